What follows belongs to an exercise in optimizing a design on an open flow for small area and a short achievable clock period; a production flow would make more cautious choices. At most, simulation tests tie the RTL to the original design; equivalence was not proved. Runs are listed by start time; runs that overlapped did not see each other's results, and the first one shown may already differ from the original design. Not every run is shown, and edits may drop behaviour that the tests do not exercise. Only the layout flow was run in runs 3, 5 to 10, 12, 13, 15, 16, 18, 21, 23 to 25 and 28; the RTL was not checked for function there.

[flow/design.v]
package dma_pkg;
  localparam int DMA_BEAT_W = 128;
  localparam int DMA_WORD_W = 32;
  localparam int DMA_LANES  = 4;
  localparam logic [15:0] DMA_HDR_MAGIC = 16'hD5A7;
  localparam int MAGIC_HI = 31;
  localparam int MAGIC_LO = 16;
  localparam int LEN_HI   = 15;
  localparam int LEN_LO   = 0;
  typedef enum logic {
    RX_HDR,
    RX_PAYLOAD
  } rx_state_e;
  function automatic logic [DMA_WORD_W-1:0] beat_lane(
    input logic [DMA_BEAT_W-1:0] beat,
    input logic [1:0]            lane
  );
    beat_lane = beat[lane*DMA_WORD_W +: DMA_WORD_W];
  endfunction
endpackage
module dma_rx_fifo #(
  parameter int DEPTH = 16,
  parameter int WIDTH = 128,
  localparam int AW    = $clog2(DEPTH),
  localparam int LVL_W = $clog2(DEPTH) + 1
) (
  input  logic             clk,
  input  logic             reset_n,
  input  logic             push,
  input  logic [WIDTH-1:0] wdata,
  input  logic             pop,
  output logic [WIDTH-1:0] rdata,
  output logic             full,
  output logic             empty,
  output logic [LVL_W-1:0] level
);
  logic [WIDTH-1:0] mem [DEPTH];
  logic [AW-1:0]    wr_ptr;
  logic [AW-1:0]    rd_ptr;
  logic             do_push;
  logic             do_pop;
  assign full    = (level == LVL_W'(DEPTH));
  assign empty   = (level == '0);
  assign do_push = push & ~full;
  assign do_pop  = pop & ~empty;
  assign rdata   = mem[rd_ptr];
  always_ff @(posedge clk) begin
    if (do_push) mem[wr_ptr] <= wdata;
  end
  always_ff @(posedge clk or negedge reset_n) begin
    if (!reset_n) begin
      wr_ptr <= '0;
      rd_ptr <= '0;
      level  <= '0;
    end else begin
      if (do_push) wr_ptr <= wr_ptr + 1'b1;
      if (do_pop)  rd_ptr <= rd_ptr + 1'b1;
      case ({do_push, do_pop})
        2'b10:   level <= level + 1'b1;
        2'b01:   level <= level - 1'b1;
        default: level <= level;
      endcase
    end
  end
endmodule
module dma_rx_unpacker #(
  parameter int          FIFO_DEPTH = 16,
  parameter logic [15:0] HDR_MAGIC  = dma_pkg::DMA_HDR_MAGIC,
  localparam int         LVL_W      = $clog2(FIFO_DEPTH) + 1
) (
  input  logic                  clk,
  input  logic                  reset_n,
  input  logic [dma_pkg::DMA_BEAT_W-1:0] dma_read_data,
  input  logic                  dma_read_valid,
  output logic [dma_pkg::DMA_WORD_W-1:0] out_data,
  output logic                  out_valid,
  input  logic                  out_ready,
  output logic                  out_last,
  output logic [LVL_W-1:0]      fifo_level,
  output logic                  overflow,
  input  logic                  ovf_clr,
  output logic                  frame_err,
  output logic [31:0]           frame_cnt,
  output logic [31:0]           drop_cnt
);
  logic [dma_pkg::DMA_BEAT_W-1:0] head;
  logic                  full;
  logic                  empty;
  logic                  pop;
  logic                  hdr_bad;
  logic                  hs;
  dma_pkg::rx_state_e             state;
  logic [1:0]            lane;
  logic [15:0]           rem;
  logic [15:0]           hdr_len;
  dma_rx_fifo #(
    .DEPTH (FIFO_DEPTH),
    .WIDTH (dma_pkg::DMA_BEAT_W)
  ) u_fifo (
    .clk     (clk),
    .reset_n (reset_n),
    .push    (dma_read_valid),
    .wdata   (dma_read_data),
    .pop     (pop),
    .rdata   (head),
    .full    (full),
    .empty   (empty),
    .level   (fifo_level)
  );
  assign hdr_len   = head[dma_pkg::LEN_HI:dma_pkg::LEN_LO];
  assign hdr_bad   = (state == dma_pkg::RX_HDR) & ~empty & (head[dma_pkg::MAGIC_HI:dma_pkg::MAGIC_LO] != HDR_MAGIC);
  assign out_valid = (state == dma_pkg::RX_PAYLOAD) & ~empty;
  assign out_last  = out_valid & (rem == 16'd1);
  assign out_data  = out_valid ? dma_pkg::beat_lane(head, lane) : '0;
  assign hs        = out_valid & out_ready;
  always_comb begin
    pop = 1'b0;
    case (state)
      dma_pkg::RX_HDR:     pop = hdr_bad | (~empty & (hdr_len == 16'd0));
      dma_pkg::RX_PAYLOAD: pop = hs & ((rem == 16'd1) | (lane == 2'(dma_pkg::DMA_LANES - 1)));
      default:    pop = 1'b0;
    endcase
  end
  always_ff @(posedge clk or negedge reset_n) begin
    if (!reset_n) begin
      state     <= dma_pkg::RX_HDR;
      lane      <= '0;
      rem       <= '0;
      frame_err <= 1'b0;
    end else begin
      frame_err <= hdr_bad;
      case (state)
        dma_pkg::RX_HDR: begin
          if (~empty && !hdr_bad && hdr_len != 16'd0) begin
            rem   <= hdr_len;
            lane  <= 2'd1;
            state <= dma_pkg::RX_PAYLOAD;
          end
        end
        dma_pkg::RX_PAYLOAD: begin
          if (hs) begin
            rem <= rem - 16'd1;
            if (rem == 16'd1) begin
              lane  <= '0;
              state <= dma_pkg::RX_HDR;
            end else begin
              lane <= lane + 2'd1;
            end
          end
        end
        default: state <= dma_pkg::RX_HDR;
      endcase
    end
  end
  always_ff @(posedge clk or negedge reset_n) begin
    if (!reset_n)                  overflow <= 1'b0;
    else if (dma_read_valid & full) overflow <= 1'b1;
    else if (ovf_clr)              overflow <= 1'b0;
  end
  logic frame_done;
  assign frame_done = ((state == dma_pkg::RX_HDR) & ~empty & ~hdr_bad & (hdr_len == 16'd0)) |
                      (hs & (rem == 16'd1));
  always_ff @(posedge clk or negedge reset_n) begin
    if (!reset_n) begin
      frame_cnt <= '0;
      drop_cnt  <= '0;
    end else begin
      if (frame_done)            frame_cnt <= frame_cnt + 32'd1;
      if (dma_read_valid & full) drop_cnt  <= drop_cnt + 32'd1;
    end
  end
endmodule
[flow/config.mk]
export PLATFORM = sky130hd
export DESIGN_NAME = dma_rx_unpacker
export DESIGN_NICKNAME = dma_rx_unpacker
export VERILOG_FILES = /design/flow/design.v
export SDC_FILE = /design/flow/constraint.sdc
export NUM_CORES = 4
export LEC_CHECK = 0
export CAP_MARGIN = 20
export CORE_MARGIN = 2
export CORE_UTILIZATION = 40
export SLEW_MARGIN = 20
[flow/constraint.sdc]
create_clock -name core_clock -period 5.5 [get_ports {clk}]
set_input_delay 1.1000 -clock core_clock [delete_from_list [all_inputs] [get_ports {clk}]]
set_output_delay 1.1000 -clock core_clock [all_outputs]
set_load 0.01 [all_outputs]
[flow/run.sh]
#!/bin/bash
# synth_recipe.tcl (not shown) runs the flow's synth.tcl, then flattens the netlist and writes it again
# the make line also repeats each setting of config.mk as NAME=value (left out here)
make -C /OpenROAD-flow-scripts/flow DESIGN_CONFIG=/design/flow/config.mk WORK_HOME=/design/flow/orfs CLKGATE_MAP_FILE= SYNTH_SCRIPT=/design/flow/synth_recipe.tcl finish
==> impl_metrics.ini, run 1 <==
[clock_tree]
cts_sinks = 2146
cts_buffers = 214
cts_max_level = 4
root_buffer = clkbuf_16
clk_pin_slew_ps = 60
cts_buffer_depth = 3
clkLatencyLatePin_ps = 850
cts_tree = built

[worst_setup_path]
max_stage_delay_ps = 650
worstPathArrival_ps = 4300
reg2reg_from = u_fifo.rd_ptr[0]$_DFFE_PN0P_
rrSetupSlack_ps = 540
crit_path_end_kind = output port
worstSetupPathType = reg -> out
crit_fanout = 37
slowest_stage = clkdlybuf4s50_1
startpoint = u_fifo.rd_ptr[1]$_DFFE_PN0P_
cp.required_ps = 4400
r2r-end = u_fifo.level[4]$_DFFE_PN0P_
start_kind = flop
worstPathCellList = and2_4 > buf_4 > a221oi_1 > o21ai_0 > a21oi_1 > a21oi_1 > a211oi_1 > clkdlybuf4s50_1
path_common_cell = a21oi_1
crit_path_end = out_data[1]
ff2ff_path_depth = 20

[route]
drt_first_pass_iters = 6
wire_per_inst_um = 30.1
ant_nets = 0
drc = 0
num_vias = 44400
drt_iter0_drc = 5084
routed_wl_um = 229000
vias_per_cell = 5.82

[synth]
ys_warn_count = 2
yosysUniqueCellTypes = 59
synth-compound-area-share = 0.0550
netlist_top_cells_area = edfxtp_1, mux4_2, mux2i_1
ys_ff_latch = 2146
syn_avg_cell_area_um2 = 19.7
synth_comb_area_leader = multiplexers
ys_top_cells_by_count = edfxtp_1, mux2i_1, mux4_2
postSynthCellCount = 4242
syn_nets = 4390
synth_area_um2 = 83500
synth.most_common_cell = edfxtp_1
synth-simple-area-share = 0.0211
synth_top_flop_cell = edfxtp_1
synth_fa_ha_area_frac = 0.00234
synth_edf_count = 2048
synth_area_leader_cell = edfxtp_1
synth_top_area_frac = 0.737
muxShareOfSynthArea = 0.133
ys_async_sr_fraction = 0.0457
synthXorXnorAreaFrac = 0.00766
seq_area_frac_synth = 0.766

[sta]
fmax_ghz = 0.185
final_max_slew_viol_count = 0
fin_tns_setup_ps = 0
rsz0062_at_grt = true
setup_violations = 0
min_period_ps = 5400
whs_ps = 338
worst_pin_slew_ps = 1070
hold_viol = 0
fin_skew_ps = 46.9
fin_ws_ps = 102
fin_crit_sh = 0.981
relSlewSlack = 0.285

[global_routing]
grt_usage = 0.213
grt_pass1_wl_um = 325000
grt_max_degree = 83
overflow = 0
first_global_vias = 43500
antenna_found_initial = 46

[floorplan]
row_count = 167
die_area_um2 = 212000
core_area_um2 = 207000
fp.dieH_um = 461
initial_core_util = 0.403
die_x_um = 461
ios = 238

[placed_design]
io_buffers = 237
dp.cells = 7215
dp_hpwl_um = 130000
routabilityCongestion = 0.819
pre_cts_slack_ps = 137

[status]
status = finished clean

[final_layout]
areaGrowthSynthToFinish_pct = 17.5
drive_gt1_frac = 0.182
stdcell_count = 7631
finalNetCount = 4812

[hold_path]
min_path_type = in -> async

[run]
cap_violations = 0
## timing repair
item	CTS	global route
endpoints found under the setup margin	23	22
hold buffers	0	0
pin swaps	2	0
resized for setup	28	21
gates cloned	4	4
setup buffers	0	13
## state kept, by name (all words and copies together) (netlist names)
register,flops
u_fifo.wr_ptr,4
u_fifo.rd_ptr,4
drop_cnt,32
frame_err,1
lane,2
rem,16
overflow,1
state,1
u_fifo.mem,2048
frame_cnt,32
u_fifo.level,5
## critical path, delay by kind of cell (launching register included)
kind	cells	cell delay (ps)
buf+inv	2	1000
simple gates	1	330
flops	1	600
compound gates	5	1440
## layout by cell type, fill, tap and decap left out, types with 98 or more instances in the layout
master,count
a221oi_1,98
a21oi_1,119
edfxtp_1,2048
o221ai_1,129
clkdlybuf4s50_1,235
buf_4,128
mux2i_1,444
mux4_2,292
clkbuf_16,218
## through the flow
stage / utilization / instance area (µm²)
finish: 0.473 / 98100
floorplan: - / 83600
global placement: 0.438 / 90800
global route: 0.473 / 98100
CTS: 0.472 / 97800
detailed placement: 0.438 / 90800
## how the worst min path moves through the flow
stage                          endpoint                     start
2_1_floorplan        rem[9]$_DFFE_PN0P_        rem[9]$_DFFE_PN0P_
3_3_place_gp   drop_cnt[31]$_DFFE_PN0P_  drop_cnt[31]$_DFFE_PN0P_
3_5_place_dp   drop_cnt[31]$_DFFE_PN0P_  drop_cnt[31]$_DFFE_PN0P_
4_1_cts         drop_cnt[6]$_DFFE_PN0P_                   reset_n
5_1_grt        drop_cnt[10]$_DFFE_PN0P_                   reset_n
6_report       drop_cnt[10]$_DFFE_PN0P_                   reset_n
## logic make-up after synthesis
group,after synthesis
AO/OA/AOI/OAI,638
XOR/XNOR,73
adder cells (fa/ha/maj),15
buffers and inverters,271
flip-flops,2146
multiplexers,741
AND/OR/NAND/NOR,358
## cell type report
cell class                 instances  area, µm²
fill                           17200     109000
sequential                      2146      64000
multi-input combinational       1826      18600
clock buffer                     268       5610
timing repair buffer             454       5230
tap                             2788       3490
clock inverter                   121       1130
inverter                          22       92.6
antenna                            6       15.0
## layer usage
layer  part of all wire  wire, µm  track usage  vias up
met5             0.0011       254            0        -
met4              0.029      6730       0.0677       36
met3              0.073     16700       0.0408      360
met2               0.47    109000        0.337     1753
met1               0.42     96900        0.299    23700
li1                   -         -            -    18600
Power of run 1 is not shown: the default activity estimate is doubtful for this run.
==> run 2, diff against run 1 <==
==> flow/design.v (replaced) <==
package dma_pkg;
  localparam int DMA_BEAT_W = 128;
  localparam int DMA_WORD_W = 32;
  localparam int DMA_LANES  = 4;
  localparam logic [15:0] DMA_HDR_MAGIC = 16'hD5A7;
  localparam int MAGIC_HI = 31;
  localparam int MAGIC_LO = 16;
  localparam int LEN_HI   = 15;
  localparam int LEN_LO   = 0;
  typedef enum logic {
    RX_HDR,
    RX_PAYLOAD
  } rx_state_e;
  function automatic logic [DMA_WORD_W-1:0] beat_lane(
    input logic [DMA_BEAT_W-1:0] beat,
    input logic [1:0]            lane
  );
    beat_lane = beat[lane*DMA_WORD_W +: DMA_WORD_W];
  endfunction
endpackage
module dma_rx_fifo #(
  parameter int DEPTH = 16,
  parameter int WIDTH = 128
) (
  input  logic                   clk,
  input  logic [DEPTH-1:0]       we,
  input  logic [WIDTH-1:0]       wdata,
  input  logic [DEPTH-1:0]       rd_oh,
  input  logic [2:0]             lsel,      
  output logic [WIDTH/4-1:0]     nxt_word,
  output logic [WIDTH/4-1:0]     hdr_word
);
  localparam int WW = WIDTH / 4;
  logic [DEPTH*WIDTH-1:0] mem;
  always_ff @(posedge clk) begin
    for (int e = 0; e < DEPTH; e++)
      if (we[e]) mem[e*WIDTH +: WIDTH] <= wdata;
  end
  always_comb begin
    nxt_word = '0;
    hdr_word = '0;
    for (int e = 0; e < DEPTH; e++) begin
      for (int l = 1; l < 4; l++)
        nxt_word = nxt_word | ({WW{rd_oh[e] & lsel[l-1]}} & mem[e*WIDTH + l*WW +: WW]);
      hdr_word = hdr_word | ({WW{rd_oh[(e+DEPTH-1)%DEPTH]}} & mem[e*WIDTH +: WW]);
    end
  end
endmodule
module dma_rx_unpacker #(
  parameter int          FIFO_DEPTH = 16,
  parameter logic [15:0] HDR_MAGIC  = dma_pkg::DMA_HDR_MAGIC,
  localparam int         LVL_W      = $clog2(FIFO_DEPTH) + 1
) (
  input  logic                  clk,
  input  logic                  reset_n,
  input  logic [dma_pkg::DMA_BEAT_W-1:0] dma_read_data,
  input  logic                  dma_read_valid,
  output logic [dma_pkg::DMA_WORD_W-1:0] out_data,
  output logic                  out_valid,
  input  logic                  out_ready,
  output logic                  out_last,
  output logic [LVL_W-1:0]      fifo_level,
  output logic                  overflow,
  input  logic                  ovf_clr,
  output logic                  frame_err,
  output logic [31:0]           frame_cnt,
  output logic [31:0]           drop_cnt
);
  localparam int AW = $clog2(FIFO_DEPTH);
  logic [AW-1:0]         wr_ptr;
  logic [FIFO_DEPTH-1:0] rd_oh;
  logic [FIFO_DEPTH-1:0] we;
  logic                  full, empty, lvl_le1, lvl_1;
  logic                  push, pop;
  logic                  pay;         
  logic [1:0]            lane;
  logic [15:0]           rem;
  logic                  rem1;        
  logic                  hdr_ok;      
  logic [15:0]           hdr_len;
  logic                  hdr_len0, hdr_len1;
  logic [31:0]           nxt_word, hdr_word, w_word;
  logic                  hs, hdr_act, accept, last, lane3;
  assign full    = fifo_level[LVL_W-1];
  assign empty   = (fifo_level == '0);
  assign lvl_le1 = (fifo_level[LVL_W-1:1] == '0);
  assign lvl_1   = lvl_le1 & fifo_level[0];
  assign push    = dma_read_valid & ~full;
  always_comb begin
    we = '0;
    we[wr_ptr] = push;
  end
  dma_rx_fifo #(
    .DEPTH (FIFO_DEPTH),
    .WIDTH (dma_pkg::DMA_BEAT_W)
  ) u_fifo (
    .clk      (clk),
    .we       (we),
    .wdata    (dma_read_data),
    .rd_oh    (rd_oh),
    .lsel     ({lane == 2'd2, lane == 2'd1, lane == 2'd0}),
    .nxt_word (nxt_word),
    .hdr_word (hdr_word)
  );
  assign w_word  = dma_read_data[31:0];
  assign hs      = out_valid & out_ready;    
  assign hdr_act = ~pay & ~empty;
  assign accept  = hdr_act & hdr_ok & ~hdr_len0;
  assign last    = rem1;
  assign lane3   = (lane == 2'd3);
  assign pop     = (hdr_act & (~hdr_ok | hdr_len0)) | (hs & (last | lane3));
  logic sel_nxt, sel_hdr, sel_w, sel_hold;
  logic pay_d, empty_d, valid_d, rem1_d;
  assign sel_nxt  = accept | (hs & ~last & ~lane3);
  assign sel_hdr  = hs & ~last & lane3 & ~lvl_le1;
  assign sel_w    = pay & dma_read_valid & (empty | (hs & ~last & lane3 & lvl_1));
  assign sel_hold = out_valid & ~out_ready;
  assign pay_d   = accept | (pay & ~(hs & last));
  assign empty_d = ~push & (empty | (lvl_1 & pop));
  assign valid_d = pay_d & ~empty_d;
  assign rem1_d  = accept ? hdr_len1 : (hs ? (rem == 16'd2) : rem1);
  always_ff @(posedge clk or negedge reset_n) begin
    if (!reset_n) begin
      out_data  <= '0;
      out_valid <= 1'b0;
      out_last  <= 1'b0;
    end else begin
      out_data  <= ({32{sel_nxt}}  & nxt_word) |
                   ({32{sel_hdr}}  & hdr_word) |
                   ({32{sel_w}}    & w_word)   |
                   ({32{sel_hold}} & out_data);
      out_valid <= valid_d;
      out_last  <= valid_d & rem1_d;
    end
  end
  logic [31:0] hdr_src;
  assign hdr_src = lvl_le1 ? w_word : hdr_word;
  always_ff @(posedge clk) begin
    hdr_ok   <= (hdr_src[31:16] == HDR_MAGIC);
    hdr_len  <= hdr_src[15:0];
    hdr_len0 <= (hdr_src[15:0] == 16'd0);
    hdr_len1 <= (hdr_src[15:0] == 16'd1);
  end
  always_ff @(posedge clk or negedge reset_n) begin
    if (!reset_n) begin
      pay        <= 1'b0;
      lane       <= '0;
      rem        <= '0;
      rem1       <= 1'b0;
      frame_err  <= 1'b0;
      wr_ptr     <= '0;
      rd_oh      <= FIFO_DEPTH'(1);
      fifo_level <= '0;
    end else begin
      frame_err <= hdr_act & ~hdr_ok;
      pay       <= pay_d;
      rem1      <= rem1_d;
      if (accept) begin
        rem  <= hdr_len;
        lane <= 2'd1;
      end else if (hs) begin
        rem  <= rem - 16'd1;
        lane <= last ? 2'd0 : lane + 2'd1;
      end
      if (push) wr_ptr <= wr_ptr + 1'b1;
      if (pop)  rd_oh  <= {rd_oh[FIFO_DEPTH-2:0], rd_oh[FIFO_DEPTH-1]};
      case ({push, pop})
        2'b10:   fifo_level <= fifo_level + 1'b1;
        2'b01:   fifo_level <= fifo_level - 1'b1;
        default: fifo_level <= fifo_level;
      endcase
    end
  end
  always_ff @(posedge clk or negedge reset_n) begin
    if (!reset_n)                   overflow <= 1'b0;
    else if (dma_read_valid & full) overflow <= 1'b1;
    else if (ovf_clr)               overflow <= 1'b0;
  end
  logic frame_done;
  assign frame_done = (hdr_act & hdr_ok & hdr_len0) | (hs & last);
  always_ff @(posedge clk or negedge reset_n) begin
    if (!reset_n) begin
      frame_cnt <= '0;
      drop_cnt  <= '0;
    end else begin
      if (frame_done)            frame_cnt <= frame_cnt + 32'd1;
      if (dma_read_valid & full) drop_cnt  <= drop_cnt + 32'd1;
    end
  end
endmodule
==> impl_metrics.ini, run 2 <==
[final_layout]
nFillCells = 16700
top_register = u_fifo.mem
final_common_cell = edfxtp_1
drive_gt1_frac = 0.123
largest_reg_flops = 2048
areaGrowthSynthToFinish_pct = 16.5
finalNetCount = 4790
final_cell_mix = edfxtp_1, a221oi_1, a22o_1, clkdlybuf4s50_1, a22oi_1

[sta]
fin_tns_setup_ps = 0
fin_skew_ps = 33.7
fmax_ghz = 0.249
fin_crit_sh = 0.731
hold_viol = 0
worst_pin_slew_ps = 1270
setup_violations = 0
rsz0062_at_grt = false
final_max_slew_viol_count = 0
relSlewSlack = 0.152
min_period_ps = 4020

[floorplan]
die_x_um = 452
fp.dieH_um = 452
die_area_um2 = 204000
initial_core_util = 0.402
row_count = 164
core_area_um2 = 200000
ios = 238

[route]
wire_per_inst_um = 36.6
routed_wl_um = 274000
ant_nets = 0
drt_first_pass_iters = 6
drc = 0
num_vias = 48400
vias_per_cell = 6.47
drt_iter0_drc = 8231

[placed_design]
dp_hpwl_um = 150000
routabilityCongestion = 0.813
io_buffers = 237

[synth]
syn_nets = 4458
synth_top_flop_cell = edfxtp_1
synth_top_area_frac = 0.766
synth_edf_count = 2048
synth.most_common_cell = edfxtp_1
seq_area_frac_synth = 0.816
synth_area_um2 = 80300
yosysUniqueCellTypes = 61
netlist_top_cells_area = edfxtp_1, a221oi_1, dfrtp_1
ys_top_cells_by_count = edfxtp_1, a221oi_1, a22o_1
postSynthCellCount = 4310
syn_avg_cell_area_um2 = 18.6
ys_ff_latch = 2212
synth_area_leader_cell = edfxtp_1
ys_warn_count = 2
ys_async_sr_fraction = 0.0656

[global_routing]
grt_use_met3 = 0.0605
antenna_found_initial = 17
grt_busiest_layer = met2
grt_usage = 0.262
first_global_vias = 46600
grt_max_degree = 88
overflow = 0
use_met2 = 0.406
grt_pass1_wl_um = 376000
use_met1 = 0.360

[clock_tree]
post_cts_resized = 0
clkLatencyLatePin_ps = 850
cts_buffers = 212
clk_pin_slew_ps = 70
cts_buffer_depth = 3
cts_sinks = 2212
root_buffer = clkbuf_16
cts_tree = built
cts_max_level = 4
hold_buffers = 0
postCtsSetupRepairBufs = 0

[worst_setup_path]
start_kind = flop
reg2reg_from = lane[0]$_DFFE_PN0P_
rrSetupSlack_ps = 1480
worstSetupPathType = reg -> reg
worstPathArrival_ps = 4690
ff2ff_path_depth = 9
startpoint = lane[0]$_DFFE_PN0P_
crit_fanout = 17
cp.required_ps = 6170
crit_path_end_kind = flop

[hold_path]
min_path_type = in -> async

[status]
status = finished clean

[run]
cap_violations = 0
-- run 2: cell count changes after synthesis, moves of 64 or more --
cell,previous run,this run
mux4_2,292,0
mux2i_1,444,3
a21oi_1,125,25
o22ai_1,64,0
o221ai_1,129,0
a221oi_1,102,427
a22o_1,12,395
clkbuf_1,133,202
nand4_1,32,116
a22oi_1,59,234
-- run 2: layout make-up --
type                       instances  area [µm²]  area share
tap                             2656        3320      0.0355
timing repair buffer             406        4090      0.0437
clock buffer                     294        5790      0.0619
sequential                      2212       65500       0.701
multi-input combinational       1795       13900       0.149
clock inverter                    97         802     0.00858
antenna                            4        10.0    0.000107
inverter                          15        56.3    0.000602
-- run 2: worst paths after layout --
check | end
min reg2reg | rem[6]$_DFFE_PN0P_
min in group core_clock | rem[6]$_DFFE_PN0P_
max | out_data[25]$_DFF_PN0_
min | drop_cnt[23]$_DFFE_PN0P_
max in group asynchronous | rd_oh[3]$_DFFE_PN0P_
max reg2reg | out_data[25]$_DFF_PN0_
-- run 2: logic make-up (layout without fill, tap and decap cells) --
| logic type | Yosys count | after routing | synth area share |
|---|---|---|---|
| and+or+nand+nor | 529 | 529 | 0.0368 |
| AOI/OAI and AO/OA | 1144 | 1144 | 0.118 |
| other | 0 | 4 | 0 |
| xor gates and xnor gates | 85 | 85 | 0.00927 |
| adders and majority gates | 15 | 15 | 0.00243 |
| buffers and inverters | 303 | 812 | 0.0151 |
| muxes | 22 | 22 | 0.00304 |
| DFF | 2212 | 2212 | 0.816 |
-- run 2: metrics by stage --
| step | hold slack, ps | cell area [µm²] | setup WS, ps | std cells | utilization |
|---|---|---|---|---|---|
| after floorplan | 401 | 80400 | -375 | 4310 | - |
| after global placement | 417 | 86900 | 1040 | 7079 | 0.435 |
| after detailed placement | 429 | 86900 | 1130 | 7084 | 0.435 |
| after CTS | 268 | 93500 | 1580 | 7475 | 0.468 |
| after global routing | 290 | 93500 | 1400 | 7476 | 0.468 |
| final | 276 | 93500 | 1480 | 7479 | 0.468 |
-- run 2: worst max-delay path, cell delays in order (launching register included) --
cell      delay, ps
dfrtp_1         500
inv_1           120
ha_1            370
and2_2          540
buf_4           460
a22o_1          240
a221oi_1        250
nand4_1         210
nor3_1          960
o21ai_0         160
-- run 2: routing by layer --
metal,up-vias,part of all wire
li1,18800,-
met1,25200,0.38
met2,3734,0.46
met3,639,0.12
met4,14,0.042
met5,-,0.00037
Power of run 2 is not shown: the default activity estimate is doubtful for this run.
==> run 3, diff against run 2 <==
--- a/flow/design.v
+++ b/flow/design.v
@@ -24,5 +24,6 @@
 ) (
   input  logic                   clk,
-  input  logic [DEPTH-1:0]       we,
+  input  logic [DEPTH-1:0]       we,        
+  input  logic [DEPTH-1:0]       hold,      
   input  logic [WIDTH-1:0]       wdata,
   input  logic [DEPTH-1:0]       rd_oh,
@@ -35,5 +36,6 @@
   always_ff @(posedge clk) begin
     for (int e = 0; e < DEPTH; e++)
-      if (we[e]) mem[e*WIDTH +: WIDTH] <= wdata;
+      mem[e*WIDTH +: WIDTH] <= ({WIDTH{hold[e]}} & mem[e*WIDTH +: WIDTH]) |
+                               ({WIDTH{we[e]}}   & wdata);
   end
   always_comb begin
@@ -67,6 +69,7 @@
   output logic [31:0]           drop_cnt
 );
-  localparam int AW = $clog2(FIFO_DEPTH);
-  logic [AW-1:0]         wr_ptr;
+  logic [FIFO_DEPTH-1:0] wr_oh;       
+  logic [FIFO_DEPTH-1:0] wr_ohn;      
+  logic [FIFO_DEPTH-1:0] hold;
   logic [FIFO_DEPTH-1:0] rd_oh;
   logic [FIFO_DEPTH-1:0] we;
@@ -87,8 +90,6 @@
   assign lvl_1   = lvl_le1 & fifo_level[0];
   assign push    = dma_read_valid & ~full;
-  always_comb begin
-    we = '0;
-    we[wr_ptr] = push;
-  end
+  assign we   = {FIFO_DEPTH{push}} & wr_oh;
+  assign hold = {FIFO_DEPTH{~push}} | wr_ohn;
   dma_rx_fifo #(
     .DEPTH (FIFO_DEPTH),
@@ -97,4 +98,5 @@
     .clk      (clk),
     .we       (we),
+    .hold     (hold),
     .wdata    (dma_read_data),
     .rd_oh    (rd_oh),
@@ -149,5 +151,6 @@
       rem1       <= 1'b0;
       frame_err  <= 1'b0;
-      wr_ptr     <= '0;
+      wr_oh      <= FIFO_DEPTH'(1);
+      wr_ohn     <= ~FIFO_DEPTH'(1);
       rd_oh      <= FIFO_DEPTH'(1);
       fifo_level <= '0;
@@ -163,5 +166,8 @@
         lane <= last ? 2'd0 : lane + 2'd1;
       end
-      if (push) wr_ptr <= wr_ptr + 1'b1;
+      if (push) begin
+        wr_oh  <= {wr_oh[FIFO_DEPTH-2:0], wr_oh[FIFO_DEPTH-1]};
+        wr_ohn <= {wr_ohn[FIFO_DEPTH-2:0], wr_ohn[FIFO_DEPTH-1]};
+      end
       if (pop)  rd_oh  <= {rd_oh[FIFO_DEPTH-2:0], rd_oh[FIFO_DEPTH-1]};
       case ({push, pop})
==> impl_metrics.ini, run 3 <==
[placed_design]
dp_hpwl_um = 200000
routabilityCongestion = 0.881
io_buffers = 237

[route]
routed_wl_um = 370000
drc = 0
drt_first_pass_iters = 8
ant_nets = 0
drt_iter0_drc = 12200
vias_per_cell = 7.21
wire_per_inst_um = 37.9
num_vias = 70400

[clock_tree]
cts_tree = built
cts_max_level = 4
cts_sinks = 2240
root_buffer = clkbuf_16
postCtsSetupRepairBufs = 0
clk_pin_slew_ps = 60
cts_buffers = 221
hold_buffers = 0
cts_buffer_depth = 3
clkLatencyLatePin_ps = 910
post_cts_resized = 0

[synth]
synth_top_area_frac = 0.508
synth.most_common_cell = a22o_1
muxShareOfSynthArea = 0.00261
postSynthCellCount = 7165
netlist_top_cells_area = dfxtp_1, a22o_1, dfrtp_1
syn_avg_cell_area_um2 = 11.4
synth_area_leader_cell = dfxtp_1
synth_edf_count = 0
synth_comb_area_leader = compound AO/OA/AOI/OAI gates
synth-simple-area-share = 0.0395
synth_area_um2 = 81500
synthXorXnorAreaFrac = 0.00881
synth_top_flop_cell = dfxtp_1
ys_warn_count = 2
synth_fa_ha_area_frac = 0.00209
seq_area_frac_synth = 0.561
ys_async_sr_fraction = 0.0772
syn_nets = 7311
ys_ff_latch = 2240
ys_top_cells_by_count = a22o_1, dfxtp_1, clkbuf_1
synth-compound-area-share = 0.337
yosysUniqueCellTypes = 53

[floorplan]
core_area_um2 = 202000
die_x_um = 455
fp.dieH_um = 455
die_area_um2 = 207000
initial_core_util = 0.403
ios = 238
row_count = 165

[worst_setup_path]
worst-path-stages = 9
start_kind = flop
crit_fanout = 16
ff2ff_path_depth = 9
slowest_stage = nor4_2
reg2reg_from = lane[1]$_DFFE_PN0P_
crit_path_end_kind = flop
rrSetupSlack_ps = 1300
critical-path-top-delay-family = simple AND/OR/NAND/NOR gates
max_stage_delay_ps = 1090
r2r-end = out_data[11]$_DFF_PN0_
worstPathArrival_ps = 4910
startpoint = lane[1]$_DFFE_PN0P_
path_buf_inv = 2
worstPathCellList = inv_1 > ha_1 > and2_2 > buf_4 > a22o_1 > a221oi_1 > nand4_1 > nor4_2 > o21ai_0
crit_path_end = out_data[11]$_DFF_PN0_
cp.required_ps = 6220
worstSetupPathType = reg -> reg

[sta]
fin_skew_ps = 81.2
relSlewSlack = 0.155
hold_viol = 0
rsz0062_at_grt = false
fin_crit_sh = 0.763
min_period_ps = 4200
fin_tns_setup_ps = 0
setup_violations = 0
worst_pin_slew_ps = 1260
fmax_ghz = 0.238
final_max_slew_viol_count = 0

[global_routing]
antenna_found_initial = 44
grt_pass1_wl_um = 516000
overflow = 0
grt_max_degree = 123
grt_usage = 0.342
first_global_vias = 66100

[final_layout]
final_common_cell = a22o_1
top_register = u_fifo.mem
final_cell_mix = a22o_1, dfxtp_1, a221oi_1, a22oi_1, clkdlybuf4s50_1
finalNetCount = 7035
largest_reg_flops = 2048
drive_gt1_frac = 0.109
areaGrowthSynthToFinish_pct = 15.6

[run]
cap_violations = 0

[hold_path]
min_path_type = in -> async

[status]
status = finished clean
==> run 3: cell types whose count changed in the layout (fill, tap and decap cells not counted), sizes merged, moves of 13 or more <==
cell,before,now
xnor2,73,46
nand2,52,98
clkinv,76,45
edfxtp,2048,0
clkbuf,294,333
dfxtp,19,2067
buf,170,262
diode,4,26
xor2,12,36
a22o,395,2439
a21o,4,19
nand2b,2,20
dfrtp,144,170
and2,53,66
==> run 3: cells by family (layout without fill, tap and decap cells) <==
family | Yosys count | in the layout
DFF | 2240 | 2240
AOI/OAI and AO/OA | 3204 | 3204
other | 0 | 26
buffers and inverters | 1016 | 920
adders and majority gates | 13 | 13
and+or+nand+nor | 591 | 591
muxes | 19 | 19
xor gates and xnor gates | 82 | 82
==> run 3: worst min path at each step <==
stage / from / endpoint / cells after the start
2_1_floorplan: hdr_ok$_DFF_P_ / frame_err$_DFF_PN0_ / 1
3_3_place_gp: hdr_len[8]$_DFF_P_ / rem[8]$_DFFE_PN0P_ / 2
3_5_place_dp: hdr_len[13]$_DFF_P_ / rem[13]$_DFFE_PN0P_ / 2
4_1_cts: reset_n / frame_cnt[2]$_DFFE_PN0P_ / 1
5_1_grt: reset_n / frame_cnt[2]$_DFFE_PN0P_ / 1
6_report: reset_n / frame_cnt[2]$_DFFE_PN0P_ / 1
==> run 3: metal layers <==
metal | part of all wire | vias to the layer above | global-route usage
met5 | 0.00050 | - | 0.00643
met3 | 0.14 | 1313 | 0.103
li1 | - | 27600 | -
met4 | 0.064 | 30 | 0.201
met1 | 0.38 | 35400 | 0.450
met2 | 0.42 | 6048 | 0.494
==> run 3: layout make-up <==
| class | instances | area, µm² |
|---|---|---|
| antenna | 26 | 65.1 |
| clock buffer | 332 | 6530 |
| clock inverter | 71 | 1080 |
| fill | 18100 | 108000 |
| inverter | 18 | 67.6 |
| multi-input combinational | 3909 | 32300 |
| sequential | 2240 | 45700 |
| tap | 2672 | 3340 |
| timing repair buffer | 499 | 5100 |
==> run 3: through the flow <==
stage / std cells / setup WS [ps] / cell area, µm² / hold slack (ps) / utilization
after floorplan: 7165 / 2150 / 81500 / 399 / -
after global placement: 9337 / 1170 / 86500 / 417 / 0.427
after detailed placement: 9337 / 1320 / 86500 / 426 / 0.427
after CTS: 9740 / 1460 / 94100 / 217 / 0.465
after global routing: 9760 / 1250 / 94200 / 271 / 0.465
final: 9767 / 1300 / 94200 / 247 / 0.466
==> run 3: worst reg2reg max path, stage by stage, from the launching register on <==
cell and delay, ps:
dfrtp_1 480, inv_1 100, ha_1 380, and2_2 570
buf_4 430, a22o_1 350, a221oi_1 280, nand4_1 160
nor4_2 1090, o21ai_0 190
Power of run 3 is not shown: the default activity estimate is doubtful for this run.
==> run 4, diff against run 3 <==
--- a/flow/design.v
+++ b/flow/design.v
@@ -24,6 +24,5 @@
 ) (
   input  logic                   clk,
-  input  logic [DEPTH-1:0]       we,        
-  input  logic [DEPTH-1:0]       hold,      
+  input  logic [DEPTH-1:0]       we,
   input  logic [WIDTH-1:0]       wdata,
   input  logic [DEPTH-1:0]       rd_oh,
@@ -36,6 +35,5 @@
   always_ff @(posedge clk) begin
     for (int e = 0; e < DEPTH; e++)
-      mem[e*WIDTH +: WIDTH] <= ({WIDTH{hold[e]}} & mem[e*WIDTH +: WIDTH]) |
-                               ({WIDTH{we[e]}}   & wdata);
+      if (we[e]) mem[e*WIDTH +: WIDTH] <= wdata;
   end
   always_comb begin
@@ -69,7 +67,6 @@
   output logic [31:0]           drop_cnt
 );
-  logic [FIFO_DEPTH-1:0] wr_oh;       
-  logic [FIFO_DEPTH-1:0] wr_ohn;      
-  logic [FIFO_DEPTH-1:0] hold;
+  localparam int AW = $clog2(FIFO_DEPTH);
+  logic [AW-1:0]         wr_ptr;
   logic [FIFO_DEPTH-1:0] rd_oh;
   logic [FIFO_DEPTH-1:0] we;
@@ -90,6 +87,8 @@
   assign lvl_1   = lvl_le1 & fifo_level[0];
   assign push    = dma_read_valid & ~full;
-  assign we   = {FIFO_DEPTH{push}} & wr_oh;
-  assign hold = {FIFO_DEPTH{~push}} | wr_ohn;
+  always_comb begin
+    we = '0;
+    we[wr_ptr] = push;
+  end
   dma_rx_fifo #(
     .DEPTH (FIFO_DEPTH),
@@ -98,5 +97,4 @@
     .clk      (clk),
     .we       (we),
-    .hold     (hold),
     .wdata    (dma_read_data),
     .rd_oh    (rd_oh),
@@ -151,6 +149,5 @@
       rem1       <= 1'b0;
       frame_err  <= 1'b0;
-      wr_oh      <= FIFO_DEPTH'(1);
-      wr_ohn     <= ~FIFO_DEPTH'(1);
+      wr_ptr     <= '0;
       rd_oh      <= FIFO_DEPTH'(1);
       fifo_level <= '0;
@@ -166,8 +163,5 @@
         lane <= last ? 2'd0 : lane + 2'd1;
       end
-      if (push) begin
-        wr_oh  <= {wr_oh[FIFO_DEPTH-2:0], wr_oh[FIFO_DEPTH-1]};
-        wr_ohn <= {wr_ohn[FIFO_DEPTH-2:0], wr_ohn[FIFO_DEPTH-1]};
-      end
+      if (push) wr_ptr <= wr_ptr + 1'b1;
       if (pop)  rd_oh  <= {rd_oh[FIFO_DEPTH-2:0], rd_oh[FIFO_DEPTH-1]};
       case ({push, pop})
--- a/flow/config.mk
+++ b/flow/config.mk
@@ -9,3 +9,4 @@
 export CORE_MARGIN = 2
 export CORE_UTILIZATION = 40
+export SETUP_SLACK_MARGIN = 2.7
 export SLEW_MARGIN = 20
==> impl_metrics.ini, run 4 <==
[status]
status = finished clean

[synth]
ys_ff_latch = 2212
synth_area_leader_cell = edfxtp_1
seq_area_frac_synth = 0.816
ys_top_cells_by_count = edfxtp_1, a221oi_1, a22o_1
synth_top_flop_cell = edfxtp_1
syn_avg_cell_area_um2 = 18.6
ys_async_sr_fraction = 0.0656
syn_nets = 4458
synth.most_common_cell = edfxtp_1
ys_warn_count = 2
postSynthCellCount = 4310
synth_edf_count = 2048
yosysUniqueCellTypes = 61
synth_top_area_frac = 0.766
netlist_top_cells_area = edfxtp_1, a221oi_1, dfrtp_1
synth_area_um2 = 80300

[clock_tree]
clk_pin_slew_ps = 60
clkLatencyLatePin_ps = 880
cts_max_level = 4
cts_buffer_depth = 3
cts_tree = built
cts_buffers = 210
cts_sinks = 2212
hold_buffers = 0
root_buffer = clkbuf_16

[route]
wire_per_inst_um = 38.4
vias_per_cell = 6.53
ant_nets = 0
routed_wl_um = 299000
drt_iter0_drc = 9234
drt_first_pass_iters = 8
num_vias = 50900
drc = 0

[sta]
fin_tns_setup_ps = 0
rsz0062_at_grt = true
fin_skew_ps = 46.5
setup_violations = 0
hold_viol = 0
relSlewSlack = 0.260
fin_crit_sh = 0.569
min_period_ps = 3130
final_max_slew_viol_count = 0
fmax_ghz = 0.320
worst_pin_slew_ps = 1110

[final_layout]
finalInstanceArea_um2 = 99700
finalNetCount = 5090
areaGrowthSynthToFinish_pct = 24.1
final_cell_mix = edfxtp_1, a22o_1, a221oi_1, buf_4, a22oi_1
top_register = u_fifo.mem
drive_gt1_frac = 0.226
post-route-util = 0.499
final_common_cell = edfxtp_1
largest_reg_flops = 2048

[worst_setup_path]
worstPathArrival_ps = 3830
ff2ff_path_depth = 11
reg2reg_from = lane[1]$_DFFE_PN0P_
crit_path_end_kind = flop
r2r-end = out_data[23]$_DFF_PN0_
crit_path_end = out_data[23]$_DFF_PN0_
worstSetupPathType = reg -> reg
startpoint = lane[1]$_DFFE_PN0P_
start_kind = flop
rrSetupSlack_ps = 2370
cp.required_ps = 6200
crit_fanout = 11

[floorplan]
die_area_um2 = 204000
row_count = 164
fp.dieH_um = 452
die_x_um = 452
core_area_um2 = 200000
ios = 238
initial_core_util = 0.402

[placed_design]
dp_hpwl_um = 151000
io_buffers = 237
routabilityCongestion = 0.840
placed_cell_area_um2 = 86900

[global_routing]
first_global_vias = 47600
grt_pass1_wl_um = 402000
use_met1 = 0.380
grt_max_degree = 91
grt_use_met3 = 0.0859
grt_usage = 0.283
overflow = 0
grt_busiest_layer = met2
antenna_found_initial = 29
use_met2 = 0.423

[run]
cap_violations = 0

[hold_path]
min_path_type = in -> async
## run 4: kinds of logic (layout without fill, tap and decap cells)
kind of cell	count (synthesis)	in the layout	synth area share
AOI/OAI and AO/OA	1144	1144	0.118
DFF	2212	2212	0.816
muxes	22	22	0.00304
other	0	18	0
buffers and inverters	303	1106	0.0151
and+or+nand+nor	529	540	0.0368
xor gates and xnor gates	85	85	0.00927
adders and majority gates	15	15	0.00243
## run 4: cell type report
class	count	area (µm²)
inverter	15	61.3
timing repair buffer	697	8090
clock inverter	132	1250
sequential	2212	65600
multi-input combinational	1806	15800
fill	16000	100000
tap	2656	3320
clock buffer	262	5560
antenna	18	45.0
## run 4: what timing repair did
action | 4_1_cts | 5_1_grt
pin swaps | 104 | 78
resized for setup | 539 | 156
setup buffers | 193 | 63
cloned | 34 | 6
setup endpoints to repair | 2064 | 1714
## run 4: worst min-delay path by stage
stage | from | to | slack [ps]
after floorplan | hdr_ok$_DFF_P_ | frame_err$_DFF_PN0_ | 400
after global placement | hdr_len[0]$_DFF_P_ | rem[0]$_DFFE_PN0P_ | 420
after detailed placement | hdr_len[6]$_DFF_P_ | rem[6]$_DFFE_PN0P_ | 420
after CTS | reset_n | drop_cnt[19]$_DFFE_PN0P_ | 220
after global routing | reset_n | drop_cnt[31]$_DFFE_PN0P_ | 260
final | reset_n | drop_cnt[17]$_DFFE_PN0P_ | 240
## run 4: stage by stage
step,setup WS [ps],std cells,hold WS [ps]
floorplan,-375,4310,401
detailed placement,968,7090,423
global placement,1020,7090,418
CTS,2550,7711,217
global route,2410,7789,257
finish,2370,7798,235
## run 4: worst max-delay path: stages (launching register included)
cell and delay, ps:
dfrtp_2 480, buf_6 150, ha_4 170, buf_4 190, and2_4 250, buf_6 220
a22o_1 240, a221oi_2 340, nand4_1 240, nor4_2 310, buf_4 250, o21ai_0 100
## run 4: routing by layer
| layer | routed length [µm] | vias up |
|---|---|---|
| li1 | - | 19500 |
| met1 | 108000 | 26200 |
| met2 | 133000 | 4403 |
| met3 | 41900 | 831 |
| met4 | 15700 | 22 |
| met5 | 155 | - |
Power of run 4 is not shown: the default activity estimate is doubtful for this run.
==> run 5, diff against run 4 <==
--- a/flow/design.v
+++ b/flow/design.v
@@ -74,5 +74,5 @@
   logic                  push, pop;
   logic                  pay;         
-  logic [1:0]            lane;
+  logic [3:0]            lane;        
   logic [15:0]           rem;
   logic                  rem1;        
@@ -99,5 +99,5 @@
     .wdata    (dma_read_data),
     .rd_oh    (rd_oh),
-    .lsel     ({lane == 2'd2, lane == 2'd1, lane == 2'd0}),
+    .lsel     (lane[2:0]),
     .nxt_word (nxt_word),
     .hdr_word (hdr_word)
@@ -108,5 +108,5 @@
   assign accept  = hdr_act & hdr_ok & ~hdr_len0;
   assign last    = rem1;
-  assign lane3   = (lane == 2'd3);
+  assign lane3   = lane[3];
   assign pop     = (hdr_act & (~hdr_ok | hdr_len0)) | (hs & (last | lane3));
   logic sel_nxt, sel_hdr, sel_w, sel_hold;
@@ -145,5 +145,5 @@
     if (!reset_n) begin
       pay        <= 1'b0;
-      lane       <= '0;
+      lane       <= 4'b0001;
       rem        <= '0;
       rem1       <= 1'b0;
@@ -158,8 +158,8 @@
       if (accept) begin
         rem  <= hdr_len;
-        lane <= 2'd1;
+        lane <= 4'b0010;
       end else if (hs) begin
         rem  <= rem - 16'd1;
-        lane <= last ? 2'd0 : lane + 2'd1;
+        lane <= last ? 4'b0001 : {lane[2:0], lane[3]};
       end
       if (push) wr_ptr <= wr_ptr + 1'b1;
--- a/flow/config.mk
+++ b/flow/config.mk
@@ -8,5 +8,6 @@
 export CAP_MARGIN = 20
 export CORE_MARGIN = 2
-export CORE_UTILIZATION = 40
-export SETUP_SLACK_MARGIN = 2.7
+export CORE_UTILIZATION = 65
+export PLACE_DENSITY = 0.75
+export SETUP_SLACK_MARGIN = 2.9
 export SLEW_MARGIN = 20
==> impl_metrics.ini, run 5 <==
[synth]
muxShareOfSynthArea = 0.00296
yosysUniqueCellTypes = 57
synth.most_common_cell = edfxtp_1
synth_top_area_frac = 0.766
ys_top_cells_by_count = edfxtp_1, a221oi_1, a22o_1
syn_nets = 4430
ys_warn_count = 2
synth_fa_ha_area_frac = 0.00181
synth_area_leader_cell = edfxtp_1
synth_comb_area_leader = compound AO/OA/AOI/OAI gates
syn_avg_cell_area_um2 = 18.7
ys_ff_latch = 2214
postSynthCellCount = 4286
synth_top_flop_cell = edfxtp_1
synth-compound-area-share = 0.119
synth_edf_count = 2048
synth_area_um2 = 80300
synth-simple-area-share = 0.0347
ys_async_sr_fraction = 0.0664
netlist_top_cells_area = edfxtp_1, dfrtp_1, a221oi_1
synthXorXnorAreaFrac = 0.00938
seq_area_frac_synth = 0.816

[placed_design]
routabilityCongestion = 0.881
io_buffers = 237
dp_hpwl_um = 141000

[worst_setup_path]
worstPathCellList = buf_12 > and2_4 > buf_12 > a22o_1 > a221oi_1 > nand3_1 > nor4_4 > o221ai_1
worstSetupPathType = reg -> reg
critical-path-top-delay-family = simple AND/OR/NAND/NOR gates
r2r-end = out_data[19]$_DFF_PN0_
crit_path_end_kind = flop
path_buf_inv = 2
cp.required_ps = 6180
crit_fanout = 17
path_common_cell = buf_12
ff2ff_path_depth = 8
max_stage_delay_ps = 950
startpoint = lane[1]$_DFFE_PN0P_
start_kind = flop
slowest_stage = nor4_4
reg2reg_from = lane[1]$_DFFE_PN0P_
worstPathArrival_ps = 4190
rrSetupSlack_ps = 1980

[floorplan]
row_count = 128
core_area_um2 = 122000
fp.dieH_um = 356
ios = 238
die_area_um2 = 126000
die_x_um = 356
initial_core_util = 0.657

[route]
ant_nets = 0
wire_per_inst_um = 46.5
drc = 0
vias_per_cell = 8.31
routed_wl_um = 318000
num_vias = 56800
drt_first_pass_iters = 13
drt_iter0_drc = 13100

[clock_tree]
cts_buffers = 204
cts_max_level = 4
cts_sinks = 2214
cts_buffer_depth = 3
clk_pin_slew_ps = 60
hold_buffers = 0
cts_tree = built
clkLatencyLatePin_ps = 880
root_buffer = clkbuf_16

[sta]
fin_tns_setup_ps = 0
rsz0062_at_grt = true
hold_viol = 0
setup_violations = 0
final_max_slew_viol_count = 0
fin_crit_sh = 0.639
whs_ps = 305
min_period_ps = 3520
fmax_ghz = 0.284
relSlewSlack = 0.205
worst_pin_slew_ps = 1190
fin_skew_ps = 47.6

[final_layout]
final_cell_mix = edfxtp_1, a22o_1, buf_4, a22oi_1, clkbuf_16
register_area_um2 = 65600
areaGrowthSynthToFinish_pct = 24.0
drive_gt1_frac = 0.267
finalNetCount = 5154
multi_input_area_um2 = 16300
nFillCells = 5220
final_common_cell = edfxtp_1
largest_reg_flops = 2048
top_register = u_fifo.mem

[hold_path]
min_path_type = in -> async

[global_routing]
grt_max_degree = 75
antenna_found_initial = 32
overflow = 0
grt_usage = 0.460
grt_pass1_wl_um = 399000
first_global_vias = 51600

[status]
status = finished clean

[run]
cap_violations = 0
run 5: cell types whose count changed in the layout (fill, tap and decap cells not counted), moves of 29 or more:
cell,change
clkdlybuf4s15_1,+39
dlygate4sd2_1,-106
buf_4,+69
nor2_1,-32
a22oi_1,+34
a221oi_2,+63
a221oi_1,-99
clkdlybuf4s15_2,+29
run 5: worst register-to-register path: cells and delay by family (launching register included):
kind,cells,cell delay (ps)
flip-flops,1,520
AO/OA/AOI/OAI,3,790
buffers and inverters,2,370
AND/OR/NAND/NOR,3,1680
run 5: logic make-up after synthesis:
logic type / Yosys count
flip-flops: 2214
XOR/XNOR: 86
AO/OA/AOI/OAI: 1147
AND/OR/NAND/NOR: 501
multiplexers: 21
buffers and inverters: 306
adder cells (fa/ha/maj): 11
run 5: worst max-delay path by stage:
stage / to / cells after the start / slack (ps)
3_5_place_dp: u_fifo.mem[341]$_DFFE_PP_ / 7 / 1110
3_3_place_gp: u_fifo.mem[331]$_DFFE_PP_ / 7 / 1130
6_report: out_data[19]$_DFF_PN0_ / 8 / 1980
2_1_floorplan: u_fifo.mem[384]$_DFFE_PP_ / 5 / 1190
4_1_cts: out_data[21]$_DFF_PN0_ / 7 / 2710
5_1_grt: out_data[19]$_DFF_PN0_ / 8 / 2100
run 5: metal layers:
metal  share of wire  wire length [µm]  GRT usage
met1            0.29             90600      0.569
met2            0.41            130000      0.649
met4            0.11             33400      0.322
met5          0.0011               360    0.00340
met3            0.20             63100      0.207
run 5: stage by stage:
step | utilization | cell area (µm²) | worst slack, ps | std cells
after global routing | 0.815 | 99500 | 2100 | 6815
after global placement | 0.700 | 85500 | 1130 | 6028
after floorplan | - | 80500 | 1190 | 4286
after detailed placement | 0.700 | 85500 | 1110 | 6028
after CTS | 0.794 | 97000 | 2710 | 6718
final | 0.815 | 99600 | 1980 | 6841
run 5: final cells by class:
class	instances	share of cell area
clock buffer	256	0.0540
clock inverter	127	0.0107
multi-input combinational	1775	0.163
sequential	2214	0.659
tap	1625	0.0204
timing repair buffer	800	0.0913
inverter	15	0.000641
antenna	29	0.000729
run 5: timing repair:
action | in CTS | in global routing
pin swaps | 129 | 108
endpoints found under the setup margin | 2223 | 1435
resized for setup | 690 | 316
setup buffers | 281 | 81
cloned | 26 | 13
Power of run 5 is not shown: the default activity estimate is doubtful for this run.
==> run 6, diff against run 5 <==
--- a/flow/config.mk
+++ b/flow/config.mk
@@ -8,6 +8,5 @@
 export CAP_MARGIN = 20
 export CORE_MARGIN = 2
-export CORE_UTILIZATION = 65
-export PLACE_DENSITY = 0.75
+export CORE_UTILIZATION = 40
 export SETUP_SLACK_MARGIN = 2.9
 export SLEW_MARGIN = 20
==> impl_metrics.ini, run 6 <==
[route]
drt_first_pass_iters = 5
drc = 0
drt_iter0_drc = 9167
wl_met1_um = 110000
routed_wl_um = 305000
wl_met2_um = 136000
ant_nets = 0
routed.top_layer = met5
wire_per_inst_um = 38.6
vias_per_cell = 6.53
num_vias = 51600
dr_wl_met3_um = 44800

[floorplan]
die_x_um = 452
initial_core_util = 0.402
fp.dieH_um = 452
core_area_um2 = 200000
die_area_um2 = 204000
ios = 238
row_count = 164

[sta]
fin_tns_setup_ps = 0
hold_viol = 0
fin_crit_sh = 0.542
worst_pin_slew_ps = 1030
fin_ws_ps = 2520
setup_violations = 0
fmax_ghz = 0.335
relSlewSlack = 0.313
final_max_slew_viol_count = 0
rsz0062_at_grt = true
min_period_ps = 2980
fin_skew_ps = 58.5

[worst_setup_path]
cp.required_ps = 6180
worstPathArrival_ps = 3660
crit_path_end = out_data[9]$_DFF_PN0_
rrSetupSlack_ps = 2520
reg2reg_from = rd_oh[6]$_DFFE_PN0P_
crit_fanout = 15
start_kind = flop
worstSetupPathType = reg -> reg
ff2ff_path_depth = 7
r2r-end = out_data[9]$_DFF_PN0_
crit_path_end_kind = flop
startpoint = rd_oh[6]$_DFFE_PN0P_

[clock_tree]
clk_pin_slew_ps = 60
clkLatencyLatePin_ps = 880
cts_buffers = 206
root_buffer = clkbuf_16
cts_sinks = 2214
cts_buffer_depth = 3
hold_buffers = 0
cts_tree = built
cts_max_level = 4

[global_routing]
grt_usage = 0.283
grt_pass1_wl_um = 402000
antenna_found_initial = 19
first_global_vias = 47700
grt_max_degree = 102
overflow = 0

[run]
cap_violations = 0

[synth]
yosysUniqueCellTypes = 57
synth_top_flop_cell = edfxtp_1
synth_area_um2 = 80300
ys_ff_latch = 2214
synth_area_leader_cell = edfxtp_1
synth_edf_count = 2048
syn_nets = 4430
ys_warn_count = 2
synth_top_area_frac = 0.766
seq_area_frac_synth = 0.816
ys_top_cells_by_count = edfxtp_1, a221oi_1, a22o_1
synth.most_common_cell = edfxtp_1
syn_avg_cell_area_um2 = 18.7
ys_async_sr_fraction = 0.0664
netlist_top_cells_area = edfxtp_1, dfrtp_1, a221oi_1
postSynthCellCount = 4286

[final_layout]
final_cell_mix = edfxtp_1, a22o_1, buf_4, a22oi_1, clkbuf_16
nFillCells = 15800
drive_gt1_frac = 0.274
largest_reg_flops = 2048
areaGrowthSynthToFinish_pct = 26.8
final_common_cell = edfxtp_1
finalNetCount = 5208
top_register = u_fifo.mem

[placed_design]
io_buffers = 237
routabilityCongestion = 0.822
dp_hpwl_um = 152000
pre_cts_slack_ps = 941

[hold_path]
min_path_type = in -> async

[status]
status = finished clean
## run 6: cell counts after synthesis
No cell type changed its count.
## run 6: metal layers
layer  global-route usage  vias to the layer above
met1                0.383                    26600
met2                0.428                     4517
li1                     -                    19700
met3               0.0841                      746
met4                0.116                       12
met5                    0                        -
## run 6: final cells by class
| class | instances | area, µm² | area share |
|---|---|---|---|
| repair buffers | 853 | 9980 | 0.0980 |
| inverters | 15 | 68.8 | 0.000676 |
| clock inverters | 132 | 1220 | 0.0120 |
| clock buffers | 254 | 5450 | 0.0535 |
| well taps | 2656 | 3320 | 0.0326 |
| multi-input cells | 1774 | 16200 | 0.159 |
| flip-flops and latches | 2214 | 65600 | 0.644 |
| diodes | 11 | 27.5 | 0.000270 |
## run 6: worst min-delay path by stage
| stage | start | to | slack, ps |
|---|---|---|---|
| 2_1_floorplan | hdr_ok$_DFF_P_ | frame_err$_DFF_PN0_ | 400 |
| 6_report | reset_n | frame_cnt[26]$_DFFE_PN0P_ | 160 |
| 3_3_place_gp | hdr_len[9]$_DFF_P_ | rem[9]$_DFFE_PN0P_ | 420 |
| 5_1_grt | reset_n | frame_cnt[21]$_DFFE_PN0P_ | 180 |
| 3_5_place_dp | hdr_len[8]$_DFF_P_ | rem[8]$_DFFE_PN0P_ | 420 |
| 4_1_cts | reset_n | frame_cnt[21]$_DFFE_PN0P_ | 140 |
## run 6: logic make-up (layout without fill, tap and decap cells)
group                      count (synthesis)  after routing  synth area share
DFF                                     2214           2214             0.816
AOI/OAI and AO/OA                       1147           1147             0.119
and+or+nand+nor                          501            509            0.0347
buffers and inverters                    306           1254            0.0161
xor gates and xnor gates                  86             86           0.00938
muxes                                     21             21           0.00296
adders and majority gates                 11             11           0.00181
other                                      0             11                 0
## run 6: metrics by stage
stage / std cells / util / instance area, µm² / hold slack [ps]
2_1_floorplan: 4286 / - / 80500 / 399
3_3_place_gp: 7072 / 0.437 / 87200 / 419
3_5_place_dp: 7075 / 0.437 / 87300 / 422
4_1_cts: 7774 / 0.497 / 99200 / 142
5_1_grt: 7903 / 0.510 / 102000 / 181
6_report: 7909 / 0.510 / 102000 / 158
## run 6: critical path: stages (launching register included)
cell      delay (ps)
dfrtp_4          610
and2_4           300
buf_12           180
a22o_1           250
a221oi_2         210
nand4_1          260
nor4_4           750
o221ai_1         230
## run 6: timing repair
action / CTS / global route
gates resized for setup: 788 / 249
cloned: 43 / 14
pin swaps: 142 / 142
setup buffers: 270 / 110
hold endpoints to repair: 0 / 0
setup endpoints to repair: 2215 / 1035
Power of run 6 is not shown: the default activity estimate is doubtful for this run.
==> run 7, diff against run 6 <==
--- a/flow/design.v
+++ b/flow/design.v
@@ -27,5 +27,5 @@
   input  logic [WIDTH-1:0]       wdata,
   input  logic [DEPTH-1:0]       rd_oh,
-  input  logic [2:0]             lsel,      
+  input  logic [3*DEPTH-1:0]     nsel,      
   output logic [WIDTH/4-1:0]     nxt_word,
   output logic [WIDTH/4-1:0]     hdr_word
@@ -42,5 +42,5 @@
     for (int e = 0; e < DEPTH; e++) begin
       for (int l = 1; l < 4; l++)
-        nxt_word = nxt_word | ({WW{rd_oh[e] & lsel[l-1]}} & mem[e*WIDTH + l*WW +: WW]);
+        nxt_word = nxt_word | ({WW{nsel[3*e+l-1]}} & mem[e*WIDTH + l*WW +: WW]);
       hdr_word = hdr_word | ({WW{rd_oh[(e+DEPTH-1)%DEPTH]}} & mem[e*WIDTH +: WW]);
     end
@@ -69,10 +69,11 @@
   localparam int AW = $clog2(FIFO_DEPTH);
   logic [AW-1:0]         wr_ptr;
-  logic [FIFO_DEPTH-1:0] rd_oh;
+  logic [FIFO_DEPTH-1:0] rd_oh, rd_oh_d;
+  logic [3*FIFO_DEPTH-1:0] nsel;      
   logic [FIFO_DEPTH-1:0] we;
   logic                  full, empty, lvl_le1, lvl_1;
   logic                  push, pop;
   logic                  pay;         
-  logic [3:0]            lane;        
+  logic [3:0]            lane, lane_d;   
   logic [15:0]           rem;
   logic                  rem1;        
@@ -99,5 +100,5 @@
     .wdata    (dma_read_data),
     .rd_oh    (rd_oh),
-    .lsel     (lane[2:0]),
+    .nsel     (nsel),
     .nxt_word (nxt_word),
     .hdr_word (hdr_word)
@@ -120,4 +121,6 @@
   assign valid_d = pay_d & ~empty_d;
   assign rem1_d  = accept ? hdr_len1 : (hs ? (rem == 16'd2) : rem1);
+  assign lane_d  = accept ? 4'b0010 : (hs ? (last ? 4'b0001 : {lane[2:0], lane[3]}) : lane);
+  assign rd_oh_d = pop ? {rd_oh[FIFO_DEPTH-2:0], rd_oh[FIFO_DEPTH-1]} : rd_oh;
   always_ff @(posedge clk or negedge reset_n) begin
     if (!reset_n) begin
@@ -151,4 +154,5 @@
       wr_ptr     <= '0;
       rd_oh      <= FIFO_DEPTH'(1);
+      nsel       <= (3*FIFO_DEPTH)'(1);
       fifo_level <= '0;
     end else begin
@@ -156,13 +160,12 @@
       pay       <= pay_d;
       rem1      <= rem1_d;
-      if (accept) begin
-        rem  <= hdr_len;
-        lane <= 4'b0010;
-      end else if (hs) begin
-        rem  <= rem - 16'd1;
-        lane <= last ? 4'b0001 : {lane[2:0], lane[3]};
-      end
+      lane      <= lane_d;
+      rd_oh     <= rd_oh_d;
+      for (int e = 0; e < FIFO_DEPTH; e++)
+        for (int l = 0; l < 3; l++)
+          nsel[3*e+l] <= rd_oh_d[e] & lane_d[l];
+      if (accept)  rem <= hdr_len;
+      else if (hs) rem <= rem - 16'd1;
       if (push) wr_ptr <= wr_ptr + 1'b1;
-      if (pop)  rd_oh  <= {rd_oh[FIFO_DEPTH-2:0], rd_oh[FIFO_DEPTH-1]};
       case ({push, pop})
         2'b10:   fifo_level <= fifo_level + 1'b1;
--- a/flow/config.mk
+++ b/flow/config.mk
@@ -9,4 +9,4 @@
 export CORE_MARGIN = 2
 export CORE_UTILIZATION = 40
-export SETUP_SLACK_MARGIN = 2.9
+export SETUP_SLACK_MARGIN = 2.85
 export SLEW_MARGIN = 20
==> impl_metrics.ini, run 7 <==
[global_routing]
grt_pass1_wl_um = 395000
overflow = 0
grt_usage = 0.275
grt_max_degree = 112
antenna_found_initial = 24
first_global_vias = 47700

[route]
drc = 0
drt_iter0_drc = 9176
drt_first_pass_iters = 8
wire_per_inst_um = 38.4
routed_wl_um = 299000
num_vias = 51100
ant_nets = 0
vias_per_cell = 6.55

[synth]
ys_top_cells_by_count = edfxtp_1, a221oi_1, a22o_1
synth.most_common_cell = edfxtp_1
syn_avg_cell_area_um2 = 19.0
yosysUniqueCellTypes = 65
synth_area_leader_cell = edfxtp_1
ys_ff_latch = 2262
synth_edf_count = 2048
ys_async_sr_fraction = 0.0862
synth_top_area_frac = 0.755
netlist_top_cells_area = edfxtp_1, dfrtp_1, a221oi_1
syn_nets = 4421
seq_area_frac_synth = 0.820
ys_warn_count = 2
synth_top_flop_cell = edfxtp_1
synth_area_um2 = 81400
postSynthCellCount = 4277

[worst_setup_path]
worst-path-stages = 10
crit_path_end_kind = flop
critical-path-top-delay-family = buffers and inverters
slowest_stage = or4_4
max_stage_delay_ps = 560
crit_path_end = u_fifo.mem[1984]$_DFFE_PP_
worstSetupPathType = in -> reg
path_common_cell = buf_12
reg2reg_from = wr_ptr[0]$_DFFE_PN0P_
crit_fanout = 7
path_buf_inv = 7
r2r-end = u_fifo.mem[1984]$_DFFE_PP_
cp.required_ps = 6050
rrSetupSlack_ps = 2710
worstPathCellList = clkdlybuf4s15_1 > nor2b_4 > buf_6 > inv_8 > or4_4 > buf_12 > nor2_4 > buf_12 > buf_12 > buf_16
start_kind = input port
startpoint = dma_read_valid
worstPathArrival_ps = 3360
ff2ff_path_depth = 8

[clock_tree]
cts_max_level = 4
cts_tree = built
clkLatencyLatePin_ps = 870
root_buffer = clkbuf_16
cts_buffers = 212
clk_pin_slew_ps = 60
cts_buffer_depth = 3
cts_sinks = 2262

[floorplan]
die_x_um = 455
initial_core_util = 0.402
fp.dieH_um = 455
ios = 238
row_count = 165
core_area_um2 = 202000
die_area_um2 = 207000

[sta]
fin_crit_sh = 0.510
fin_tns_setup_ps = 0
relSlewSlack = 0.249
final_max_slew_viol_count = 0
min_period_ps = 2800
hold_viol = 0
fin_skew_ps = 41.2
fin_ws_ps = 2700
setup_violations = 0
fmax_ghz = 0.357
rsz0062_at_grt = true
worst_pin_slew_ps = 1120

[placed_design]
dp_hpwl_um = 147000
pre_cts_slack_ps = 1030
io_buffers = 237
routabilityCongestion = 0.818
dp.cells = 7096

[final_layout]
final_cell_mix = edfxtp_1, a22o_1, a221oi_1, clkbuf_16, buf_4
reg_top3 = u_fifo.mem x2048, nsel x48
stdcell_count = 7790
areaGrowthSynthToFinish_pct = 22.6
final_common_cell = edfxtp_1
top_register = u_fifo.mem
finalNetCount = 5068
nFillCells = 16400
drive_gt1_frac = 0.192
post-route-util = 0.493
largest_reg_flops = 2048

[hold_path]
min_path_type = in -> async

[status]
status = finished clean

[run]
cap_violations = 0
[run 7: logic make-up after synthesis]
logic type | synth area share
buffers and inverters | 0.0141
XOR/XNOR | 0.00914
flip-flops | 0.820
AO/OA/AOI/OAI | 0.120
multiplexers | 0.00375
adder cells (fa/ha/maj) | 0.00178
AND/OR/NAND/NOR | 0.0311
[run 7: worst min path at each step]
stage | endpoint | slack (ps) | cells past startpoint
after detailed placement | rem[13]$_DFFE_PN0P_ | 420 | 2
after floorplan | frame_err$_DFF_PN0_ | 400 | 1
final | drop_cnt[26]$_DFFE_PN0P_ | 350 | 1
after global placement | rem[15]$_DFFE_PN0P_ | 420 | 2
after global routing | drop_cnt[26]$_DFFE_PN0P_ | 450 | 1
after CTS | drop_cnt[26]$_DFFE_PN0P_ | 400 | 1
[run 7: final cells by class]
cell class | count | area (µm²) | share of cell area
clock buffer | 292 | 5720 | 0.0573
timing repair buffer | 673 | 8590 | 0.0860
tap | 2672 | 3340 | 0.0335
multi-input combinational | 1740 | 14200 | 0.142
inverter | 35 | 141 | 0.00142
antenna | 7 | 17.5 | 0.000175
sequential | 2262 | 67000 | 0.671
clock inverter | 109 | 888 | 0.00890
[run 7: metrics by stage]
step / hold slack (ps) / cell area [µm²]
global route: 448 / 99800
detailed placement: 425 / 88100
finish: 353 / 99800
global placement: 420 / 88100
floorplan: 401 / 81500
CTS: 396 / 97700
[run 7: per-layer routing]
metal	share of wire	wire, µm	global-route usage
met5	0.00071	212	0
met4	0.044	13300	0.103
met3	0.13	40200	0.0728
met2	0.46	137000	0.430
met1	0.36	109000	0.370
[run 7: what timing repair did]
item / CTS / global route
cloned: 33 / 47
pin swaps: 30 / 29
resized for setup: 483 / 174
setup buffers: 158 / 48
setup endpoints to repair: 2267 / 1180
hold buffers: 0 / 0
Power of run 7 is not shown: the default activity estimate is doubtful for this run.
==> run 8, diff against run 7 <==
--- a/flow/design.v
+++ b/flow/design.v
@@ -68,28 +68,24 @@
 );
   localparam int AW = $clog2(FIFO_DEPTH);
-  logic [AW-1:0]         wr_ptr;
-  logic [FIFO_DEPTH-1:0] rd_oh, rd_oh_d;
-  logic [3*FIFO_DEPTH-1:0] nsel;      
-  logic [FIFO_DEPTH-1:0] we;
-  logic                  full, empty, lvl_le1, lvl_1;
-  logic                  push, pop;
-  logic                  pay;         
-  logic [3:0]            lane, lane_d;   
-  logic [15:0]           rem;
-  logic                  rem1;        
-  logic                  hdr_ok;      
-  logic [15:0]           hdr_len;
-  logic                  hdr_len0, hdr_len1;
-  logic [31:0]           nxt_word, hdr_word, w_word;
-  logic                  hs, hdr_act, accept, last, lane3;
-  assign full    = fifo_level[LVL_W-1];
-  assign empty   = (fifo_level == '0);
-  assign lvl_le1 = (fifo_level[LVL_W-1:1] == '0);
-  assign lvl_1   = lvl_le1 & fifo_level[0];
-  assign push    = dma_read_valid & ~full;
-  always_comb begin
-    we = '0;
-    we[wr_ptr] = push;
-  end
+  logic [AW-1:0]           wr_ptr, wr_ptr_d;
+  logic [FIFO_DEPTH-1:0]   wr_en;       
+  logic [FIFO_DEPTH-1:0]   rd_oh, rd_oh_d;
+  logic [3*FIFO_DEPTH-1:0] nsel;        
+  logic [FIFO_DEPTH-1:0]   we;
+  logic [LVL_W-1:0]        level_d;
+  logic                    full, empty, lvl_le1, lvl_1;
+  logic                    push, pop;
+  logic                    pay;         
+  logic                    ov;          
+  logic [3:0]              lane, lane_d;   
+  logic [15:0]             rem;
+  logic                    rem1;        
+  logic                    hdr_ok;      
+  logic [15:0]             hdr_len;
+  logic                    hdr_len0, hdr_len1;
+  logic [31:0]             nxt_word, hdr_word, w_word;
+  logic                    hs, hdr_act, accept, last, lane3;
+  assign push = dma_read_valid & ~full;
+  assign we   = {FIFO_DEPTH{dma_read_valid}} & wr_en;
   dma_rx_fifo #(
     .DEPTH (FIFO_DEPTH),
@@ -105,5 +101,5 @@
   );
   assign w_word  = dma_read_data[31:0];
-  assign hs      = out_valid & out_ready;    
+  assign hs      = ov & out_ready;
   assign hdr_act = ~pay & ~empty;
   assign accept  = hdr_act & hdr_ok & ~hdr_len0;
@@ -116,11 +112,13 @@
   assign sel_hdr  = hs & ~last & lane3 & ~lvl_le1;
   assign sel_w    = pay & dma_read_valid & (empty | (hs & ~last & lane3 & lvl_1));
-  assign sel_hold = out_valid & ~out_ready;
-  assign pay_d   = accept | (pay & ~(hs & last));
-  assign empty_d = ~push & (empty | (lvl_1 & pop));
-  assign valid_d = pay_d & ~empty_d;
-  assign rem1_d  = accept ? hdr_len1 : (hs ? (rem == 16'd2) : rem1);
-  assign lane_d  = accept ? 4'b0010 : (hs ? (last ? 4'b0001 : {lane[2:0], lane[3]}) : lane);
-  assign rd_oh_d = pop ? {rd_oh[FIFO_DEPTH-2:0], rd_oh[FIFO_DEPTH-1]} : rd_oh;
+  assign sel_hold = ov & ~out_ready;
+  assign level_d  = fifo_level + LVL_W'(push) - LVL_W'(pop);
+  assign wr_ptr_d = wr_ptr + AW'(push);
+  assign pay_d    = accept | (pay & ~(hs & last));
+  assign empty_d  = (level_d == '0);
+  assign valid_d  = pay_d & ~empty_d;
+  assign rem1_d   = accept ? hdr_len1 : (hs ? (rem == 16'd2) : rem1);
+  assign lane_d   = accept ? 4'b0010 : (hs ? (last ? 4'b0001 : {lane[2:0], lane[3]}) : lane);
+  assign rd_oh_d  = pop ? {rd_oh[FIFO_DEPTH-2:0], rd_oh[FIFO_DEPTH-1]} : rd_oh;
   always_ff @(posedge clk or negedge reset_n) begin
     if (!reset_n) begin
@@ -128,4 +126,5 @@
       out_valid <= 1'b0;
       out_last  <= 1'b0;
+      ov        <= 1'b0;
     end else begin
       out_data  <= ({32{sel_nxt}}  & nxt_word) |
@@ -134,4 +133,5 @@
                    ({32{sel_hold}} & out_data);
       out_valid <= valid_d;
+      ov        <= valid_d;
       out_last  <= valid_d & rem1_d;
     end
@@ -153,7 +153,12 @@
       frame_err  <= 1'b0;
       wr_ptr     <= '0;
+      wr_en      <= FIFO_DEPTH'(1);
       rd_oh      <= FIFO_DEPTH'(1);
       nsel       <= (3*FIFO_DEPTH)'(1);
       fifo_level <= '0;
+      full       <= 1'b0;
+      empty      <= 1'b1;
+      lvl_le1    <= 1'b1;
+      lvl_1      <= 1'b0;
     end else begin
       frame_err <= hdr_act & ~hdr_ok;
@@ -167,10 +172,12 @@
       if (accept)  rem <= hdr_len;
       else if (hs) rem <= rem - 16'd1;
-      if (push) wr_ptr <= wr_ptr + 1'b1;
-      case ({push, pop})
-        2'b10:   fifo_level <= fifo_level + 1'b1;
-        2'b01:   fifo_level <= fifo_level - 1'b1;
-        default: fifo_level <= fifo_level;
-      endcase
+      wr_ptr     <= wr_ptr_d;
+      for (int e = 0; e < FIFO_DEPTH; e++)
+        wr_en[e] <= (wr_ptr_d == AW'(e)) & (level_d != LVL_W'(FIFO_DEPTH));
+      fifo_level <= level_d;
+      full       <= (level_d == LVL_W'(FIFO_DEPTH));
+      empty      <= empty_d;
+      lvl_le1    <= (level_d[LVL_W-1:1] == '0);
+      lvl_1      <= (level_d == LVL_W'(1));
     end
   end
--- a/flow/config.mk
+++ b/flow/config.mk
@@ -9,4 +9,4 @@
 export CORE_MARGIN = 2
 export CORE_UTILIZATION = 40
-export SETUP_SLACK_MARGIN = 2.85
+export SETUP_SLACK_MARGIN = 2.95
 export SLEW_MARGIN = 20
==> impl_metrics.ini, run 8 <==
[clock_tree]
cts_buffer_depth = 3
cts_max_level = 4
cts_sinks = 2282
clkLatencyLatePin_ps = 880
root_buffer = clkbuf_16
clk_pin_slew_ps = 60
cts_tree = built
cts_buffers = 219

[synth]
yosysUniqueCellTypes = 56
ys_top_cells_by_count = edfxtp_1, a221oi_1, a22o_1
netlist_top_cells_area = edfxtp_1, dfrtp_1, a221oi_1
synth_area_leader_cell = edfxtp_1
synth_area_um2 = 81900
postSynthCellCount = 4326
ys_async_sr_fraction = 0.0942
synth_edf_count = 2048
syn_avg_cell_area_um2 = 18.9
synth_top_flop_cell = edfxtp_1
seq_area_frac_synth = 0.821
ys_warn_count = 2
synth.most_common_cell = edfxtp_1
ys_ff_latch = 2282
synth_top_area_frac = 0.751
syn_nets = 4471

[route]
drt_first_pass_iters = 9
routed_wl_um = 278000
drt_iter0_drc = 7932
num_vias = 49300
drc = 0
ant_nets = 0
wire_per_inst_um = 36.1
vias_per_cell = 6.39

[global_routing]
antenna_found_initial = 28
overflow = 0
grt_max_degree = 107
grt_usage = 0.260
grt_pass1_wl_um = 382000
first_global_vias = 47100

[final_layout]
areaGrowthSynthToFinish_pct = 18.4
finalNetCount = 4969
post-route-util = 0.475
final_common_cell = edfxtp_1
drive_gt1_frac = 0.174
top_register = u_fifo.mem
reg_top3 = u_fifo.mem x2048, nsel x48
largest_reg_flops = 2048
final_cell_mix = edfxtp_1, a221oi_1, a22o_1, clkbuf_16, buf_4

[floorplan]
die_x_um = 457
row_count = 166
die_area_um2 = 208000
ios = 238
initial_core_util = 0.401
fp.dieH_um = 457
core_area_um2 = 204000

[worst_setup_path]
cp.required_ps = 6300
max_stage_delay_ps = 430
path_buf_inv = 4
worstPathArrival_ps = 3520
worstSetupPathType = in -> reg
crit_path_end_kind = flop
worstPathCellList = clkdlybuf4s18_2 > nand2_8 > o32ai_4 > ha_4 > inv_2 > ha_4 > inv_2 > fa_2 > inv_2 > a21o_1 > a21oi_2 > xnor2_2 > nand3b_1 > or3b_4 > nor2_1
crit_fanout = 11
slowest_stage = or3b_4
path_common_cell = inv_2
critical-path-top-delay-family = simple AND/OR/NAND/NOR gates
start_kind = input port

[sta]
fin_skew_ps = 49.5
rsz0062_at_grt = true
hold_viol = 0
setup_violations = 0
min_period_ps = 2720
fin_crit_sh = 0.494
fin_tns_setup_ps = 0
final_max_slew_viol_count = 0
worst_pin_slew_ps = 1170
relSlewSlack = 0.220
fin_ws_ps = 2780
fmax_ghz = 0.368

[run]
cap_violations = 0

[hold_path]
min_path_type = in -> async

[status]
status = finished clean

[placed_design]
io_buffers = 237
pre_cts_slack_ps = 1460
dp_hpwl_um = 141000
routabilityCongestion = 0.797
[run 8: cell types whose count changed in the layout (fill, tap and decap cells not counted), moves of 20 or more]
cell / change
buf_16: -53
a22oi_1: -23
mux2i_1: +23
a221oi_1: +28
buf_2: +50
clkdlybuf4s15_1: -59
inv_1: +24
buf_12: -20
clkbuf_16: -30
buf_4: -25
nor2_1: +24
o221ai_1: -27
[run 8: kinds of logic after synthesis]
group / after synthesis / share of synthesized area
simple gates: 489 / 0.0318
flops: 2282 / 0.821
mux: 34 / 0.00420
xor+xnor: 83 / 0.00887
buf+inv: 296 / 0.0150
compound gates: 1130 / 0.117
fa+ha+maj: 12 / 0.00192
[run 8: path summary, 6_finish.rpt]
check	startpoint	to	slack, ps	depth (start not counted)
setup / recovery	out_ready	wr_en[0]$_DFF_PN1_	2780	15
hold / removal	reset_n	frame_cnt[7]$_DFFE_PN0P_	310	1
setup reg to reg	hdr_ok$_DFF_P_	wr_en[0]$_DFF_PN1_	2790	14
hold reg to reg	hdr_len[7]$_DFF_P_	rem[7]$_DFFE_PN0P_	440	2
max in group asynchronous	reset_n	nsel[25]$_DFF_PN0_	4050	2
min in group core_clock	hdr_len[7]$_DFF_P_	rem[7]$_DFFE_PN0P_	440	2
[run 8: through the flow]
stage          instances  hold slack, ps  area [µm²]
2_1_floorplan       4326             392       82100
3_3_place_gp        7140             415       88300
3_5_place_dp        7140             421       88300
4_1_cts             7657             302       96300
5_1_grt             7711             353       97000
6_report            7716             309       97000
[run 8: layout make-up]
class / instances / area [µm²]
clock buffer: 289 / 5820
tap: 2688 / 3360
multi-input combinational: 1749 / 14000
inverter: 58 / 218
fill: 16900 / 107000
sequential: 2282 / 67500
timing repair buffer: 514 / 5080
clock inverter: 121 / 1010
antenna: 15 / 37.5
[run 8: timing repair]
action / CTS / global route
gates resized for setup: 627 / 68
endpoints found under the hold margin: 0 / 0
pin swaps: 19 / 18
gates cloned: 2 / 0
hold buffers: 0 / 0
setup endpoints to repair: 518 / 88
setup buffers: 105 / 44
[run 8: metal layers]
layer | track usage | wire [µm]
met3 | 0.0505 | 33600
met1 | 0.370 | 108000
met4 | 0.0811 | 8540
met2 | 0.406 | 128000
met5 | 0 | 78
Power of run 8 is not shown: the default activity estimate is doubtful for this run.
==> run 9, diff against run 8 <==
--- a/flow/config.mk
+++ b/flow/config.mk
@@ -9,4 +9,6 @@
 export CORE_MARGIN = 2
 export CORE_UTILIZATION = 40
+export CTS_CLUSTER_DIAMETER = 80
+export CTS_CLUSTER_SIZE = 25
 export SETUP_SLACK_MARGIN = 2.95
 export SLEW_MARGIN = 20
==> impl_metrics.ini, run 9 <==
[sta]
fin_crit_sh = 0.498
fin_tns_setup_ps = 0
fin_skew_ps = 50.1
worst_pin_slew_ps = 1130
hold_viol = 0
min_period_ps = 2740
rsz0062_at_grt = true
fin_ws_ps = 2760
fmax_ghz = 0.365
final_max_slew_viol_count = 0
relSlewSlack = 0.244
setup_violations = 0

[placed_design]
dp_hpwl_um = 141000
pre_cts_slack_ps = 1460
io_buffers = 237
routabilityCongestion = 0.797

[final_layout]
finalNetCount = 4883
top_register = u_fifo.mem
final_cell_mix = edfxtp_1, a221oi_1, a22o_1, buf_4, clkdlybuf4s50_1
largest_reg_flops = 2048
final_common_cell = edfxtp_1
areaGrowthSynthToFinish_pct = 14.4
drive_gt1_frac = 0.157
reg_top3 = u_fifo.mem x2048, nsel x48

[worst_setup_path]
critical-path-top-delay-family = simple AND/OR/NAND/NOR gates
start_kind = input port
crit_fanout = 4
path_buf_inv = 4
worstPathArrival_ps = 3460
worstPathCellList = clkdlybuf4s15_2 > buf_8 > nand2b_1 > ha_4 > inv_2 > ha_4 > inv_2 > fa_2 > xnor2_1 > nor3_4 > nand3b_1 > or3b_4 > nor2_1
crit_path_end_kind = flop
reg2reg_from = hdr_ok$_DFF_P_
worstSetupPathType = in -> reg
slowest_stage = or3b_4
cp.required_ps = 6220
startpoint = dma_read_valid
max_stage_delay_ps = 420

[global_routing]
grt_max_degree = 107
overflow = 0
grt_pass1_wl_um = 380000
antenna_found_initial = 31
grt_usage = 0.259
first_global_vias = 45900

[route]
routed_wl_um = 280000
num_vias = 48900
vias_per_cell = 6.52
drt_first_pass_iters = 8
drc = 0
wire_per_inst_um = 37.4
ant_nets = 0
drt_iter0_drc = 8143

[synth]
ys_top_cells_by_count = edfxtp_1, a221oi_1, a22o_1
synth_top_area_frac = 0.751
netlist_top_cells_area = edfxtp_1, dfrtp_1, a221oi_1
synth_edf_count = 2048
syn_avg_cell_area_um2 = 18.9
seq_area_frac_synth = 0.821
ys_warn_count = 2
syn_nets = 4471
synth.most_common_cell = edfxtp_1
synth_top_flop_cell = edfxtp_1
yosysUniqueCellTypes = 56
synth_area_um2 = 81900
ys_ff_latch = 2282
ys_async_sr_fraction = 0.0942
postSynthCellCount = 4326
synth_area_leader_cell = edfxtp_1

[floorplan]
core_area_um2 = 204000
fp.dieH_um = 457
die_area_um2 = 208000
initial_core_util = 0.401
ios = 238
row_count = 166
die_x_um = 457

[status]
status = finished clean

[clock_tree]
root_buffer = clkbuf_16
cts_buffers = 109
cts_buffer_depth = 3
clk_pin_slew_ps = 90
cts_sinks = 2282
cts_max_level = 3
cts_tree = built
hold_buffers = 0
clkLatencyLatePin_ps = 810

[hold_path]
min_path_type = in -> async

[run]
cap_violations = 0
run 9: cell counts after synthesis:
Identical to the previous run, type by type.
run 9: cell type report:
cell class                      instances  area, µm²
Clock inverter                         38        473
Clock buffer                          134       2870
Fill cell                           17200     110000
Timing Repair Buffer                  532       5200
Antenna cell                           14       35.0
Inverter                               58        218
Tap cell                             2688       3360
Sequential cell                      2282      67500
Multi-Input combinational cell       1755      14100
run 9: metal layers:
layer | vias up | share of wire | track usage
met5 | - | 0.00042 | 0
met4 | 18 | 0.032 | 0.0785
met3 | 485 | 0.12 | 0.0481
met2 | 3495 | 0.46 | 0.401
met1 | 26000 | 0.39 | 0.374
li1 | 18900 | - | -
run 9: timing repair:
item,in CTS,in global routing
pin swaps,21,25
resized for setup,588,78
setup endpoints to repair,869,226
setup buffers,141,26
gates cloned,4,4
run 9: cell families (layout without fill, tap and decap cells):
logic type / Yosys count / in the layout / synth area share
AO/OA/AOI/OAI: 1130 / 1130 / 0.117
multiplexers: 34 / 34 / 0.00420
buffers and inverters: 296 / 762 / 0.0150
flip-flops: 2282 / 2282 / 0.821
AND/OR/NAND/NOR: 489 / 496 / 0.0318
other: 0 / 14 / 0
adder cells (fa/ha/maj): 12 / 12 / 0.00192
XOR/XNOR: 83 / 83 / 0.00887
run 9: metrics by stage:
stage	util	instance area [µm²]	std cells	hold WS (ps)
global placement	0.432	88300	7140	415
detailed placement	0.432	88300	7140	421
finish	0.459	93700	7501	374
global route	0.459	93700	7498	404
CTS	0.457	93300	7457	359
floorplan	-	82100	4326	392
run 9: path summary, 6_finish.rpt:
path	to	slack, ps	cells past startpoint
setup / recovery	wr_en[0]$_DFF_PN1_	2760	13
hold / removal	frame_cnt[13]$_DFFE_PN0P_	370	1
setup reg to reg	wr_en[0]$_DFF_PN1_	2780	12
hold reg to reg	rem[15]$_DFFE_PN0P_	440	2
max in group asynchronous	nsel[4]$_DFF_PN0_	4060	2
min in group core_clock	rem[15]$_DFFE_PN0P_	440	2
run 9: worst reg2reg max path, delay by kind of cell (launching register included):
kind | cells | cell delay [ps]
AO/OA/AOI/OAI | 1 | 250
XOR/XNOR | 1 | 310
adder cells (fa/ha/maj) | 3 | 720
buffers and inverters | 2 | 90
flip-flops | 1 | 390
AND/OR/NAND/NOR | 5 | 910
Power of run 9 is not shown: the default activity estimate is doubtful for this run.
==> run 10, diff against run 9 <==
--- a/flow/config.mk
+++ b/flow/config.mk
@@ -9,6 +9,6 @@
 export CORE_MARGIN = 2
 export CORE_UTILIZATION = 40
-export CTS_CLUSTER_DIAMETER = 80
-export CTS_CLUSTER_SIZE = 25
+export CTS_CLUSTER_DIAMETER = 100
+export CTS_CLUSTER_SIZE = 30
 export SETUP_SLACK_MARGIN = 2.95
 export SLEW_MARGIN = 20
==> impl_metrics.ini, run 10 <==
[status]
status = finished clean

[floorplan]
row_count = 166
initial_core_util = 0.401
fp.dieH_um = 457
core_area_um2 = 204000
ios = 238
die_x_um = 457
die_area_um2 = 208000

[synth]
synth_area_um2 = 81900
synth_edf_count = 2048
synth.most_common_cell = edfxtp_1
netlist_top_cells_area = edfxtp_1, dfrtp_1, a221oi_1
ys_warn_count = 2
synth_area_leader_cell = edfxtp_1
synth_top_flop_cell = edfxtp_1
yosysUniqueCellTypes = 56
syn_avg_cell_area_um2 = 18.9
postSynthCellCount = 4326
ys_async_sr_fraction = 0.0942
ys_ff_latch = 2282
syn_nets = 4471
synth_top_area_frac = 0.751
ys_top_cells_by_count = edfxtp_1, a221oi_1, a22o_1
seq_area_frac_synth = 0.821

[placed_design]
dp.cells = 7140
routabilityCongestion = 0.797
dp_hpwl_um = 141000
placed_cell_area_um2 = 88300
io_buffers = 237

[final_layout]
finalNetCount = 4853
areaGrowthSynthToFinish_pct = 13.2
finalInstanceArea_um2 = 92800
largest_reg_flops = 2048
reg_top3 = u_fifo.mem x2048, nsel x48
final_cell_mix = edfxtp_1, a221oi_1, a22o_1, buf_4, clkdlybuf4s50_1
top_register = u_fifo.mem
drive_gt1_frac = 0.141
nFillCells = 17300
register_area_um2 = 67500
multi_input_area_um2 = 14100
stdcell_count = 7455
final_common_cell = edfxtp_1

[global_routing]
grt_max_degree = 107
first_global_vias = 45900
antenna_found_initial = 32
grt_pass1_wl_um = 383000
overflow = 0
grt_usage = 0.262

[clock_tree]
hold_buffers = 0
clk_pin_slew_ps = 110
cts_tree = built
cts_sinks = 2282
root_buffer = clkbuf_16
cts_max_level = 3
cts_buffer_depth = 3
cts_buffers = 86
clkLatencyLatePin_ps = 790

[route]
ant_nets = 0
vias_per_cell = 6.54
drt_first_pass_iters = 6
wire_per_inst_um = 37.6
num_vias = 48800
routed_wl_um = 281000
drc = 0
drt_iter0_drc = 8061

[sta]
min_period_ps = 2770
hold_viol = 0
fin_crit_sh = 0.504
final_max_slew_viol_count = 0
fin_tns_setup_ps = 0
whs_ps = 370
rsz0062_at_grt = true
fmax_ghz = 0.361
relSlewSlack = 0.232
fin_skew_ps = 39.5
worst_pin_slew_ps = 1150
setup_violations = 0

[worst_setup_path]
startpoint = dma_read_valid
crit_path_end_kind = flop
ff2ff_path_depth = 14
crit_fanout = 4
r2r-end = wr_en[0]$_DFF_PN1_
worstPathArrival_ps = 3470
rrSetupSlack_ps = 2770
start_kind = input port
reg2reg_from = hdr_ok$_DFF_P_
cp.required_ps = 6190
worstSetupPathType = in -> reg

[hold_path]
min_path_type = in -> async

[run]
cap_violations = 0
run 10: cell counts after synthesis:
Identical to the previous run, type by type.
run 10: worst max-delay path by stage:
| stage | cells after the start | slack, ps | endpoint |
|---|---|---|---|
| floorplan | 17 | 1970 | wr_en[0]$_DFF_PN1_ |
| global placement | 15 | 1470 | wr_en[0]$_DFF_PN1_ |
| detailed placement | 15 | 1460 | wr_en[0]$_DFF_PN1_ |
| CTS | 12 | 2770 | wr_en[0]$_DFF_PN1_ |
| global route | 12 | 2650 | wr_en[0]$_DFF_PN1_ |
| finish | 15 | 2730 | wr_en[0]$_DFF_PN1_ |
run 10: repair_timing:
action	CTS	global route
gates resized for setup	506	82
setup buffers	137	22
pin swaps	25	25
endpoints found under the setup margin	924	108
cloned	9	0
run 10: final cells by class:
cell class | count | share of cell area
antenna | 14 | 0.000378
clock buffer | 124 | 0.0255
clock inverter | 9 | 0.00159
inverter | 58 | 0.00235
multi-input combinational | 1756 | 0.152
sequential | 2282 | 0.727
tap | 2688 | 0.0362
timing repair buffer | 524 | 0.0551
run 10: kinds of logic after synthesis:
kind of cell	count (synthesis)	share of synthesized area
flip-flops	2282	0.821
AO/OA/AOI/OAI	1130	0.117
AND/OR/NAND/NOR	489	0.0318
buffers and inverters	296	0.0150
XOR/XNOR	83	0.00887
multiplexers	34	0.00420
adder cells (fa/ha/maj)	12	0.00192
run 10: layer usage:
metal,track usage,up-vias,wire [µm]
met1,0.374,25900,109000
met2,0.406,3497,128000
met3,0.0523,498,34000
met5,0,-,137
li1,-,18800,-
met4,0.0779,20,9630
run 10: critical path, cell delays in order:
cell	delay, ps
clkdlybuf4s15_2	230
buf_8	140
nand2b_1	130
ha_4	220
inv_2	60
ha_4	120
inv_2	30
fa_2	350
inv_2	60
a21o_1	110
a21oi_2	60
xnor2_2	150
nand3b_1	160
or3b_4	420
nor2_1	110
run 10: stage by stage:
stage | util | setup slack, ps
2_1_floorplan | - | 1970
3_3_place_gp | 0.432 | 1470
3_5_place_dp | 0.432 | 1460
4_1_cts | 0.453 | 2770
5_1_grt | 0.454 | 2650
6_report | 0.454 | 2730
Power of run 10 is not shown: the default activity estimate is doubtful for this run.
==> run 11, diff against run 10 <==
--- a/flow/design.v
+++ b/flow/design.v
@@ -113,8 +113,23 @@
   assign sel_w    = pay & dma_read_valid & (empty | (hs & ~last & lane3 & lvl_1));
   assign sel_hold = ov & ~out_ready;
-  assign level_d  = fifo_level + LVL_W'(push) - LVL_W'(pop);
+  logic inc, dec, keep;
+  logic full_d, lvl_1_d, lvl_le1_d;
+  logic lvl_2, lvl_top;
+  logic [LVL_W-1:0] level_inc, level_dec;
+  assign lvl_2     = (fifo_level == LVL_W'(2));
+  assign lvl_top   = (fifo_level == LVL_W'(FIFO_DEPTH - 1));
+  assign level_inc = fifo_level + 1'b1;
+  assign level_dec = fifo_level - 1'b1;
+  assign inc       = push & ~pop;
+  assign dec       = pop & ~push;
+  assign keep      = ~(inc | dec);
+  assign level_d   = ({LVL_W{inc}} & level_inc) | ({LVL_W{dec}} & level_dec) |
+                     ({LVL_W{keep}} & fifo_level);
+  assign full_d    = ~pop & (full | (lvl_top & push));
+  assign empty_d   = ~push & (empty | (lvl_1 & pop));
+  assign lvl_1_d   = (empty & push) | (lvl_1 & keep) | (lvl_2 & dec);
+  assign lvl_le1_d = empty_d | lvl_1_d;
   assign wr_ptr_d = wr_ptr + AW'(push);
   assign pay_d    = accept | (pay & ~(hs & last));
-  assign empty_d  = (level_d == '0);
   assign valid_d  = pay_d & ~empty_d;
   assign rem1_d   = accept ? hdr_len1 : (hs ? (rem == 16'd2) : rem1);
@@ -174,10 +189,10 @@
       wr_ptr     <= wr_ptr_d;
       for (int e = 0; e < FIFO_DEPTH; e++)
-        wr_en[e] <= (wr_ptr_d == AW'(e)) & (level_d != LVL_W'(FIFO_DEPTH));
+        wr_en[e] <= (wr_ptr_d == AW'(e)) & ~full_d;
       fifo_level <= level_d;
-      full       <= (level_d == LVL_W'(FIFO_DEPTH));
+      full       <= full_d;
       empty      <= empty_d;
-      lvl_le1    <= (level_d[LVL_W-1:1] == '0);
-      lvl_1      <= (level_d == LVL_W'(1));
+      lvl_le1    <= lvl_le1_d;
+      lvl_1      <= lvl_1_d;
     end
   end
--- a/flow/config.mk
+++ b/flow/config.mk
@@ -9,6 +9,6 @@
 export CORE_MARGIN = 2
 export CORE_UTILIZATION = 40
-export CTS_CLUSTER_DIAMETER = 100
-export CTS_CLUSTER_SIZE = 30
+export CTS_CLUSTER_DIAMETER = 80
+export CTS_CLUSTER_SIZE = 25
 export SETUP_SLACK_MARGIN = 2.95
 export SLEW_MARGIN = 20
==> impl_metrics.ini, run 11 <==
[floorplan]
initial_core_util = 0.401
fp.dieH_um = 456
ios = 238
die_area_um2 = 208000
core_area_um2 = 204000
row_count = 166
die_x_um = 456

[synth]
ys_top_cells_by_count = edfxtp_1, a221oi_1, a22o_1
ys_ff_latch = 2282
synth.most_common_cell = edfxtp_1
syn_avg_cell_area_um2 = 18.8
postSynthCellCount = 4350
ys_async_sr_fraction = 0.0942
yosysUniqueCellTypes = 54
syn_nets = 4495
synth_top_area_frac = 0.751
synth_area_leader_cell = edfxtp_1
synth_area_um2 = 81800
seq_area_frac_synth = 0.822
ys_warn_count = 2
netlist_top_cells_area = edfxtp_1, dfrtp_1, a221oi_1
synth_top_flop_cell = edfxtp_1
synth_edf_count = 2048

[route]
drt_iter0_drc = 7934
vias_per_cell = 6.50
wl_met1_um = 106000
drt_first_pass_iters = 6
wire_per_inst_um = 36.9
routed.top_layer = met5
dr_wl_met3_um = 33700
num_vias = 48900
ant_nets = 0
routed_wl_um = 278000
wl_met2_um = 129000
drc = 0

[placed_design]
io_buffers = 237
routabilityCongestion = 0.825
dp_hpwl_um = 146000

[global_routing]
overflow = 0
antenna_found_initial = 24
grt_max_degree = 116
grt_usage = 0.259
first_global_vias = 46500
grt_pass1_wl_um = 380000

[final_layout]
nFillCells = 17200
reg_top3 = u_fifo.mem x2048, nsel x48
top_register = u_fifo.mem
largest_reg_flops = 2048
finalNetCount = 4913
areaGrowthSynthToFinish_pct = 14.7
drive_gt1_frac = 0.159
final_cell_mix = edfxtp_1, a22o_1, a221oi_1, buf_4, nor2_1
final_common_cell = edfxtp_1

[sta]
fin_skew_ps = 53.6
fin_tns_setup_ps = 0
fin_crit_sh = 0.475
fmax_ghz = 0.383
final_max_slew_viol_count = 0
hold_viol = 0
worst_pin_slew_ps = 1190
relSlewSlack = 0.209
rsz0062_at_grt = true
setup_violations = 0
min_period_ps = 2610

[hold_path]
min_path_type = in -> async

[worst_setup_path]
rrSetupSlack_ps = 2890
r2r-end = out_data[15]$_DFF_PN0_
slowest_stage = nor3_4
worstPathArrival_ps = 3260
critical-path-top-delay-family = simple AND/OR/NAND/NOR gates
startpoint = nsel[4]$_DFF_PN0_
reg2reg_from = nsel[4]$_DFF_PN0_
cp.required_ps = 6150
start_kind = flop
worstPathCellList = buf_4 > buf_16 > a22o_1 > a221oi_2 > nand4_1 > nor3_4 > o21ai_0
worstSetupPathType = reg -> reg
crit_fanout = 15
ff2ff_path_depth = 7
max_stage_delay_ps = 570
path_buf_inv = 2
crit_path_end_kind = flop

[clock_tree]
cts_max_level = 3
cts_sinks = 2282
cts_tree = built
clkLatencyLatePin_ps = 820
cts_buffers = 105
root_buffer = clkbuf_16
cts_buffer_depth = 3
clk_pin_slew_ps = 100

[run]
cap_violations = 0

[status]
status = finished clean
## run 11: cell count changes after synthesis, moves of 7 or more
cell / before / now
a22oi_1: 72 / 80
buf_6: 8 / 0
nand2_1: 56 / 63
xnor2_1: 68 / 58
inv_1: 58 / 51
buf_2: 43 / 4
clkbuf_1: 172 / 223
and3_1: 9 / 16
o21ai_0: 44 / 52
nor2_1: 130 / 141
o21ai_1: 9 / 1
nor3_1: 41 / 48
## run 11: stage by stage
stage | std cells | setup slack (ps) | hold WS (ps) | instance area, µm² | utilization
CTS | 7476 | 2900 | 318 | 93200 | 0.457
finish | 7520 | 2890 | 311 | 93800 | 0.460
floorplan | 4350 | 2770 | 410 | 82000 | -
global placement | 7166 | 1480 | 418 | 88300 | 0.433
detailed placement | 7166 | 1470 | 420 | 88300 | 0.433
global route | 7520 | 2870 | 343 | 93800 | 0.460
## run 11: cell type report
class	instances	area (µm²)	share of cell area
Sequential cell	2282	67500	0.719
Multi-Input combinational cell	1777	14300	0.152
Timing Repair Buffer	551	5330	0.0568
Tap cell	2688	3360	0.0358
Clock buffer	146	2890	0.0308
Clock inverter	22	275	0.00293
Inverter	51	191	0.00204
Antenna cell	3	7.51	0.0000800
## run 11: metal layers
layer | global-route usage | vias to the layer above
li1 | - | 19000
met1 | 0.368 | 25700
met2 | 0.408 | 3650
met3 | 0.0495 | 479
met4 | 0.0745 | 10
met5 | 0 | -
## run 11: logic make-up after synthesis
family | after synthesis | synth area share
flops | 2282 | 0.822
compound gates | 1140 | 0.118
simple gates | 510 | 0.0323
buf+inv | 294 | 0.0135
xor+xnor | 78 | 0.00835
mux | 34 | 0.00420
fa+ha+maj | 12 | 0.00183
## run 11: timing repair
item                        CTS  global route
gates cloned                  3             0
setup buffers               139            41
hold buffers                  0             0
gates resized for setup     530           112
pin swaps                    22            29
setup endpoints to repair  1945           145
## run 11: worst reg2reg max path, cell delays in order (launching register included)
cell and delay, ps:
dfrtp_2 400, buf_4 280, buf_16 270, a22o_1 250, a221oi_2 250, nand4_1 230, nor3_4 570, o21ai_0 190
## run 11: worst max path at each step
| stage | endpoint | slack, ps | cells after the start |
|---|---|---|---|
| floorplan | u_fifo.mem[1000]$_DFFE_PP_ | 2770 | 3 |
| global placement | u_fifo.mem[360]$_DFFE_PP_ | 1480 | 3 |
| detailed placement | out_data[31]$_DFF_PN0_ | 1470 | 8 |
| CTS | hdr_len0$_DFF_P_ | 2900 | 8 |
| global route | hdr_len0$_DFF_P_ | 2870 | 8 |
| finish | out_data[15]$_DFF_PN0_ | 2890 | 7 |
Power of run 11 is not shown: the default activity estimate is doubtful for this run.
==> run 12, diff against run 11 <==
--- a/flow/design.v
+++ b/flow/design.v
@@ -86,4 +86,8 @@
   logic [31:0]             nxt_word, hdr_word, w_word;
   logic                    hs, hdr_act, accept, last, lane3;
+  logic                    hact;        
+  logic                    hdr_acc;     
+  logic                    step, wrap;   
+  logic [3*FIFO_DEPTH-1:0] nsel_d;
   assign push = dma_read_valid & ~full;
   assign we   = {FIFO_DEPTH{dma_read_valid}} & wr_en;
@@ -102,12 +106,14 @@
   assign w_word  = dma_read_data[31:0];
   assign hs      = ov & out_ready;
-  assign hdr_act = ~pay & ~empty;
-  assign accept  = hdr_act & hdr_ok & ~hdr_len0;
+  assign hdr_act = hact;
+  assign accept  = hact & hdr_acc;
   assign last    = rem1;
   assign lane3   = lane[3];
-  assign pop     = (hdr_act & (~hdr_ok | hdr_len0)) | (hs & (last | lane3));
+  assign step    = hs & ~last & ~lane3;
+  assign wrap    = hs & (last | lane3);
+  assign pop     = (hact & ~hdr_acc) | wrap;
   logic sel_nxt, sel_hdr, sel_w, sel_hold;
   logic pay_d, empty_d, valid_d, rem1_d;
-  assign sel_nxt  = accept | (hs & ~last & ~lane3);
+  assign sel_nxt  = accept | step;
   assign sel_hdr  = hs & ~last & lane3 & ~lvl_le1;
   assign sel_w    = pay & dma_read_valid & (empty | (hs & ~last & lane3 & lvl_1));
@@ -134,6 +140,13 @@
   assign valid_d  = pay_d & ~empty_d;
   assign rem1_d   = accept ? hdr_len1 : (hs ? (rem == 16'd2) : rem1);
-  assign lane_d   = accept ? 4'b0010 : (hs ? (last ? 4'b0001 : {lane[2:0], lane[3]}) : lane);
+  assign lane_d   = accept ? 4'b0010 : step ? {lane[2:0], 1'b0} : pop ? 4'b0001 : lane;
   assign rd_oh_d  = pop ? {rd_oh[FIFO_DEPTH-2:0], rd_oh[FIFO_DEPTH-1]} : rd_oh;
+  always_comb begin
+    for (int e = 0; e < FIFO_DEPTH; e++) begin
+      nsel_d[3*e]   = pop ? rd_oh[(e+FIFO_DEPTH-1)%FIFO_DEPTH] : (~accept & ~step & nsel[3*e]);
+      nsel_d[3*e+1] = accept ? rd_oh[e] : step ? nsel[3*e] : (~pop & nsel[3*e+1]);
+      nsel_d[3*e+2] = step ? nsel[3*e+1] : (~accept & ~pop & nsel[3*e+2]);
+    end
+  end
   always_ff @(posedge clk or negedge reset_n) begin
     if (!reset_n) begin
@@ -159,4 +172,5 @@
     hdr_len0 <= (hdr_src[15:0] == 16'd0);
     hdr_len1 <= (hdr_src[15:0] == 16'd1);
+    hdr_acc  <= (hdr_src[31:16] == HDR_MAGIC) & (hdr_src[15:0] != 16'd0);
   end
   always_ff @(posedge clk or negedge reset_n) begin
@@ -171,4 +185,5 @@
       rd_oh      <= FIFO_DEPTH'(1);
       nsel       <= (3*FIFO_DEPTH)'(1);
+      hact       <= 1'b0;
       fifo_level <= '0;
       full       <= 1'b0;
@@ -182,7 +197,6 @@
       lane      <= lane_d;
       rd_oh     <= rd_oh_d;
-      for (int e = 0; e < FIFO_DEPTH; e++)
-        for (int l = 0; l < 3; l++)
-          nsel[3*e+l] <= rd_oh_d[e] & lane_d[l];
+      nsel      <= nsel_d;
+      hact      <= ~pay_d & ~empty_d;
       if (accept)  rem <= hdr_len;
       else if (hs) rem <= rem - 16'd1;
--- a/flow/config.mk
+++ b/flow/config.mk
@@ -11,4 +11,4 @@
 export CTS_CLUSTER_DIAMETER = 80
 export CTS_CLUSTER_SIZE = 25
-export SETUP_SLACK_MARGIN = 2.95
+export SETUP_SLACK_MARGIN = 3.05
 export SLEW_MARGIN = 20
==> impl_metrics.ini, run 12 <==
[status]
status = finished clean

[floorplan]
row_count = 166
die_area_um2 = 210000
initial_core_util = 0.403
ios = 238
fp.dieH_um = 458
die_x_um = 458
core_area_um2 = 205000

[final_layout]
top_register = u_fifo.mem
finalNetCount = 5102
drive_gt1_frac = 0.192
final_cell_mix = edfxtp_1, a22o_1, a221oi_1, buf_4, nand2_1
areaGrowthSynthToFinish_pct = 17.0
largest_reg_flops = 2048
reg_top3 = u_fifo.mem x2048, nsel x48
final_common_cell = edfxtp_1
nFillCells = 17000

[worst_setup_path]
ff2ff_path_depth = 8
worst-path-stages = 8
critical-path-top-delay-family = compound AO/OA/AOI/OAI gates
worstSetupPathType = reg -> reg
worstPathArrival_ps = 3260
crit_path_end = hdr_acc$_DFF_P_
start_kind = flop
max_stage_delay_ps = 590
worstPathCellList = buf_12 > a22o_1 > a221oi_1 > and4_1 > mux2i_2 > nor4_2 > nand2_1 > o31a_1
cp.required_ps = 6170
rrSetupSlack_ps = 2910
r2r-end = hdr_acc$_DFF_P_
startpoint = rd_oh[15]$_DFFE_PN0N_
path_buf_inv = 1
reg2reg_from = rd_oh[15]$_DFFE_PN0N_
crit_path_end_kind = flop
crit_fanout = 6
slowest_stage = dfrtp_4

[synth]
synth_top_flop_cell = edfxtp_1
postSynthCellCount = 4450
ys_top_cells_by_count = edfxtp_1, a221oi_1, a22o_1
synth_area_leader_cell = edfxtp_1
synth.most_common_cell = edfxtp_1
syn_nets = 4595
ys_async_sr_fraction = 0.0946
synth_area_um2 = 82600
yosysUniqueCellTypes = 61
ys_ff_latch = 2284
synth_top_area_frac = 0.745
netlist_top_cells_area = edfxtp_1, dfrtp_1, a221oi_1
seq_area_frac_synth = 0.815
synth_edf_count = 2048
ys_warn_count = 2
syn_avg_cell_area_um2 = 18.6

[sta]
worst_pin_slew_ps = 1150
min_period_ps = 2590
fmax_ghz = 0.386
relSlewSlack = 0.236
setup_violations = 0
fin_tns_setup_ps = 0
final_max_slew_viol_count = 0
rsz0062_at_grt = true
fin_skew_ps = 30.5
fin_crit_sh = 0.471
hold_viol = 0

[route]
ant_nets = 0
wire_per_inst_um = 38.4
vias_per_cell = 6.58
drc = 0
drt_iter0_drc = 9239
drt_first_pass_iters = 6
routed_wl_um = 297000
num_vias = 50900

[placed_design]
routabilityCongestion = 0.824
io_buffers = 237
dp_hpwl_um = 154000

[clock_tree]
root_buffer = clkbuf_16
cts_max_level = 3
cts_buffer_depth = 3
clkLatencyLatePin_ps = 800
cts_buffers = 107
clk_pin_slew_ps = 110
cts_tree = built
cts_sinks = 2284
hold_buffers = 0

[global_routing]
grt_pass1_wl_um = 402000
overflow = 0
first_global_vias = 47800
grt_max_degree = 121
antenna_found_initial = 32
grt_usage = 0.274

[run]
cap_violations = 0

[hold_path]
min_path_type = in -> async
==> run 12: changes by cell type after synthesis, sizes merged, moves of 8 or more <==
cell,delta
inv,-16
nor2,-51
mux2i,-15
a221oi,+34
a22o,+48
nand2,+99
a22oi,-47
and4,+16
nand4,-8
buf,+47
==> run 12: how the worst min path moves through the flow <==
stage / startpoint / slack (ps) / endpoint
floorplan: hdr_ok$_DFF_P_ / 380 / frame_err$_DFF_PN0_
global placement: hdr_len[14]$_DFF_P_ / 430 / rem[14]$_DFFE_PN0P_
detailed placement: hdr_len[15]$_DFF_P_ / 430 / rem[15]$_DFFE_PN0P_
CTS: hdr_len[15]$_DFF_P_ / 430 / rem[15]$_DFFE_PN0P_
global route: reset_n / 140 / out_data[6]$_DFF_PN0_
finish: reset_n / 170 / out_data[16]$_DFF_PN0_
==> run 12: layer usage <==
metal  vias to the layer above  share of wire  global-route usage
li1                      19600              -                   -
met1                     26700           0.37               0.378
met2                      3940           0.46               0.433
met3                       593           0.12              0.0614
met4                        18          0.037              0.0891
met5                         -        0.00035                   0
==> run 12: cell type report <==
type | count | area, µm² | share of cell area
antenna | 11 | 27.5 | 0.000285
clock buffer | 162 | 2980 | 0.0308
clock inverter | 22 | 285 | 0.00295
inverter | 36 | 138 | 0.00142
multi-input combinational | 1835 | 14800 | 0.154
sequential | 2284 | 67600 | 0.699
tap | 2688 | 3360 | 0.0348
timing repair buffer | 693 | 7410 | 0.0767
==> run 12: worst reg2reg max path, delay by kind of cell (launching register included) <==
family	cells	cell delay, ps
buffers and inverters	1	190
AOI/OAI and AO/OA	3	800
muxes	1	160
and+or+nand+nor	3	760
DFF	1	590
==> run 12: cell families (layout without fill, tap and decap cells) <==
logic type	Yosys count	in the layout	synth area share
other	0	11	0
adders and majority gates	12	12	0.00182
xor gates and xnor gates	79	79	0.00838
buffers and inverters	332	913	0.0169
DFF	2284	2284	0.815
and+or+nand+nor	552	553	0.0343
muxes	18	18	0.00221
AOI/OAI and AO/OA	1173	1173	0.121
==> run 12: repair_timing <==
item,in CTS,in global routing
setup buffers,230,63
setup endpoints to repair,2087,149
gates resized for setup,788,92
pin swaps,37,47
gates cloned,5,3
==> run 12: stage by stage <==
stage                     cell area [µm²]  worst slack (ps)  instances  utilization  hold slack, ps
after floorplan                     82800              2770       4450            -             381
after detailed placement            89000              1480       7234        0.434             426
final                               96600              2910       7731        0.471             174
after global routing                96600              2870       7728        0.471             143
after CTS                           95500              2930       7653        0.466             434
after global placement              89000              1470       7234        0.434             427
Power of run 12 is not shown: the default activity estimate is doubtful for this run.
==> run 13, diff against run 12 <==
--- a/flow/config.mk
+++ b/flow/config.mk
@@ -11,4 +11,4 @@
 export CTS_CLUSTER_DIAMETER = 80
 export CTS_CLUSTER_SIZE = 25
-export SETUP_SLACK_MARGIN = 3.05
+export SETUP_SLACK_MARGIN = 3.15
 export SLEW_MARGIN = 20
==> impl_metrics.ini, run 13 <==
[status]
status = finished clean

[sta]
fin_tns_setup_ps = 0
setup_violations = 0
hold_viol = 0
rsz0062_at_grt = true
final_max_slew_viol_count = 0
worst_pin_slew_ps = 1220
relSlewSlack = 0.185
min_period_ps = 2570
fin_skew_ps = 37.3
fin_crit_sh = 0.467
fmax_ghz = 0.389

[final_layout]
drive_gt1_frac = 0.229
areaGrowthSynthToFinish_pct = 19.1
top_register = u_fifo.mem
largest_reg_flops = 2048
finalNetCount = 5161
final_cell_mix = edfxtp_1, a22o_1, a221oi_1, buf_4, a221oi_2
final_common_cell = edfxtp_1
reg_top3 = u_fifo.mem x2048, nsel x48

[worst_setup_path]
crit_fanout = 4
cp.required_ps = 6180
start_kind = flop
worstSetupPathType = reg -> reg
worstPathArrival_ps = 3250
crit_path_end_kind = flop

[clock_tree]
clk_pin_slew_ps = 100
root_buffer = clkbuf_16
clkLatencyLatePin_ps = 800
cts_buffers = 108
cts_max_level = 3
cts_buffer_depth = 3
hold_buffers = 0
cts_tree = built
cts_sinks = 2284

[floorplan]
ios = 238
initial_core_util = 0.403
fp.dieH_um = 458
die_area_um2 = 210000
row_count = 166
core_area_um2 = 205000
die_x_um = 458

[route]
vias_per_cell = 6.59
drt_first_pass_iters = 6
wire_per_inst_um = 38.9
num_vias = 51300
drt_iter0_drc = 8820
routed_wl_um = 302000
drc = 0
ant_nets = 0

[synth]
syn_avg_cell_area_um2 = 18.6
synth_top_area_frac = 0.745
syn_nets = 4595
yosysUniqueCellTypes = 61
synth.most_common_cell = edfxtp_1
synth_top_flop_cell = edfxtp_1
synth_edf_count = 2048
ys_ff_latch = 2284
ys_warn_count = 2
seq_area_frac_synth = 0.815
postSynthCellCount = 4450
synth_area_um2 = 82600
ys_async_sr_fraction = 0.0946
ys_top_cells_by_count = edfxtp_1, a221oi_1, a22o_1
netlist_top_cells_area = edfxtp_1, dfrtp_1, a221oi_1
synth_area_leader_cell = edfxtp_1

[run]
cap_violations = 0

[global_routing]
grt_pass1_wl_um = 406000
grt_max_degree = 92
grt_usage = 0.277
antenna_found_initial = 36
first_global_vias = 47900
overflow = 0

[hold_path]
min_path_type = in -> async

[placed_design]
io_buffers = 237
dp_hpwl_um = 156000
routabilityCongestion = 0.829
==> run 13: repair_timing <==
item | in CTS | in global routing
setup buffers | 265 | 76
resized for setup | 853 | 257
gates cloned | 10 | 9
setup endpoints to repair | 2286 | 156
pin swaps | 67 | 116
==> run 13: final cells by class <==
type                    count  area, µm²
diodes                     13       32.5
flip-flops and latches   2284      67600
inverters                  36        140
fillers                 16800     107000
well taps                2688       3360
multi-input cells        1836      15800
clock buffers             141       2930
repair buffers            750       8240
clock inverters            33        339
==> run 13: routing by layer <==
layer	wire length [µm]	part of all wire	vias to the layer above	GRT usage
met2	138000	0.46	4071	0.429
met1	111000	0.37	26800	0.376
met5	182	0.00060	-	0
met4	13900	0.046	24	0.111
met3	39800	0.13	677	0.0700
li1	-	-	19700	-
==> run 13: kinds of logic (layout without fill, tap and decap cells) <==
| group | after synthesis | in the layout | share of synthesized area |
|---|---|---|---|
| flops | 2284 | 2284 | 0.815 |
| compound gates | 1173 | 1173 | 0.121 |
| simple gates | 552 | 554 | 0.0343 |
| buf+inv | 332 | 960 | 0.0169 |
| xor+xnor | 79 | 79 | 0.00838 |
| mux | 18 | 18 | 0.00221 |
| fa+ha+maj | 12 | 12 | 0.00182 |
| other cells | 0 | 13 | 0 |
==> run 13: path summary, 6_finish.rpt <==
check                                 startpoint                  endpoint  slack [ps]  cells after the start
max in group asynchronous                reset_n   fifo_level[3]$_DFF_PN0_        3770                      2
hold / removal                           reset_n  drop_cnt[28]$_DFFE_PN0P_         320                      1
setup / recovery           rd_oh[10]$_DFFE_PN0N_           hdr_acc$_DFF_P_        2930                      9
min in group core_clock       hdr_len[9]$_DFF_P_        rem[9]$_DFFE_PN0P_         440                      2
hold reg to reg               hdr_len[9]$_DFF_P_        rem[9]$_DFFE_PN0P_         440                      2
setup reg to reg           rd_oh[10]$_DFFE_PN0N_           hdr_acc$_DFF_P_        2930                      9
==> run 13: stage by stage <==
stage	instance area, µm²	worst slack (ps)	utilization	cells	hold slack (ps)
floorplan	82900	2770	-	4450	381
global placement	89000	1350	0.434	7234	427
detailed placement	89000	1330	0.434	7234	426
CTS	96200	2940	0.469	7683	317
global route	98400	2880	0.480	7777	360
finish	98400	2930	0.480	7781	316
==> run 13: critical path: stages (launching register included) <==
cell	delay (ps)
dfrtp_4	530
buf_12	160
clkbuf_16	150
a22o_1	210
a221oi_2	230
and4_4	290
mux2i_1	110
nor4_1	310
nand2_1	150
o31a_1	310
Power of run 13 is not shown: the default activity estimate is doubtful for this run.
==> run 14, diff against run 13 <==
==> flow/design.v: back to that of run 11 <==
--- a/flow/config.mk
+++ b/flow/config.mk
@@ -11,4 +11,4 @@
 export CTS_CLUSTER_DIAMETER = 80
 export CTS_CLUSTER_SIZE = 25
-export SETUP_SLACK_MARGIN = 3.15
+export SETUP_SLACK_MARGIN = 3.05
 export SLEW_MARGIN = 20
==> impl_metrics.ini, run 14 <==
[status]
status = finished clean

[floorplan]
die_x_um = 456
fp.dieH_um = 456
die_area_um2 = 208000
core_area_um2 = 204000
initial_core_util = 0.401
row_count = 166
ios = 238

[sta]
setup_violations = 0
relSlewSlack = 0.204
worst_pin_slew_ps = 1190
min_period_ps = 2560
hold_viol = 0
rsz0062_at_grt = true
fin_tns_setup_ps = 0
fin_crit_sh = 0.465
fmax_ghz = 0.391
final_max_slew_viol_count = 0
fin_skew_ps = 59.6

[worst_setup_path]
worstPathCellList = buf_6
critical-path-top-delay-family = flip-flops
slowest_stage = dfrtp_2
worstSetupPathType = reg -> out
crit_fanout = 2
start_kind = flop
path_buf_inv = 1
max_stage_delay_ps = 510
worstPathArrival_ps = 1460
cp.required_ps = 4400
crit_path_end_kind = output port

[final_layout]
multi_input_area_um2 = 14600
nFillCells = 17000
register_area_um2 = 67500
finalNetCount = 4981
areaGrowthSynthToFinish_pct = 16.4
drive_gt1_frac = 0.187
reg_top3 = u_fifo.mem x2048, nsel x48
largest_reg_flops = 2048
final_cell_mix = edfxtp_1, a22o_1, a221oi_1, buf_4, dfrtp_1
final_common_cell = edfxtp_1
stdcell_count = 7597
finalInstanceArea_um2 = 95300
post-route-util = 0.467
top_register = u_fifo.mem

[synth]
synth.most_common_cell = edfxtp_1
syn_nets = 4495
netlist_top_cells_area = edfxtp_1, dfrtp_1, a221oi_1
synth_area_um2 = 81800
ys_warn_count = 2
syn_avg_cell_area_um2 = 18.8
ys_async_sr_fraction = 0.0942
synth_top_flop_cell = edfxtp_1
ys_top_cells_by_count = edfxtp_1, a221oi_1, a22o_1
ys_ff_latch = 2282
seq_area_frac_synth = 0.822
synth_top_area_frac = 0.751
synth_area_leader_cell = edfxtp_1
synth_edf_count = 2048
yosysUniqueCellTypes = 54
postSynthCellCount = 4350

[route]
ant_nets = 0
routed_wl_um = 284000
drt_iter0_drc = 8427
vias_per_cell = 6.54
drt_first_pass_iters = 5
wire_per_inst_um = 37.4
drc = 0
num_vias = 49700

[clock_tree]
root_buffer = clkbuf_16
clkLatencyLatePin_ps = 820
hold_buffers = 0
clk_pin_slew_ps = 100
cts_buffer_depth = 3
cts_sinks = 2282
cts_tree = built
cts_buffers = 110
cts_max_level = 3

[global_routing]
overflow = 0
grt_usage = 0.263
first_global_vias = 46700
antenna_found_initial = 30
grt_max_degree = 70
grt_pass1_wl_um = 386000

[run]
cap_violations = 0

[placed_design]
placed_cell_area_um2 = 88500
routabilityCongestion = 0.830
io_buffers = 237
dp_hpwl_um = 150000
dp.cells = 7178

[hold_path]
min_path_type = in -> async
## run 14: logic make-up after synthesis
family                   synth area share
buffers and inverters              0.0135
AND/OR/NAND/NOR                    0.0323
XOR/XNOR                          0.00835
flip-flops                          0.822
multiplexers                      0.00420
AO/OA/AOI/OAI                       0.118
adder cells (fa/ha/maj)           0.00183
## run 14: layout make-up
cell class	count	area share
Timing Repair Buffer	613	0.0652
Tap cell	2688	0.0353
Inverter	51	0.00201
Clock buffer	131	0.0305
Clock inverter	43	0.00534
Sequential cell	2282	0.708
Multi-Input combinational cell	1778	0.153
Antenna cell	11	0.000289
## run 14: worst paths after layout
kind	start	end	slack (ps)	cells after the start
hold reg to reg	hdr_len[2]$_DFF_P_	rem[2]$_DFFE_PN0P_	440	1
min in group core_clock	hdr_len[2]$_DFF_P_	rem[2]$_DFFE_PN0P_	440	1
hold / removal	reset_n	rem[9]$_DFFE_PN0P_	290	1
setup / recovery	out_data[0]$_DFF_PN0_	out_data[0]	2940	1
setup reg to reg	rd_oh[10]$_DFF_PN0_	hdr_len1$_DFF_P_	3010	8
max in group asynchronous	reset_n	nsel[36]$_DFF_PN0_	4010	2
## run 14: routing by layer
metal  wire length [µm]  global-route usage  share of wire  up-vias
met1             108000               0.371           0.38    26200
met2             132000               0.411           0.46     3795
met5                 91                   0        0.00032        -
li1                   -                   -              -    19200
met3              34100              0.0533           0.12      527
met4               9630              0.0819          0.034       12
## run 14: what timing repair did
item | 4_1_cts | 5_1_grt
setup buffers | 166 | 58
pin swaps | 35 | 38
setup endpoints to repair | 2200 | 258
gates cloned | 4 | 6
resized for setup | 713 | 129
## run 14: metrics by stage
step	hold slack, ps	setup WS, ps
after floorplan	410	2770
after global placement	417	1480
after detailed placement	419	1410
after CTS	253	2900
after global routing	308	2900
final	291	2940
Power of run 14 is not shown: the default activity estimate is doubtful for this run.
==> run 15, diff against run 14 <==
--- a/flow/design.v
+++ b/flow/design.v
@@ -86,4 +86,7 @@
   logic [31:0]             nxt_word, hdr_word, w_word;
   logic                    hs, hdr_act, accept, last, lane3;
+  logic                    hact;        
+  logic                    step, wrap;   
+  logic [3*FIFO_DEPTH-1:0] nsel_d;
   assign push = dma_read_valid & ~full;
   assign we   = {FIFO_DEPTH{dma_read_valid}} & wr_en;
@@ -102,12 +105,14 @@
   assign w_word  = dma_read_data[31:0];
   assign hs      = ov & out_ready;
-  assign hdr_act = ~pay & ~empty;
-  assign accept  = hdr_act & hdr_ok & ~hdr_len0;
+  assign hdr_act = hact;
+  assign accept  = hact & hdr_ok & ~hdr_len0;
   assign last    = rem1;
   assign lane3   = lane[3];
-  assign pop     = (hdr_act & (~hdr_ok | hdr_len0)) | (hs & (last | lane3));
+  assign step    = hs & ~last & ~lane3;
+  assign wrap    = hs & (last | lane3);
+  assign pop     = (hact & (~hdr_ok | hdr_len0)) | wrap;
   logic sel_nxt, sel_hdr, sel_w, sel_hold;
   logic pay_d, empty_d, valid_d, rem1_d;
-  assign sel_nxt  = accept | (hs & ~last & ~lane3);
+  assign sel_nxt  = accept | step;
   assign sel_hdr  = hs & ~last & lane3 & ~lvl_le1;
   assign sel_w    = pay & dma_read_valid & (empty | (hs & ~last & lane3 & lvl_1));
@@ -134,6 +139,13 @@
   assign valid_d  = pay_d & ~empty_d;
   assign rem1_d   = accept ? hdr_len1 : (hs ? (rem == 16'd2) : rem1);
-  assign lane_d   = accept ? 4'b0010 : (hs ? (last ? 4'b0001 : {lane[2:0], lane[3]}) : lane);
+  assign lane_d   = accept ? 4'b0010 : step ? {lane[2:0], 1'b0} : pop ? 4'b0001 : lane;
   assign rd_oh_d  = pop ? {rd_oh[FIFO_DEPTH-2:0], rd_oh[FIFO_DEPTH-1]} : rd_oh;
+  always_comb begin
+    for (int e = 0; e < FIFO_DEPTH; e++) begin
+      nsel_d[3*e]   = pop ? rd_oh[(e+FIFO_DEPTH-1)%FIFO_DEPTH] : (~accept & ~step & nsel[3*e]);
+      nsel_d[3*e+1] = accept ? rd_oh[e] : step ? nsel[3*e] : (~pop & nsel[3*e+1]);
+      nsel_d[3*e+2] = step ? nsel[3*e+1] : (~accept & ~pop & nsel[3*e+2]);
+    end
+  end
   always_ff @(posedge clk or negedge reset_n) begin
     if (!reset_n) begin
@@ -171,4 +183,5 @@
       rd_oh      <= FIFO_DEPTH'(1);
       nsel       <= (3*FIFO_DEPTH)'(1);
+      hact       <= 1'b0;
       fifo_level <= '0;
       full       <= 1'b0;
@@ -182,7 +195,6 @@
       lane      <= lane_d;
       rd_oh     <= rd_oh_d;
-      for (int e = 0; e < FIFO_DEPTH; e++)
-        for (int l = 0; l < 3; l++)
-          nsel[3*e+l] <= rd_oh_d[e] & lane_d[l];
+      nsel      <= nsel_d;
+      hact      <= ~pay_d & ~empty_d;
       if (accept)  rem <= hdr_len;
       else if (hs) rem <= rem - 16'd1;
==> impl_metrics.ini, run 15 <==
[synth]
synth_area_leader_cell = edfxtp_1
yosysUniqueCellTypes = 59
netlist_top_cells_area = edfxtp_1, dfrtp_1, a22o_1
ys_top_cells_by_count = edfxtp_1, a22o_1, a221oi_1
synth_area_um2 = 82500
ys_warn_count = 2
seq_area_frac_synth = 0.815
syn_nets = 4534
ys_async_sr_fraction = 0.0946
synth.most_common_cell = edfxtp_1
synth_top_area_frac = 0.745
postSynthCellCount = 4389
syn_avg_cell_area_um2 = 18.8
synth_edf_count = 2048
ys_ff_latch = 2283
synth_top_flop_cell = edfxtp_1

[worst_setup_path]
crit_fanout = 12
crit_path_end_kind = flop
start_kind = flop
worstSetupPathType = reg -> reg
cp.required_ps = 6170
worstPathArrival_ps = 3230

[floorplan]
die_area_um2 = 210000
initial_core_util = 0.403
die_x_um = 458
ios = 238
fp.dieH_um = 458
core_area_um2 = 205000
row_count = 166

[global_routing]
overflow = 0
grt_max_degree = 97
antenna_found_initial = 25
grt_pass1_wl_um = 390000
first_global_vias = 46800
grt_usage = 0.266

[sta]
relSlewSlack = 0.317
rsz0062_at_grt = true
fin_tns_setup_ps = 0
fin_crit_sh = 0.464
setup_violations = 0
min_period_ps = 2550
final_max_slew_viol_count = 0
fin_skew_ps = 68.2
hold_viol = 0
fmax_ghz = 0.392
worst_pin_slew_ps = 1020

[route]
drt_iter0_drc = 8162
drt_first_pass_iters = 9
num_vias = 49600
vias_per_cell = 6.56
routed_wl_um = 287000
drc = 0
wire_per_inst_um = 38.0
ant_nets = 0

[run]
cap_violations = 0

[clock_tree]
cts_max_level = 3
hold_buffers = 0
clkLatencyLatePin_ps = 840
cts_buffer_depth = 3
clk_pin_slew_ps = 100
cts_sinks = 2283
cts_buffers = 107
cts_tree = built
root_buffer = clkbuf_16

[final_layout]
largest_reg_flops = 2048
top_register = u_fifo.mem
finalNetCount = 4959
areaGrowthSynthToFinish_pct = 16.0
reg_top3 = u_fifo.mem x2048, nsel x48
final_common_cell = edfxtp_1
drive_gt1_frac = 0.188
final_cell_mix = edfxtp_1, a22o_1, a221oi_1, buf_4, clkdlybuf4s50_1

[placed_design]
dp_hpwl_um = 154000
routabilityCongestion = 0.821
io_buffers = 237

[hold_path]
min_path_type = in -> async

[status]
status = finished clean
## run 15: timing repair
| item | in CTS | in global routing |
|---|---|---|
| setup buffers | 166 | 36 |
| gates resized for setup | 757 | 137 |
| pin swaps | 36 | 39 |
| hold endpoints to repair | 0 | 0 |
| endpoints found under the setup margin | 2262 | 136 |
| gates cloned | 2 | 4 |
## run 15: worst max-delay path: stages, from the launching register on
cell      delay [ps]
dfrtp_4          530
buf_12           170
buf_4            140
a22o_1           220
a221oi_4         270
nand4_1          250
nor4b_4          450
a21oi_2          140
a221oi_4         250
## run 15: path summary, 6_finish.rpt
check	from	end	slack, ps	depth (start not counted)
worst max-delay path	rd_oh[10]$_DFFE_PN0P_	hdr_ok$_DFF_P_	2950	8
worst min-delay path	reset_n	rem[10]$_DFFE_PN0P_	280	1
worst max register to register	rd_oh[10]$_DFFE_PN0P_	hdr_ok$_DFF_P_	2950	8
worst min register to register	hdr_len[10]$_DFF_P_	rem[10]$_DFFE_PN0P_	430	2
max in group asynchronous	reset_n	frame_cnt[4]$_DFFE_PN0P_	3780	2
min in group core_clock	hdr_len[10]$_DFF_P_	rem[10]$_DFFE_PN0P_	430	2
## run 15: stage by stage
stage	setup WS (ps)	utilization	instances	hold slack [ps]	instance area, µm²
after floorplan	2770	-	4389	406	82700
after global placement	1420	0.435	7184	412	89000
after detailed placement	1400	0.435	7184	422	89000
after CTS	2910	0.462	7513	335	94600
after global routing	2920	0.467	7555	323	95700
final	2950	0.467	7559	282	95700
## run 15: area by class of cell
type,count,area [µm²]
fill,17100,109000
timing repair buffer,605,6420
inverter,29,109
clock buffer,132,2830
multi-input combinational,1788,15000
sequential,2283,67500
antenna,5,12.5
tap,2688,3360
clock inverter,29,464
## run 15: logic make-up (layout without fill, tap and decap cells)
family	count (synthesis)	in the layout	share of synthesized area
AND/OR/NAND/NOR	476	478	0.0309
AO/OA/AOI/OAI	1184	1184	0.122
flip-flops	2283	2283	0.815
adder cells (fa/ha/maj)	12	12	0.00182
other	0	5	0
multiplexers	34	34	0.00441
buffers and inverters	320	795	0.0167
XOR/XNOR	80	80	0.00849
## run 15: per-layer routing
| layer | vias to the layer above | share of wire | track usage |
|---|---|---|---|
| met5 | - | 0.00075 | 0 |
| met4 | 28 | 0.034 | 0.0800 |
| met3 | 543 | 0.12 | 0.0626 |
| met2 | 3650 | 0.46 | 0.416 |
| met1 | 26100 | 0.38 | 0.370 |
| li1 | 19200 | - | - |
Power of run 15 is not shown: the default activity estimate is doubtful for this run.
==> run 16, diff against run 15 <==
--- a/flow/config.mk
+++ b/flow/config.mk
@@ -8,5 +8,5 @@
 export CAP_MARGIN = 20
 export CORE_MARGIN = 2
-export CORE_UTILIZATION = 40
+export CORE_UTILIZATION = 50
 export CTS_CLUSTER_DIAMETER = 80
 export CTS_CLUSTER_SIZE = 25
==> impl_metrics.ini, run 16 <==
[synth]
synth_top_area_frac = 0.745
synth_edf_count = 2048
postSynthCellCount = 4389
muxShareOfSynthArea = 0.00441
synth_comb_area_leader = compound AO/OA/AOI/OAI gates
syn_avg_cell_area_um2 = 18.8
synth_top_flop_cell = edfxtp_1
syn_nets = 4534
synthXorXnorAreaFrac = 0.00849
synth-compound-area-share = 0.122
ys_async_sr_fraction = 0.0946
ys_warn_count = 2
synth_fa_ha_area_frac = 0.00182
netlist_top_cells_area = edfxtp_1, dfrtp_1, a22o_1
yosysUniqueCellTypes = 59
synth_area_leader_cell = edfxtp_1
seq_area_frac_synth = 0.815
synth-simple-area-share = 0.0309
synth_area_um2 = 82500
ys_top_cells_by_count = edfxtp_1, a22o_1, a221oi_1
ys_ff_latch = 2283
synth.most_common_cell = edfxtp_1

[route]
num_vias = 49800
wire_per_inst_um = 39.8
routed.top_layer = met5
vias_per_cell = 7.01
dr_wl_met3_um = 34700
wl_met1_um = 106000
wl_met2_um = 129000
drt_first_pass_iters = 9
drt_iter0_drc = 8719
drc = 0
routed_wl_um = 282000
ant_nets = 0

[placed_design]
routabilityCongestion = 0.832
io_buffers = 237
dp.cells = 6688
dp_hpwl_um = 150000

[clock_tree]
hold_buffers = 0
cts_buffers = 110
cts_buffer_depth = 3
clk_pin_slew_ps = 100
cts_max_level = 3
cts_sinks = 2283
root_buffer = clkbuf_16
clkLatencyLatePin_ps = 790
cts_tree = built

[final_layout]
reg_top3 = u_fifo.mem x2048, nsel x48
largest_reg_flops = 2048
final_cell_mix = edfxtp_1, a22o_1, a221oi_1, buf_4, clkdlybuf4s50_1
areaGrowthSynthToFinish_pct = 14.8
finalNetCount = 4984
post-route-util = 0.576
drive_gt1_frac = 0.188
nFillCells = 12200
final_common_cell = edfxtp_1
register_area_um2 = 67500
multi_input_area_um2 = 14800
top_register = u_fifo.mem
stdcell_count = 7101

[worst_setup_path]
ff2ff_path_depth = 8
crit_fanout = 2
critical-path-top-delay-family = flip-flops
start_kind = flop
r2r-end = hdr_ok$_DFF_P_
max_stage_delay_ps = 490
worstPathCellList = buf_6
worstPathArrival_ps = 1430
cp.required_ps = 4400
worstSetupPathType = reg -> out
path_buf_inv = 1
crit_path_end_kind = output port
slowest_stage = dfrtp_2
rrSetupSlack_ps = 2990
reg2reg_from = rd_oh[1]$_DFFE_PN0P_

[sta]
hold_viol = 0
relSlewSlack = 0.300
min_period_ps = 2530
rsz0062_at_grt = true
whs_ps = 391
final_max_slew_viol_count = 0
fmax_ghz = 0.396
fin_crit_sh = 0.460
setup_violations = 0
fin_skew_ps = 41.6
worst_pin_slew_ps = 1050
fin_tns_setup_ps = 0

[floorplan]
ios = 238
die_x_um = 410
die_area_um2 = 168000
initial_core_util = 0.502
fp.dieH_um = 410
row_count = 149
core_area_um2 = 164000

[global_routing]
grt_usage = 0.331
grt_max_degree = 110
first_global_vias = 46900
antenna_found_initial = 19
overflow = 0
grt_pass1_wl_um = 388000

[hold_path]
min_path_type = in -> async

[run]
cap_violations = 0

[status]
status = finished clean
-- run 16: worst max path at each step --
stage / depth (start not counted) / to / from
after floorplan: 3 / u_fifo.mem[1000]$_DFFE_PP_ / dma_read_valid
after global placement: 3 / u_fifo.mem[210]$_DFFE_PP_ / dma_read_valid
after detailed placement: 3 / u_fifo.mem[253]$_DFFE_PP_ / dma_read_valid
after CTS: 1 / out_data[19] / out_data[19]$_DFF_PN0_
after global routing: 1 / out_data[30] / out_data[30]$_DFF_PN0_
final: 1 / out_data[30] / out_data[30]$_DFF_PN0_
-- run 16: per-layer routing --
layer,global-route usage,vias up
met5,0,-
met3,0.0677,616
li1,-,19300
met1,0.467,26100
met2,0.510,3719
met4,0.126,22
-- run 16: cell type report --
class / count / share of cell area
multi-input combinational: 1789 / 0.156
tap: 2189 / 0.0289
inverter: 29 / 0.00115
clock inverter: 41 / 0.00499
timing repair buffer: 626 / 0.0653
sequential: 2283 / 0.713
antenna: 3 / 0.0000792
clock buffer: 141 / 0.0308
-- run 16: stage by stage --
step           setup slack, ps  cell area (µm²)
2_1_floorplan             2770            82700
3_3_place_gp              1400            88300
3_5_place_dp              1420            88300
4_1_cts                   2940            93900
5_1_grt                   2950            94700
6_report                  2970            94700
-- run 16: kinds of logic after synthesis --
| group | after synthesis |
|---|---|
| buffers and inverters | 320 |
| flip-flops | 2283 |
| multiplexers | 34 |
| adder cells (fa/ha/maj) | 12 |
| AND/OR/NAND/NOR | 476 |
| AO/OA/AOI/OAI | 1184 |
| XOR/XNOR | 80 |
-- run 16: timing repair --
action	4_1_cts	5_1_grt
pin swaps	27	33
setup buffers	179	43
endpoints found under the setup margin	2236	311
resized for setup	695	90
cloned	3	3
Power of run 16 is not shown: the default activity estimate is doubtful for this run.
==> run 17, diff against run 16 <==
==> flow/design.v: back to that of run 11 <==
--- a/flow/config.mk
+++ b/flow/config.mk
@@ -8,7 +8,8 @@
 export CAP_MARGIN = 20
 export CORE_MARGIN = 2
-export CORE_UTILIZATION = 50
+export CORE_UTILIZATION = 40
 export CTS_CLUSTER_DIAMETER = 80
 export CTS_CLUSTER_SIZE = 25
-export SETUP_SLACK_MARGIN = 3.05
+export PLACE_DENSITY = 0.7
+export SETUP_SLACK_MARGIN = 3.1
 export SLEW_MARGIN = 20
==> impl_metrics.ini, run 17 <==
[synth]
ys_ff_latch = 2282
seq_area_frac_synth = 0.822
syn_nets = 4495
ys_async_sr_fraction = 0.0942
synth_area_leader_cell = edfxtp_1
synth_top_flop_cell = edfxtp_1
netlist_top_cells_area = edfxtp_1, dfrtp_1, a221oi_1
synth_area_um2 = 81800
yosysUniqueCellTypes = 54
synth.most_common_cell = edfxtp_1
synth_top_area_frac = 0.751
synth_edf_count = 2048
ys_warn_count = 2
syn_avg_cell_area_um2 = 18.8
postSynthCellCount = 4350
ys_top_cells_by_count = edfxtp_1, a221oi_1, a22o_1

[sta]
final_max_slew_viol_count = 0
fin_skew_ps = 38.5
setup_violations = 0
hold_viol = 0
fin_ws_ps = 2960
whs_ps = 266
rsz0062_at_grt = true
fin_crit_sh = 0.462
worst_pin_slew_ps = 1170
fin_tns_setup_ps = 0
min_period_ps = 2540
relSlewSlack = 0.221
fmax_ghz = 0.393

[worst_setup_path]
crit_fanout = 10
ff2ff_path_depth = 7
startpoint = nsel[27]$_DFF_PN0_
rrSetupSlack_ps = 2960
slowest_stage = nor3_4
worstSetupPathType = reg -> reg
max_stage_delay_ps = 580
cp.required_ps = 6120
reg2reg_from = nsel[27]$_DFF_PN0_
crit_path_end_kind = flop
start_kind = flop
r2r-end = out_data[29]$_DFF_PN0_
worstPathArrival_ps = 3160
crit_path_end = out_data[29]$_DFF_PN0_
worstPathCellList = buf_12 > buf_16 > a22o_1 > a221oi_2 > nand4_1 > nor3_4 > o21ai_0

[placed_design]
routabilityCongestion = 0.843
dp_hpwl_um = 146000
io_buffers = 237
placed_cell_area_um2 = 88400
pre_cts_slack_ps = 1360

[final_layout]
largest_reg_flops = 2048
finalNetCount = 4985
drive_gt1_frac = 0.184
final_common_cell = edfxtp_1
top_register = u_fifo.mem
areaGrowthSynthToFinish_pct = 16.4
finalInstanceArea_um2 = 95300
final_cell_mix = edfxtp_1, a22o_1, a221oi_1, buf_4, nor2_1
reg_top3 = u_fifo.mem x2048, nsel x48

[route]
routed_wl_um = 278000
dr_wl_met3_um = 43600
drt_first_pass_iters = 6
drc = 0
wl_met2_um = 125000
routed.top_layer = met5
vias_per_cell = 6.60
drt_iter0_drc = 9969
ant_nets = 0
num_vias = 50200
wire_per_inst_um = 36.6
wl_met1_um = 96100

[clock_tree]
clkLatencyLatePin_ps = 810
root_buffer = clkbuf_16
cts_sinks = 2282
cts_max_level = 3
clk_pin_slew_ps = 100
cts_buffer_depth = 3
cts_buffers = 104
cts_tree = built

[floorplan]
die_x_um = 456
die_area_um2 = 208000
core_area_um2 = 204000
ios = 238
row_count = 166
fp.dieH_um = 456
initial_core_util = 0.401

[run]
cap_violations = 0

[status]
status = finished clean

[global_routing]
antenna_found_initial = 32
grt_max_degree = 84
overflow = 0
grt_usage = 0.255
first_global_vias = 47500
grt_pass1_wl_um = 376000

[hold_path]
min_path_type = in -> async
[run 17: changes by cell type after synthesis, moves of 21 or more]
cell and delta:
a22o_1 -46, a22oi_1 +21, buf_2 -24, inv_1 +22, nor2_1 +45, o21ai_0 +27, o21ai_1 -28
[run 17: area by class of cell]
class / instances / area [µm²]
diodes: 16 / 40.0
clock inverters: 11 / 191
fillers: 16700 / 109000
multi-input cells: 1785 / 14700
clock buffers: 153 / 2850
flip-flops and latches: 2282 / 67500
inverters: 51 / 194
well taps: 2688 / 3360
repair buffers: 616 / 6450
[run 17: through the flow]
step | utilization | cells
finish | 0.467 | 7602
global route | 0.467 | 7594
CTS | 0.460 | 7518
detailed placement | 0.433 | 7164
global placement | 0.433 | 7164
floorplan | - | 4350
[run 17: cell families (layout without fill, tap and decap cells)]
logic type / count (synthesis) / after routing / synth area share
DFF: 2282 / 2282 / 0.822
AOI/OAI and AO/OA: 1140 / 1142 / 0.118
and+or+nand+nor: 510 / 519 / 0.0323
buffers and inverters: 294 / 831 / 0.0135
xor gates and xnor gates: 78 / 78 / 0.00835
muxes: 34 / 34 / 0.00420
adders and majority gates: 12 / 12 / 0.00183
other: 0 / 16 / 0
[run 17: how the worst min path moves through the flow]
| stage | start | end | slack, ps | cells after the start |
|---|---|---|---|---|
| final | reset_n | out_data[5]$_DFF_PN0_ | 270 | 1 |
| after global routing | reset_n | out_data[5]$_DFF_PN0_ | 300 | 1 |
| after CTS | reset_n | out_data[5]$_DFF_PN0_ | 280 | 1 |
| after detailed placement | hdr_len[12]$_DFF_P_ | rem[12]$_DFFE_PN0P_ | 420 | 2 |
| after global placement | hdr_len[13]$_DFF_P_ | rem[13]$_DFFE_PN0P_ | 420 | 2 |
| after floorplan | hdr_len[2]$_DFF_P_ | rem[2]$_DFFE_PN0P_ | 410 | 1 |
[run 17: what timing repair did]
| action | in CTS | in global routing |
|---|---|---|
| setup endpoints to repair | 2301 | 197 |
| setup buffers | 179 | 62 |
| pin swaps | 43 | 53 |
| hold buffers | 0 | 0 |
| cloned | 11 | 6 |
| resized for setup | 749 | 139 |
[run 17: routing by layer]
metal  global-route usage  vias up
met5                    0        -
met4                0.101       20
met3               0.0802      692
met2                0.390     4639
met1                0.340    25600
li1                     -    19200
[run 17: critical path, delay by kind of cell (launching register included)]
family,cells,cell delay (ps)
DFF,1,530
AOI/OAI and AO/OA,3,640
buffers and inverters,2,330
and+or+nand+nor,2,850
Power of run 17 is not shown: the default activity estimate is doubtful for this run.
==> run 18, diff against run 17 <==
--- a/flow/design.v
+++ b/flow/design.v
@@ -81,9 +81,13 @@
   logic [15:0]             rem;
   logic                    rem1;        
-  logic                    hdr_ok;      
+  logic [15:0]             hdr_magic;   
   logic [15:0]             hdr_len;
-  logic                    hdr_len0, hdr_len1;
+  logic                    hdr_ok, hdr_len0, hdr_len1;
+  logic [31:0]             od;          
   logic [31:0]             nxt_word, hdr_word, w_word;
   logic                    hs, hdr_act, accept, last, lane3;
+  logic                    hact;        
+  logic                    step, wrap;   
+  logic [3*FIFO_DEPTH-1:0] nsel_d;
   assign push = dma_read_valid & ~full;
   assign we   = {FIFO_DEPTH{dma_read_valid}} & wr_en;
@@ -102,15 +106,20 @@
   assign w_word  = dma_read_data[31:0];
   assign hs      = ov & out_ready;
-  assign hdr_act = ~pay & ~empty;
-  assign accept  = hdr_act & hdr_ok & ~hdr_len0;
+  assign hdr_act = hact;
+  assign accept  = hact & hdr_ok & ~hdr_len0;
   assign last    = rem1;
   assign lane3   = lane[3];
-  assign pop     = (hdr_act & (~hdr_ok | hdr_len0)) | (hs & (last | lane3));
+  assign step    = hs & ~last & ~lane3;
+  assign wrap    = hs & (last | lane3);
+  assign pop     = (hact & (~hdr_ok | hdr_len0)) | wrap;
   logic sel_nxt, sel_hdr, sel_w, sel_hold;
   logic pay_d, empty_d, valid_d, rem1_d;
-  assign sel_nxt  = accept | (hs & ~last & ~lane3);
+  assign sel_nxt  = accept | step;
   assign sel_hdr  = hs & ~last & lane3 & ~lvl_le1;
   assign sel_w    = pay & dma_read_valid & (empty | (hs & ~last & lane3 & lvl_1));
   assign sel_hold = ov & ~out_ready;
+  assign hdr_ok   = (hdr_magic == HDR_MAGIC);
+  assign hdr_len0 = (hdr_len == 16'd0);
+  assign hdr_len1 = (hdr_len == 16'd1);
   logic inc, dec, keep;
   logic full_d, lvl_1_d, lvl_le1_d;
@@ -134,6 +143,13 @@
   assign valid_d  = pay_d & ~empty_d;
   assign rem1_d   = accept ? hdr_len1 : (hs ? (rem == 16'd2) : rem1);
-  assign lane_d   = accept ? 4'b0010 : (hs ? (last ? 4'b0001 : {lane[2:0], lane[3]}) : lane);
+  assign lane_d   = accept ? 4'b0010 : step ? {lane[2:0], 1'b0} : pop ? 4'b0001 : lane;
   assign rd_oh_d  = pop ? {rd_oh[FIFO_DEPTH-2:0], rd_oh[FIFO_DEPTH-1]} : rd_oh;
+  always_comb begin
+    for (int e = 0; e < FIFO_DEPTH; e++) begin
+      nsel_d[3*e]   = pop ? rd_oh[(e+FIFO_DEPTH-1)%FIFO_DEPTH] : (~accept & ~step & nsel[3*e]);
+      nsel_d[3*e+1] = accept ? rd_oh[e] : step ? nsel[3*e] : (~pop & nsel[3*e+1]);
+      nsel_d[3*e+2] = step ? nsel[3*e+1] : (~accept & ~pop & nsel[3*e+2]);
+    end
+  end
   always_ff @(posedge clk or negedge reset_n) begin
     if (!reset_n) begin
@@ -146,5 +162,5 @@
                    ({32{sel_hdr}}  & hdr_word) |
                    ({32{sel_w}}    & w_word)   |
-                   ({32{sel_hold}} & out_data);
+                   ({32{sel_hold}} & od);
       out_valid <= valid_d;
       ov        <= valid_d;
@@ -152,11 +168,12 @@
     end
   end
+  always_ff @(posedge clk) begin
+    od <= sel_hold ? od : (sel_hdr ? hdr_word : (sel_w ? w_word : nxt_word));
+  end
   logic [31:0] hdr_src;
   assign hdr_src = lvl_le1 ? w_word : hdr_word;
   always_ff @(posedge clk) begin
-    hdr_ok   <= (hdr_src[31:16] == HDR_MAGIC);
-    hdr_len  <= hdr_src[15:0];
-    hdr_len0 <= (hdr_src[15:0] == 16'd0);
-    hdr_len1 <= (hdr_src[15:0] == 16'd1);
+    hdr_magic <= hdr_src[31:16];
+    hdr_len   <= hdr_src[15:0];
   end
   always_ff @(posedge clk or negedge reset_n) begin
@@ -171,4 +188,5 @@
       rd_oh      <= FIFO_DEPTH'(1);
       nsel       <= (3*FIFO_DEPTH)'(1);
+      hact       <= 1'b0;
       fifo_level <= '0;
       full       <= 1'b0;
@@ -182,7 +200,6 @@
       lane      <= lane_d;
       rd_oh     <= rd_oh_d;
-      for (int e = 0; e < FIFO_DEPTH; e++)
-        for (int l = 0; l < 3; l++)
-          nsel[3*e+l] <= rd_oh_d[e] & lane_d[l];
+      nsel      <= nsel_d;
+      hact      <= ~pay_d & ~empty_d;
       if (accept)  rem <= hdr_len;
       else if (hs) rem <= rem - 16'd1;
--- a/flow/config.mk
+++ b/flow/config.mk
@@ -11,5 +11,4 @@
 export CTS_CLUSTER_DIAMETER = 80
 export CTS_CLUSTER_SIZE = 25
-export PLACE_DENSITY = 0.7
 export SETUP_SLACK_MARGIN = 3.1
 export SLEW_MARGIN = 20
==> impl_metrics.ini, run 18 <==
[clock_tree]
cts_buffers = 111
hold_buffers = 0
clk_pin_slew_ps = 100
cts_tree = built
cts_buffer_depth = 3
clkLatencyLatePin_ps = 820
root_buffer = clkbuf_16
cts_sinks = 2328
cts_max_level = 3

[final_layout]
finalNetCount = 5122
areaGrowthSynthToFinish_pct = 14.6
final_cell_mix = edfxtp_1, a22o_1, a221oi_1, buf_4, clkdlybuf4s50_1
final_common_cell = edfxtp_1
top_register = u_fifo.mem
finalInstanceArea_um2 = 97900
largest_reg_flops = 2048
drive_gt1_frac = 0.181
reg_top3 = u_fifo.mem x2048, nsel x48

[route]
routed_wl_um = 301000
num_vias = 51800
ant_nets = 0
drc = 0
wire_per_inst_um = 38.3
drt_first_pass_iters = 5
drt_iter0_drc = 8744
vias_per_cell = 6.58

[sta]
fin_skew_ps = 52.1
fin_crit_sh = 0.465
min_period_ps = 2560
hold_viol = 0
final_max_slew_viol_count = 0
fin_ws_ps = 2940
setup_violations = 0
worst_pin_slew_ps = 982
rsz0062_at_grt = true
fmax_ghz = 0.391
fin_tns_setup_ps = 0
relSlewSlack = 0.345

[global_routing]
first_global_vias = 48400
antenna_found_initial = 19
overflow = 0
grt_pass1_wl_um = 408000
grt_max_degree = 133
grt_usage = 0.269

[run]
cap_violations = 0

[floorplan]
core_area_um2 = 212000
die_area_um2 = 217000
die_x_um = 466
row_count = 169
ios = 238
fp.dieH_um = 466
initial_core_util = 0.403

[synth]
synth_area_leader_cell = edfxtp_1
yosysUniqueCellTypes = 65
ys_top_cells_by_count = edfxtp_1, a22o_1, a221oi_1
netlist_top_cells_area = edfxtp_1, dfrtp_1, a22o_1
ys_warn_count = 2
syn_nets = 4754
ys_ff_latch = 2328
synth.most_common_cell = edfxtp_1
syn_avg_cell_area_um2 = 18.5
seq_area_frac_synth = 0.802
synth_top_area_frac = 0.731
ys_async_sr_fraction = 0.0928
postSynthCellCount = 4609
synth_top_flop_cell = edfxtp_1
synth_area_um2 = 85500
synth_edf_count = 2080

[worst_setup_path]
worstSetupPathType = reg -> out
worstPathArrival_ps = 1460
crit_path_end_kind = output port
slowest_stage = dfrtp_2
path_buf_inv = 1
max_stage_delay_ps = 480
start_kind = flop
critical-path-top-delay-family = flip-flops
cp.required_ps = 4400
crit_fanout = 1
worstPathCellList = buf_6
ff2ff_path_depth = 6
worst-path-stages = 1

[hold_path]
min_path_type = in -> async

[placed_design]
pre_cts_slack_ps = 1450
dp_hpwl_um = 165000
io_buffers = 237
placed_cell_area_um2 = 91800
routabilityCongestion = 0.828

[status]
status = finished clean
run 18: cell types whose count changed after synthesis, sizes merged, moves of 32 or more:
cell | previous run | this run
and4 | 17 | 131
nor2 | 141 | 32
a22oi | 80 | 2
a22o | 474 | 544
nand4 | 114 | 52
clkbuf | 223 | 272
nand2 | 63 | 108
a21boi | 1 | 34
a221o | 3 | 35
edfxtp | 2048 | 2080
o2bb2ai | 0 | 32
run 18: logic make-up (layout without fill, tap and decap cells):
logic type               Yosys count  after routing  share of synthesized area
buffers and inverters            369            787                     0.0171
adder cells (fa/ha/maj)           12             12                    0.00176
flip-flops                      2328           2328                      0.802
other                              0              8                          0
AO/OA/AOI/OAI                   1264           1265                      0.126
XOR/XNOR                          79             79                    0.00810
multiplexers                      50             50                    0.00665
AND/OR/NAND/NOR                  507            511                     0.0382
run 18: layout make-up:
type	count	area [µm²]
clock buffers	138	2950
repair buffers	563	5720
clock inverters	30	468
inverters	55	211
flip-flops and latches	2328	68700
multi-input cells	1917	16200
fillers	17900	114000
diodes	8	20.0
well taps	2821	3530
repair inverters	1	7.51
run 18: timing repair:
action | CTS | global route
pin swaps | 11 | 17
resized for setup | 784 | 99
setup endpoints to repair | 2308 | 370
setup buffers | 148 | 38
cloned | 6 | 0
hold endpoints to repair | 0 | 0
run 18: path summary, 6_finish.rpt:
check	startpoint	end	slack, ps
worst max-delay path	out_data[4]$_DFF_PN0_	out_data[4]	2940
worst min-delay path	reset_n	nsel[2]$_DFF_PN0_	230
worst max register to register	nsel[39]$_DFF_PN0_	out_data[1]$_DFF_PN0_	3070
worst min register to register	hdr_len[1]$_DFF_P_	rem[1]$_DFFE_PN0P_	490
max in group asynchronous	reset_n	out_data[13]$_DFF_PN0_	3910
min in group core_clock	hdr_len[1]$_DFF_P_	rem[1]$_DFFE_PN0P_	490
run 18: stage by stage:
stage               cells  utilization  hold WS, ps
global placement     7492        0.432          452
finish               7861        0.461          232
global route         7855        0.461          244
detailed placement   7492        0.432          453
floorplan            4609            -          434
CTS                  7814        0.458          449
run 18: metal layers:
metal,vias to the layer above,share of wire,GRT usage
li1,20100,-,-
met1,27300,0.38,0.378
met2,3814,0.45,0.414
met3,514,0.12,0.0640
met4,14,0.036,0.0879
met5,-,0.00032,0
Power of run 18 is not shown: the default activity estimate is doubtful for this run.
==> run 19, diff against run 18 <==
==> flow/design.v: back to that of run 11 <==
--- a/flow/config.mk
+++ b/flow/config.mk
@@ -6,4 +6,5 @@
 export NUM_CORES = 4
 export LEC_CHECK = 0
+export ABC_CLOCK_PERIOD_IN_PS = 2500
 export CAP_MARGIN = 20
 export CORE_MARGIN = 2
@@ -11,4 +12,4 @@
 export CTS_CLUSTER_DIAMETER = 80
 export CTS_CLUSTER_SIZE = 25
-export SETUP_SLACK_MARGIN = 3.1
+export SETUP_SLACK_MARGIN = 3.05
 export SLEW_MARGIN = 20
==> impl_metrics.ini, run 19 <==
[clock_tree]
cts_buffer_depth = 3
cts_buffers = 110
cts_max_level = 3
cts_tree = built
clk_pin_slew_ps = 100
hold_buffers = 0
root_buffer = clkbuf_16
clkLatencyLatePin_ps = 820
cts_sinks = 2282

[synth]
synth_area_um2 = 81800
synth_top_flop_cell = edfxtp_1
muxShareOfSynthArea = 0.00420
synth_fa_ha_area_frac = 0.00183
netlist_top_cells_area = edfxtp_1, dfrtp_1, a221oi_1
synth_edf_count = 2048
synth_area_leader_cell = edfxtp_1
syn_avg_cell_area_um2 = 18.8
synth-compound-area-share = 0.118
ys_ff_latch = 2282
ys_async_sr_fraction = 0.0942
synth_top_area_frac = 0.751
ys_warn_count = 2
postSynthCellCount = 4350
synth-simple-area-share = 0.0323
synth_comb_area_leader = compound AO/OA/AOI/OAI gates
syn_nets = 4495
synth.most_common_cell = edfxtp_1
ys_top_cells_by_count = edfxtp_1, a221oi_1, a22o_1
synthXorXnorAreaFrac = 0.00835
seq_area_frac_synth = 0.822
yosysUniqueCellTypes = 54

[final_layout]
final_cell_mix = edfxtp_1, a22o_1, a221oi_1, buf_4, dfrtp_1
largest_reg_flops = 2048
reg_top3 = u_fifo.mem x2048, nsel x48
top_register = u_fifo.mem
final_common_cell = edfxtp_1
multi_input_area_um2 = 14600
drive_gt1_frac = 0.187
finalNetCount = 4981
areaGrowthSynthToFinish_pct = 16.4
register_area_um2 = 67500
nFillCells = 17000

[floorplan]
die_area_um2 = 208000
ios = 238
row_count = 166
fp.dieH_um = 456
die_x_um = 456
initial_core_util = 0.401
core_area_um2 = 204000

[route]
drc = 0
ant_nets = 0
drt_first_pass_iters = 5
wire_per_inst_um = 37.4
num_vias = 49700
vias_per_cell = 6.54
routed_wl_um = 284000
drt_iter0_drc = 8427

[global_routing]
first_global_vias = 46700
grt_max_degree = 70
antenna_found_initial = 30
overflow = 0
grt_pass1_wl_um = 386000
grt_usage = 0.263

[sta]
rsz0062_at_grt = true
fin_tns_setup_ps = 0
hold_viol = 0
worst_pin_slew_ps = 1190
fin_skew_ps = 59.6
setup_violations = 0
fin_crit_sh = 0.465
final_max_slew_viol_count = 0
min_period_ps = 2560
fmax_ghz = 0.391
relSlewSlack = 0.204

[run]
cap_violations = 0

[worst_setup_path]
slowest_stage = dfrtp_2
worstPathArrival_ps = 1460
worstSetupPathType = reg -> out
crit_path_end_kind = output port
rrSetupSlack_ps = 3010
max_stage_delay_ps = 510
start_kind = flop
ff2ff_path_depth = 8
crit_fanout = 2
cp.required_ps = 4400
r2r-end = hdr_len1$_DFF_P_
worstPathCellList = buf_6
critical-path-top-delay-family = flip-flops
path_buf_inv = 1
reg2reg_from = rd_oh[10]$_DFF_PN0_

[placed_design]
io_buffers = 237
dp_hpwl_um = 150000
routabilityCongestion = 0.830

[status]
status = finished clean

[hold_path]
min_path_type = in -> async
-- run 19: how the worst max path moves through the flow --
stage	start	end	slack, ps	cells after the start
after CTS	out_data[0]$_DFF_PN0_	out_data[0]	2900	1
after global routing	rd_oh[10]$_DFF_PN0_	hdr_ok$_DFF_P_	2900	8
after floorplan	dma_read_valid	u_fifo.mem[1000]$_DFFE_PP_	2770	3
after detailed placement	dma_read_valid	u_fifo.mem[90]$_DFFE_PP_	1410	3
after global placement	dma_read_valid	u_fifo.mem[56]$_DFFE_PP_	1480	3
final	out_data[0]$_DFF_PN0_	out_data[0]	2940	1
-- run 19: cell type report --
class / instances / area share
Multi-Input combinational cell: 1778 / 0.153
Inverter: 51 / 0.00201
Clock inverter: 43 / 0.00534
Sequential cell: 2282 / 0.708
Tap cell: 2688 / 0.0353
Antenna cell: 11 / 0.000289
Clock buffer: 131 / 0.0305
Timing Repair Buffer: 613 / 0.0652
-- run 19: repair_timing --
item                                   in CTS  in global routing
gates resized for setup                   713                129
cloned                                      4                  6
setup buffers                             166                 58
setup endpoints to repair                2200                258
pin swaps                                  35                 38
endpoints found under the hold margin       0                  0
-- run 19: logic make-up after synthesis --
group / after synthesis
mux: 34
simple gates: 510
buf+inv: 294
flops: 2282
xor+xnor: 78
compound gates: 1140
fa+ha+maj: 12
-- run 19: metrics by stage --
step	cells	hold WS [ps]	instance area [µm²]	setup WS, ps	utilization
final	7597	291	95300	2940	0.467
after global placement	7178	417	88500	1480	0.434
after global routing	7593	308	95300	2900	0.467
after CTS	7522	253	94000	2900	0.461
after floorplan	4350	410	82100	2770	-
after detailed placement	7178	419	88500	1410	0.434
-- run 19: routing by layer --
layer,global-route usage,vias up,share of wire
met5,0,-,0.00032
met4,0.0819,12,0.034
met3,0.0533,527,0.12
met2,0.411,3795,0.46
met1,0.371,26200,0.38
li1,-,19200,-
Power of run 19 is not shown: the default activity estimate is doubtful for this run.
==> run 20, diff against run 19 <==
--- a/flow/config.mk
+++ b/flow/config.mk
@@ -6,10 +6,9 @@
 export NUM_CORES = 4
 export LEC_CHECK = 0
-export ABC_CLOCK_PERIOD_IN_PS = 2500
 export CAP_MARGIN = 20
 export CORE_MARGIN = 2
 export CORE_UTILIZATION = 40
 export CTS_CLUSTER_DIAMETER = 80
-export CTS_CLUSTER_SIZE = 25
+export CTS_CLUSTER_SIZE = 28
 export SETUP_SLACK_MARGIN = 3.05
 export SLEW_MARGIN = 20
==> impl_metrics.ini, run 20 <==
[synth]
ys_warn_count = 2
syn_avg_cell_area_um2 = 18.8
muxShareOfSynthArea = 0.00420
ys_top_cells_by_count = edfxtp_1, a221oi_1, a22o_1
synth_edf_count = 2048
synth-simple-area-share = 0.0323
synthXorXnorAreaFrac = 0.00835
synth_area_um2 = 81800
synth_top_area_frac = 0.751
syn_nets = 4495
synth_fa_ha_area_frac = 0.00183
netlist_top_cells_area = edfxtp_1, dfrtp_1, a221oi_1
synth_area_leader_cell = edfxtp_1
ys_async_sr_fraction = 0.0942
seq_area_frac_synth = 0.822
synth-compound-area-share = 0.118
synth_top_flop_cell = edfxtp_1
postSynthCellCount = 4350
ys_ff_latch = 2282
synth.most_common_cell = edfxtp_1
synth_comb_area_leader = compound AO/OA/AOI/OAI gates
yosysUniqueCellTypes = 54

[clock_tree]
cts_tree = built
cts_sinks = 2282
cts_buffers = 107
clkLatencyLatePin_ps = 830
clk_pin_slew_ps = 110
cts_buffer_depth = 3
cts_max_level = 3
root_buffer = clkbuf_16

[worst_setup_path]
critical-path-top-delay-family = simple AND/OR/NAND/NOR gates
cp.required_ps = 6150
path_buf_inv = 1
slowest_stage = nor3_4
worstPathCellList = buf_12 > a22o_1 > a221oi_1 > nand4_1 > nor3_4 > o21ai_0
worstSetupPathType = reg -> reg
crit_path_end_kind = flop
crit_fanout = 32
worstPathArrival_ps = 3220
start_kind = flop
max_stage_delay_ps = 620

[final_layout]
nFillCells = 17000
final_cell_mix = edfxtp_1, a22o_1, a221oi_1, buf_4, dfrtp_1
final_common_cell = edfxtp_1
top_register = u_fifo.mem
finalNetCount = 4979
areaGrowthSynthToFinish_pct = 16.8
post-route-util = 0.469
register_area_um2 = 67500
drive_gt1_frac = 0.191
multi_input_area_um2 = 14600
largest_reg_flops = 2048
reg_top3 = u_fifo.mem x2048, nsel x48

[sta]
final_max_slew_viol_count = 0
whs_ps = 282
rsz0062_at_grt = true
fin_crit_sh = 0.468
setup_violations = 0
fmax_ghz = 0.388
hold_viol = 0
relSlewSlack = 0.213
worst_pin_slew_ps = 1180
min_period_ps = 2570
fin_skew_ps = 57.3
fin_tns_setup_ps = 0

[placed_design]
dp_hpwl_um = 150000
routabilityCongestion = 0.830
io_buffers = 237

[hold_path]
min_path_type = in -> async

[global_routing]
first_global_vias = 46800
grt_max_degree = 70
antenna_found_initial = 23
grt_pass1_wl_um = 387000
grt_usage = 0.264
overflow = 0

[route]
routed_wl_um = 286000
drc = 0
drt_first_pass_iters = 7
drt_iter0_drc = 8209
ant_nets = 0
vias_per_cell = 6.55
wire_per_inst_um = 37.6
num_vias = 49800

[floorplan]
initial_core_util = 0.401
die_area_um2 = 208000
row_count = 166
die_x_um = 456
core_area_um2 = 204000
ios = 238
fp.dieH_um = 456

[run]
cap_violations = 0

[status]
status = finished clean
==> run 20: cell counts after synthesis <==
No cell type changed its count.
==> run 20: worst register-to-register path: cells and delay by family (launching register included) <==
family          cells  cell delay, ps
flops               1             430
simple gates        2             870
buf+inv             1             170
compound gates      3             940
==> run 20: through the flow <==
| stage | worst slack, ps | cell area, µm² | instances |
|---|---|---|---|
| final | 2930 | 95600 | 7608 |
| after global routing | 2920 | 95600 | 7603 |
| after CTS | 2900 | 94300 | 7540 |
| after floorplan | 2770 | 82100 | 4350 |
| after global placement | 1480 | 88500 | 7178 |
| after detailed placement | 1410 | 88500 | 7178 |
==> run 20: cell type report <==
| cell class | count | area share |
|---|---|---|
| Antenna cell | 11 | 0.000288 |
| Clock buffer | 116 | 0.0289 |
| Clock inverter | 68 | 0.00920 |
| Inverter | 51 | 0.00200 |
| Multi-Input combinational cell | 1779 | 0.153 |
| Sequential cell | 2282 | 0.706 |
| Tap cell | 2688 | 0.0352 |
| Timing Repair Buffer | 613 | 0.0652 |
==> run 20: worst paths after layout <==
check	start	cells past startpoint	to	slack, ps
worst min-delay path	reset_n	1	rd_oh[6]$_DFF_PN0_	280
worst min register to register	hdr_len[14]$_DFF_P_	2	rem[14]$_DFFE_PN0P_	440
min in group core_clock	hdr_len[14]$_DFF_P_	2	rem[14]$_DFFE_PN0P_	440
max in group asynchronous	reset_n	2	nsel[36]$_DFF_PN0_	4030
worst max-delay path	nsel[5]$_DFF_PN0_	6	out_data[12]$_DFF_PN0_	2930
worst max register to register	nsel[5]$_DFF_PN0_	6	out_data[12]$_DFF_PN0_	2930
==> run 20: routing by layer <==
metal,vias to the layer above,GRT usage,share of wire,wire (µm)
li1,19200,-,-,-
met1,26300,0.371,0.38,110000
met2,3802,0.407,0.46,131000
met3,527,0.0568,0.12,33900
met4,6,0.0928,0.038,10800
met5,-,0,0.00016,45
==> run 20: what timing repair did <==
action | 4_1_cts | 5_1_grt
cloned | 5 | 7
resized for setup | 708 | 135
setup buffers | 173 | 50
hold buffers | 0 | 0
pin swaps | 34 | 41
endpoints found under the setup margin | 2184 | 243
==> run 20: kinds of logic (layout without fill, tap and decap cells) <==
kind of cell / after synthesis / in the layout
adder cells (fa/ha/maj): 12 / 12
other: 0 / 11
multiplexers: 34 / 34
buffers and inverters: 294 / 848
flip-flops: 2282 / 2282
AO/OA/AOI/OAI: 1140 / 1141
AND/OR/NAND/NOR: 510 / 514
XOR/XNOR: 78 / 78
Power of run 20 is not shown: the default activity estimate is doubtful for this run.
==> run 21, diff against run 20 <==
--- a/flow/design.v
+++ b/flow/design.v
@@ -24,5 +24,6 @@
 ) (
   input  logic                   clk,
-  input  logic [DEPTH-1:0]       we,
+  input  logic [DEPTH-1:0]       we,        
+  input  logic [DEPTH-1:0]       hold,      
   input  logic [WIDTH-1:0]       wdata,
   input  logic [DEPTH-1:0]       rd_oh,
@@ -35,5 +36,6 @@
   always_ff @(posedge clk) begin
     for (int e = 0; e < DEPTH; e++)
-      if (we[e]) mem[e*WIDTH +: WIDTH] <= wdata;
+      mem[e*WIDTH +: WIDTH] <= ({WIDTH{hold[e]}} & mem[e*WIDTH +: WIDTH]) |
+                               ({WIDTH{we[e]}}   & wdata);
   end
   always_comb begin
@@ -70,4 +72,6 @@
   logic [AW-1:0]           wr_ptr, wr_ptr_d;
   logic [FIFO_DEPTH-1:0]   wr_en;       
+  logic [FIFO_DEPTH-1:0]   wr_en_n;     
+  logic [FIFO_DEPTH-1:0]   hold;
   logic [FIFO_DEPTH-1:0]   rd_oh, rd_oh_d;
   logic [3*FIFO_DEPTH-1:0] nsel;        
@@ -88,4 +92,5 @@
   assign push = dma_read_valid & ~full;
   assign we   = {FIFO_DEPTH{dma_read_valid}} & wr_en;
+  assign hold = {FIFO_DEPTH{~dma_read_valid}} | wr_en_n;
   dma_rx_fifo #(
     .DEPTH (FIFO_DEPTH),
@@ -94,4 +99,5 @@
     .clk      (clk),
     .we       (we),
+    .hold     (hold),
     .wdata    (dma_read_data),
     .rd_oh    (rd_oh),
@@ -169,4 +175,5 @@
       wr_ptr     <= '0;
       wr_en      <= FIFO_DEPTH'(1);
+      wr_en_n    <= ~FIFO_DEPTH'(1);
       rd_oh      <= FIFO_DEPTH'(1);
       nsel       <= (3*FIFO_DEPTH)'(1);
@@ -188,6 +195,8 @@
       else if (hs) rem <= rem - 16'd1;
       wr_ptr     <= wr_ptr_d;
-      for (int e = 0; e < FIFO_DEPTH; e++)
-        wr_en[e] <= (wr_ptr_d == AW'(e)) & ~full_d;
+      for (int e = 0; e < FIFO_DEPTH; e++) begin
+        wr_en[e]   <= (wr_ptr_d == AW'(e)) & ~full_d;
+        wr_en_n[e] <= (wr_ptr_d != AW'(e)) | full_d;
+      end
       fifo_level <= level_d;
       full       <= full_d;
--- a/flow/config.mk
+++ b/flow/config.mk
@@ -10,5 +10,5 @@
 export CORE_UTILIZATION = 40
 export CTS_CLUSTER_DIAMETER = 80
-export CTS_CLUSTER_SIZE = 28
+export CTS_CLUSTER_SIZE = 25
 export SETUP_SLACK_MARGIN = 3.05
 export SLEW_MARGIN = 20
==> impl_metrics.ini, run 21 <==
[hold_path]
min_path_type = in -> async

[final_layout]
finalNetCount = 7133
final_common_cell = a22o_1
largest_reg_flops = 2048
areaGrowthSynthToFinish_pct = 14.0
final_cell_mix = a22o_1, dfxtp_1, a221oi_1, buf_4, dfrtp_1
multi_input_area_um2 = 32700
nFillCells = 18500
top_register = u_fifo.mem
register_area_um2 = 47400
reg_top3 = u_fifo.mem x2048, nsel x48
drive_gt1_frac = 0.140

[worst_setup_path]
ff2ff_path_depth = 8
worstSetupPathType = reg -> reg
max_stage_delay_ps = 540
worstPathArrival_ps = 3230
reg2reg_from = rd_oh[15]$_DFF_PN0_
slowest_stage = a221oi_4
rrSetupSlack_ps = 2920
worstPathCellList = buf_12 > a22o_1 > a221oi_2 > nand3_1 > nor2_2 > and4bb_1 > nand3_2 > a221oi_4
crit_path_end_kind = flop
crit_fanout = 10
startpoint = rd_oh[15]$_DFF_PN0_
crit_path_end = hdr_ok$_DFF_P_
start_kind = flop
cp.required_ps = 6150
r2r-end = hdr_ok$_DFF_P_

[synth]
syn_nets = 7295
ys_top_cells_by_count = a22o_1, dfxtp_1, clkbuf_1
synth_top_area_frac = 0.499
seq_area_frac_synth = 0.569
ys_ff_latch = 2298
synth-compound-area-share = 0.334
synth_fa_ha_area_frac = 0.00181
synth_top_flop_cell = dfxtp_1
synth_edf_count = 0
synthXorXnorAreaFrac = 0.00835
synth-simple-area-share = 0.0346
synth.most_common_cell = a22o_1
syn_avg_cell_area_um2 = 11.6
muxShareOfSynthArea = 0.00220
yosysUniqueCellTypes = 61
synth_area_leader_cell = dfxtp_1
postSynthCellCount = 7150
ys_async_sr_fraction = 0.101
synth_area_um2 = 82900
netlist_top_cells_area = dfxtp_1, a22o_1, dfrtp_1
synth_comb_area_leader = compound AO/OA/AOI/OAI gates
ys_warn_count = 2

[sta]
setup_violations = 0
fmax_ghz = 0.388
fin_crit_sh = 0.469
relSlewSlack = 0.156
fin_skew_ps = 58.3
worst_pin_slew_ps = 1270
min_period_ps = 2580
fin_tns_setup_ps = 0
hold_viol = 0
final_max_slew_viol_count = 0
rsz0062_at_grt = true

[placed_design]
routabilityCongestion = 0.838
io_buffers = 237
dp_hpwl_um = 187000

[clock_tree]
cts_sinks = 2298
cts_buffer_depth = 3
clkLatencyLatePin_ps = 860
clk_pin_slew_ps = 100
cts_buffers = 116
cts_tree = built
hold_buffers = 0
root_buffer = clkbuf_16
cts_max_level = 3

[floorplan]
fp.dieH_um = 459
row_count = 167
die_x_um = 459
core_area_um2 = 206000
ios = 238
die_area_um2 = 211000
initial_core_util = 0.401

[run]
cap_violations = 0

[global_routing]
grt_usage = 0.338
overflow = 0
first_global_vias = 65800
grt_max_degree = 109
antenna_found_initial = 50
grt_pass1_wl_um = 519000

[route]
drt_first_pass_iters = 8
drt_iter0_drc = 12300
wire_per_inst_um = 38.8
ant_nets = 0
routed_wl_um = 380000
vias_per_cell = 7.25
num_vias = 71100
drc = 0

[status]
status = finished clean
run 21: cell count changes after synthesis, sizes merged, moves of 8 or more:
cell    change
edfxtp   -2048
nor2        +9
nand2b     +13
dfrtp      +15
a21oi      +14
mux2i      -15
nand2       +9
clkbuf    +368
buf       +334
a22oi       -8
a22o     +2052
dfxtp    +2048
run 21: area by class of cell:
cell class | instances | area share
flip-flops and latches | 2298 | 0.501
repair buffers | 654 | 0.0743
inverters | 52 | 0.00207
clock inverters | 44 | 0.00524
multi-input cells | 3866 | 0.346
diodes | 38 | 0.00101
clock buffers | 146 | 0.0340
well taps | 2704 | 0.0358
run 21: critical path: cells and delay by family, from the launching register on:
family                 cells  cell delay (ps)
buffers and inverters      1              170
flip-flops                 1              530
AND/OR/NAND/NOR            4              700
AO/OA/AOI/OAI              3             1000
run 21: how the worst min path moves through the flow:
stage,startpoint,endpoint,depth (start not counted)
2_1_floorplan,hdr_len[13]$_DFF_P_,rem[13]$_DFFE_PN0P_,2
3_3_place_gp,hdr_len[5]$_DFF_P_,rem[5]$_DFFE_PN0P_,2
3_5_place_dp,hdr_len[13]$_DFF_P_,rem[13]$_DFFE_PN0P_,2
4_1_cts,reset_n,drop_cnt[11]$_DFFE_PN0P_,1
5_1_grt,reset_n,drop_cnt[11]$_DFFE_PN0P_,1
6_report,reset_n,drop_cnt[11]$_DFFE_PN0P_,1
run 21: stage by stage:
step,worst slack (ps),instance area [µm²],hold slack (ps),utilization,instances
floorplan,3000,82900,406,-,7150
global placement,1620,86900,417,0.421,9320
detailed placement,1710,86900,420,0.421,9321
CTS,2930,92600,273,0.448,9675
global route,2920,94500,297,0.458,9791
finish,2920,94500,244,0.458,9802
run 21: cell families (layout without fill, tap and decap cells):
| kind of cell | Yosys count | count (layout) |
|---|---|---|
| AOI/OAI and AO/OA | 3205 | 3206 |
| xor gates and xnor gates | 79 | 79 |
| adders and majority gates | 12 | 12 |
| buffers and inverters | 997 | 896 |
| DFF | 2298 | 2298 |
| muxes | 18 | 18 |
| other | 0 | 38 |
| and+or+nand+nor | 541 | 551 |
run 21: per-layer routing:
metal / routed length, µm / GRT usage / vias up / share of wire
met2: 161000 / 0.494 / 6093 / 0.42
met4: 20400 / 0.173 / 38 / 0.054
met1: 145000 / 0.448 / 36100 / 0.38
li1: - / - / 27800 / -
met5: 542 / 0 / - / 0.0014
met3: 53600 / 0.104 / 1121 / 0.14
run 21: repair_timing:
item,4_1_cts,5_1_grt
setup buffers,159,74
pin swaps,30,60
cloned,5,14
setup endpoints to repair,1575,472
gates resized for setup,698,200
Power of run 21 is not shown: the default activity estimate is doubtful for this run.
==> run 22, diff against run 21 <==
--- a/flow/design.v
+++ b/flow/design.v
@@ -24,6 +24,5 @@
 ) (
   input  logic                   clk,
-  input  logic [DEPTH-1:0]       we,        
-  input  logic [DEPTH-1:0]       hold,      
+  input  logic [DEPTH-1:0]       we,
   input  logic [WIDTH-1:0]       wdata,
   input  logic [DEPTH-1:0]       rd_oh,
@@ -36,6 +35,5 @@
   always_ff @(posedge clk) begin
     for (int e = 0; e < DEPTH; e++)
-      mem[e*WIDTH +: WIDTH] <= ({WIDTH{hold[e]}} & mem[e*WIDTH +: WIDTH]) |
-                               ({WIDTH{we[e]}}   & wdata);
+      if (we[e]) mem[e*WIDTH +: WIDTH] <= wdata;
   end
   always_comb begin
@@ -72,6 +70,4 @@
   logic [AW-1:0]           wr_ptr, wr_ptr_d;
   logic [FIFO_DEPTH-1:0]   wr_en;       
-  logic [FIFO_DEPTH-1:0]   wr_en_n;     
-  logic [FIFO_DEPTH-1:0]   hold;
   logic [FIFO_DEPTH-1:0]   rd_oh, rd_oh_d;
   logic [3*FIFO_DEPTH-1:0] nsel;        
@@ -92,5 +88,4 @@
   assign push = dma_read_valid & ~full;
   assign we   = {FIFO_DEPTH{dma_read_valid}} & wr_en;
-  assign hold = {FIFO_DEPTH{~dma_read_valid}} | wr_en_n;
   dma_rx_fifo #(
     .DEPTH (FIFO_DEPTH),
@@ -99,5 +94,4 @@
     .clk      (clk),
     .we       (we),
-    .hold     (hold),
     .wdata    (dma_read_data),
     .rd_oh    (rd_oh),
@@ -175,5 +169,4 @@
       wr_ptr     <= '0;
       wr_en      <= FIFO_DEPTH'(1);
-      wr_en_n    <= ~FIFO_DEPTH'(1);
       rd_oh      <= FIFO_DEPTH'(1);
       nsel       <= (3*FIFO_DEPTH)'(1);
@@ -195,8 +188,6 @@
       else if (hs) rem <= rem - 16'd1;
       wr_ptr     <= wr_ptr_d;
-      for (int e = 0; e < FIFO_DEPTH; e++) begin
-        wr_en[e]   <= (wr_ptr_d == AW'(e)) & ~full_d;
-        wr_en_n[e] <= (wr_ptr_d != AW'(e)) | full_d;
-      end
+      for (int e = 0; e < FIFO_DEPTH; e++)
+        wr_en[e] <= (wr_ptr_d == AW'(e)) & ~full_d;
       fifo_level <= level_d;
       full       <= full_d;
--- a/flow/config.mk
+++ b/flow/config.mk
@@ -6,5 +6,5 @@
 export NUM_CORES = 4
 export LEC_CHECK = 0
-export CAP_MARGIN = 20
+export CAP_MARGIN = 5
 export CORE_MARGIN = 2
 export CORE_UTILIZATION = 40
@@ -12,3 +12,3 @@
 export CTS_CLUSTER_SIZE = 25
 export SETUP_SLACK_MARGIN = 3.05
-export SLEW_MARGIN = 20
+export SLEW_MARGIN = 5
==> impl_metrics.ini, run 22 <==
[route]
routed_wl_um = 282000
drc = 0
num_vias = 49300
drt_iter0_drc = 7876
vias_per_cell = 6.50
drt_first_pass_iters = 6
wire_per_inst_um = 37.2
ant_nets = 0

[worst_setup_path]
startpoint = out_data[29]$_DFF_PN0_
rrSetupSlack_ps = 2970
crit_fanout = 2
crit_path_end = out_data[29]
worstPathCellList = buf_6
start_kind = flop
worst-path-stages = 1
max_stage_delay_ps = 500
reg2reg_from = rd_oh[13]$_DFF_PN0_
slowest_stage = dfrtp_2
path_buf_inv = 1
r2r-end = hdr_len1$_DFF_P_
ff2ff_path_depth = 8
worstSetupPathType = reg -> out
crit_path_end_kind = output port
worstPathArrival_ps = 1450
cp.required_ps = 4400
critical-path-top-delay-family = flip-flops

[synth]
netlist_top_cells_area = edfxtp_1, dfrtp_1, a221oi_1
syn_avg_cell_area_um2 = 18.8
ys_top_cells_by_count = edfxtp_1, a221oi_1, a22o_1
yosysUniqueCellTypes = 54
synth_edf_count = 2048
postSynthCellCount = 4350
synth_top_area_frac = 0.751
ys_warn_count = 2
synth_area_leader_cell = edfxtp_1
synth_area_um2 = 81800
seq_area_frac_synth = 0.822
ys_ff_latch = 2282
synth_top_flop_cell = edfxtp_1
syn_nets = 4495
ys_async_sr_fraction = 0.0942
synth.most_common_cell = edfxtp_1

[floorplan]
core_area_um2 = 204000
fp.dieH_um = 456
initial_core_util = 0.401
die_x_um = 456
die_area_um2 = 208000
row_count = 166
ios = 238

[clock_tree]
root_buffer = clkbuf_16
clk_pin_slew_ps = 100
clkLatencyLatePin_ps = 800
cts_buffer_depth = 3
cts_buffers = 110
cts_sinks = 2282
cts_max_level = 3
cts_tree = built

[run]
cap_violations = 0

[final_layout]
finalNetCount = 4975
top_register = u_fifo.mem
drive_gt1_frac = 0.182
areaGrowthSynthToFinish_pct = 16.1
post-route-util = 0.466
final_cell_mix = edfxtp_1, a22o_1, a221oi_1, buf_4, nor2_1
largest_reg_flops = 2048
nFillCells = 17000
reg_top3 = u_fifo.mem x2048, nsel x48
final_common_cell = edfxtp_1

[global_routing]
first_global_vias = 46500
overflow = 0
grt_pass1_wl_um = 386000
grt_max_degree = 70
grt_usage = 0.263
antenna_found_initial = 22

[placed_design]
routabilityCongestion = 0.830
dp_hpwl_um = 150000
io_buffers = 237

[sta]
setup_violations = 0
relSlewSlack = 0.225
rsz0062_at_grt = true
fin_crit_sh = 0.463
min_period_ps = 2550
fmax_ghz = 0.393
hold_viol = 0
fin_tns_setup_ps = 0
worst_pin_slew_ps = 1160
fin_skew_ps = 61.5
final_max_slew_viol_count = 0

[status]
status = finished clean

[hold_path]
min_path_type = in -> async
[run 22: changes by cell type after synthesis, moves of 9 or more]
cell	previous run	this run
a22o_1	2526	474
dfxtp_1	2067	19
nor2_1	150	141
edfxtp_1	0	2048
clkbuf_1	591	223
nand2b_1	18	5
a21oi_1	23	10
buf_1	144	16
buf_6	15	0
dfrtp_1	224	209
buf_2	191	4
mux2i_1	16	31
[run 22: cell families (layout without fill, tap and decap cells)]
logic type | after synthesis | in the layout | share of synthesized area
fa+ha+maj | 12 | 12 | 0.00183
compound gates | 1140 | 1141 | 0.118
other cells | 0 | 12 | 0
flops | 2282 | 2282 | 0.822
buf+inv | 294 | 831 | 0.0135
mux | 34 | 34 | 0.00420
xor+xnor | 78 | 78 | 0.00835
simple gates | 510 | 514 | 0.0323
[run 22: routing by layer]
| layer | GRT usage | part of all wire | up-vias |
|---|---|---|---|
| li1 | - | - | 19200 |
| met1 | 0.368 | 0.38 | 25900 |
| met2 | 0.409 | 0.46 | 3709 |
| met3 | 0.0564 | 0.12 | 514 |
| met4 | 0.0878 | 0.036 | 10 |
| met5 | 0 | 0.00025 | - |
[run 22: how the worst min path moves through the flow]
stage,endpoint,cells past startpoint
floorplan,rem[2]$_DFFE_PN0P_,1
detailed placement,rem[2]$_DFFE_PN0P_,1
global route,nsel[20]$_DFF_PN0_,1
CTS,nsel[20]$_DFF_PN0_,1
finish,nsel[20]$_DFF_PN0_,1
global placement,rem[13]$_DFFE_PN0P_,2
[run 22: area by class of cell]
| type | count | area (µm²) | share of cell area |
|---|---|---|---|
| flip-flops and latches | 2282 | 67500 | 0.710 |
| repair buffers | 606 | 6030 | 0.0635 |
| clock inverters | 41 | 544 | 0.00573 |
| diodes | 12 | 30.0 | 0.000316 |
| well taps | 2688 | 3360 | 0.0354 |
| clock buffers | 133 | 2920 | 0.0308 |
| multi-input cells | 1779 | 14500 | 0.152 |
| inverters | 51 | 191 | 0.00201 |
[run 22: per-stage QoR]
stage               hold slack [ps]  cells  worst slack, ps  instance area [µm²]
finish                          300   7592             2950                95000
global route                    308   7589             2910                95000
CTS                             260   7528             2890                94000
detailed placement              419   7178             1410                88500
global placement                417   7178             1480                88500
floorplan                       410   4350             2770                82100
[run 22: repair_timing]
item	4_1_cts	5_1_grt
hold buffers	0	0
resized for setup	680	133
pin swaps	27	42
cloned	5	3
setup buffers	171	49
setup endpoints to repair	2200	135
Power of run 22 is not shown: the default activity estimate is doubtful for this run.
==> run 23, diff against run 22 <==
--- a/flow/design.v
+++ b/flow/design.v
@@ -24,5 +24,6 @@
 ) (
   input  logic                   clk,
-  input  logic [DEPTH-1:0]       we,
+  input  logic [DEPTH-1:0]       we,        
+  input  logic [DEPTH-1:0]       hold,      
   input  logic [WIDTH-1:0]       wdata,
   input  logic [DEPTH-1:0]       rd_oh,
@@ -35,5 +36,6 @@
   always_ff @(posedge clk) begin
     for (int e = 0; e < DEPTH; e++)
-      if (we[e]) mem[e*WIDTH +: WIDTH] <= wdata;
+      mem[e*WIDTH +: WIDTH] <= ({WIDTH{hold[e]}} & mem[e*WIDTH +: WIDTH]) |
+                               ({WIDTH{we[e]}}   & wdata);
   end
   always_comb begin
@@ -70,4 +72,6 @@
   logic [AW-1:0]           wr_ptr, wr_ptr_d;
   logic [FIFO_DEPTH-1:0]   wr_en;       
+  logic [FIFO_DEPTH-1:0]   wr_en_n;     
+  logic [FIFO_DEPTH-1:0]   hold;
   logic [FIFO_DEPTH-1:0]   rd_oh, rd_oh_d;
   logic [3*FIFO_DEPTH-1:0] nsel;        
@@ -88,4 +92,5 @@
   assign push = dma_read_valid & ~full;
   assign we   = {FIFO_DEPTH{dma_read_valid}} & wr_en;
+  assign hold = {FIFO_DEPTH{~dma_read_valid}} | wr_en_n;
   dma_rx_fifo #(
     .DEPTH (FIFO_DEPTH),
@@ -94,4 +99,5 @@
     .clk      (clk),
     .we       (we),
+    .hold     (hold),
     .wdata    (dma_read_data),
     .rd_oh    (rd_oh),
@@ -169,4 +175,5 @@
       wr_ptr     <= '0;
       wr_en      <= FIFO_DEPTH'(1);
+      wr_en_n    <= ~FIFO_DEPTH'(1);
       rd_oh      <= FIFO_DEPTH'(1);
       nsel       <= (3*FIFO_DEPTH)'(1);
@@ -188,6 +195,8 @@
       else if (hs) rem <= rem - 16'd1;
       wr_ptr     <= wr_ptr_d;
-      for (int e = 0; e < FIFO_DEPTH; e++)
-        wr_en[e] <= (wr_ptr_d == AW'(e)) & ~full_d;
+      for (int e = 0; e < FIFO_DEPTH; e++) begin
+        wr_en[e]   <= (wr_ptr_d == AW'(e)) & ~full_d;
+        wr_en_n[e] <= (wr_ptr_d != AW'(e)) | full_d;
+      end
       fifo_level <= level_d;
       full       <= full_d;
--- a/flow/config.mk
+++ b/flow/config.mk
@@ -6,9 +6,9 @@
 export NUM_CORES = 4
 export LEC_CHECK = 0
-export CAP_MARGIN = 5
+export CAP_MARGIN = 20
 export CORE_MARGIN = 2
 export CORE_UTILIZATION = 40
 export CTS_CLUSTER_DIAMETER = 80
 export CTS_CLUSTER_SIZE = 25
-export SETUP_SLACK_MARGIN = 3.05
-export SLEW_MARGIN = 5
+export SETUP_SLACK_MARGIN = 3.0
+export SLEW_MARGIN = 20
==> impl_metrics.ini, run 23 <==
[synth]
seq_area_frac_synth = 0.569
postSynthCellCount = 7150
syn_avg_cell_area_um2 = 11.6
ys_top_cells_by_count = a22o_1, dfxtp_1, clkbuf_1
netlist_top_cells_area = dfxtp_1, a22o_1, dfrtp_1
synth_area_um2 = 82900
ys_ff_latch = 2298
yosysUniqueCellTypes = 61
ys_warn_count = 2
synth.most_common_cell = a22o_1
ys_async_sr_fraction = 0.101
syn_nets = 7295
synth_top_flop_cell = dfxtp_1
synth_area_leader_cell = dfxtp_1
synth_edf_count = 0
synth_top_area_frac = 0.499

[final_layout]
top_register = u_fifo.mem
final_cell_mix = a22o_1, dfxtp_1, a221oi_1, buf_4, dfrtp_1
largest_reg_flops = 2048
reg_top3 = u_fifo.mem x2048, nsel x48
areaGrowthSynthToFinish_pct = 13.0
stdcell_count = 9735
final_common_cell = a22o_1
drive_gt1_frac = 0.131
nFillCells = 18500
finalNetCount = 7086

[floorplan]
die_x_um = 459
ios = 238
row_count = 167
core_area_um2 = 206000
fp.dieH_um = 459
die_area_um2 = 211000
initial_core_util = 0.401

[global_routing]
grt_usage = 0.340
antenna_found_initial = 33
first_global_vias = 65900
overflow = 0
grt_max_degree = 129
grt_pass1_wl_um = 522000

[route]
drt_first_pass_iters = 8
drt_iter0_drc = 11700
num_vias = 70400
routed_wl_um = 376000
vias_per_cell = 7.23
wire_per_inst_um = 38.6
drc = 0
ant_nets = 0

[worst_setup_path]
cp.required_ps = 6200
worstSetupPathType = in -> reg
rrSetupSlack_ps = 2940
max_stage_delay_ps = 680
ff2ff_path_depth = 8
worstPathArrival_ps = 3290
crit_fanout = 74
path_buf_inv = 2
worstPathCellList = buf_6 > nand2b_4 > buf_12 > a22o_1
critical-path-top-delay-family = buffers and inverters
start_kind = input port
slowest_stage = nand2b_4
worst-path-stages = 4
crit_path_end_kind = flop

[sta]
final_max_slew_viol_count = 0
fin_skew_ps = 58.8
worst_pin_slew_ps = 1250
fin_crit_sh = 0.472
rsz0062_at_grt = true
hold_viol = 0
relSlewSlack = 0.166
fmax_ghz = 0.385
setup_violations = 0
min_period_ps = 2590
fin_tns_setup_ps = 0

[clock_tree]
root_buffer = clkbuf_16
cts_buffers = 111
cts_buffer_depth = 3
clkLatencyLatePin_ps = 840
cts_tree = built
cts_sinks = 2298
clk_pin_slew_ps = 100
cts_max_level = 3

[hold_path]
min_path_type = in -> async

[status]
status = finished clean

[run]
cap_violations = 0

[placed_design]
routabilityCongestion = 0.850
dp.cells = 9310
io_buffers = 237
dp_hpwl_um = 186000
## run 23: cell count changes after synthesis, sizes merged, moves of 13 or more
| cell | change |
|---|---|
| clkbuf | +368 |
| buf | +334 |
| edfxtp | -2048 |
| mux2i | -15 |
| nand2b | +13 |
| dfxtp | +2048 |
| a21oi | +14 |
| a22o | +2052 |
| dfrtp | +15 |
## run 23: kinds of logic after synthesis
group,synth area share
simple gates,0.0346
buf+inv,0.0496
fa+ha+maj,0.00181
mux,0.00220
compound gates,0.334
flops,0.569
xor+xnor,0.00835
## run 23: routing by layer
metal / part of all wire / up-vias / GRT usage
li1: - / 27600 / -
met2: 0.43 / 6005 / 0.502
met4: 0.056 / 14 / 0.171
met1: 0.38 / 35600 / 0.446
met5: 0.00030 / - / 0
met3: 0.14 / 1221 / 0.106
## run 23: path summary, 6_finish.rpt
path / startpoint / end
hold reg to reg: hdr_len[15]$_DFF_P_ / rem[15]$_DFFE_PN0P_
max in group asynchronous: reset_n / out_data[20]$_DFF_PN0_
min in group core_clock: hdr_len[15]$_DFF_P_ / rem[15]$_DFFE_PN0P_
setup / recovery: dma_read_valid / u_fifo.mem[24]$_DFF_P_
setup reg to reg: nsel[20]$_DFF_PN0_ / out_data[10]$_DFF_PN0_
hold / removal: reset_n / drop_cnt[11]$_DFFE_PN0P_
## run 23: stage by stage
stage | util | hold WS [ps] | cell area (µm²) | setup WS, ps
final | 0.454 | 313 | 93600 | 2910
after global routing | 0.454 | 358 | 93600 | 2900
after CTS | 0.448 | 331 | 92400 | 2920
after detailed placement | 0.421 | 424 | 86800 | 1630
after global placement | 0.420 | 417 | 86800 | 1590
after floorplan | - | 406 | 82900 | 2990
## run 23: final cells by class
| type | count | area, µm² | area share |
|---|---|---|---|
| flip-flops and latches | 2298 | 47400 | 0.506 |
| multi-input cells | 3859 | 32500 | 0.347 |
| repair buffers | 619 | 6440 | 0.0687 |
| well taps | 2704 | 3380 | 0.0361 |
| clock buffers | 139 | 3070 | 0.0327 |
| clock inverters | 43 | 599 | 0.00640 |
| inverters | 52 | 195 | 0.00208 |
| diodes | 21 | 52.6 | 0.000561 |
## run 23: worst register-to-register path, delay by kind of cell, from the launching register on
family / cells / cell delay, ps
buffers and inverters: 3 / 490
AOI/OAI and AO/OA: 3 / 670
DFF: 1 / 520
and+or+nand+nor: 2 / 730
## run 23: what timing repair did
action                                  in CTS  in global routing
gates resized for setup                    649                161
endpoints found under the setup margin    1969                104
gates cloned                                 4                  5
hold buffers                                 0                  0
pin swaps                                   18                 43
setup buffers                              174                 39
Power of run 23 is not shown: the default activity estimate is doubtful for this run.
==> run 24, diff against run 23 <==
--- a/flow/config.mk
+++ b/flow/config.mk
@@ -11,4 +11,4 @@
 export CTS_CLUSTER_DIAMETER = 80
 export CTS_CLUSTER_SIZE = 25
-export SETUP_SLACK_MARGIN = 3.0
+export SETUP_SLACK_MARGIN = 3.1
 export SLEW_MARGIN = 20
==> impl_metrics.ini, run 24 <==
[final_layout]
nFillCells = 18400
finalNetCount = 7145
largest_reg_flops = 2048
multi_input_area_um2 = 32900
final_cell_mix = a22o_1, dfxtp_1, a221oi_1, buf_4, nor2_1
finalInstanceArea_um2 = 95000
register_area_um2 = 47400
final_common_cell = a22o_1
reg_top3 = u_fifo.mem x2048, nsel x48
drive_gt1_frac = 0.146
top_register = u_fifo.mem
areaGrowthSynthToFinish_pct = 14.6

[route]
dr_wl_met3_um = 57500
drt_iter0_drc = 12800
drc = 0
ant_nets = 0
wire_per_inst_um = 39.5
wl_met1_um = 144000
vias_per_cell = 7.29
routed.top_layer = met5
num_vias = 71500
drt_first_pass_iters = 11
wl_met2_um = 160000
routed_wl_um = 388000

[run]
cap_violations = 0

[clock_tree]
clk_pin_slew_ps = 100
cts_max_level = 3
hold_buffers = 0
clkLatencyLatePin_ps = 860
cts_sinks = 2298
cts_tree = built
cts_buffer_depth = 3
root_buffer = clkbuf_16
cts_buffers = 113

[synth]
synth_top_flop_cell = dfxtp_1
yosysUniqueCellTypes = 61
ys_ff_latch = 2298
synth_edf_count = 0
synth_top_area_frac = 0.499
ys_top_cells_by_count = a22o_1, dfxtp_1, clkbuf_1
syn_nets = 7295
synth.most_common_cell = a22o_1
synth_area_leader_cell = dfxtp_1
seq_area_frac_synth = 0.569
ys_async_sr_fraction = 0.101
syn_avg_cell_area_um2 = 11.6
postSynthCellCount = 7150
ys_warn_count = 2
netlist_top_cells_area = dfxtp_1, a22o_1, dfrtp_1
synth_area_um2 = 82900

[worst_setup_path]
crit_path_end_kind = flop
worstSetupPathType = in -> reg
slowest_stage = and2_4
worstPathCellList = buf_6 > and2_4 > buf_12 > a22o_1
start_kind = input port
max_stage_delay_ps = 890
crit_fanout = 65
worstPathArrival_ps = 3320
cp.required_ps = 6260

[floorplan]
ios = 238
fp.dieH_um = 459
initial_core_util = 0.401
die_x_um = 459
row_count = 167
die_area_um2 = 211000
core_area_um2 = 206000

[sta]
setup_violations = 0
worst_pin_slew_ps = 1280
fin_skew_ps = 51.9
relSlewSlack = 0.143
final_max_slew_viol_count = 0
min_period_ps = 2560
fin_crit_sh = 0.465
fmax_ghz = 0.391
rsz0062_at_grt = true
fin_tns_setup_ps = 0
fin_ws_ps = 2940
hold_viol = 0

[placed_design]
pre_cts_slack_ps = 1810
placed_cell_area_um2 = 86800
routabilityCongestion = 0.839
dp_hpwl_um = 184000
io_buffers = 237

[hold_path]
min_path_type = in -> async

[status]
status = finished clean

[global_routing]
antenna_found_initial = 48
grt_pass1_wl_um = 525000
grt_usage = 0.343
grt_max_degree = 97
first_global_vias = 66200
overflow = 0
==> run 24: area by class of cell <==
| class | instances | area share |
|---|---|---|
| multi-input cells | 3869 | 0.347 |
| diodes | 36 | 0.000949 |
| clock inverters | 47 | 0.00564 |
| well taps | 2704 | 0.0356 |
| repair buffers | 666 | 0.0765 |
| clock buffers | 147 | 0.0335 |
| inverters | 52 | 0.00206 |
| flip-flops and latches | 2298 | 0.499 |
==> run 24: cell families (layout without fill, tap and decap cells) <==
group | Yosys count | in the layout | synth area share
AOI/OAI and AO/OA | 3205 | 3206 | 0.334
DFF | 2298 | 2298 | 0.569
buffers and inverters | 997 | 912 | 0.0496
and+or+nand+nor | 541 | 554 | 0.0346
xor gates and xnor gates | 79 | 79 | 0.00835
muxes | 18 | 18 | 0.00220
adders and majority gates | 12 | 12 | 0.00181
other | 0 | 36 | 0
==> run 24: metal layers <==
layer | vias up | track usage
met5 | - | 0
met4 | 34 | 0.197
met3 | 1336 | 0.113
met2 | 6444 | 0.492
met1 | 36000 | 0.449
li1 | 27800 | -
==> run 24: path summary, 6_finish.rpt <==
kind	startpoint	end	slack (ps)	depth (start not counted)
max in group asynchronous	reset_n	frame_cnt[14]$_DFFE_PN0P_	4010	2
worst max-delay path	dma_read_valid	u_fifo.mem[1662]$_DFF_P_	2940	4
worst max register to register	nsel[2]$_DFF_PN0_	out_data[15]$_DFF_PN0_	2980	6
worst min register to register	hdr_len[13]$_DFF_P_	rem[13]$_DFFE_PN0P_	430	2
min in group core_clock	hdr_len[13]$_DFF_P_	rem[13]$_DFFE_PN0P_	430	2
worst min-delay path	reset_n	drop_cnt[13]$_DFFE_PN0P_	230	1
==> run 24: repair_timing <==
item	in CTS	in global routing
resized for setup	704	222
endpoints found under the hold margin	0	0
setup endpoints to repair	1870	415
pin swaps	34	81
setup buffers	167	83
gates cloned	8	19
==> run 24: critical path: cells and delay by family <==
| kind | cells | cell delay [ps] |
|---|---|---|
| buf+inv | 2 | 920 |
| simple gates | 1 | 890 |
| compound gates | 1 | 230 |
==> run 24: metrics by stage <==
step / cells / utilization / hold slack [ps]
6_report: 9819 / 0.460 / 226
5_1_grt: 9802 / 0.460 / 273
4_1_cts: 9681 / 0.449 / 266
3_5_place_dp: 9312 / 0.421 / 412
3_3_place_gp: 9312 / 0.421 / 413
2_1_floorplan: 7150 / - / 406
Power of run 24 is not shown: the default activity estimate is doubtful for this run.
==> run 25, diff against run 24 <==
==> flow/design.v: back to that of run 15 <==
--- a/flow/config.mk
+++ b/flow/config.mk
@@ -11,4 +11,5 @@
 export CTS_CLUSTER_DIAMETER = 80
 export CTS_CLUSTER_SIZE = 25
-export SETUP_SLACK_MARGIN = 3.1
+export GPL_ROUTABILITY_DRIVEN = 0
+export SETUP_SLACK_MARGIN = 3.05
 export SLEW_MARGIN = 20
==> impl_metrics.ini, run 25 <==
[worst_setup_path]
slowest_stage = dfrtp_4
start_kind = flop
worstSetupPathType = reg -> reg
max_stage_delay_ps = 530
path_common_cell = a221oi_4
worstPathArrival_ps = 3230
cp.required_ps = 6170
worstPathCellList = buf_12 > buf_4 > a22o_1 > a221oi_4 > nand4_1 > nor4b_4 > a21oi_2 > a221oi_4
crit_path_end_kind = flop
crit_fanout = 12

[synth]
synth-compound-area-share = 0.122
postSynthCellCount = 4389
ys_ff_latch = 2283
synth_fa_ha_area_frac = 0.00182
synthXorXnorAreaFrac = 0.00849
synth_area_um2 = 82500
synth_area_leader_cell = edfxtp_1
synth_edf_count = 2048
synth_top_flop_cell = edfxtp_1
synth-simple-area-share = 0.0309
synth_comb_area_leader = compound AO/OA/AOI/OAI gates
syn_avg_cell_area_um2 = 18.8
seq_area_frac_synth = 0.815
ys_async_sr_fraction = 0.0946
syn_nets = 4534
muxShareOfSynthArea = 0.00441
netlist_top_cells_area = edfxtp_1, dfrtp_1, a22o_1
ys_top_cells_by_count = edfxtp_1, a22o_1, a221oi_1
ys_warn_count = 2
synth.most_common_cell = edfxtp_1
yosysUniqueCellTypes = 59
synth_top_area_frac = 0.745

[sta]
whs_ps = 282
fmax_ghz = 0.392
fin_crit_sh = 0.464
rsz0062_at_grt = true
hold_viol = 0
worst_pin_slew_ps = 1020
fin_tns_setup_ps = 0
relSlewSlack = 0.317
fin_ws_ps = 2950
fin_skew_ps = 68.2
setup_violations = 0
min_period_ps = 2550
final_max_slew_viol_count = 0

[clock_tree]
cts_buffer_depth = 3
cts_sinks = 2283
hold_buffers = 0
root_buffer = clkbuf_16
clkLatencyLatePin_ps = 840
cts_buffers = 107
cts_tree = built
clk_pin_slew_ps = 100
cts_max_level = 3

[global_routing]
antenna_found_initial = 25
grt_usage = 0.266
grt_max_degree = 97
grt_pass1_wl_um = 390000
first_global_vias = 46800
overflow = 0

[placed_design]
dp.cells = 7184
pre_cts_slack_ps = 1400
dp_hpwl_um = 154000
io_buffers = 237

[route]
drt_iter0_drc = 8162
drc = 0
routed_wl_um = 287000
drt_first_pass_iters = 9
vias_per_cell = 6.56
num_vias = 49600
ant_nets = 0
wire_per_inst_um = 38.0

[final_layout]
finalNetCount = 4959
top_register = u_fifo.mem
multi_input_area_um2 = 15000
areaGrowthSynthToFinish_pct = 16.0
final_common_cell = edfxtp_1
reg_top3 = u_fifo.mem x2048, nsel x48
register_area_um2 = 67500
nFillCells = 17100
final_cell_mix = edfxtp_1, a22o_1, a221oi_1, buf_4, clkdlybuf4s50_1
drive_gt1_frac = 0.188
stdcell_count = 7559
largest_reg_flops = 2048

[floorplan]
die_area_um2 = 210000
die_x_um = 458
row_count = 166
ios = 238
fp.dieH_um = 458
core_area_um2 = 205000
initial_core_util = 0.403

[run]
cap_violations = 0

[hold_path]
min_path_type = in -> async

[status]
status = finished clean
==> run 25: cell types whose count changed after synthesis, sizes merged, moves of 13 or more <==
cell    previous run  this run
mux2               2        19
nor2             150        97
buf              354        68
dfxtp           2067        19
clkbuf           591       223
nand2b            18         5
inv               52        29
dfrtp            224       210
a22oi             72        59
a22o            2526       520
a21oi             24         8
edfxtp             0      2048
==> run 25: per-stage QoR <==
step	utilization	instance area (µm²)
2_1_floorplan	-	82700
3_3_place_gp	0.435	89000
3_5_place_dp	0.435	89000
4_1_cts	0.462	94600
5_1_grt	0.467	95700
6_report	0.467	95700
==> run 25: critical path: cells and delay by family, from the launching register on <==
kind                   cells  cell delay [ps]
flip-flops                 1              530
AO/OA/AOI/OAI              4              880
AND/OR/NAND/NOR            2              700
buffers and inverters      2              310
==> run 25: per-layer routing <==
layer  part of all wire  wire length (µm)  global-route usage  up-vias
li1                   -                 -                   -    19200
met3               0.12             35200              0.0626      543
met1               0.38            109000               0.370    26100
met4              0.034              9620              0.0800       28
met5            0.00075               215                   0        -
met2               0.46            132000               0.416     3650
==> run 25: cell families (layout without fill, tap and decap cells) <==
family | count (synthesis) | after routing
mux | 34 | 34
simple gates | 476 | 478
buf+inv | 320 | 795
xor+xnor | 80 | 80
compound gates | 1184 | 1184
other cells | 0 | 5
flops | 2283 | 2283
fa+ha+maj | 12 | 12
==> run 25: timing repair <==
item,CTS,global route
gates cloned,2,4
resized for setup,757,137
pin swaps,36,39
endpoints found under the setup margin,2262,136
setup buffers,166,36
==> run 25: layout make-up <==
| cell class | count | area share |
|---|---|---|
| repair buffers | 605 | 0.0671 |
| multi-input cells | 1788 | 0.156 |
| flip-flops and latches | 2283 | 0.706 |
| clock inverters | 29 | 0.00485 |
| clock buffers | 132 | 0.0296 |
| diodes | 5 | 0.000131 |
| inverters | 29 | 0.00114 |
| well taps | 2688 | 0.0351 |
==> run 25: final timing paths <==
check	start	slack, ps	cells after the start	endpoint
hold / removal	reset_n	280	1	rem[10]$_DFFE_PN0P_
max in group asynchronous	reset_n	3780	2	frame_cnt[4]$_DFFE_PN0P_
min in group core_clock	hdr_len[10]$_DFF_P_	430	2	rem[10]$_DFFE_PN0P_
setup reg to reg	rd_oh[10]$_DFFE_PN0P_	2950	8	hdr_ok$_DFF_P_
hold reg to reg	hdr_len[10]$_DFF_P_	430	2	rem[10]$_DFFE_PN0P_
setup / recovery	rd_oh[10]$_DFFE_PN0P_	2950	8	hdr_ok$_DFF_P_
Power of run 25 is not shown: the default activity estimate is doubtful for this run.
==> run 26, diff against run 25 <==
==> flow/design.v: back to that of run 11 <==
==> impl_metrics.ini, run 26 <==
[worst_setup_path]
r2r-end = hdr_len1$_DFF_P_
crit_path_end_kind = output port
ff2ff_path_depth = 8
crit_fanout = 2
max_stage_delay_ps = 510
worstPathCellList = buf_6
critical-path-top-delay-family = flip-flops
worstSetupPathType = reg -> out
cp.required_ps = 4400
start_kind = flop
worstPathArrival_ps = 1460
reg2reg_from = rd_oh[10]$_DFF_PN0_
path_buf_inv = 1
slowest_stage = dfrtp_2
rrSetupSlack_ps = 3010

[synth]
synth_area_um2 = 81800
yosysUniqueCellTypes = 54
ys_ff_latch = 2282
ys_top_cells_by_count = edfxtp_1, a221oi_1, a22o_1
synth.most_common_cell = edfxtp_1
synth_top_flop_cell = edfxtp_1
syn_avg_cell_area_um2 = 18.8
synth_edf_count = 2048
netlist_top_cells_area = edfxtp_1, dfrtp_1, a221oi_1
ys_warn_count = 2
seq_area_frac_synth = 0.822
syn_nets = 4495
synth_top_area_frac = 0.751
synth_area_leader_cell = edfxtp_1
postSynthCellCount = 4350
ys_async_sr_fraction = 0.0942

[global_routing]
grt_pass1_wl_um = 386000
first_global_vias = 46700
overflow = 0
grt_usage = 0.263
antenna_found_initial = 30
grt_max_degree = 70

[clock_tree]
clk_pin_slew_ps = 100
cts_sinks = 2282
cts_buffer_depth = 3
hold_buffers = 0
root_buffer = clkbuf_16
cts_tree = built
clkLatencyLatePin_ps = 820
cts_max_level = 3
cts_buffers = 110

[route]
vias_per_cell = 6.54
wire_per_inst_um = 37.4
ant_nets = 0
num_vias = 49700
drc = 0
drt_first_pass_iters = 5
routed_wl_um = 284000
drt_iter0_drc = 8427

[final_layout]
reg_top3 = u_fifo.mem x2048, nsel x48
register_area_um2 = 67500
drive_gt1_frac = 0.187
multi_input_area_um2 = 14600
top_register = u_fifo.mem
nFillCells = 17000
finalNetCount = 4981
areaGrowthSynthToFinish_pct = 16.4
largest_reg_flops = 2048
finalInstanceArea_um2 = 95300
final_common_cell = edfxtp_1
final_cell_mix = edfxtp_1, a22o_1, a221oi_1, buf_4, dfrtp_1

[run]
cap_violations = 0

[floorplan]
die_area_um2 = 208000
initial_core_util = 0.401
ios = 238
fp.dieH_um = 456
row_count = 166
die_x_um = 456
core_area_um2 = 204000

[placed_design]
dp_hpwl_um = 150000
io_buffers = 237
placed_cell_area_um2 = 88500

[status]
status = finished clean

[sta]
setup_violations = 0
min_period_ps = 2560
worst_pin_slew_ps = 1190
fin_skew_ps = 59.6
relSlewSlack = 0.204
fin_tns_setup_ps = 0
final_max_slew_viol_count = 0
whs_ps = 291
rsz0062_at_grt = true
fmax_ghz = 0.391
hold_viol = 0
fin_crit_sh = 0.465

[hold_path]
min_path_type = in -> async
-- run 26: cell types whose count changed in the layout (fill, tap and decap cells not counted), sizes merged, moves of 16 or more --
| cell | change |
|---|---|
| a22o | -46 |
| a22oi | +21 |
| inv | +29 |
| mux2 | -16 |
| mux2i | +16 |
| nor2 | +44 |
-- run 26: cell families (layout without fill, tap and decap cells) --
| family | after synthesis | after routing | share of synthesized area |
|---|---|---|---|
| buffers and inverters | 294 | 838 | 0.0135 |
| AO/OA/AOI/OAI | 1140 | 1141 | 0.118 |
| AND/OR/NAND/NOR | 510 | 513 | 0.0323 |
| other | 0 | 11 | 0 |
| adder cells (fa/ha/maj) | 12 | 12 | 0.00183 |
| XOR/XNOR | 78 | 78 | 0.00835 |
| flip-flops | 2282 | 2282 | 0.822 |
| multiplexers | 34 | 34 | 0.00420 |
-- run 26: cell type report --
class,instances,share of cell area
antenna,11,0.000289
clock buffer,131,0.0305
clock inverter,43,0.00534
inverter,51,0.00201
multi-input combinational,1778,0.153
sequential,2282,0.708
tap,2688,0.0353
timing repair buffer,613,0.0652
-- run 26: how the worst max path moves through the flow --
stage,startpoint,end,depth (start not counted)
6_report,out_data[0]$_DFF_PN0_,out_data[0],1
5_1_grt,rd_oh[10]$_DFF_PN0_,hdr_ok$_DFF_P_,8
4_1_cts,out_data[0]$_DFF_PN0_,out_data[0],1
3_5_place_dp,dma_read_valid,u_fifo.mem[90]$_DFFE_PP_,3
3_3_place_gp,dma_read_valid,u_fifo.mem[56]$_DFFE_PP_,3
2_1_floorplan,dma_read_valid,u_fifo.mem[1000]$_DFFE_PP_,3
-- run 26: what timing repair did --
action | in CTS | in global routing
pin swaps | 35 | 38
cloned | 4 | 6
setup buffers | 166 | 58
setup endpoints to repair | 2200 | 258
gates resized for setup | 713 | 129
-- run 26: layer usage --
layer / vias up / GRT usage / wire (µm)
li1: 19200 / - / -
met1: 26200 / 0.371 / 108000
met2: 3795 / 0.411 / 132000
met3: 527 / 0.0533 / 34100
met4: 12 / 0.0819 / 9630
met5: - / 0 / 91
-- run 26: per-stage QoR --
step / instances / worst slack [ps] / util
after global placement: 7178 / 1480 / 0.434
after global routing: 7593 / 2900 / 0.467
after detailed placement: 7178 / 1410 / 0.434
after floorplan: 4350 / 2770 / -
after CTS: 7522 / 2900 / 0.461
final: 7597 / 2940 / 0.467
Power of run 26 is not shown: the default activity estimate is doubtful for this run.
==> run 27, diff against run 26 <==
--- a/flow/config.mk
+++ b/flow/config.mk
@@ -11,5 +11,4 @@
 export CTS_CLUSTER_DIAMETER = 80
 export CTS_CLUSTER_SIZE = 25
-export GPL_ROUTABILITY_DRIVEN = 0
-export SETUP_SLACK_MARGIN = 3.05
+export SETUP_SLACK_MARGIN = 3.15
 export SLEW_MARGIN = 20
==> impl_metrics.ini, run 27 <==
[status]
status = finished clean

[final_layout]
multi_input_area_um2 = 15200
drive_gt1_frac = 0.204
largest_reg_flops = 2048
areaGrowthSynthToFinish_pct = 17.5
final_common_cell = edfxtp_1
register_area_um2 = 67500
reg_top3 = u_fifo.mem x2048, nsel x48
final_cell_mix = edfxtp_1, a22o_1, a221oi_1, buf_4, clkdlybuf4s50_1
nFillCells = 16900
finalNetCount = 5014
finalInstanceArea_um2 = 96200
top_register = u_fifo.mem

[synth]
yosysUniqueCellTypes = 54
synth_top_flop_cell = edfxtp_1
synth_edf_count = 2048
ys_warn_count = 2
synth.most_common_cell = edfxtp_1
ys_async_sr_fraction = 0.0942
syn_nets = 4495
syn_avg_cell_area_um2 = 18.8
synth_top_area_frac = 0.751
synth_area_um2 = 81800
netlist_top_cells_area = edfxtp_1, dfrtp_1, a221oi_1
seq_area_frac_synth = 0.822
ys_top_cells_by_count = edfxtp_1, a221oi_1, a22o_1
synth_area_leader_cell = edfxtp_1
postSynthCellCount = 4350
ys_ff_latch = 2282

[worst_setup_path]
worstSetupPathType = reg -> out
slowest_stage = dfrtp_2
critical-path-top-delay-family = flip-flops
max_stage_delay_ps = 500
ff2ff_path_depth = 8
worstPathCellList = buf_6
crit_fanout = 2
worstPathArrival_ps = 1450
cp.required_ps = 4400
start_kind = flop
rrSetupSlack_ps = 2960
r2r-end = hdr_ok$_DFF_P_
path_buf_inv = 1
crit_path_end_kind = output port
reg2reg_from = rd_oh[8]$_DFF_PN0_

[route]
drt_iter0_drc = 8997
drc = 0
num_vias = 49700
wire_per_inst_um = 37.6
ant_nets = 0
routed_wl_um = 287000
drt_first_pass_iters = 6
vias_per_cell = 6.52

[floorplan]
initial_core_util = 0.401
row_count = 166
die_x_um = 456
die_area_um2 = 208000
fp.dieH_um = 456
ios = 238
core_area_um2 = 204000

[sta]
fmax_ghz = 0.392
min_period_ps = 2550
setup_violations = 0
worst_pin_slew_ps = 1050
fin_tns_setup_ps = 0
hold_viol = 0
final_max_slew_viol_count = 0
rsz0062_at_grt = true
fin_skew_ps = 56.5
fin_crit_sh = 0.464
relSlewSlack = 0.299

[global_routing]
grt_max_degree = 117
grt_pass1_wl_um = 390000
antenna_found_initial = 32
first_global_vias = 46900
overflow = 0
grt_usage = 0.266

[clock_tree]
root_buffer = clkbuf_16
cts_tree = built
cts_sinks = 2282
cts_buffer_depth = 3
clkLatencyLatePin_ps = 830
clk_pin_slew_ps = 100
cts_max_level = 3
cts_buffers = 107

[placed_design]
placed_cell_area_um2 = 88500
dp_hpwl_um = 151000
routabilityCongestion = 0.839
io_buffers = 237

[run]
cap_violations = 0

[hold_path]
min_path_type = in -> async
## run 27: cell count changes in the layout (fill, tap and decap cells not counted), sizes merged
| cell | previous run | this run |
|---|---|---|
| buf | 476 | 506 |
| clkbuf | 138 | 149 |
| inv | 66 | 60 |
| and2 | 23 | 28 |
| bufinv | 6 | 1 |
| clkinvlp | 5 | 1 |
| diode | 11 | 15 |
| bufbuf | 0 | 1 |
| dlygate4sd2 | 0 | 1 |
| dlymetal6s2s | 1 | 0 |
## run 27: repair_timing
item	CTS	global route
gates cloned	11	7
resized for setup	792	181
hold buffers	0	0
setup buffers	188	62
setup endpoints to repair	2248	144
pin swaps	59	76
## run 27: how the worst max path moves through the flow
stage,startpoint,end,cells after the start
4_1_cts,out_data[0]$_DFF_PN0_,out_data[0],1
3_3_place_gp,out_ready,out_data[14]$_DFF_PN0_,8
3_5_place_dp,out_ready,out_data[1]$_DFF_PN0_,8
5_1_grt,out_data[0]$_DFF_PN0_,out_data[0],1
6_report,out_data[22]$_DFF_PN0_,out_data[22],1
2_1_floorplan,dma_read_valid,u_fifo.mem[1000]$_DFFE_PP_,3
## run 27: layout make-up
class | instances | share of cell area
Clock inverter | 28 | 0.00354
Multi-Input combinational cell | 1783 | 0.158
Antenna cell | 15 | 0.000390
Clock buffer | 142 | 0.0300
Timing Repair Buffer | 644 | 0.0696
Sequential cell | 2282 | 0.702
Tap cell | 2688 | 0.0350
Inverter | 51 | 0.00202
## run 27: kinds of logic after synthesis
group / after synthesis / synth area share
compound gates: 1140 / 0.118
xor+xnor: 78 / 0.00835
fa+ha+maj: 12 / 0.00183
buf+inv: 294 / 0.0135
flops: 2282 / 0.822
mux: 34 / 0.00420
simple gates: 510 / 0.0323
## run 27: metrics by stage
step / setup slack, ps / hold slack [ps] / util / std cells
finish: 2950 / 328 / 0.471 / 7633
global route: 2910 / 363 / 0.471 / 7625
CTS: 2900 / 340 / 0.463 / 7549
detailed placement: 1470 / 419 / 0.434 / 7180
global placement: 1550 / 415 / 0.434 / 7180
floorplan: 2770 / 410 / - / 4350
## run 27: metal layers
layer  global-route usage  vias up  routed length (µm)
met5                    0        -                 190
li1                     -    19300                   -
met2                0.414     3859              133000
met1                0.366    26000              107000
met3               0.0673      576               36900
met4               0.0890       26               10300
Power of run 27 is not shown: the default activity estimate is doubtful for this run.
==> run 28, diff against run 27 <==
==> flow/design.v: back to that of run 15 <==
==> impl_metrics.ini, run 28 <==
[final_layout]
finalNetCount = 5071
top_register = u_fifo.mem
reg_top3 = u_fifo.mem x2048, nsel x48
multi_input_area_um2 = 15500
areaGrowthSynthToFinish_pct = 18.0
nFillCells = 17000
final_common_cell = edfxtp_1
drive_gt1_frac = 0.218
final_cell_mix = edfxtp_1, a22o_1, a221oi_1, buf_4, clkdlybuf4s50_1
register_area_um2 = 67500
largest_reg_flops = 2048

[worst_setup_path]
worstPathArrival_ps = 1470
crit_path_end_kind = output port
critical-path-top-delay-family = flip-flops
worstSetupPathType = reg -> out
slowest_stage = dfrtp_2
startpoint = out_data[19]$_DFF_PN0_
max_stage_delay_ps = 500
worstPathCellList = buf_6
cp.required_ps = 4400
crit_fanout = 2
path_buf_inv = 1
start_kind = flop
reg2reg_from = rd_oh[13]$_DFFE_PN0P_

[synth]
synth_area_leader_cell = edfxtp_1
yosysUniqueCellTypes = 59
syn_nets = 4534
ys_warn_count = 2
seq_area_frac_synth = 0.815
synth_top_area_frac = 0.745
netlist_top_cells_area = edfxtp_1, dfrtp_1, a22o_1
synth_area_um2 = 82500
syn_avg_cell_area_um2 = 18.8
synth.most_common_cell = edfxtp_1
ys_ff_latch = 2283
synth_edf_count = 2048
ys_async_sr_fraction = 0.0946
synth_top_flop_cell = edfxtp_1
postSynthCellCount = 4389
ys_top_cells_by_count = edfxtp_1, a22o_1, a221oi_1

[sta]
setup_violations = 0
relSlewSlack = 0.320
fin_skew_ps = 57.6
min_period_ps = 2570
rsz0062_at_grt = true
fmax_ghz = 0.389
final_max_slew_viol_count = 0
fin_crit_sh = 0.467
fin_tns_setup_ps = 0
hold_viol = 0
worst_pin_slew_ps = 1020
whs_ps = 392

[global_routing]
grt_max_degree = 110
antenna_found_initial = 27
grt_pass1_wl_um = 403000
grt_usage = 0.276
overflow = 0
first_global_vias = 47300

[floorplan]
core_area_um2 = 205000
ios = 238
die_area_um2 = 210000
die_x_um = 458
row_count = 166
fp.dieH_um = 458
initial_core_util = 0.403

[route]
ant_nets = 0
num_vias = 51000
drt_iter0_drc = 8891
vias_per_cell = 6.64
wire_per_inst_um = 38.8
wl_met2_um = 138000
wl_met1_um = 110000
drc = 0
routed.top_layer = met5
dr_wl_met3_um = 38700
drt_first_pass_iters = 8
routed_wl_um = 299000

[clock_tree]
root_buffer = clkbuf_16
cts_sinks = 2283
cts_max_level = 3
cts_buffer_depth = 3
cts_tree = built
clkLatencyLatePin_ps = 820
hold_buffers = 0
clk_pin_slew_ps = 100
cts_buffers = 107

[status]
status = finished clean

[hold_path]
min_path_type = in -> async

[placed_design]
io_buffers = 237
routabilityCongestion = 0.823
dp_hpwl_um = 159000

[run]
cap_violations = 0
## run 28: kinds of logic after synthesis
group | after synthesis | synth area share
buf+inv | 320 | 0.0167
fa+ha+maj | 12 | 0.00182
flops | 2283 | 0.815
mux | 34 | 0.00441
compound gates | 1184 | 0.122
simple gates | 476 | 0.0309
xor+xnor | 80 | 0.00849
## run 28: metrics by stage
stage                     cell area [µm²]  setup slack (ps)   util  instances
final                               97400              2930  0.476       7687
after global routing                97400              2870  0.476       7675
after CTS                           95800              2900  0.468       7592
after detailed placement            89000              1430  0.435       7181
after global placement              89000              1420  0.435       7180
after floorplan                     82800              2770      -       4389
## run 28: per-layer routing
layer / vias up / global-route usage
met4: 24 / 0.101
met1: 26700 / 0.379
met2: 4146 / 0.431
met3: 630 / 0.0612
li1: 19500 / -
met5: - / 0
## run 28: area by class of cell
type / count / share of cell area
Antenna cell: 14 / 0.000360
Clock buffer: 137 / 0.0293
Clock inverter: 31 / 0.00450
Inverter: 29 / 0.00112
Multi-Input combinational cell: 1790 / 0.159
Sequential cell: 2283 / 0.693
Tap cell: 2688 / 0.0345
Timing Repair Buffer: 715 / 0.0782
## run 28: timing repair
item	CTS	global route
gates resized for setup	827	162
endpoints found under the hold margin	0	0
setup endpoints to repair	2315	151
setup buffers	235	77
pin swaps	58	76
cloned	8	4
## run 28: path summary, 6_finish.rpt
check / slack, ps / end / cells after the start
max: 2930 / out_data[19] / 1
min: 390 / rem[4]$_DFFE_PN0P_ / 1
max reg2reg: 2930 / hdr_len0$_DFF_P_ / 8
min reg2reg: 440 / rem[12]$_DFFE_PN0P_ / 2
max in group asynchronous: 3910 / rd_oh[9]$_DFFE_PN0P_ / 2
min in group core_clock: 440 / rem[12]$_DFFE_PN0P_ / 2
Power of run 28 is not shown: the default activity estimate is doubtful for this run.

## what the ideal ports hide
How much do the figures lean on ideal ports? The routed layouts below were timed once more, with nothing changed but the port constraints.
Step 1 assumes that a clkbuf_16 drives the clock port and a buf_2 every other input.
Step 2 adds t to the input delays and takes it off the output delays; t is the mean of the earliest and latest rising clock arrival at the registers after step 1. Input paths then give back, and output paths get back, about the clock's delay inside the block.
Slacks: ideal / step 1 / step 2; pairs: ideal / step 1.
| run | t, ns | slack for setup (ns) | slew at the worst register clock pin (ns) |
|---|---|---|---|
| run 1 | 0.920 | 0.102 / 0.013 / 0.539 | 0.07 / 0.07 |
| run 2 | 0.925 | 1.479 / 1.479 / 0.985 | 0.07 / 0.07 |
| run 3 | 0.969 | 1.303 / 1.303 / 1.230 | 0.07 / 0.07 |
| run 4 | 0.944 | 2.373 / 2.373 / 2.080 | 0.07 / 0.07 |
| run 5 | 0.934 | 1.985 / 1.985 / 1.985 | 0.08 / 0.08 |
| run 6 | 0.941 | 2.517 / 2.517 / 2.066 | 0.07 / 0.07 |
| run 7 | 0.940 | 2.695 / 2.712 / 1.818 | 0.07 / 0.07 |
| run 8 | 0.938 | 2.782 / 2.786 / 1.890 | 0.07 / 0.07 |
| run 9 | 0.865 | 2.763 / 2.780 / 1.929 | 0.10 / 0.10 |
| run 10 | 0.848 | 2.728 / 2.754 / 1.906 | 0.12 / 0.12 |
| run 11 | 0.869 | 2.886 / 2.862 / 2.327 | 0.10 / 0.10 |
| run 12 | 0.859 | 2.911 / 2.881 / 2.193 | 0.11 / 0.11 |
| run 13 | 0.866 | 2.930 / 2.884 / 2.233 | 0.11 / 0.11 |
| run 14 | 0.874 | 2.945 / 2.862 / 2.270 | 0.10 / 0.10 |
| run 15 | 0.878 | 2.948 / 2.873 / 2.175 | 0.11 / 0.11 |
| run 16 | 0.855 | 2.972 / 2.887 / 2.212 | 0.10 / 0.10 |
| run 17 | 0.863 | 2.957 / 2.877 / 2.216 | 0.11 / 0.11 |
| run 18 | 0.890 | 2.945 / 2.854 / 2.311 | 0.10 / 0.10 |
| run 19 | 0.874 | 2.945 / 2.862 / 2.270 | 0.10 / 0.10 |
| run 20 | 0.883 | 2.925 / 2.851 / 2.271 | 0.11 / 0.11 |
| run 21 | 0.917 | 2.923 / 2.862 / 2.115 | 0.11 / 0.11 |
| run 22 | 0.859 | 2.953 / 2.867 / 2.364 | 0.10 / 0.10 |
| run 23 | 0.915 | 2.906 / 2.834 / 2.025 | 0.11 / 0.11 |
| run 24 | 0.931 | 2.942 / 2.845 / 2.049 | 0.11 / 0.11 |
| run 25 | 0.878 | 2.948 / 2.873 / 2.175 | 0.11 / 0.11 |
| run 26 | 0.874 | 2.945 / 2.862 / 2.270 | 0.10 / 0.10 |
| run 27 | 0.879 | 2.950 / 2.865 / 2.170 | 0.10 / 0.10 |
| run 28 | 0.881 | 2.931 / 2.843 / 2.227 | 0.11 / 0.11 |
After both steps setup and hold are still met in every run listed. The setup slack of run 24, which loses most, moves by -0.097 ns with the drivers and by -0.893 ns with both steps.
